This is an optimization exercise on Yosys and OpenROAD, whose aim is small area, not a production implementation. Where RTL was checked, it was by simulation tests only, not by an equivalence proof against the original. Order is by start time. A run may have started before the one above it ended, and the first run may already hold edits. Not every run is shown, and edits may drop behaviour that the tests do not exercise. The RTL of runs 1 to 3 was laid out without a check of its function. No activity file was given, so power comes from the tool's default toggle rates.

===== standard.sh =====
#!/bin/bash
# synth_recipe.tcl (not shown) runs the flow's synth.tcl, then flattens the netlist and writes it again
# the make line also repeats each setting of config.mk as NAME=value (left out here)
make -C /OpenROAD-flow-scripts/flow DESIGN_CONFIG=/design/flow/config.mk WORK_HOME=/design/flow/orfs CLKGATE_MAP_FILE= SYNTH_SCRIPT=/design/flow/synth_recipe.tcl "${@:-finish}"

===== config.mk =====
export PLATFORM = sky130hd
export DESIGN_NAME = gpio_mux_ctrl
export DESIGN_NICKNAME = gpio_mux_ctrl
export VERILOG_FILES = /design/flow/design.v
export SDC_FILE = /design/flow/constraint.sdc
export NUM_CORES = 4
export LEC_CHECK = 0
export CAP_MARGIN = 20
export CORE_AREA = 10 10 350 350
export DIE_AREA = 0 0 360 360
export SLEW_MARGIN = 20

===== flow/run.sh =====
#!/bin/bash
# Standard ORFS layout, except that the port buffers are the smallest buffer
# (buf_1) instead of the one buffer_ports picks by default.
set -euo pipefail
bash standard.sh 'BUFFER_PORTS_ARGS=-buffer_cell sky130_fd_sc_hd__buf_1' finish > flow_make.log 2>&1

===== constraint.sdc =====
create_clock -name core_clock -period 7.0 [get_ports {wb_clk_i}]
set_input_delay 1.4000 -clock core_clock [delete_from_list [all_inputs] [get_ports {wb_clk_i}]]
set_output_delay 1.4000 -clock core_clock [all_outputs]
set_load 0.01 [all_outputs]

===== design.v =====
module gpio_mux_ctrl #(
   parameter int          NUM_TEAMS    = 12,
   parameter int          NUM_PINS     = 34,
   parameter logic [31:0] BASE_ADDR    = 32'h3000_0000,
   parameter int          BLANK_CYCLES = 4
) (
   input  logic                          wb_clk_i,
   input  logic                          wb_rst_ni,
   input  logic                          wbs_stb_i,
   input  logic                          wbs_cyc_i,
   input  logic                          wbs_we_i,
   input  logic [3:0]                    wbs_sel_i,
   input  logic [31:0]                   wbs_dat_i,
   input  logic [31:0]                   wbs_adr_i,
   output logic                          wbs_ack_o,
   output logic [31:0]                   wbs_dat_o,
   input  logic [NUM_TEAMS*NUM_PINS-1:0] designs_gpio_out,
   input  logic [NUM_TEAMS*NUM_PINS-1:0] designs_gpio_oeb,
   output logic [NUM_PINS-1:0]           gpio_out,
   output logic [NUM_PINS-1:0]           gpio_oeb,
   output logic                          busy_o
);
   localparam int NUM_WORDS = (NUM_PINS + 3) / 4;
   localparam logic [5:0] CTRL_WORD = 6'h20;
   function automatic logic [3:0] enc(input logic [7:0] v);
      logic lowgrp;
      if (v > 8'd12) begin
         enc = 4'd0;
      end else begin
         lowgrp = (v[3:2] == 2'b00) & (v[1:0] != 2'b00);
         enc = {v[3] | lowgrp, v[2] | lowgrp, v[1:0]};
      end
   endfunction
   function automatic logic [3:0] dec(input logic [3:0] c);
      if ((c[3:2] == 2'b11) && (c[1:0] != 2'b00)) begin
         dec = {2'b00, c[1:0]};
      end else begin
         dec = c;
      end
   endfunction
   logic [2:0]                cnt_r;
   logic [NUM_PINS-1:0]       blank_r;
   logic [NUM_PINS-1:0][3:0]  shadow_r;
   logic [NUM_PINS-1:0][3:0]  active_r;
   logic                      ack_r;
   logic [3:0][3:0]           dat_r;
   logic                      req_s;
   logic                      hit_s;
   logic [5:0]                word_s;
   logic                      wr_s;
   logic                      busy_s;
   logic                      commit_s;
   logic [NUM_PINS-1:0]       diff_s;
   logic [3:0][3:0]           wcode_s;
   logic [NUM_WORDS*4-1:0][3:0] shadow_pad_s;
   logic [3:0][3:0]           rcode_s;
   logic [3:0][3:0]           rd_s;
   assign req_s    = wbs_stb_i & wbs_cyc_i & ~ack_r;
   assign hit_s    = (wbs_adr_i[31:8] == BASE_ADDR[31:8]);
   assign word_s   = wbs_adr_i[7:2];
   assign wr_s     = req_s & wbs_we_i & hit_s;
   assign busy_s   = (cnt_r != 3'd0);
   assign commit_s = wr_s & (word_s == CTRL_WORD) & wbs_sel_i[0] & wbs_dat_i[0] & ~busy_s;
   for (genvar b = 0; b < 4; b++) begin : g_lane
      assign wcode_s[b] = enc(wbs_dat_i[8*b +: 8]);
   end
   for (genvar p = 0; p < NUM_PINS; p++) begin : g_pin
      localparam int         BYTE = p % 4;
      localparam logic [5:0] WORD = 6'(p / 4);
      logic [1:0] hi, lo;
      logic       s1, s2, s3;
      logic       o1, o2, o3, e1, e2, e3;
      logic [3:0] o1v, o2v, o3v, e1v, e2v, e3v;
      always_ff @(posedge wb_clk_i or negedge wb_rst_ni) begin
         if (!wb_rst_ni) begin
            shadow_r[p] <= 4'd0;
         end else if (wr_s && (word_s == WORD) && wbs_sel_i[BYTE]) begin
            shadow_r[p] <= wcode_s[BYTE];
         end
      end
      assign diff_s[p] = (shadow_r[p] != active_r[p]);
      assign shadow_pad_s[p] = shadow_r[p];
      assign hi = active_r[p][3:2];
      assign lo = active_r[p][1:0];
      assign s1 = (hi == 2'd1) & ~blank_r[p];
      assign s2 = (hi == 2'd2) & ~blank_r[p];
      assign s3 = (hi == 2'd3) & ~blank_r[p];
      for (genvar l = 0; l < 4; l++) begin : g_lo
         localparam int T1 = 3 + l;
         localparam int T2 = 7 + l;
         localparam int T3 = (l == 0) ? 11 : l - 1;
         assign o1v[l] = designs_gpio_out[T1*NUM_PINS + p];
         assign o2v[l] = designs_gpio_out[T2*NUM_PINS + p];
         assign o3v[l] = designs_gpio_out[T3*NUM_PINS + p];
         assign e1v[l] = designs_gpio_oeb[T1*NUM_PINS + p];
         assign e2v[l] = designs_gpio_oeb[T2*NUM_PINS + p];
         assign e3v[l] = designs_gpio_oeb[T3*NUM_PINS + p];
      end
      assign o1 = o1v[lo];
      assign o2 = o2v[lo];
      assign o3 = o3v[lo];
      assign e1 = e1v[lo];
      assign e2 = e2v[lo];
      assign e3 = e3v[lo];
      assign gpio_out[p] = (s1 & o1) | (s2 & o2) | (s3 & o3);
      assign gpio_oeb[p] = ~(s1 | s2 | s3) | (s1 & e1) | (s2 & e2) | (s3 & e3);
   end
   for (genvar p = NUM_PINS; p < NUM_WORDS*4; p++) begin : g_pad
      assign shadow_pad_s[p] = 4'd0;
   end
   always_comb begin
      rcode_s = '0;
      for (int k = 0; k < NUM_WORDS; k++) begin
         if (word_s == 6'(k)) begin
            rcode_s = {shadow_pad_s[4*k+3], shadow_pad_s[4*k+2],
                       shadow_pad_s[4*k+1], shadow_pad_s[4*k]};
         end
      end
      for (int b = 0; b < 4; b++) begin
         rd_s[b] = dec(rcode_s[b]);
      end
      if (!hit_s) begin
         rd_s = '0;
      end else if (word_s == CTRL_WORD) begin
         rd_s = {12'd0, 1'b0, 1'b0, busy_s, 1'b0};
      end
   end
   always_ff @(posedge wb_clk_i or negedge wb_rst_ni) begin
      if (!wb_rst_ni) begin
         ack_r <= 1'b0;
         dat_r <= '0;
      end else begin
         ack_r <= req_s;
         dat_r <= req_s ? rd_s : '0;
      end
   end
   always_ff @(posedge wb_clk_i or negedge wb_rst_ni) begin
      if (!wb_rst_ni) begin
         cnt_r    <= 3'd0;
         blank_r  <= '0;
         active_r <= '0;
      end else begin
         if (commit_s) begin
            active_r <= shadow_r;
            blank_r  <= diff_s;
            cnt_r    <= (|diff_s) ? 3'(BLANK_CYCLES + 1) : 3'd1;
         end else if (busy_s) begin
            cnt_r <= cnt_r - 3'd1;
            if (cnt_r == 3'd1) begin
               blank_r <= '0;
            end
         end
      end
   end
   for (genvar b = 0; b < 4; b++) begin : g_dat
      assign wbs_dat_o[8*b +: 8] = {4'd0, dat_r[b]};
   end
   assign wbs_ack_o = ack_r;
   assign busy_o    = busy_s;
endmodule

==> results by group, run 1 <==
Floorplanning
  • Floorplan core area: 115,000 um2
  • Core Rows: 124
  • Initial Util: 19.3%
  • # IOs: 991
  • Die width: 360 um
  • Chip height: 360 um
  • Die ar.: 130,000 um2

CTS
  • TritonCTS Sinks: 326
  • Worst-Skew Late Latency: 0.55 ns
  • H-Tree Level Count: 2
  • Cts bufs inserted: 37
  • Clock slew at reported path FFs: 0.06 ns
  • CTS tree: built
  • Setup bufs post-CTS: 0
  • Hold buffers post-CTS: 0
  • Clock buffer depth: 3
  • Root buffer cell: clkbuf_16
  • Gates resized, CTS repair: 0

Cells and area
  • Fin util: 24.8%
  • Final Instance Count excl. Fillers: 4,644
  • P&R area growth vs syn: 28.4%
  • Design area: 28,400 um2
  • Final-stage net count: 3,992
  • Share of layout cells above drive strength 1: 13.2%
  • # fillers: 12,485

STA
  • Worst clock skew: 0.0313 ns
  • Hold Fails Final Rpt: 0
  • Worst-Margin Slew: 1.23 ns
  • Setup tns final: 0 ns
  • Final period utilization: 60.9%
  • Minimum clock period: 4.26 ns
  • Fin. max-slew vios: 0
  • RSZ-0062 raised after global routing: false
  • Rel. slew slack: 18.1%
  • Final setup vio count: 0
  • Max Clk Rate: 235 MHz

Synth
  • #FFs+latches synth: 326
  • Area of the mapped netlist: 22,100 um2
  • Share of flip-flops with an asynchronous set or reset: 100%
  • Syn Inst Count: 2,228
  • Post-synthesis sequential area ratio: 36.9%
  • Yosys warning total: 1
  • Mean post-synth cell area: 9.92 um2
  • Top-count cell post-synth: nand2_1
  • Yosys top cell area share: 36.9%
  • Post-synth EDFFs: 0
  • Synth area leader: dfrtp_1
  • Most used flip-flop cell after synthesis: dfrtp_1
  • Netlist cell types: 67
  • Dominant cells by area after synthesis: dfrtp_1 37%, mux4_2 21%, nand2_1 11%, xor2_1 5.4%, o21ai_0 3.7%
  • Synth top cells by count: 633 x nand2_1, 326 x dfrtp_1, 206 x mux4_2

GRT
  • M2 GR Usage: 29.9%
  • Number of global-route vias before repair: 22,414
  • GRT Total Usage: 16.7%
  • Gr ovfl total: 0
  • Antenna violations before repair: 12
  • Gr busiest metal: met2
  • First-pass GRT wire length: 161,000 um
  • Met1 Resource Use GR: 20.9%
  • Largest net degree at the start of global routing: 156
  • Met3 Usage GRT: 2.56%

Placed design
  • Placed cells: 4,573
  • IO buf count: 972
  • Area after DPL: 27,100 um2
  • Hpwl dp: 96,200 um
  • Routability cong.: 0.941

Power and ir drop
  • Leak pwr: 11.5 nW
  • Worst vdd rail ir drop: 0.000146 V
  • Final Power: 0.00433 W
  • Power Dens Cells: 152 nW/um2

Worst setup path
  • Crit Path Max Fanout: 17
  • CP Cell Sequence: buf_1, or4b_1, nor2_2, a221oi_1, o32ai_1, nand2_1, a211oi_1
  • Slowest CP cell: or4b_1
  • Worst Setup Start Kind: primary input
  • Critical Path RT: 7.43 ns
  • Worst Path Arrival: 4.69 ns
  • Endpoint type of the worst setup path: register
  • WS Path Type: in -> reg
  • CP peak stage delay: 0.87 ns

Detailed routing
  • Vias/cell: 4.56
  • Drt first pass iters: 8
  • Vias: 21,195
  • Wirelength per Cell: 24.5 um
  • Drt drc: 0
  • DRT iter0 DRCs: 1,343
  • Drt total wl: 114,000 um
  • ANT nets after route: 0

Run status
  • Status: complete, no violations

Run
  • Max-cap violation count: 0

Hold path
  • Worst Hold Class: reg -> reg
==> metrics by stage <==
step	setup slack [ns]	hold slack [ns]
2_1_floorplan	3.24	0.450
3_3_place_gp	2.04	0.470
3_5_place_dp	1.98	0.491
4_1_cts	2.57	0.505
5_1_grt	2.37	0.514
6_report	2.74	0.500
==> final timing paths <==
kind	from	endpoint	slack (ns)	cells past startpoint
max in group asynchronous	wb_rst_ni	active_r[30]	4.92	2
min in group asynchronous	wb_rst_ni	blank_r[30]	0.78	1
hold reg to reg	cnt_r[1]	cnt_r[1]	0.50	2
setup / recovery	wbs_adr_i[4]	dat_r[15]	2.74	7
hold / removal	cnt_r[1]	cnt_r[1]	0.50	2
setup reg to reg	cnt_r[0]	blank_r[1]	3.85	8
==> per-layer routing <==
metal	vias to the layer above	share of wire, %
li1	9738	-
met1	10474	43
met2	846	50
met3	133	4.6
met4	4	2.5
met5	-	0.024
==> registers in the layout, indices dropped and copies added (netlist names) <==
name      flops
ack_r         1
active_r    136
blank_r      34
cnt_r         3
dat_r        16
shadow_r    136
==> area by class of cell <==
type | instances | area, um2 | area share, %
inverters | 9 | 33.8 | 0.119
clock inverters | 17 | 179 | 0.631
flip-flops and latches | 326 | 8160 | 28.7
repair buffers | 998 | 3870 | 13.7
well taps | 1512 | 1890 | 6.67
clock buffers | 49 | 1070 | 3.78
multi-input cells | 1728 | 13200 | 46.4
diodes | 5 | 12.5 | 0.0441
==> critical path: cells and delay by family <==
family / cells / cell delay [ns]
AOI/OAI and AO/OA: 3 / 1.29
and+or+nand+nor: 3 / 1.71
buffers and inverters: 1 / 0.27
==> kinds of logic after synthesis <==
| group | after synthesis | synth area share (%) |
|---|---|---|
| other cells | 1 | 0.0170 |
| xor+xnor | 136 | 5.39 |
| flops | 326 | 36.9 |
| mux | 295 | 25.2 |
| compound gates | 349 | 9.28 |
| simple gates | 929 | 18.6 |
| fa+ha+maj | 3 | 0.170 |
| buf+inv | 189 | 4.37 |
==> power by group <==
group	switching (W)	leakage (nW)	internal, W
Clock	0.000850	0.607	0.00116
Combinational	0.000212	6.35	0.000214
Sequential	0.000000397	4.56	0.00188
Total	0.00106	11.5	0.00326
==> layout by cell type (no fill, tap or decap), drive strengths merged, types with 5 or more instances in the layout <==
master	count
a21boi	5
a21oi	85
a221o	7
a221oi	9
a22oi	6
buf	996
clkbuf	51
clkinv	8
conb	16
dfrtp	326
diode	5
inv	12
mux2	37
mux2i	52
mux4	206
nand2	634
nand3	40
nand4	9
nor2	93
nor3	9
nor3b	35
nor4	48
o21a	5
o21ai	183
o221ai	5
o2bb2ai	11
o311ai	9
or2	36
xor2	136
==> inputs of run 2 (changes only) <==
==> design.v (replaced) <==
module gpio_mux_ctrl #(
   parameter int          NUM_TEAMS    = 12,
   parameter int          NUM_PINS     = 34,
   parameter logic [31:0] BASE_ADDR    = 32'h3000_0000,
   parameter int          BLANK_CYCLES = 4
) (
   input  logic                          wb_clk_i,
   input  logic                          wb_rst_ni,
   input  logic                          wbs_stb_i,
   input  logic                          wbs_cyc_i,
   input  logic                          wbs_we_i,
   input  logic [3:0]                    wbs_sel_i,
   input  logic [31:0]                   wbs_dat_i,
   input  logic [31:0]                   wbs_adr_i,
   output logic                          wbs_ack_o,
   output logic [31:0]                   wbs_dat_o,
   input  logic [NUM_TEAMS*NUM_PINS-1:0] designs_gpio_out,
   input  logic [NUM_TEAMS*NUM_PINS-1:0] designs_gpio_oeb,
   output logic [NUM_PINS-1:0]           gpio_out,
   output logic [NUM_PINS-1:0]           gpio_oeb,
   output logic                          busy_o
);
   localparam int NUM_WORDS = (NUM_PINS + 3) / 4;
   localparam logic [5:0] CTRL_WORD = 6'h20;
   function automatic logic [3:0] enc(input logic [7:0] v);
      logic lowgrp;
      if (v > 8'd12) begin
         enc = 4'd0;
      end else begin
         lowgrp = (v[3:2] == 2'b00) & (v[1:0] != 2'b00);
         enc = {v[3] | lowgrp, v[2] | lowgrp, v[1:0]};
      end
   endfunction
   function automatic logic [3:0] dec(input logic [3:0] c);
      if ((c[3:2] == 2'b11) && (c[1:0] != 2'b00)) begin
         dec = {2'b00, c[1:0]};
      end else begin
         dec = c;
      end
   endfunction
   logic [2:0]                cnt_r;
   logic [NUM_PINS-1:0]       blank_r;
   logic [NUM_PINS-1:0][3:0]  shadow_r;
   logic [NUM_PINS-1:0][3:0]  active_r;
   logic                      ack_r;
   logic [3:0][3:0]           dat_r;
   logic                      req_s;
   logic                      hit_s;
   logic [5:0]                word_s;
   logic                      wr_s;
   logic                      busy_s;
   logic                      last_s;
   logic                      commit_s;
   logic                      commit_n_s;
   logic                      keep_s;
   logic [NUM_PINS-1:0]       diff_s;
   logic [NUM_PINS-1:0][3:0]  shadow_d_s;
   logic [NUM_PINS-1:0][3:0]  active_d_s;
   logic [NUM_PINS-1:0]       blank_d_s;
   logic [3:0][3:0]           wcode_s;
   logic [NUM_WORDS-1:0]      rsel_s;
   logic                      rctl_s;
   logic [NUM_WORDS*4-1:0][3:0] shadow_pad_s;
   logic [3:0][3:0]           rcode_s;
   logic [3:0][3:0]           rd_s;
   assign req_s      = wbs_stb_i & wbs_cyc_i & ~ack_r;
   assign hit_s      = (wbs_adr_i[31:8] == BASE_ADDR[31:8]);
   assign word_s     = wbs_adr_i[7:2];
   assign wr_s       = req_s & wbs_we_i & hit_s;
   assign busy_s     = (cnt_r != 3'd0);
   assign last_s     = (cnt_r == 3'd1);
   assign commit_s   = wr_s & (word_s == CTRL_WORD) & wbs_sel_i[0] & wbs_dat_i[0] & ~busy_s;
   assign commit_n_s = ~commit_s;
   assign keep_s     = ~last_s;
   for (genvar b = 0; b < 4; b++) begin : g_lane
      assign wcode_s[b] = enc(wbs_dat_i[8*b +: 8]);
   end
   for (genvar p = 0; p < NUM_PINS; p++) begin : g_pin
      localparam int         BYTE = p % 4;
      localparam logic [5:0] WORD = 6'(p / 4);
      logic       we, we_n;
      logic       s1, s2, s3, own;
      logic [3:0] zo, ze;
      logic       mo, me;
      assign we   = wr_s & (word_s == WORD) & wbs_sel_i[BYTE];
      assign we_n = ~we;
      for (genvar i = 0; i < 4; i++) begin : g_bit
         gmc_ao22 u_sh (.a1(we), .a2(wcode_s[BYTE][i]), .b1(we_n), .b2(shadow_r[p][i]),
                        .y(shadow_d_s[p][i]));
         gmc_ao22 u_ac (.a1(commit_s), .a2(shadow_r[p][i]), .b1(commit_n_s),
                        .b2(active_r[p][i]), .y(active_d_s[p][i]));
      end
      gmc_ne4 u_ne (.a(shadow_r[p]), .b(active_r[p]), .y(diff_s[p]));
      gmc_ao22 u_bl (.a1(commit_s), .a2(diff_s[p]), .b1(keep_s), .b2(blank_r[p]),
                     .y(blank_d_s[p]));
      gmc_hidec u_hd (.hi(active_r[p][3:2]), .blank(blank_r[p]),
                      .s1(s1), .s2(s2), .s3(s3), .own(own));
      for (genvar l = 0; l < 4; l++) begin : g_lo
         localparam int T1 = 3 + l;
         localparam int T2 = 7 + l;
         localparam int T3 = (l == 0) ? 11 : l - 1;
         gmc_aoi222 u_o (.s1(s1), .s2(s2), .s3(s3),
                         .d1(designs_gpio_out[T1*NUM_PINS + p]),
                         .d2(designs_gpio_out[T2*NUM_PINS + p]),
                         .d3(designs_gpio_out[T3*NUM_PINS + p]), .y(zo[l]));
         gmc_aoi222 u_e (.s1(s1), .s2(s2), .s3(s3),
                         .d1(designs_gpio_oeb[T1*NUM_PINS + p]),
                         .d2(designs_gpio_oeb[T2*NUM_PINS + p]),
                         .d3(designs_gpio_oeb[T3*NUM_PINS + p]), .y(ze[l]));
      end
      gmc_mux4 u_mo (.d(zo), .s(active_r[p][1:0]), .y(mo));
      gmc_mux4 u_me (.d(ze), .s(active_r[p][1:0]), .y(me));
      gmc_inv  u_io (.a(mo), .y(gpio_out[p]));
      gmc_nand2 u_ie (.a(me), .b(own), .y(gpio_oeb[p]));
      assign shadow_pad_s[p] = shadow_r[p];
   end
   for (genvar p = NUM_PINS; p < NUM_WORDS*4; p++) begin : g_pad
      assign shadow_pad_s[p] = 4'd0;
   end
   for (genvar k = 0; k < NUM_WORDS; k++) begin : g_rsel
      assign rsel_s[k] = req_s & hit_s & (word_s == 6'(k));
   end
   assign rctl_s = req_s & hit_s & (word_s == CTRL_WORD) & busy_s;
   for (genvar b = 0; b < 4; b++) begin : g_rd
      for (genvar i = 0; i < 4; i++) begin : g_bit
         logic [NUM_WORDS-1:0] col;
         for (genvar k = 0; k < NUM_WORDS; k++) begin : g_w
            assign col[k] = shadow_pad_s[4*k + b][i];
         end
         gmc_andor #(.N(NUM_WORDS)) u_ao (.s(rsel_s), .d(col), .y(rcode_s[b][i]));
      end
      if (b == 0) begin : g_ctl
         assign rd_s[b] = dec(rcode_s[b]) | {2'b00, rctl_s, 1'b0};
      end else begin : g_dat
         assign rd_s[b] = dec(rcode_s[b]);
      end
   end
   always_ff @(posedge wb_clk_i or negedge wb_rst_ni) begin
      if (!wb_rst_ni) begin
         ack_r <= 1'b0;
         dat_r <= '0;
      end else begin
         ack_r <= req_s;
         dat_r <= rd_s;
      end
   end
   always_ff @(posedge wb_clk_i or negedge wb_rst_ni) begin
      if (!wb_rst_ni) begin
         cnt_r <= 3'd0;
      end else if (commit_s) begin
         cnt_r <= (|diff_s) ? 3'(BLANK_CYCLES + 1) : 3'd1;
      end else if (busy_s) begin
         cnt_r <= cnt_r - 3'd1;
      end
   end
   always_ff @(posedge wb_clk_i or negedge wb_rst_ni) begin
      if (!wb_rst_ni) begin
         shadow_r <= '0;
         active_r <= '0;
         blank_r  <= '0;
      end else begin
         shadow_r <= shadow_d_s;
         active_r <= active_d_s;
         blank_r  <= blank_d_s;
      end
   end
   for (genvar b = 0; b < 4; b++) begin : g_dat
      assign wbs_dat_o[8*b +: 8] = {4'd0, dat_r[b]};
   end
   assign wbs_ack_o = ack_r;
   assign busy_o    = busy_s;
endmodule
module gmc_ao22 (
   input  logic a1, a2, b1, b2,
   output logic y
);
   assign y = (a1 & a2) | (b1 & b2);
endmodule
module gmc_ne4 (
   input  logic [3:0] a, b,
   output logic       y
);
   assign y = |(a ^ b);
endmodule
module gmc_hidec (
   input  logic [1:0] hi,
   input  logic       blank,
   output logic       s1, s2, s3, own
);
   assign s1  = ~hi[1] &  hi[0] & ~blank;
   assign s2  =  hi[1] & ~hi[0] & ~blank;
   assign s3  =  hi[1] &  hi[0] & ~blank;
   assign own = (hi[1] | hi[0]) & ~blank;
endmodule
module gmc_aoi222 (
   input  logic s1, s2, s3, d1, d2, d3,
   output logic y
);
   assign y = ~((s1 & d1) | (s2 & d2) | (s3 & d3));
endmodule
module gmc_mux4 (
   input  logic [3:0] d,
   input  logic [1:0] s,
   output logic       y
);
   assign y = d[s];
endmodule
module gmc_inv (
   input  logic a,
   output logic y
);
   assign y = ~a;
endmodule
module gmc_nand2 (
   input  logic a, b,
   output logic y
);
   assign y = ~(a & b);
endmodule
module gmc_andor #(
   parameter int N = 9
) (
   input  logic [N-1:0] s, d,
   output logic         y
);
   assign y = |(s & d);
endmodule
--- a/config.mk
+++ b/config.mk
@@ -6,6 +6,8 @@
 export NUM_CORES = 4
 export LEC_CHECK = 0
 export CAP_MARGIN = 20
-export CORE_AREA = 10 10 350 350
-export DIE_AREA = 0 0 360 360
+export CORE_AREA = 5 5 225 225
+export CTS_BUF_LIST = sky130_fd_sc_hd__clkbuf_2 sky130_fd_sc_hd__clkbuf_4
+export DIE_AREA = 0 0 230 230
 export SLEW_MARGIN = 20
+export SYNTH_HIERARCHICAL = 1
==> results by group, run 2 <==
Synth
  • Synth area leader: dfrtp_1
  • Yosys warning total: 7 (+6)
  • Post-synth EDFFs: 0 (unchanged)
  • XOR/XNOR share of the synthesized area: 5.93% (+0.54 points)
  • Top-count cell post-synth: dfrtp_1
  • Most used flip-flop cell after synthesis: dfrtp_1
  • Share of flip-flops with an asynchronous set or reset: 100% (unchanged)
  • Area of the mapped netlist: 20,100 um2 (-9.1%)
  • Yosys top cell area share: 40.6% (+3.7 points)
  • Mean post-synth cell area: 12.2 um2 (+23%)
  • Post-synthesis simple-gate area fraction: 10.7% (-7.9 points)
  • Post-synthesis mux area share: 7.67% (-18 points)
  • Main combinational cell family by area after synthesis: compound AO/OA/AOI/OAI gates
  • Netlist cell types: 41 (-39%)
  • Synth top cells by count: 326 x dfrtp_1, 322 x a22o_1, 288 x a222oi_1
  • Syn Inst Count: 1,652 (-26%)
  • Adder-Cell Fraction of Synth Area: 0.187% (+0.017 points)
  • #FFs+latches synth: 326 (unchanged)
  • Post-synthesis sequential area ratio: 40.6% (+3.7 points)
  • Dominant cells by area after synthesis: dfrtp_1 41%, a222oi_1 14%, a22o_1 14%, mux4_2 7.6%, xnor2_1 5.9%
  • Complex-gate fraction of the synthesized area: 32.9% (+24 points)

Floorplanning
  • Die width: 230 um (-36%)
  • Chip height: 230 um (-36%)
  • Core Rows: 80 (-35%)
  • Initial Util: 42.0% (+23 points)

Run status
  • Status: did not finish
  • Last stage reached: I/O pin placement
  • Log Error: [ERROR PPL-0024] Number of IO pins (991) exceeds maximum number of available positions (826). Increase the die perimeter from 920.00um to 1347.76um.
==> run 2: changes by cell type after synthesis, sizes merged, moves of 37 or more <==
cell / before / now
xnor2: 0 / 136
o21ai: 183 / 9
mux2: 37 / 0
mux2i: 52 / 1
clkbuf: 123 / 8
mux4: 206 / 68
a21oi: 85 / 1
a22o: 1 / 322
nand2: 634 / 52
a222oi: 4 / 288
nor2: 93 / 8
xor2: 136 / 0
==> run 2: kinds of logic after synthesis <==
| logic type | after synthesis |
|---|---|
| AO/OA/AOI/OAI | 704 |
| AND/OR/NAND/NOR | 343 |
| flip-flops | 326 |
| XOR/XNOR | 136 |
| buffers and inverters | 70 |
| multiplexers | 69 |
| adder cells (fa/ha/maj) | 3 |
| other | 1 |
==> run 2: modules after synthesis, one instance, submodules excluded, excerpt <==
module	times used	area [um2]	cells inside	flip-flops and latches
gmc_aoi222	272	10.0	1	0
gmc_hidec	34	35.0	4	0
gmc_inv	34	3.75	1	0
gmc_mux4	68	22.5	1	0
gmc_nand2	34	3.75	1	0
gmc_ne4	34	41.3	5	0
gpio_mux_ctrl	1	9560	552	326
==> inputs of run 3 (changes only) <==
--- a/config.mk
+++ b/config.mk
@@ -6,8 +6,8 @@
 export NUM_CORES = 4
 export LEC_CHECK = 0
 export CAP_MARGIN = 20
-export CORE_AREA = 5 5 225 225
+export CORE_AREA = 10 10 350 350
 export CTS_BUF_LIST = sky130_fd_sc_hd__clkbuf_2 sky130_fd_sc_hd__clkbuf_4
-export DIE_AREA = 0 0 230 230
+export DIE_AREA = 0 0 360 360
 export SLEW_MARGIN = 20
 export SYNTH_HIERARCHICAL = 1
==> results by group, run 3 <==
Worst setup path
  • Critical Path RT: 5.60 ns
  • WS Path Type: reg -> out
  • Reg2reg path depth: 10
  • Worst Setup Start Kind: register
  • RR Endpoint: dat_r[3]
  • R2R Setup Slk: 3.65 ns
  • Crit Path Max Fanout: 8
  • Endpoint type of the worst setup path: output pin
  • Worst Path Arrival: 3.78 ns
  • Reg2reg start: ack_r

Detailed routing
  • Drt drc: 0
  • ANT nets after route: 0
  • Drt first pass iters: 13
  • Wirelength per Cell: 27.1 um
  • Vias/cell: 5.10
  • Drt total wl: 117,000 um
  • DRT iter0 DRCs: 2,993
  • Vias: 22,012

Floorplanning
  • Die width: 360 um (+57%)
  • Core Rows: 124 (+55%)
  • Die ar.: 130,000 um2
  • # IOs: 991
  • Initial Util: 17.5% (-24 points)
  • Floorplan core area: 115,000 um2
  • Chip height: 360 um (+57%)

Synth
  • Post-synth EDFFs: 0 (unchanged)
  • Dominant cells by area after synthesis: dfrtp_1 41%, a222oi_1 14%, a22o_1 14%, mux4_2 7.6%, xnor2_1 5.9%
  • Top-count cell post-synth: dfrtp_1
  • Synth top cells by count: 326 x dfrtp_1, 322 x a22o_1, 288 x a222oi_1
  • Yosys top cell area share: 40.6% (unchanged)
  • Syn Inst Count: 1,652 (unchanged)
  • Most used flip-flop cell after synthesis: dfrtp_1
  • Post-synthesis sequential area ratio: 40.6% (unchanged)
  • Netlist cell types: 41 (unchanged)
  • Share of flip-flops with an asynchronous set or reset: 100% (unchanged)
  • Synth area leader: dfrtp_1
  • Mean post-synth cell area: 12.2 um2 (unchanged)
  • #FFs+latches synth: 326 (unchanged)
  • Area of the mapped netlist: 20,100 um2 (unchanged)
  • Yosys warning total: 7 (unchanged)

Cells and area
  • Register area: 8160 um2
  • Design area: 26,900 um2
  • # fillers: 12,550
  • P&R area growth vs syn: 33.9%
  • Multi-input logic area: 11,700 um2
  • Final-stage net count: 3,613
  • Share of layout cells above drive strength 1: 11.7%
  • Most common cell after layout, fill and taps aside: buf_1
  • Biggest regs: active_r x136, shadow_r x136, blank_r x34
  • Most frequent cells in the layout: 971 x buf_1, 326 x dfrtp_1, 322 x a22o_1, 288 x a222oi_1, 136 x xnor2_1

STA
  • Minimum clock period: 5.18 ns
  • Fin. max-slew vios: 0
  • Hold Fails Final Rpt: 0
  • Rel. slew slack: 14.2%
  • Final setup vio count: 0
  • Worst clock skew: 0.0524 ns
  • Max Clk Rate: 193 MHz
  • Setup tns final: 0 ns
  • Worst-Margin Slew: 1.28 ns
  • RSZ-0062 raised after global routing: false
  • Final period utilization: 74.0%

Hold path
  • Worst Hold Class: reg -> reg
  • Hold endpoint: blank_r[14]
  • Hold_sp: blank_r[14]
  • Hold Crit Depth: 1

CTS
  • H-Tree Level Count: 3
  • Gates resized, CTS repair: 0
  • CTS tree: built
  • Worst-Skew Late Latency: 0.80 ns
  • Hold buffers post-CTS: 0
  • Root buffer cell: clkbuf_4
  • Clock slew at reported path FFs: 0.07 ns
  • TritonCTS Sinks: 326
  • Setup bufs post-CTS: 0
  • Clock buffer depth: 3
  • Cts bufs inserted: 81

Run status
  • Status: complete, no violations

GRT
  • Gr ovfl total: 0
  • First-pass GRT wire length: 163,000 um
  • Largest net degree at the start of global routing: 157
  • GRT Total Usage: 17.0%
  • Antenna violations before repair: 36
  • Number of global-route vias before repair: 22,510

Power and ir drop
  • Leak pwr: 9.70 nW
  • Final Power: 0.00388 W
  • Worst vdd rail ir drop: 0.0000730 V
  • Power Dens Cells: 144 nW/um2

Run
  • Max-cap violation count: 0

Placed design
  • Hpwl dp: 97,900 um
  • Area after DPL: 25,800 um2
  • Routability cong.: 0.958
  • IO buf count: 972
-- run 3: worst max path at each step --
stage                              from             to  slack, ns  cells after the start
after floorplan           wbs_adr_i[20]    active_r[0]       0.59                      5
after global placement     wbs_adr_i[3]  active_r[104]       2.06                      7
after detailed placement   wbs_adr_i[2]   active_r[13]       2.03                      7
after CTS                 active_r[123]   gpio_oeb[30]       1.84                      5
after global routing      active_r[122]   gpio_oeb[30]       1.80                      5
final                     active_r[122]   gpio_oeb[30]       1.82                      5
-- run 3: cells by family after synthesis --
group	after synthesis	synth area share, %
compound gates	704	32.9
simple gates	343	10.7
other cells	1	0.0187
mux	69	7.67
xor+xnor	136	5.93
buf+inv	70	1.96
fa+ha+maj	3	0.187
flops	326	40.6
-- run 3: layer usage --
layer,part of all wire (%),routed length [um],global-route usage [%]
met1,41,48500,21.2
met2,48,56700,28.9
met4,2.8,3280,5.35
met3,7.2,8430,3.69
met5,0.073,86,0
-- run 3: through the flow --
stage / std cells / util [%] / hold WS [ns] / setup WS, ns
final: 4315 / 23.5 / 0.559 / 1.82
after floorplan: 1675 / - / 0.510 / 0.590
after global routing: 4306 / 23.5 / 0.589 / 1.80
after global placement: 4150 / 22.5 / 0.536 / 2.06
after detailed placement: 4150 / 22.5 / 0.546 / 2.03
after CTS: 4299 / 23.4 / 0.562 / 1.84
-- run 3: critical path, cell delays in order, from the launching register on --
cell and delay, ns:
dfrtp_1 0.45, nor3b_2 1.05, a222oi_1 0.50, mux4_2 0.60, nand2_1 0.20, buf_1 0.19
-- run 3: power breakdown --
part	switching (W)	internal (W)	leakage, nW
Clock	0.000827	0.000867	0.633
Combinational	0.000181	0.000123	4.51
Sequential	0.000000130	0.00188	4.56
Total	0.00101	0.00287	9.70
-- run 3: area by class of cell --
class	count	share of cell area [%]
Clock inverter	36	0.870
Sequential cell	326	30.3
Inverter	38	0.549
Clock buffer	113	3.16
Multi-Input combinational cell	1279	43.6
Timing Repair Buffer	995	14.3
Tap cell	1512	7.04
Antenna cell	16	0.149
-- run 3: Yosys stat by module (local to each module, per instance), a selection --
module,cells inside,copies in the design,flops+latches
gmc_ao22,1,306,0
gmc_aoi222,1,272,0
gmc_hidec,4,34,0
gmc_inv,1,34,0
gmc_ne4,5,34,0
gpio_mux_ctrl,552,1,326
==> inputs of run 4 (changes only) <==
--- a/design.v
+++ b/design.v
@@ -79,7 +79,7 @@
       localparam int         BYTE = p % 4;
       localparam logic [5:0] WORD = 6'(p / 4);
       logic       we, we_n;
-      logic       s1, s2, s3, own;
+      logic       s1, s2, s3, unown, own;
       logic [3:0] zo, ze;
       logic       mo, me;
       assign we   = wr_s & (word_s == WORD) & wbs_sel_i[BYTE];
@@ -93,8 +93,11 @@
       gmc_ne4 u_ne (.a(shadow_r[p]), .b(active_r[p]), .y(diff_s[p]));
       gmc_ao22 u_bl (.a1(commit_s), .a2(diff_s[p]), .b1(keep_s), .b2(blank_r[p]),
                      .y(blank_d_s[p]));
-      gmc_hidec u_hd (.hi(active_r[p][3:2]), .blank(blank_r[p]),
-                      .s1(s1), .s2(s2), .s3(s3), .own(own));
+      gmc_nor3b u_s1 (.a(active_r[p][3]), .b(blank_r[p]), .cn(active_r[p][2]), .y(s1));
+      gmc_nor3b u_s2 (.a(active_r[p][2]), .b(blank_r[p]), .cn(active_r[p][3]), .y(s2));
+      gmc_and3b u_s3 (.an(blank_r[p]), .b(active_r[p][3]), .c(active_r[p][2]), .y(s3));
+      gmc_nor2  u_un (.a(active_r[p][3]), .b(active_r[p][2]), .y(unown));
+      gmc_nor2  u_ow (.a(unown), .b(blank_r[p]), .y(own));
       for (genvar l = 0; l < 4; l++) begin : g_lo
          localparam int T1 = 3 + l;
          localparam int T2 = 7 + l;
@@ -127,7 +130,11 @@
          for (genvar k = 0; k < NUM_WORDS; k++) begin : g_w
             assign col[k] = shadow_pad_s[4*k + b][i];
          end
-         gmc_andor #(.N(NUM_WORDS)) u_ao (.s(rsel_s), .d(col), .y(rcode_s[b][i]));
+         if (b < NUM_PINS - 4*(NUM_WORDS-1)) begin : g_9
+            gmc_andor9 u_ao (.s(rsel_s), .d(col), .y(rcode_s[b][i]));
+         end else begin : g_8
+            gmc_andor8 u_ao (.s(rsel_s[7:0]), .d(col[7:0]), .y(rcode_s[b][i]));
+         end
       end
       if (b == 0) begin : g_ctl
          assign rd_s[b] = dec(rcode_s[b]) | {2'b00, rctl_s, 1'b0};
@@ -182,15 +189,29 @@
 );
    assign y = |(a ^ b);
 endmodule
-module gmc_hidec (
-   input  logic [1:0] hi,
-   input  logic       blank,
-   output logic       s1, s2, s3, own
-);
-   assign s1  = ~hi[1] &  hi[0] & ~blank;
-   assign s2  =  hi[1] & ~hi[0] & ~blank;
-   assign s3  =  hi[1] &  hi[0] & ~blank;
-   assign own = (hi[1] | hi[0]) & ~blank;
+module gmc_nor3b (
+   input  logic a, b, cn,
+   output logic y
+);
+   assign y = ~(a | b | ~cn);
+endmodule
+module gmc_and3b (
+   input  logic an, b, c,
+   output logic y
+);
+   assign y = ~an & b & c;
+endmodule
+module gmc_nor2 (
+   input  logic a, b,
+   output logic y
+);
+   assign y = ~(a | b);
+endmodule
+module gmc_nand3 (
+   input  logic a, b, c,
+   output logic y
+);
+   assign y = ~(a & b & c);
 endmodule
 module gmc_aoi222 (
    input  logic s1, s2, s3, d1, d2, d3,
@@ -217,11 +238,32 @@
 );
    assign y = ~(a & b);
 endmodule
-module gmc_andor #(
-   parameter int N = 9
-) (
-   input  logic [N-1:0] s, d,
-   output logic         y
-);
-   assign y = |(s & d);
-endmodule
+module gmc_andor9 (
+   input  logic [8:0] s, d,
+   output logic       y
+);
+   logic [2:0] z;
+   for (genvar g = 0; g < 3; g++) begin : g_grp
+      gmc_aoi222 u_a (.s1(s[3*g]), .s2(s[3*g+1]), .s3(s[3*g+2]),
+                      .d1(d[3*g]), .d2(d[3*g+1]), .d3(d[3*g+2]), .y(z[g]));
+   end
+   gmc_nand3 u_n (.a(z[0]), .b(z[1]), .c(z[2]), .y(y));
+endmodule
+module gmc_andor8 (
+   input  logic [7:0] s, d,
+   output logic       y
+);
+   logic [2:0] z;
+   for (genvar g = 0; g < 2; g++) begin : g_grp
+      gmc_aoi222 u_a (.s1(s[3*g]), .s2(s[3*g+1]), .s3(s[3*g+2]),
+                      .d1(d[3*g]), .d2(d[3*g+1]), .d3(d[3*g+2]), .y(z[g]));
+   end
+   gmc_aoi22 u_b (.s1(s[6]), .s2(s[7]), .d1(d[6]), .d2(d[7]), .y(z[2]));
+   gmc_nand3 u_n (.a(z[0]), .b(z[1]), .c(z[2]), .y(y));
+endmodule
+module gmc_aoi22 (
+   input  logic s1, s2, d1, d2,
+   output logic y
+);
+   assign y = ~((s1 & d1) | (s2 & d2));
+endmodule
==> flow/run.sh (replaced) <==
#!/bin/bash
# Standard ORFS layout with two changes:
#  - after the standard synthesis, every combinational cell is given the
#    smallest-area variant of its family (the resizer upsizes where timing,
#    slew or load needs it); registers keep their cells;
#  - the port buffers are the smallest buffer (buf_1).
set -euo pipefail
R=orfs/results/sky130hd/gpio_mux_ctrl/base
ARGS=('BUFFER_PORTS_ARGS=-buffer_cell sky130_fd_sc_hd__buf_1')
bash standard.sh "${ARGS[@]}" synth > log_synth.log 2>&1
python3 flow/downsize.py "$FLOW_HOME/platforms/sky130hd/lib/sky130_fd_sc_hd__tt_025C_1v80.lib" \
   "$R/1_2_yosys.v" > log_downsize.log 2>&1
rm -f "$R/1_synth.odb" "$R/1_synth.sdc"
bash standard.sh "${ARGS[@]}" finish > log_finish.log 2>&1
==> flow/downsize.py (new file) <==
#!/usr/bin/env python3
"""Give every combinational cell in a mapped netlist the smallest-area variant
of its family (same function and pins, other drive strength). Registers keep
their cell. Usage: downsize.py LIB NETLIST (rewritten in place)."""
import re
import sys
from collections import defaultdict

lib_path, net_path = sys.argv[1], sys.argv[2]
lib = open(lib_path).read()
area, pins, seq = {}, {}, set()
for m in re.finditer(r'\n\s*cell\s*\(\s*"?(\w+)"?\s*\)\s*\{', lib):
    name = m.group(1)
    start = m.end()
    nxt = lib.find('\n    cell', start)
    body = lib[start:nxt if nxt > 0 else len(lib)]
    a = re.search(r'area\s*:\s*([\d.]+)', body)
    if not a:
        continue
    area[name] = float(a.group(1))
    pins[name] = tuple(sorted(re.findall(r'\bpin\s*\(\s*"?(\w+)"?\s*\)', body)))
    funcs = tuple(sorted(re.findall(r'function\s*:\s*"([^"]*)"', body)))
    pins[name] = (pins[name], funcs)
    if re.search(r'\b(ff|latch|statetable)\s*\(', body):
        seq.add(name)

fam = defaultdict(list)
for n in area:
    if 'lpflow' in n or 'probe' in n or n in seq:
        continue
    m = re.match(r'(sky130_fd_sc_hd__\w+?)_(\d+)$', n)
    if m:
        fam[m.group(1)].append(n)

best = {}
for f, cells in fam.items():
    for c in cells:
        same = [d for d in cells if pins[d] == pins[c]]
        best[c] = min(same, key=lambda d: (area[d], d != c, d))

net = open(net_path).read()
count = defaultdict(int)


def sub(m):
    c = m.group(1)
    b = best.get(c, c)
    if b != c:
        count[(c, b)] += 1
    return b + m.group(2)


net = re.sub(r'\b(sky130_fd_sc_hd__\w+)(\s+\S+\s*\()', sub, net)
open(net_path, 'w').write(net)
for (c, b), n in sorted(count.items()):
    print(f'{n:5d} {c} -> {b}')
==> results by group, run 4 <==
Power and ir drop
  • Combinational power share: 7.9% (about the same)
  • Power Dens Cells: 144 nW/um2 (-0.19%)
  • Internal Power: 0.00283 W (-1.5%)
  • Seq pwr share: 49.3% (+0.8 points)
  • Clk pwr share: 42.8% (-0.8 points)
  • P_sw: 0.000991 W (-1.7%)
  • Sw frac: 25.9% (-0.047 points)
  • Worst vdd rail ir drop: 0.0000782 V (+7.1%)
  • Leak pwr: 9.67 nW (-0.28%)

CTS
  • Root buffer cell: clkbuf_4
  • Cts bufs inserted: 86 (+6.2%)
  • Setup bufs post-CTS: 0 (unchanged)
  • H-Tree Level Count: 3 (unchanged)
  • CTS tree: built
  • Worst-Skew Late Latency: 0.84 ns (+0.04 ns)
  • Gates resized, CTS repair: 0 (unchanged)
  • Clock slew at reported path FFs: 0.08 ns (about the same)
  • TritonCTS Sinks: 326 (unchanged)
  • Hold buffers post-CTS: 0 (unchanged)
  • Clock buffer depth: 3 (unchanged)

Cells and area
  • Register area: 8160 um2 (unchanged)
  • P&R area growth vs syn: 35.1%
  • Most frequent cells in the layout: 971 x buf_1, 326 x dfrtp_1, 312 x a222oi_1, 306 x a22o_1, 136 x xnor2_1
  • Share of layout cells above drive strength 1: 9.01% (-2.7 points)
  • Design area: 26,500 um2 (-1.4%)
  • Multi-input logic area: 11,300 um2 (-3.1%)
  • Final Instance Count excl. Fillers: 4,322 (+0.16%)
  • Most common cell after layout, fill and taps aside: buf_1
  • Biggest regs: active_r x136, shadow_r x136, blank_r x34
  • # fillers: 12,557 (+0.056%)
  • Fin util: 23.2% (-0.32 points)
  • Final-stage net count: 3,633 (+0.55%)

GRT
  • First-pass GRT wire length: 163,000 um (about the same)
  • GRT Total Usage: 17.0% (+0.029 points)
  • Largest net degree at the start of global routing: 161 (+2.5%)
  • Antenna violations before repair: 24 (-33%)
  • Number of global-route vias before repair: 22,608 (+0.44%)
  • Gr ovfl total: 0 (unchanged)

Detailed routing
  • Drt first pass iters: 10 (-3)
  • Drt total wl: 118,000 um (+0.89%)
  • Vias: 22,112 (+0.45%)
  • ANT nets after route: 0 (unchanged)
  • DRT iter0 DRCs: 2,939 (-1.8%)
  • Drt drc: 0 (unchanged)
  • Wirelength per Cell: 27.3 um (+0.73%)
  • Vias/cell: 5.12 (+0.29%)

Worst setup path
  • Endpoint type of the worst setup path: output pin
  • Critical Path RT: 5.60 ns (about the same)
  • RR Endpoint: dat_r[14]
  • WS Path Type: reg -> out
  • Crit Path Max Fanout: 8 (unchanged)
  • Worst Setup Start Kind: register
  • Reg2reg start: ack_r
  • R2R Setup Slk: 3.06 ns (-0.59 ns)
  • Reg2reg path depth: 9 (-1)
  • Worst Path Arrival: 3.71 ns (-0.07 ns)

Placed design
  • Area after DPL: 25,400 um2 (-1.3%)
  • Placed cells: 4,163 (+0.31%)
  • Routability cong.: 0.991 (+3.4%)
  • Hpwl dp: 99,000 um (+1.0%)
  • IO buf count: 972 (unchanged)

STA
  • RSZ-0062 raised after global routing: false
  • Max Clk Rate: 196 MHz (+1.5%)
  • Worst clock skew: 0.0542 ns (+0.00182 ns)
  • Final setup vio count: 0 (unchanged)
  • Final period utilization: 72.9% (-1.1 points)
  • Rel. slew slack: 24.4% (+10 points)
  • Setup tns final: 0 ns (unchanged)
  • Minimum clock period: 5.11 ns (-0.0774 ns)
  • Fin. max-slew vios: 0 (unchanged)
  • WHS: 0.447 ns (-0.113 ns)
  • Hold Fails Final Rpt: 0 (unchanged)
  • Worst-Margin Slew: 1.13 ns (-0.149 ns)

Floorplanning
  • # IOs: 991 (unchanged)
  • Floorplan core area: 115,000 um2 (unchanged)
  • Chip height: 360 um (unchanged)
  • Initial Util: 17.1% (-0.40 points)
  • Die ar.: 130,000 um2 (unchanged)
  • Die width: 360 um (unchanged)
  • Core Rows: 124 (unchanged)

Hold path
  • Worst Hold Class: in -> async

Synth
  • Mean post-synth cell area: 11.8 um2 (-3.4%)
  • Yosys warning total: 7 (unchanged)
  • Area of the mapped netlist: 19,600 um2 (-2.3%)
  • Syn Inst Count: 1,670 (+1.1%)

Run status
  • Status: complete, no violations

Run
  • Max-cap violation count: 0 (unchanged)
==> run 4: power groups by stage <==
stage / clock, W / sequential, W / combinational [W]
final: 0.00163 / 0.00188 / 0.000303
after global routing: 0.00178 / 0.00188 / 0.000333
after CTS: 0.00169 / 0.00188 / 0.000302
after detailed placement: 0 / 0.00192 / 0.000300
after global placement: 0 / 0.00192 / 0.000295
after floorplan: 0 / 0.00192 / 0.0000305
==> run 4: critical path: stages (launching register included) <==
cell and delay [ns]:
dfrtp_1 0.49, nor3b_1 0.77, a222oi_1 0.29, mux4_2 0.54
nand2_1 0.10, buf_1 0.66
==> run 4: routing by layer <==
layer | track usage [%] | part of all wire [%] | up-vias
met1 | 20.6 | 41 | 10982
li1 | - | - | 9694
met4 | 5.50 | 3.0 | 14
met3 | 4.11 | 7.3 | 173
met2 | 29.4 | 49 | 1249
met5 | 0 | 0.079 | -
==> run 4: stage by stage <==
step | total power (W) | setup slack, ns
finish | 0.00382 | 1.89
global route | 0.00400 | 1.64
CTS | 0.00388 | 1.76
detailed placement | 0.00222 | 0.951
global placement | 0.00221 | 1.01
floorplan | 0.00195 | 0.539
==> run 4: cell type report <==
type,count,area share (%)
antenna,13,0.123
clock buffer,119,3.37
clock inverter,25,0.524
inverter,38,0.557
multi-input combinational,1289,42.8
sequential,326,30.8
tap,1512,7.13
timing repair buffer,1000,14.8
==> run 4: how the worst max path moves through the flow <==
stage	to	depth (start not counted)	start
after floorplan	active_r[0]	5	wbs_adr_i[3]
after global placement	dat_r[3]	10	wbs_adr_i[31]
after detailed placement	dat_r[3]	10	wbs_adr_i[31]
after CTS	gpio_oeb[30]	5	active_r[122]
after global routing	gpio_oeb[30]	5	active_r[122]
final	gpio_oeb[30]	5	active_r[122]
==> inputs of run 5 (changes only) <==
==> flow/run.sh (replaced) <==
#!/bin/bash
# Standard ORFS layout with two changes:
#  - after the standard synthesis, every combinational cell is given the
#    smallest-area variant of its family (the resizer upsizes where timing,
#    slew or load needs it); registers keep their cells;
#  - the port buffers are the smallest buffer (buf_1);
#  - the clock tree uses larger sink clusters and no dummy loads.
set -euo pipefail
R=orfs/results/sky130hd/gpio_mux_ctrl/base
ARGS=('BUFFER_PORTS_ARGS=-buffer_cell sky130_fd_sc_hd__buf_1'
      'CTS_ARGS=-sink_clustering_enable -repair_clock_nets -dont_use_dummy_load -buf_list sky130_fd_sc_hd__clkbuf_8 -sink_clustering_size 16 -sink_clustering_max_diameter 60')
bash standard.sh "${ARGS[@]}" synth > log_synth.log 2>&1
python3 flow/downsize.py "$FLOW_HOME/platforms/sky130hd/lib/sky130_fd_sc_hd__tt_025C_1v80.lib" \
   "$R/1_2_yosys.v" > log_downsize.log 2>&1
rm -f "$R/1_synth.odb" "$R/1_synth.sdc"
bash standard.sh "${ARGS[@]}" finish > log_finish.log 2>&1
==> results by group, run 5 <==
Run status
  • Status: complete, no violations

Detailed routing
  • Drt drc: 0 (unchanged)
  • Wirelength per Cell: 27.8 um (+1.9%)
  • ANT nets after route: 0 (unchanged)
  • Vias/cell: 5.16 (+0.94%)
  • Drt first pass iters: 13 (+3)
  • Drt total wl: 117,000 um (-0.75%)
  • DRT iter0 DRCs: 2,917 (-0.75%)
  • Vias: 21,736 (-1.7%)

GRT
  • Gr ovfl total: 0 (unchanged)
  • GRT Total Usage: 16.8% (-0.24 points)
  • Number of global-route vias before repair: 22,015 (-2.6%)
  • Largest net degree at the start of global routing: 161 (unchanged)
  • First-pass GRT wire length: 161,000 um (-0.96%)
  • Antenna violations before repair: 23 (-4.2%)

STA
  • RSZ-0062 raised after global routing: false
  • Fin. max-slew vios: 0 (unchanged)
  • Final period utilization: 72.2% (-0.70 points)
  • Worst-Margin Slew: 1.19 ns (+0.0591 ns)
  • Max Clk Rate: 198 MHz (+0.97%)
  • Setup tns final: 0 ns (unchanged)
  • Minimum clock period: 5.06 ns (-0.0488 ns)
  • Hold Fails Final Rpt: 0 (unchanged)
  • Final setup vio count: 0 (unchanged)
  • Rel. slew slack: 20.4% (-3.9 points)
  • Worst clock skew: 0.0653 ns (+0.0111 ns)

Worst setup path
  • Endpoint type of the worst setup path: register
  • Crit Path Max Fanout: 43 (+35)
  • Reg2reg path depth: 9 (unchanged)
  • Worst Path Arrival: 5.54 ns (+1.83 ns)
  • Critical Path RT: 7.48 ns (+1.88 ns)
  • Worst Setup Start Kind: primary input
  • WS Path Type: in -> reg

Power and ir drop
  • Combinational power share: 9.5% (+1.6 points)
  • Clk pwr share: 31.3% (-12 points)
  • Final Power: 0.00318 W (-17%)
  • Worst vdd rail ir drop: 0.000112 V (+43%)
  • Seq pwr share: 59.2% (+9.9 points)
  • Leak pwr: 9.25 nW (-4.3%)
  • P_sw: 0.000807 W (-19%)
  • Sw frac: 25.4% (-0.57 points)
  • Internal Power: 0.00238 W (-16%)
  • Power Dens Cells: 123 nW/um2 (-15%)

CTS
  • Hold buffers post-CTS: 0 (unchanged)
  • Worst-Skew Late Latency: 0.64 ns (-0.20 ns)
  • Clock buffer depth: 3 (unchanged)
  • Clock slew at reported path FFs: 0.09 ns (about the same)
  • Cts bufs inserted: 29 (-66%)
  • H-Tree Level Count: 1 (-2)
  • Root buffer cell: clkbuf_8
  • TritonCTS Sinks: 326 (unchanged)
  • Setup bufs post-CTS: 0 (unchanged)
  • CTS tree: built
  • Gates resized, CTS repair: 0 (unchanged)

Floorplanning
  • Floorplan core area: 115,000 um2 (unchanged)
  • Chip height: 360 um (unchanged)
  • Core Rows: 124 (unchanged)
  • Die ar.: 130,000 um2 (unchanged)
  • # IOs: 991 (unchanged)
  • Initial Util: 17.1% (unchanged)
  • Die width: 360 um (unchanged)

Placed design
  • Routability cong.: 0.991 (unchanged)
  • IO buf count: 972 (unchanged)
  • Hpwl dp: 99,000 um (unchanged)

Cells and area
  • Most common cell after layout, fill and taps aside: buf_1
  • # fillers: 12,533 (-0.19%)
  • Multi-input logic area: 11,300 um2 (unchanged)
  • Most frequent cells in the layout: 971 x buf_1, 326 x dfrtp_1, 312 x a222oi_1, 306 x a22o_1, 136 x xnor2_1
  • P&R area growth vs syn: 31.9%
  • Share of layout cells above drive strength 1: 5.59% (-3.4 points)
  • Final-stage net count: 3,576 (-1.6%)
  • Register area: 8160 um2 (unchanged)
  • Biggest regs: active_r x136, shadow_r x136, blank_r x34

Hold path
  • Worst Hold Class: reg -> reg
  • Hold Crit Depth: 2

Synth
  • Yosys warning total: 7 (unchanged)
  • Mean post-synth cell area: 11.8 um2 (unchanged)
  • Syn Inst Count: 1,670 (unchanged)
  • Area of the mapped netlist: 19,600 um2 (unchanged)

Run
  • Max-cap violation count: 0 (unchanged)
## run 5: cell type report
type	instances	area share, %
Inverter	38	0.570
Sequential cell	326	31.5
Clock buffer	29	1.54
Tap cell	1512	7.31
Antenna cell	15	0.145
Multi-Input combinational cell	1289	43.8
Timing Repair Buffer	1000	15.1
## run 5: routing by layer
layer | GRT usage [%] | wire [um] | up-vias
li1 | - | - | 9506
met3 | 2.98 | 7540 | 152
met2 | 29.2 | 57500 | 1171
met4 | 4.97 | 3500 | 10
met5 | 0 | 62 | -
met1 | 20.9 | 48600 | 10897
## run 5: final timing paths
| check | startpoint | endpoint | slack [ns] |
|---|---|---|---|
| max reg2reg | ack_r | dat_r[14] | 3.10 |
| min in group asynchronous | wb_rst_ni | blank_r[1] | 0.64 |
| min reg2reg | cnt_r[1] | cnt_r[1] | 0.56 |
| min | cnt_r[1] | cnt_r[1] | 0.56 |
| max in group asynchronous | wb_rst_ni | active_r[93] | 5.06 |
| max | wbs_adr_i[31] | dat_r[14] | 1.94 |
## run 5: per-stage QoR
step	instance area (um2)	setup WS [ns]	instances	hold slack, ns	util, %
final	25900	1.94	4209	0.558	22.6
after CTS	25800	1.63	4192	0.560	22.6
after global placement	25400	1.01	4162	0.545	22.2
after detailed placement	25400	0.951	4163	0.553	22.2
after floorplan	19700	0.539	1685	0.510	-
after global routing	25900	1.57	4202	0.597	22.6
## run 5: critical path, stage by stage
cell      delay (ns)
buf_1           0.15
nor4b_1         0.72
nand4_1         0.55
or3_2           0.98
nor3_2          0.87
buf_4           0.35
a222oi_1        0.11
nand3_1         0.14
or2_2           0.13
a21boi_0        0.07
## run 5: power groups by stage
stage          clock network, W  logic [W]  registers [W]
3_5_place_dp                  0   0.000300        0.00192
5_1_grt                 0.00110   0.000333        0.00188
6_report               0.000996   0.000303        0.00188
3_3_place_gp                  0   0.000295        0.00192
2_1_floorplan                 0  0.0000305        0.00192
4_1_cts                 0.00104   0.000302        0.00188
==> inputs of run 6 (changes only) <==
--- a/config.mk
+++ b/config.mk
@@ -7,7 +7,7 @@
 export LEC_CHECK = 0
 export CAP_MARGIN = 20
 export CORE_AREA = 10 10 350 350
-export CTS_BUF_LIST = sky130_fd_sc_hd__clkbuf_2 sky130_fd_sc_hd__clkbuf_4
 export DIE_AREA = 0 0 360 360
+export PLACE_DENSITY = 0.8
 export SLEW_MARGIN = 20
 export SYNTH_HIERARCHICAL = 1
==> results by group, run 6 <==
GRT
  • Largest net degree at the start of global routing: 158 (-1.9%)
  • GRT Total Usage: 17.6% (+0.83 points)
  • Number of global-route vias before repair: 22,538 (+2.4%)
  • Antenna violations before repair: 34 (+48%)
  • First-pass GRT wire length: 167,000 um (+3.5%)
  • Gr ovfl total: 0 (unchanged)

Detailed routing
  • Vias/cell: 5.26 (+1.9%)
  • ANT nets after route: 0 (unchanged)
  • DRT iter0 DRCs: 3,654 (+25%)
  • DR WL met3: 9940 um (+32%)
  • Drt total wl: 123,000 um (+4.7%)
  • Vias: 22,218 (+2.2%)
  • Drt drc: 0 (unchanged)
  • Wire length on met1: 50,500 um (+3.9%)
  • Top Metal Used: met5
  • Wirelength per Cell: 29.0 um (+4.3%)
  • Drt first pass iters: 9 (-4)
  • Met2 wire len: 58,200 um (+1.2%)

STA
  • Fin. max-slew vios: 0 (unchanged)
  • Worst clock skew: 0.0826 ns (+0.0173 ns)
  • Setup tns final: 0 ns (unchanged)
  • Final setup vio count: 0 (unchanged)
  • Max Clk Rate: 203 MHz (+2.9%)
  • Worst-Margin Slew: 1.11 ns (-0.0780 ns)
  • Rel. slew slack: 25.6% (+5.2 points)
  • Hold Fails Final Rpt: 0 (unchanged)
  • RSZ-0062 raised after global routing: false
  • Minimum clock period: 4.92 ns (-0.140 ns)
  • WHS: 0.569 ns (+0.0104 ns)
  • Final period utilization: 70.2% (-2.0 points)

CTS
  • Setup bufs post-CTS: 0 (unchanged)
  • Cts bufs inserted: 35 (+21%)
  • TritonCTS Sinks: 326 (unchanged)
  • Root buffer cell: clkbuf_8
  • Worst-Skew Late Latency: 0.61 ns (-0.03 ns)
  • CTS tree: built
  • Clock slew at reported path FFs: 0.09 ns (about the same)
  • Gates resized, CTS repair: 0 (unchanged)
  • H-Tree Level Count: 2 (+1)
  • Hold buffers post-CTS: 0 (unchanged)
  • Clock buffer depth: 3 (unchanged)

Hold path
  • Hold Crit Depth: 2 (unchanged)
  • Worst Hold Class: reg -> reg

Floorplanning
  • Initial Util: 17.1% (unchanged)
  • Die width: 360 um (unchanged)
  • Chip height: 360 um (unchanged)
  • Floorplan core area: 115,000 um2 (unchanged)
  • Core Rows: 124 (unchanged)
  • # IOs: 991 (unchanged)
  • Die ar.: 130,000 um2 (unchanged)

Worst setup path
  • Crit path launch: active_r[122]
  • WS Path Type: reg -> out
  • Worst Path Arrival: 3.52 ns (-2.02 ns)
  • Reg2reg start: ack_r
  • R2R Setup Slk: 3.16 ns (+0.06 ns)
  • RR Endpoint: dat_r[3]
  • Critical Path End: gpio_oeb[30]
  • Worst Setup Start Kind: register
  • Critical Path RT: 5.60 ns (-1.88 ns)
  • Endpoint type of the worst setup path: output pin
  • Crit Path Max Fanout: 8 (-81%)
  • Reg2reg path depth: 9 (unchanged)

Run
  • Max-cap violation count: 0 (unchanged)

Placed design
  • Routability cong.: 1.01 (+1.8%)
  • Hpwl dp: 104,000 um (+5.1%)
  • IO buf count: 972 (unchanged)

Cells and area
  • Most common cell after layout, fill and taps aside: buf_1
  • P&R area growth vs syn: 32.7%
  • Most frequent cells in the layout: 971 x buf_1, 326 x dfrtp_1, 312 x a222oi_1, 306 x a22o_1, 136 x xnor2_1
  • Final-stage net count: 3,588 (+0.34%)
  • Biggest regs: active_r x136, shadow_r x136, blank_r x34
  • Share of layout cells above drive strength 1: 6.09% (+0.49 points)

Synth
  • Mean post-synth cell area: 11.8 um2 (unchanged)
  • Area of the mapped netlist: 19,600 um2 (unchanged)
  • Syn Inst Count: 1,670 (unchanged)
  • Yosys warning total: 7 (unchanged)

Power and ir drop
  • Worst vdd rail ir drop: 0.000117 V (+4.1%)
  • Leak pwr: 9.34 nW (+0.97%)
  • Power Dens Cells: 126 nW/um2 (+2.7%)

Run status
  • Status: complete, no violations
-- run 6: final cells by class --
cell class | instances | area [um2]
inverters | 38 | 148
diodes | 17 | 42.5
clock buffers | 35 | 482
fillers | 12374 | 88500
multi-input cells | 1289 | 11400
flip-flops and latches | 326 | 8160
well taps | 1512 | 1890
repair buffers | 1006 | 3970
-- run 6: worst min-delay path by stage --
stage / startpoint / end / slack (ns)
final: cnt_r[2] / cnt_r[2] / 0.57
after detailed placement: cnt_r[2] / cnt_r[2] / 0.56
after global routing: ack_r / ack_r / 0.59
after global placement: cnt_r[2] / cnt_r[2] / 0.54
after floorplan: cnt_r[2] / cnt_r[2] / 0.51
after CTS: cnt_r[2] / cnt_r[2] / 0.57
-- run 6: power by group --
group / total [W] / switching, W / internal (W)
sequential: 0.00188 / 0.000000164 / 0.00188
combinational: 0.000303 / 0.000176 / 0.000126
clock: 0.00110 / 0.000657 / 0.000445
-- run 6: per-layer routing --
layer / vias up / track usage, %
met5: - / 0
met4: 16 / 5.30
met3: 211 / 4.18
met2: 1407 / 29.6
met1: 11046 / 22.1
li1: 9538 / -
-- run 6: critical path: stages (launching register included) --
cell	delay [ns]
dfrtp_1	0.53
nor3b_1	0.80
a222oi_1	0.25
mux4_2	0.53
nand2_1	0.09
buf_1	0.69
-- run 6: stage by stage --
step	instances	instance area (um2)	utilization, %	setup slack, ns	power [W]
finish	4223	26000	22.7	2.08	0.00329
global route	4211	26000	22.7	1.85	0.00342
CTS	4204	25900	22.7	2.03	0.00333
detailed placement	4169	25500	22.2	1.61	0.00222
global placement	4168	25400	22.2	1.69	0.00221
floorplan	1685	19700	-	0.539	0.00195
==> inputs of run 7 (changes only) <==
--- a/design.v
+++ b/design.v
@@ -50,6 +50,7 @@
    logic                      wr_s;
    logic                      busy_s;
    logic                      last_s;
+   logic                      any_diff_s;
    logic                      commit_s;
    logic                      commit_n_s;
    logic                      keep_s;
@@ -58,6 +59,8 @@
    logic [NUM_PINS-1:0][3:0]  active_d_s;
    logic [NUM_PINS-1:0]       blank_d_s;
    logic [3:0][3:0]           wcode_s;
+   logic [3:0]                bsel_s, bsel_n_s;
+   logic [NUM_WORDS-1:0]      wsel_s, wsel_n_s;
    logic [NUM_WORDS-1:0]      rsel_s;
    logic                      rctl_s;
    logic [NUM_WORDS*4-1:0][3:0] shadow_pad_s;
@@ -68,12 +71,19 @@
    assign word_s     = wbs_adr_i[7:2];
    assign wr_s       = req_s & wbs_we_i & hit_s;
    assign busy_s     = (cnt_r != 3'd0);
-   assign last_s     = (cnt_r == 3'd1);
+   assign last_s     = cnt_r[0] & ~cnt_r[1];
+   assign any_diff_s = |diff_s;
    assign commit_s   = wr_s & (word_s == CTRL_WORD) & wbs_sel_i[0] & wbs_dat_i[0] & ~busy_s;
    assign commit_n_s = ~commit_s;
    assign keep_s     = ~last_s;
    for (genvar b = 0; b < 4; b++) begin : g_lane
-      assign wcode_s[b] = enc(wbs_dat_i[8*b +: 8]);
+      assign wcode_s[b]  = enc(wbs_dat_i[8*b +: 8]);
+      assign bsel_s[b]   = wr_s & wbs_sel_i[b];
+      assign bsel_n_s[b] = ~bsel_s[b];
+   end
+   for (genvar k = 0; k < NUM_WORDS; k++) begin : g_wsel
+      assign wsel_s[k]   = (word_s == 6'(k));
+      assign wsel_n_s[k] = ~wsel_s[k];
    end
    for (genvar p = 0; p < NUM_PINS; p++) begin : g_pin
       localparam int         BYTE = p % 4;
@@ -82,8 +92,8 @@
       logic       s1, s2, s3, unown, own;
       logic [3:0] zo, ze;
       logic       mo, me;
-      assign we   = wr_s & (word_s == WORD) & wbs_sel_i[BYTE];
-      assign we_n = ~we;
+      gmc_nand2 u_wn (.a(wsel_s[p/4]), .b(bsel_s[BYTE]), .y(we_n));
+      gmc_nor2  u_we (.a(wsel_n_s[p/4]), .b(bsel_n_s[BYTE]), .y(we));
       for (genvar i = 0; i < 4; i++) begin : g_bit
          gmc_ao22 u_sh (.a1(we), .a2(wcode_s[BYTE][i]), .b1(we_n), .b2(shadow_r[p][i]),
                         .y(shadow_d_s[p][i]));
@@ -93,9 +103,9 @@
       gmc_ne4 u_ne (.a(shadow_r[p]), .b(active_r[p]), .y(diff_s[p]));
       gmc_ao22 u_bl (.a1(commit_s), .a2(diff_s[p]), .b1(keep_s), .b2(blank_r[p]),
                      .y(blank_d_s[p]));
-      gmc_nor3b u_s1 (.a(active_r[p][3]), .b(blank_r[p]), .cn(active_r[p][2]), .y(s1));
-      gmc_nor3b u_s2 (.a(active_r[p][2]), .b(blank_r[p]), .cn(active_r[p][3]), .y(s2));
-      gmc_and3b u_s3 (.an(blank_r[p]), .b(active_r[p][3]), .c(active_r[p][2]), .y(s3));
+      gmc_nor2b u_s1 (.a(active_r[p][3]), .bn(active_r[p][2]), .y(s1));
+      gmc_nor2b u_s2 (.a(active_r[p][2]), .bn(active_r[p][3]), .y(s2));
+      gmc_and2  u_s3 (.a(active_r[p][3]), .b(active_r[p][2]), .y(s3));
       gmc_nor2  u_un (.a(active_r[p][3]), .b(active_r[p][2]), .y(unown));
       gmc_nor2  u_ow (.a(unown), .b(blank_r[p]), .y(own));
       for (genvar l = 0; l < 4; l++) begin : g_lo
@@ -113,7 +123,7 @@
       end
       gmc_mux4 u_mo (.d(zo), .s(active_r[p][1:0]), .y(mo));
       gmc_mux4 u_me (.d(ze), .s(active_r[p][1:0]), .y(me));
-      gmc_inv  u_io (.a(mo), .y(gpio_out[p]));
+      gmc_nor2 u_io (.a(mo), .b(blank_r[p]), .y(gpio_out[p]));
       gmc_nand2 u_ie (.a(me), .b(own), .y(gpio_oeb[p]));
       assign shadow_pad_s[p] = shadow_r[p];
    end
@@ -154,10 +164,10 @@
    always_ff @(posedge wb_clk_i or negedge wb_rst_ni) begin
       if (!wb_rst_ni) begin
          cnt_r <= 3'd0;
-      end else if (commit_s) begin
-         cnt_r <= (|diff_s) ? 3'(BLANK_CYCLES + 1) : 3'd1;
       end else if (busy_s) begin
-         cnt_r <= cnt_r - 3'd1;
+         cnt_r <= {~cnt_r[0], cnt_r[2], cnt_r[1]};
+      end else begin
+         cnt_r <= {commit_s & any_diff_s, 1'b0, commit_s & ~any_diff_s};
       end
    end
    always_ff @(posedge wb_clk_i or negedge wb_rst_ni) begin
@@ -189,17 +199,17 @@
 );
    assign y = |(a ^ b);
 endmodule
-module gmc_nor3b (
-   input  logic a, b, cn,
-   output logic y
-);
-   assign y = ~(a | b | ~cn);
-endmodule
-module gmc_and3b (
-   input  logic an, b, c,
-   output logic y
-);
-   assign y = ~an & b & c;
+module gmc_nor2b (
+   input  logic a, bn,
+   output logic y
+);
+   assign y = ~(a | ~bn);
+endmodule
+module gmc_and2 (
+   input  logic a, b,
+   output logic y
+);
+   assign y = a & b;
 endmodule
 module gmc_nor2 (
    input  logic a, b,
@@ -225,12 +235,6 @@
    output logic       y
 );
    assign y = d[s];
-endmodule
-module gmc_inv (
-   input  logic a,
-   output logic y
-);
-   assign y = ~a;
 endmodule
 module gmc_nand2 (
    input  logic a, b,
--- a/flow/run.sh
+++ b/flow/run.sh
@@ -8,7 +8,7 @@
 set -euo pipefail
 R=orfs/results/sky130hd/gpio_mux_ctrl/base
 ARGS=('BUFFER_PORTS_ARGS=-buffer_cell sky130_fd_sc_hd__buf_1'
-      'CTS_ARGS=-sink_clustering_enable -repair_clock_nets -dont_use_dummy_load -buf_list sky130_fd_sc_hd__clkbuf_8 -sink_clustering_size 16 -sink_clustering_max_diameter 60')
+      'CTS_ARGS=-sink_clustering_enable -repair_clock_nets -dont_use_dummy_load -buf_list sky130_fd_sc_hd__clkbuf_4 -sink_clustering_size 8 -sink_clustering_max_diameter 50')
 bash standard.sh "${ARGS[@]}" synth > log_synth.log 2>&1
 python3 flow/downsize.py "$FLOW_HOME/platforms/sky130hd/lib/sky130_fd_sc_hd__tt_025C_1v80.lib" \
    "$R/1_2_yosys.v" > log_downsize.log 2>&1
--- a/config.mk
+++ b/config.mk
@@ -7,7 +7,7 @@
 export LEC_CHECK = 0
 export CAP_MARGIN = 20
 export CORE_AREA = 10 10 350 350
+export CTS_BUF_LIST = sky130_fd_sc_hd__clkbuf_2 sky130_fd_sc_hd__clkbuf_4
 export DIE_AREA = 0 0 360 360
-export PLACE_DENSITY = 0.8
 export SLEW_MARGIN = 20
 export SYNTH_HIERARCHICAL = 1
==> results by group, run 7 <==
Worst setup path
  • WS Path Type: reg -> out
  • Critical Path RT: 5.60 ns (about the same)
  • Reg2reg start: ack_r
  • Worst Path Arrival: 3.50 ns (-0.02 ns)
  • Crit path launch: active_r[123]
  • Crit Path Max Fanout: 8 (unchanged)
  • Endpoint type of the worst setup path: output pin
  • Worst Setup Start Kind: register

Cells and area
  • Multi-input logic area: 11,100 um2 (-2.5%)
  • Register area: 8160 um2 (unchanged)
  • Most common cell after layout, fill and taps aside: buf_1
  • Final-stage net count: 3,580 (-0.22%)
  • Share of layout cells above drive strength 1: 5.80% (-0.29 points)
  • Design area: 25,400 um2 (-2.4%)
  • # fillers: 12,655 (+2.3%)
  • Biggest regs: active_r x136, shadow_r x136, blank_r x34
  • P&R area growth vs syn: 32.2%
  • Most frequent cells in the layout: 971 x buf_1, 326 x dfrtp_1, 312 x a222oi_1, 306 x a22o_1, 140 x nor2_1

Floorplanning
  • Die width: 360 um (unchanged)
  • Floorplan core area: 115,000 um2 (unchanged)
  • # IOs: 991 (unchanged)
  • Die ar.: 130,000 um2 (unchanged)
  • Chip height: 360 um (unchanged)
  • Initial Util: 16.8% (-0.35 points)
  • Core Rows: 124 (unchanged)

STA
  • Final setup vio count: 0 (unchanged)
  • Fin. max-slew vios: 0 (unchanged)
  • Worst-Margin Slew: 1.15 ns (+0.0362 ns)
  • RSZ-0062 raised after global routing: false
  • Final period utilization: 70.0% (-0.26 points)
  • Hold Fails Final Rpt: 0 (unchanged)
  • Setup tns final: 0 ns (unchanged)
  • Rel. slew slack: 23.4% (-2.3 points)
  • Max Clk Rate: 204 MHz (+0.37%)
  • Minimum clock period: 4.90 ns (-0.0180 ns)
  • Worst clock skew: 0.0713 ns (-0.0113 ns)

GRT
  • First-pass GRT wire length: 168,000 um (+0.81%)
  • Antenna violations before repair: 30 (-12%)
  • Largest net degree at the start of global routing: 172 (+8.9%)
  • GRT Total Usage: 17.9% (+0.26 points)
  • Gr ovfl total: 0 (unchanged)
  • Number of global-route vias before repair: 21,945 (-2.6%)

Detailed routing
  • Vias/cell: 5.15 (-2.1%)
  • Wirelength per Cell: 29.4 um (+1.4%)
  • Vias: 21,708 (-2.3%)
  • Drt total wl: 124,000 um (+1.2%)
  • ANT nets after route: 0 (unchanged)
  • Drt first pass iters: 14 (+5)
  • DRT iter0 DRCs: 3,292 (-9.9%)
  • Drt drc: 0 (unchanged)

CTS
  • Hold buffers post-CTS: 0 (unchanged)
  • Gates resized, CTS repair: 0 (unchanged)
  • Clock buffer depth: 3 (unchanged)
  • Cts bufs inserted: 51 (+46%)
  • Clock slew at reported path FFs: 0.06 ns (-0.03 ns)
  • CTS tree: built
  • Worst-Skew Late Latency: 0.80 ns (+0.19 ns)
  • Root buffer cell: clkbuf_4
  • TritonCTS Sinks: 326 (unchanged)
  • H-Tree Level Count: 2 (unchanged)
  • Setup bufs post-CTS: 0 (unchanged)

Placed design
  • Hpwl dp: 103,000 um (-0.58%)
  • IO buf count: 972 (unchanged)
  • Routability cong.: 0.956 (-5.2%)
  • Area after DPL: 25,000 um2 (-2.0%)

Power and ir drop
  • Final Power: 0.00317 W (-3.5%)
  • Power Dens Cells: 125 nW/um2 (-1.2%)
  • Leak pwr: 9.05 nW (-3.1%)
  • Worst vdd rail ir drop: 0.0000679 V (-42%)

Synth
  • Mean post-synth cell area: 11.6 um2 (-0.95%)
  • Syn Inst Count: 1,652 (-1.1%)
  • Area of the mapped netlist: 19,200 um2 (-2.0%)
  • Yosys warning total: 7 (unchanged)

Run
  • Max-cap violation count: 0 (unchanged)

Hold path
  • Worst Hold Class: reg -> reg
  • Hold_sp: cnt_r[2]

Run status
  • Status: complete, no violations
## run 7: final timing paths
check | depth (start not counted) | to | slack, ns
hold reg to reg | 0 | cnt_r[1] | 0.40
hold / removal | 0 | cnt_r[1] | 0.40
max in group asynchronous | 2 | shadow_r[117] | 4.95
min in group asynchronous | 1 | active_r[124] | 0.69
setup reg to reg | 9 | dat_r[14] | 4.01
setup / recovery | 5 | gpio_out[30] | 2.10
## run 7: where the power goes
group          switching (W)  internal (W)  total (W)
registers        0.000000177       0.00188    0.00188
clock network       0.000667      0.000331   0.000998
logic               0.000168      0.000122   0.000291
total               0.000835       0.00234    0.00317
## run 7: metrics by stage
step	util, %	worst slack (ns)	instances	hold slack, ns
3_5_place_dp	21.8	1.97	4148	0.393
2_1_floorplan	-	1.60	1667	0.457
5_1_grt	22.2	1.95	4208	0.415
4_1_cts	22.1	1.92	4199	0.396
3_3_place_gp	21.8	2.00	4147	0.377
6_report	22.2	2.10	4214	0.402
## run 7: final cells by class
type,count,area share [%]
Inverter,10,0.158
Clock buffer,51,1.51
Antenna cell,13,0.128
Tap cell,1512,7.44
Multi-Input combinational cell,1313,43.5
Timing Repair Buffer,989,15.1
Sequential cell,326,32.1
## run 7: worst max-delay path, stage by stage, from the launching register on
cell and delay [ns]:
dfrtp_1 0.45, nor2b_2 0.81, a222oi_1 0.36, mux4_2 0.62, nor2_1 0.12, buf_1 0.37
## run 7: routing by layer
| metal | global-route usage, % | up-vias | routed length, um |
|---|---|---|---|
| met5 | 0 | - | 60 |
| met4 | 4.90 | 10 | 3480 |
| met3 | 2.91 | 144 | 7730 |
| met2 | 31.2 | 1222 | 60900 |
| met1 | 22.5 | 10937 | 51900 |
| li1 | - | 9395 | - |
==> inputs of run 8 (changes only) <==
--- a/flow/run.sh
+++ b/flow/run.sh
@@ -8,7 +8,7 @@
 set -euo pipefail
 R=orfs/results/sky130hd/gpio_mux_ctrl/base
 ARGS=('BUFFER_PORTS_ARGS=-buffer_cell sky130_fd_sc_hd__buf_1'
-      'CTS_ARGS=-sink_clustering_enable -repair_clock_nets -dont_use_dummy_load -buf_list sky130_fd_sc_hd__clkbuf_4 -sink_clustering_size 8 -sink_clustering_max_diameter 50')
+      'CTS_ARGS=-sink_clustering_enable -repair_clock_nets -dont_use_dummy_load -buf_list sky130_fd_sc_hd__clkbuf_8 -sink_clustering_size 16 -sink_clustering_max_diameter 60')
 bash standard.sh "${ARGS[@]}" synth > log_synth.log 2>&1
 python3 flow/downsize.py "$FLOW_HOME/platforms/sky130hd/lib/sky130_fd_sc_hd__tt_025C_1v80.lib" \
    "$R/1_2_yosys.v" > log_downsize.log 2>&1
==> results by group, run 8 <==
Cells and area
  • Final-stage net count: 3,557 (-0.64%)
  • Biggest regs: active_r x136, shadow_r x136, blank_r x34
  • P&R area growth vs syn: 32.2% (about the same)
  • Fin util: 22.2% (about the same)
  • Share of layout cells above drive strength 1: 4.99% (-0.81 points)
  • Most common cell after layout, fill and taps aside: buf_1
  • Most frequent cells in the layout: 971 x buf_1, 326 x dfrtp_1, 312 x a222oi_1, 306 x a22o_1, 140 x nor2_1

Synth
  • Area of the mapped netlist: 19,200 um2 (unchanged)
  • Mean post-synth cell area: 11.6 um2 (unchanged)
  • Yosys warning total: 7 (unchanged)
  • Syn Inst Count: 1,652 (unchanged)

Worst setup path
  • Crit path max-delay family: compound AO/OA/AOI/OAI gates
  • Critical Path RT: 5.60 ns (about the same)
  • Worst Path Arrival: 3.31 ns (-0.19 ns)
  • CP Cell Sequence: nor2b_2, buf_4, a222oi_1, mux4_2, nor2_1, buf_1
  • Buf/Inv on CP: 2 (+1)
  • WS Path Type: reg -> out
  • R2R Setup Slk: 3.62 ns (-0.39 ns)
  • Endpoint type of the worst setup path: output pin
  • CP peak stage delay: 1.00 ns (+0.19 ns)
  • Worst Setup Start Kind: register
  • Slowest CP cell: a222oi_1
  • Crit Path Max Fanout: 8 (unchanged)

GRT
  • Antenna violations before repair: 32 (+6.7%)
  • GRT Total Usage: 17.8% (-0.10 points)
  • Number of global-route vias before repair: 21,770 (-0.80%)
  • First-pass GRT wire length: 168,000 um (-0.23%)
  • Gr ovfl total: 0 (unchanged)
  • Largest net degree at the start of global routing: 172 (unchanged)

STA
  • Worst clock skew: 0.0898 ns (+0.0185 ns)
  • Fin. max-slew vios: 0 (unchanged)
  • Final period utilization: 67.3% (-2.7 points)
  • Final worst slack: 2.29 ns (+0.190 ns)
  • RSZ-0062 raised after global routing: false
  • Final setup vio count: 0 (unchanged)
  • Max Clk Rate: 212 MHz (+4.0%)
  • Minimum clock period: 4.71 ns (-0.190 ns)
  • Hold Fails Final Rpt: 0 (unchanged)
  • Rel. slew slack: 18.2% (-5.2 points)
  • Setup tns final: 0 ns (unchanged)
  • Worst-Margin Slew: 1.23 ns (+0.0770 ns)

Run status
  • Status: complete, no violations

CTS
  • Clock slew at reported path FFs: 0.11 ns (+0.05 ns)
  • Root buffer cell: clkbuf_8
  • CTS tree: built
  • Clock buffer depth: 3 (unchanged)
  • Hold buffers post-CTS: 0 (unchanged)
  • TritonCTS Sinks: 326 (unchanged)
  • Gates resized, CTS repair: 0 (unchanged)
  • H-Tree Level Count: 1 (-1)
  • Cts bufs inserted: 29 (-43%)
  • Setup bufs post-CTS: 0 (unchanged)
  • Worst-Skew Late Latency: 0.65 ns (-0.15 ns)

Detailed routing
  • Drt total wl: 124,000 um (-0.32%)
  • DRT iter0 DRCs: 3,215 (-2.3%)
  • Wirelength per Cell: 29.5 um (+0.29%)
  • Vias: 21,611 (-0.45%)
  • Drt drc: 0 (unchanged)
  • Vias/cell: 5.16 (+0.17%)
  • Drt first pass iters: 12 (-2)
  • ANT nets after route: 0 (unchanged)

Placed design
  • Hpwl dp: 103,000 um (unchanged)
  • Placement Setup Slack: 1.97 ns (unchanged)
  • IO buf count: 972 (unchanged)
  • Routability cong.: 0.956 (unchanged)

Power and ir drop
  • Power Dens Cells: 125 nW/um2 (+0.31%)
  • P_sw: 0.000810 W (-3.1%)
  • Seq pwr share: 59.2% (-0.2 points)
  • Leak pwr: 9.02 nW (-0.36%)
  • Final Power: 0.00318 W (+0.30%)
  • Worst vdd rail ir drop: 0.000110 V (+62%)
  • Combinational power share: 9.1% (about the same)
  • Clk pwr share: 31.7% (+0.2 points)
  • Internal Power: 0.00237 W (+1.5%)
  • Sw frac: 25.5% (-0.88 points)

Floorplanning
  • Floorplan core area: 115,000 um2 (unchanged)
  • Die width: 360 um (unchanged)
  • Chip height: 360 um (unchanged)
  • Core Rows: 124 (unchanged)
  • Initial Util: 16.8% (unchanged)
  • # IOs: 991 (unchanged)
  • Die ar.: 130,000 um2 (unchanged)

Hold path
  • Worst Hold Class: reg -> reg

Run
  • Max-cap violation count: 0 (unchanged)
==> run 8: cell type report <==
| type | instances | area [um2] |
|---|---|---|
| fillers | 12646 | 89100 |
| multi-input cells | 1313 | 11100 |
| flip-flops and latches | 326 | 8160 |
| repair buffers | 988 | 3830 |
| well taps | 1512 | 1890 |
| clock buffers | 29 | 399 |
| inverters | 10 | 40.0 |
| diodes | 10 | 25.0 |
==> run 8: worst register-to-register path: stages (launching register included) <==
cell	delay, ns
dfrtp_1	0.40
and3b_1	0.22
and3_1	0.36
nand2_1	0.45
nor2_2	1.08
a222oi_1	0.38
nand3_1	0.19
or2_2	0.13
a21boi_0	0.09
==> run 8: metal layers <==
metal | global-route usage, % | wire (um)
met4 | 4.15 | 3270
met5 | 0 | 63
met1 | 22.6 | 52000
met2 | 31.3 | 60800
met3 | 2.58 | 7500
==> run 8: through the flow <==
stage / instances / hold slack [ns] / area [um2]
3_5_place_dp: 4148 / 0.393 / 25000
2_1_floorplan: 1667 / 0.457 / 19300
6_report: 4188 / 0.465 / 25400
5_1_grt: 4185 / 0.475 / 25400
4_1_cts: 4177 / 0.458 / 25400
3_3_place_gp: 4147 / 0.377 / 24900
==> run 8: power groups by stage <==
| stage | clock, W | sequential, W | combinational, W |
|---|---|---|---|
| CTS | 0.00105 | 0.00188 | 0.000289 |
| global route | 0.00111 | 0.00188 | 0.000319 |
| floorplan | 0 | 0.00192 | 0.0000222 |
| finish | 0.00101 | 0.00188 | 0.000290 |
| detailed placement | 0 | 0.00192 | 0.000287 |
| global placement | 0 | 0.00192 | 0.000283 |
==> run 8: worst paths after layout <==
kind	cells after the start	endpoint	from
worst max register to register	8	dat_r[6]	ack_r
max in group asynchronous	2	shadow_r[55]	wb_rst_ni
worst max-delay path	6	gpio_out[20]	active_r[82]
worst min-delay path	1	cnt_r[2]	cnt_r[0]
worst min register to register	1	cnt_r[2]	cnt_r[0]
min in group asynchronous	1	active_r[46]	wb_rst_ni
==> inputs of run 9 (changes only) <==
--- a/flow/run.sh
+++ b/flow/run.sh
@@ -8,7 +8,7 @@
 set -euo pipefail
 R=orfs/results/sky130hd/gpio_mux_ctrl/base
 ARGS=('BUFFER_PORTS_ARGS=-buffer_cell sky130_fd_sc_hd__buf_1'
-      'CTS_ARGS=-sink_clustering_enable -repair_clock_nets -dont_use_dummy_load -buf_list sky130_fd_sc_hd__clkbuf_8 -sink_clustering_size 16 -sink_clustering_max_diameter 60')
+      'CTS_ARGS=-sink_clustering_enable -repair_clock_nets -dont_use_dummy_load -buf_list sky130_fd_sc_hd__clkbuf_4 -sink_clustering_size 8 -sink_clustering_max_diameter 50')
 bash standard.sh "${ARGS[@]}" synth > log_synth.log 2>&1
 python3 flow/downsize.py "$FLOW_HOME/platforms/sky130hd/lib/sky130_fd_sc_hd__tt_025C_1v80.lib" \
    "$R/1_2_yosys.v" > log_downsize.log 2>&1
--- a/config.mk
+++ b/config.mk
@@ -7,7 +7,6 @@
 export LEC_CHECK = 0
 export CAP_MARGIN = 20
 export CORE_AREA = 10 10 350 350
-export CTS_BUF_LIST = sky130_fd_sc_hd__clkbuf_2 sky130_fd_sc_hd__clkbuf_4
 export DIE_AREA = 0 0 360 360
 export SLEW_MARGIN = 20
 export SYNTH_HIERARCHICAL = 1
==> results by group, run 9 <==
Run status
  • Status: complete, no violations

Synth
  • Mean post-synth cell area: 11.6 um2 (unchanged)
  • Area of the mapped netlist: 19,200 um2 (unchanged)
  • Yosys warning total: 7 (unchanged)
  • Syn Inst Count: 1,652 (unchanged)

Worst setup path
  • Buf/Inv on CP: 1 (-1)
  • WS Path Type: reg -> out
  • Worst Setup Start Kind: register
  • Crit Path Max Fanout: 8 (unchanged)
  • Critical Path RT: 5.60 ns (about the same)
  • CP peak stage delay: 0.81 ns (-0.19 ns)
  • Endpoint type of the worst setup path: output pin
  • CP Cell Sequence: nor2b_2, a222oi_1, mux4_2, nor2_1, buf_1
  • Worst Path Arrival: 3.50 ns (+0.19 ns)
  • Crit path max-delay family: simple AND/OR/NAND/NOR gates
  • Slowest CP cell: nor2b_2

Detailed routing
  • DRT iter0 DRCs: 3,292 (+2.4%)
  • Wirelength per Cell: 29.4 um (-0.29%)
  • Drt total wl: 124,000 um (+0.33%)
  • Vias/cell: 5.15 (-0.17%)
  • Vias: 21,708 (+0.45%)
  • Drt first pass iters: 14 (+2)
  • ANT nets after route: 0 (unchanged)
  • Drt drc: 0 (unchanged)

GRT
  • First-pass GRT wire length: 168,000 um (+0.23%)
  • Gr ovfl total: 0 (unchanged)
  • Largest net degree at the start of global routing: 172 (unchanged)
  • GRT Total Usage: 17.9% (+0.10 points)
  • Antenna violations before repair: 30 (-6.3%)
  • Number of global-route vias before repair: 21,945 (+0.80%)

STA
  • Minimum clock period: 4.90 ns (+0.190 ns)
  • Worst clock skew: 0.0713 ns (-0.0185 ns)
  • Rel. slew slack: 23.4% (+5.2 points)
  • Max Clk Rate: 204 MHz (-3.9%)
  • Setup tns final: 0 ns (unchanged)
  • Final period utilization: 70.0% (+2.7 points)
  • Hold Fails Final Rpt: 0 (unchanged)
  • Worst-Margin Slew: 1.15 ns (-0.0770 ns)
  • Final setup vio count: 0 (unchanged)
  • Fin. max-slew vios: 0 (unchanged)
  • RSZ-0062 raised after global routing: false

CTS
  • Hold buffers post-CTS: 0 (unchanged)
  • Clock buffer depth: 3 (unchanged)
  • TritonCTS Sinks: 326 (unchanged)
  • CTS tree: built
  • Setup bufs post-CTS: 0 (unchanged)
  • H-Tree Level Count: 2 (+1)
  • Cts bufs inserted: 51 (+76%)
  • Root buffer cell: clkbuf_4
  • Worst-Skew Late Latency: 0.80 ns (+0.15 ns)
  • Clock slew at reported path FFs: 0.06 ns (-0.05 ns)
  • Gates resized, CTS repair: 0 (unchanged)

Cells and area
  • Final-stage net count: 3,580 (+0.65%)
  • Share of layout cells above drive strength 1: 5.80% (+0.81 points)
  • Most common cell after layout, fill and taps aside: buf_1
  • Most frequent cells in the layout: 971 x buf_1, 326 x dfrtp_1, 312 x a222oi_1, 306 x a22o_1, 140 x nor2_1
  • Design area: 25,400 um2 (about the same)
  • P&R area growth vs syn: 32.2% (about the same)
  • Biggest regs: active_r x136, shadow_r x136, blank_r x34

Floorplanning
  • # IOs: 991 (unchanged)
  • Die ar.: 130,000 um2 (unchanged)
  • Core Rows: 124 (unchanged)
  • Floorplan core area: 115,000 um2 (unchanged)
  • Die width: 360 um (unchanged)
  • Initial Util: 16.8% (unchanged)
  • Chip height: 360 um (unchanged)

Power and ir drop
  • Worst vdd rail ir drop: 0.0000679 V (-38%)
  • Power Dens Cells: 125 nW/um2 (-0.31%)
  • Final Power: 0.00317 W (-0.30%)
  • Leak pwr: 9.05 nW (+0.36%)

Placed design
  • IO buf count: 972 (unchanged)
  • Routability cong.: 0.956 (unchanged)
  • Area after DPL: 25,000 um2 (unchanged)
  • Hpwl dp: 103,000 um (unchanged)

Hold path
  • Worst Hold Class: reg -> reg

Run
  • Max-cap violation count: 0 (unchanged)
-- run 9: per-layer routing --
layer	part of all wire, %	routed length (um)	up-vias	global-route usage (%)
met2	49	60900	1222	31.2
met4	2.8	3480	10	4.90
li1	-	-	9395	-
met3	6.2	7730	144	2.91
met1	42	51900	10937	22.5
met5	0.048	60	-	0
-- run 9: final timing paths --
kind / startpoint / to / slack [ns] / depth (start not counted)
min in group asynchronous: wb_rst_ni / active_r[124] / 0.69 / 1
setup / recovery: active_r[123] / gpio_out[30] / 2.10 / 5
setup reg to reg: ack_r / dat_r[14] / 4.01 / 9
hold / removal: cnt_r[2] / cnt_r[1] / 0.40 / 0
hold reg to reg: cnt_r[2] / cnt_r[1] / 0.40 / 0
max in group asynchronous: wb_rst_ni / shadow_r[117] / 4.95 / 2
-- run 9: stage by stage --
step | utilization, % | instances | setup slack (ns) | hold WS (ns)
after floorplan | - | 1667 | 1.60 | 0.457
after global placement | 21.8 | 4147 | 2.00 | 0.377
after detailed placement | 21.8 | 4148 | 1.97 | 0.393
after CTS | 22.1 | 4199 | 1.92 | 0.396
after global routing | 22.2 | 4208 | 1.95 | 0.415
final | 22.2 | 4214 | 2.10 | 0.402
-- run 9: layout make-up --
type / instances / area, um2
multi-input combinational: 1313 / 11100
timing repair buffer: 989 / 3840
fill: 12655 / 89100
tap: 1512 / 1890
sequential: 326 / 8160
inverter: 10 / 40.0
clock buffer: 51 / 383
antenna: 13 / 32.5
-- run 9: power by group --
group / switching (W) / total (W) / internal (W) / leakage (nW)
clock: 0.000667 / 0.000998 / 0.000331 / 0.235
combinational: 0.000168 / 0.000291 / 0.000122 / 4.26
sequential: 0.000000177 / 0.00188 / 0.00188 / 4.56
==> inputs of run 10 (changes only) <==
--- a/design.v
+++ b/design.v
@@ -75,7 +75,7 @@
    assign any_diff_s = |diff_s;
    assign commit_s   = wr_s & (word_s == CTRL_WORD) & wbs_sel_i[0] & wbs_dat_i[0] & ~busy_s;
    assign commit_n_s = ~commit_s;
-   assign keep_s     = ~last_s;
+   assign keep_s     = ~last_s & ~commit_s;
    for (genvar b = 0; b < 4; b++) begin : g_lane
       assign wcode_s[b]  = enc(wbs_dat_i[8*b +: 8]);
       assign bsel_s[b]   = wr_s & wbs_sel_i[b];
@@ -174,12 +174,13 @@
       if (!wb_rst_ni) begin
          shadow_r <= '0;
          active_r <= '0;
-         blank_r  <= '0;
       end else begin
          shadow_r <= shadow_d_s;
          active_r <= active_d_s;
-         blank_r  <= blank_d_s;
-      end
+      end
+   end
+   always_ff @(posedge wb_clk_i) begin
+      blank_r <= blank_d_s;
    end
    for (genvar b = 0; b < 4; b++) begin : g_dat
       assign wbs_dat_o[8*b +: 8] = {4'd0, dat_r[b]};
==> results by group, run 10 <==
Power and ir drop
  • Sw frac: 26.1% (-0.23 points)
  • Combinational power share: 9.2% (about the same)
  • Power Dens Cells: 124 nW/um2 (-0.31%)
  • Leak pwr: 8.88 nW (-1.9%)
  • Internal Power: 0.00232 W (-0.57%)
  • Clk pwr share: 31.0% (-0.5 points)
  • Seq pwr share: 59.8% (+0.4 points)
  • Worst vdd rail ir drop: 0.0000697 V (+2.7%)
  • P_sw: 0.000821 W (-1.7%)

Floorplanning
  • Initial Util: 16.6% (-0.15 points)
  • Die ar.: 130,000 um2 (unchanged)
  • Floorplan core area: 115,000 um2 (unchanged)
  • Die width: 360 um (unchanged)
  • Core Rows: 124 (unchanged)
  • Chip height: 360 um (unchanged)
  • # IOs: 991 (unchanged)

GRT
  • Number of global-route vias before repair: 21,817 (-0.58%)
  • First-pass GRT wire length: 170,000 um (+1.3%)
  • Antenna violations before repair: 41 (+37%)
  • GRT Total Usage: 18.2% (+0.38 points)
  • Largest net degree at the start of global routing: 154 (-10%)
  • Gr ovfl total: 0 (unchanged)

CTS
  • TritonCTS Sinks: 326 (unchanged)
  • Gates resized, CTS repair: 0 (unchanged)
  • Worst-Skew Late Latency: 0.73 ns (-0.07 ns)
  • Cts bufs inserted: 49 (-3.9%)
  • Hold buffers post-CTS: 0 (unchanged)
  • Setup bufs post-CTS: 0 (unchanged)
  • CTS tree: built
  • Clock slew at reported path FFs: 0.09 ns (+0.03 ns)
  • H-Tree Level Count: 2 (unchanged)
  • Root buffer cell: clkbuf_4
  • Clock buffer depth: 3 (unchanged)

STA
  • Worst-Margin Slew: 1.17 ns (+0.0253 ns)
  • Hold Fails Final Rpt: 0 (unchanged)
  • Setup tns final: 0 ns (unchanged)
  • RSZ-0062 raised after global routing: false
  • Max Clk Rate: 201 MHz (-1.5%)
  • Fin. max-slew vios: 0 (unchanged)
  • Rel. slew slack: 21.5% (-1.8 points)
  • Final setup vio count: 0 (unchanged)
  • Minimum clock period: 4.97 ns (+0.0727 ns)
  • Worst clock skew: 0.0520 ns (-0.0193 ns)
  • WHS: 0.400 ns (-0.00236 ns)
  • Final period utilization: 71.0% (+1.0 points)

Cells and area
  • Final-stage net count: 3,589 (+0.25%)
  • Most frequent cells in the layout: 971 x buf_1, 312 x a222oi_1, 306 x a22o_1, 292 x dfrtp_1, 140 x nor2_1
  • Biggest regs: active_r x136, shadow_r x136, blank_r x34
  • Most common cell after layout, fill and taps aside: buf_1
  • Share of layout cells above drive strength 1: 6.00% (+0.20 points)
  • P&R area growth vs syn: 32.6%

Worst setup path
  • RR Endpoint: active_r[122]
  • Endpoint type of the worst setup path: output pin
  • CP peak stage delay: 0.95 ns (+0.14 ns)
  • Worst Path Arrival: 3.57 ns (+0.07 ns)
  • Crit Path Max Fanout: 8 (unchanged)
  • Critical Path RT: 5.60 ns (about the same)
  • Reg2reg path depth: 6 (-3)
  • Critical Path End: gpio_out[16]
  • Crit path launch: active_r[66]
  • Worst Setup Start Kind: register
  • Levels on crit path: 5 (unchanged)
  • R2R Setup Slk: 3.59 ns (-0.42 ns)
  • Reg2reg start: cnt_r[1]
  • CP Cell Sequence: nor2b_1, a222oi_1, mux4_2, nor2_1, buf_1
  • Buf/Inv on CP: 1 (unchanged)
  • Crit path max-delay family: simple AND/OR/NAND/NOR gates
  • WS Path Type: reg -> out
  • Slowest CP cell: nor2b_1

Synth
  • Mean post-synth cell area: 11.5 um2 (-0.93%)
  • Area of the mapped netlist: 19,100 um2 (-0.87%)
  • Syn Inst Count: 1,653 (+0.061%)
  • Yosys warning total: 7 (unchanged)

Detailed routing
  • Vias: 21,719 (+0.051%)
  • DRT iter0 DRCs: 3,138 (-4.7%)
  • Vias/cell: 5.14 (-0.21%)
  • Wirelength per Cell: 30.0 um (+1.9%)
  • ANT nets after route: 0 (unchanged)
  • Drt first pass iters: 8 (-6)
  • Drt drc: 0 (unchanged)
  • Drt total wl: 127,000 um (+2.1%)

Placed design
  • Hpwl dp: 107,000 um (+3.5%)
  • IO buf count: 972 (unchanged)
  • Routability cong.: 0.965 (+0.94%)

Run status
  • Status: complete, no violations

Hold path
  • Worst Hold Class: reg -> reg

Run
  • Max-cap violation count: 0 (unchanged)
==> run 10: how the worst min path moves through the flow <==
stage	start	cells past startpoint	to	slack [ns]
after global placement	cnt_r[2]	0	cnt_r[1]	0.38
after CTS	cnt_r[2]	0	cnt_r[1]	0.41
after floorplan	cnt_r[0]	1	cnt_r[2]	0.46
after detailed placement	cnt_r[2]	0	cnt_r[1]	0.40
final	cnt_r[2]	0	cnt_r[1]	0.40
after global routing	cnt_r[2]	0	cnt_r[1]	0.42
==> run 10: through the flow <==
step	util (%)	total power [W]	area (um2)	instances	setup slack, ns
after global placement	21.7	0.00220	24800	4160	2.14
final	22.1	0.00314	25300	4225	2.03
after CTS	22.0	0.00318	25200	4209	2.04
after global routing	22.1	0.00328	25200	4217	2.00
after detailed placement	21.7	0.00220	24800	4160	2.09
after floorplan	-	0.00194	19100	1668	1.59
==> run 10: area by class of cell <==
class	instances	area [um2]
Clock buffer	49	368
Multi-Input combinational cell	1313	11100
Antenna cell	15	37.5
Timing Repair Buffer	999	3890
Sequential cell	326	7990
Fill cell	12630	89200
Tap cell	1512	1890
Inverter	11	43.8
==> run 10: routing by layer <==
| metal | track usage, % | share of wire (%) | up-vias |
|---|---|---|---|
| met4 | 6.85 | 3.9 | 14 |
| met2 | 31.3 | 49 | 1262 |
| met5 | 0 | 0.067 | - |
| met1 | 22.4 | 40 | 10865 |
| li1 | - | - | 9404 |
| met3 | 3.52 | 7.2 | 174 |
==> run 10: power groups by stage <==
stage / registers, W / logic [W] / clock network, W
4_1_cts: 0.00188 / 0.000288 / 0.00101
5_1_grt: 0.00188 / 0.000316 / 0.00108
3_5_place_dp: 0.00192 / 0.000286 / 0
2_1_floorplan: 0.00192 / 0.0000222 / 0
6_report: 0.00188 / 0.000290 / 0.000975
3_3_place_gp: 0.00192 / 0.000281 / 0
==> run 10: worst register-to-register path, delay by kind of cell (launching register included) <==
kind,cells,cell delay [ns]
buffers and inverters,2,1.13
and+or+nand+nor,3,1.41
DFF,1,0.40
AOI/OAI and AO/OA,1,0.33
==> inputs of run 11 (changes only) <==
--- a/flow/run.sh
+++ b/flow/run.sh
@@ -1,10 +1,11 @@
 #!/bin/bash
-# Standard ORFS layout with two changes:
+# Standard ORFS layout with three changes:
 #  - after the standard synthesis, every combinational cell is given the
 #    smallest-area variant of its family (the resizer upsizes where timing,
 #    slew or load needs it); registers keep their cells;
 #  - the port buffers are the smallest buffer (buf_1);
-#  - the clock tree uses larger sink clusters and no dummy loads.
+#  - the clock tree uses small clock buffers, sink clusters of at most 8 and
+#    no dummy loads.
 set -euo pipefail
 R=orfs/results/sky130hd/gpio_mux_ctrl/base
 ARGS=('BUFFER_PORTS_ARGS=-buffer_cell sky130_fd_sc_hd__buf_1'
==> results by group, run 11 <==
STA
  • Setup tns final: 0 ns (unchanged)
  • Worst-Margin Slew: 1.17 ns (unchanged)
  • Rel. slew slack: 21.5% (unchanged)
  • Minimum clock period: 4.97 ns (unchanged)
  • Worst clock skew: 0.0520 ns (unchanged)
  • WHS: 0.400 ns (unchanged)
  • Final period utilization: 71.0% (unchanged)
  • RSZ-0062 raised after global routing: false
  • Final setup vio count: 0 (unchanged)
  • Hold Fails Final Rpt: 0 (unchanged)
  • Max Clk Rate: 201 MHz (unchanged)
  • Fin. max-slew vios: 0 (unchanged)

Cells and area
  • Multi-input logic area: 11,100 um2 (unchanged)
  • Biggest regs: active_r x136, shadow_r x136, blank_r x34
  • P&R area growth vs syn: 32.6% (unchanged)
  • Most common cell after layout, fill and taps aside: buf_1
  • Final-stage net count: 3,589 (unchanged)
  • # fillers: 12,630 (unchanged)
  • Most frequent cells in the layout: 971 x buf_1, 312 x a222oi_1, 306 x a22o_1, 292 x dfrtp_1, 140 x nor2_1
  • Register area: 7990 um2 (unchanged)
  • Share of layout cells above drive strength 1: 6.00% (unchanged)

Floorplanning
  • Initial Util: 16.6% (unchanged)
  • Die width: 360 um (unchanged)
  • Chip height: 360 um (unchanged)
  • # IOs: 991 (unchanged)
  • Core Rows: 124 (unchanged)
  • Floorplan core area: 115,000 um2 (unchanged)
  • Die ar.: 130,000 um2 (unchanged)

CTS
  • Worst-Skew Late Latency: 0.73 ns (about the same)
  • Root buffer cell: clkbuf_4
  • Hold buffers post-CTS: 0 (unchanged)
  • Clock buffer depth: 3 (unchanged)
  • CTS tree: built
  • Clock slew at reported path FFs: 0.09 ns (about the same)
  • TritonCTS Sinks: 326 (unchanged)
  • Gates resized, CTS repair: 0 (unchanged)
  • Cts bufs inserted: 49 (unchanged)
  • H-Tree Level Count: 2 (unchanged)
  • Setup bufs post-CTS: 0 (unchanged)

Worst setup path
  • WS Path Type: reg -> out
  • Crit Path Max Fanout: 8 (unchanged)
  • Worst Path Arrival: 3.57 ns (about the same)
  • Endpoint type of the worst setup path: output pin
  • Critical Path RT: 5.60 ns (about the same)
  • Worst Setup Start Kind: register

Run status
  • Status: complete, no violations

GRT
  • Number of global-route vias before repair: 21,817 (unchanged)
  • Largest net degree at the start of global routing: 154 (unchanged)
  • Gr ovfl total: 0 (unchanged)
  • Antenna violations before repair: 41 (unchanged)
  • First-pass GRT wire length: 170,000 um (unchanged)
  • GRT Total Usage: 18.2% (unchanged)

Synth
  • Area of the mapped netlist: 19,100 um2 (unchanged)
  • Mean post-synth cell area: 11.5 um2 (unchanged)
  • Yosys warning total: 7 (unchanged)
  • Syn Inst Count: 1,653 (unchanged)

Placed design
  • Routability cong.: 0.965 (unchanged)
  • IO buf count: 972 (unchanged)
  • Hpwl dp: 107,000 um (unchanged)

Detailed routing
  • Wirelength per Cell: 30.0 um (unchanged)
  • ANT nets after route: 0 (unchanged)
  • DRT iter0 DRCs: 3,138 (unchanged)
  • Drt drc: 0 (unchanged)
  • Drt first pass iters: 8 (unchanged)
  • Drt total wl: 127,000 um (unchanged)
  • Vias/cell: 5.14 (unchanged)
  • Vias: 21,719 (unchanged)

Run
  • Max-cap violation count: 0 (unchanged)

Hold path
  • Worst Hold Class: reg -> reg

Power and ir drop
  • Leak pwr: 8.88 nW (unchanged)
  • Power Dens Cells: 124 nW/um2 (unchanged)
  • Worst vdd rail ir drop: 0.0000697 V (unchanged)
==> run 11: cell counts in the layout (fill, tap and decap cells not counted) <==
No cell type changed its count.
==> run 11: layer usage <==
metal  GRT usage, %  vias up  part of all wire [%]
met5              0        -                 0.067
li1               -     9404                     -
met3           3.52      174                   7.2
met2           31.3     1262                    49
met1           22.4    10865                    40
met4           6.85       14                   3.9
==> run 11: worst paths after layout <==
check / start / cells after the start / slack (ns) / end
min reg2reg: cnt_r[2] / 0 / 0.40 / cnt_r[1]
max in group asynchronous: wb_rst_ni / 2 / 4.67 / active_r[120]
max reg2reg: cnt_r[1] / 6 / 3.59 / active_r[122]
max: active_r[66] / 5 / 2.03 / gpio_out[16]
min in group asynchronous: wb_rst_ni / 1 / 0.80 / shadow_r[97]
min: cnt_r[2] / 0 / 0.40 / cnt_r[1]
==> run 11: worst max-delay path, cell delays in order (launching register included) <==
cell and delay (ns):
dfrtp_1 0.45, nor2b_1 0.95, a222oi_1 0.56, mux4_2 0.56
nor2_1 0.11, buf_1 0.19
==> run 11: final cells by class <==
type | instances | share of cell area, %
antenna | 15 | 0.149
clock buffer | 49 | 1.46
inverter | 11 | 0.173
multi-input combinational | 1313 | 43.7
sequential | 326 | 31.6
tap | 1512 | 7.49
timing repair buffer | 999 | 15.4
==> run 11: metrics by stage <==
step	utilization [%]	worst slack [ns]	total power [W]	cells	instance area (um2)
6_report	22.1	2.03	0.00314	4225	25300
5_1_grt	22.1	2.00	0.00328	4217	25200
4_1_cts	22.0	2.04	0.00318	4209	25200
3_5_place_dp	21.7	2.09	0.00220	4160	24800
3_3_place_gp	21.7	2.14	0.00220	4160	24800
2_1_floorplan	-	1.59	0.00194	1668	19100
==> run 11: power by group <==
group          leakage, nW  switching, W  total, W  internal, W
combinational         4.30      0.000166  0.000290     0.000123
clock                0.226      0.000655  0.000975     0.000320
sequential            4.35   0.000000144   0.00188      0.00188
==> inputs of run 12 (changes only) <==
--- a/config.mk
+++ b/config.mk
@@ -8,5 +8,6 @@
 export CAP_MARGIN = 20
 export CORE_AREA = 10 10 350 350
 export DIE_AREA = 0 0 360 360
+export GPL_TIMING_DRIVEN = 0
 export SLEW_MARGIN = 20
 export SYNTH_HIERARCHICAL = 1
==> results by group, run 12 <==
Run status
  • Status: complete, no violations

CTS
  • Gates resized, CTS repair: 0 (unchanged)
  • Root buffer cell: clkbuf_4
  • Clock buffer depth: 3 (unchanged)
  • Worst-Skew Late Latency: 0.80 ns (+0.07 ns)
  • Hold buffers post-CTS: 0 (unchanged)
  • H-Tree Level Count: 2 (unchanged)
  • TritonCTS Sinks: 326 (unchanged)
  • Clock slew at reported path FFs: 0.10 ns (about the same)
  • Cts bufs inserted: 52 (+6.1%)
  • Setup bufs post-CTS: 0 (unchanged)
  • CTS tree: built

Cells and area
  • Final-stage net count: 3,602 (+0.36%)
  • P&R area growth vs syn: 34.3%
  • Share of layout cells above drive strength 1: 5.86% (-0.14 points)
  • Most frequent cells in the layout: 988 x buf_1, 312 x a222oi_1, 306 x a22o_1, 292 x dfrtp_1, 140 x nor2_1
  • Most common cell after layout, fill and taps aside: buf_1
  • Biggest regs: active_r x136, shadow_r x136, blank_r x34
  • Design area: 25,600 um2 (+1.3%)

Power and ir drop
  • Worst vdd rail ir drop: 0.0000839 V (+20%)
  • Leak pwr: 8.97 nW (+1.1%)
  • Power Dens Cells: 124 nW/um2 (about the same)

GRT
  • Antenna violations before repair: 41 (unchanged)
  • First-pass GRT wire length: 172,000 um (+1.1%)
  • Gr ovfl total: 0 (unchanged)
  • Number of global-route vias before repair: 22,271 (+2.1%)
  • Largest net degree at the start of global routing: 92 (-40%)
  • GRT Total Usage: 18.4% (+0.16 points)

Detailed routing
  • Vias/cell: 5.17 (+0.64%)
  • Wirelength per Cell: 30.1 um (+0.28%)
  • Drt drc: 0 (unchanged)
  • Drt total wl: 127,000 um (+0.61%)
  • DRT iter0 DRCs: 3,282 (+4.6%)
  • Drt first pass iters: 10 (+2)
  • ANT nets after route: 0 (unchanged)
  • Vias: 21,930 (+0.97%)

Worst setup path
  • Critical Path End: gpio_out[20]
  • Reg2reg path depth: 8 (+2)
  • WS Path Type: reg -> out
  • Worst Setup Start Kind: register
  • Reg2reg start: ack_r
  • Endpoint type of the worst setup path: output pin
  • Critical Path RT: 5.60 ns (about the same)
  • Crit path launch: active_r[83]
  • R2R Setup Slk: 3.60 ns (about the same)
  • Worst Path Arrival: 3.86 ns (+0.29 ns)
  • Crit Path Max Fanout: 8 (unchanged)
  • RR Endpoint: dat_r[3]

Floorplanning
  • Initial Util: 16.6% (unchanged)
  • Core Rows: 124 (unchanged)
  • # IOs: 991 (unchanged)
  • Die ar.: 130,000 um2 (unchanged)
  • Chip height: 360 um (unchanged)
  • Die width: 360 um (unchanged)
  • Floorplan core area: 115,000 um2 (unchanged)

STA
  • Minimum clock period: 5.26 ns (+0.292 ns)
  • Worst clock skew: 0.0874 ns (+0.0354 ns)
  • RSZ-0062 raised after global routing: false
  • Fin. max-slew vios: 0 (unchanged)
  • WHS: 0.484 ns (+0.0843 ns)
  • Final period utilization: 75.2% (+4.2 points)
  • Max Clk Rate: 190 MHz (-5.6%)
  • Worst-Margin Slew: 1.13 ns (-0.0429 ns)
  • Final worst slack: 1.74 ns (-0.292 ns)
  • Final setup vio count: 0 (unchanged)
  • Hold Fails Final Rpt: 0 (unchanged)
  • Rel. slew slack: 24.4% (+2.9 points)

Placed design
  • Hpwl dp: 108,000 um (+0.69%)
  • Area after DPL: 25,200 um2 (+1.3%)
  • IO buf count: 972 (unchanged)
  • Placement Setup Slack: 2.02 ns (-0.0732 ns)
  • Routability cong.: 0.937 (-3.0%)

Synth
  • Mean post-synth cell area: 11.5 um2 (unchanged)
  • Syn Inst Count: 1,653 (unchanged)
  • Area of the mapped netlist: 19,100 um2 (unchanged)
  • Yosys warning total: 7 (unchanged)

Hold path
  • Worst Hold Class: in -> async

Run
  • Max-cap violation count: 0 (unchanged)
-- run 12: critical path, cell delays in order, from the launching register on --
cell	delay [ns]
dfrtp_1	0.50
and2_1	0.91
a222oi_1	0.49
mux4_2	0.54
nor2_1	0.11
buf_1	0.46
-- run 12: layer usage --
layer  up-vias  GRT usage (%)  part of all wire (%)
li1       9430              -                     -
met1     10946           22.6                    40
met2      1346           32.0                    49
met3       192           3.71                   7.1
met4        16           5.88                   3.7
met5         -              0                 0.075
-- run 12: stage by stage --
step                      setup TNS, ns  cells  power, W  util, %
after floorplan                       0   1668   0.00194        -
after global routing                  0   4230   0.00332     22.3
after detailed placement              0   4171   0.00222     22.0
after CTS                             0   4223   0.00323     22.3
after global placement         -3579.95   4152   0.00220     21.5
final                                 0   4239   0.00318     22.3
-- run 12: layout make-up --
type                       count  area, um2
multi-input combinational   1313      11100
antenna                       16       40.0
fill                       12626      88900
timing repair buffer         991       4060
sequential                   326       7990
inverter                      11       48.8
tap                         1512       1890
buffer                        18       73.8
clock buffer                  52        390
-- run 12: worst min-delay path by stage --
stage | endpoint | startpoint
final | active_r[131] | wb_rst_ni
after global routing | active_r[131] | wb_rst_ni
after CTS | active_r[131] | wb_rst_ni
after detailed placement | blank_r[12] | blank_r[12]
after global placement | blank_r[10] | blank_r[10]
after floorplan | cnt_r[2] | cnt_r[0]
-- run 12: power breakdown --
group | internal [W] | leakage (nW) | total (W) | switching [W]
Clock | 0.000338 | 0.239 | 0.00100 | 0.000663
Combinational | 0.000134 | 4.38 | 0.000304 | 0.000171
Sequential | 0.00188 | 4.35 | 0.00188 | 0.000000172
==> inputs of run 13 (changes only) <==
--- a/flow/run.sh
+++ b/flow/run.sh
@@ -9,7 +9,7 @@
 set -euo pipefail
 R=orfs/results/sky130hd/gpio_mux_ctrl/base
 ARGS=('BUFFER_PORTS_ARGS=-buffer_cell sky130_fd_sc_hd__buf_1'
-      'CTS_ARGS=-sink_clustering_enable -repair_clock_nets -dont_use_dummy_load -buf_list sky130_fd_sc_hd__clkbuf_4 -sink_clustering_size 8 -sink_clustering_max_diameter 50')
+      'CTS_ARGS=-sink_clustering_enable -repair_clock_nets -dont_use_dummy_load -buf_list sky130_fd_sc_hd__clkbuf_4 -sink_clustering_size 10 -sink_clustering_max_diameter 40')
 bash standard.sh "${ARGS[@]}" synth > log_synth.log 2>&1
 python3 flow/downsize.py "$FLOW_HOME/platforms/sky130hd/lib/sky130_fd_sc_hd__tt_025C_1v80.lib" \
    "$R/1_2_yosys.v" > log_downsize.log 2>&1
--- a/config.mk
+++ b/config.mk
@@ -8,6 +8,5 @@
 export CAP_MARGIN = 20
 export CORE_AREA = 10 10 350 350
 export DIE_AREA = 0 0 360 360
-export GPL_TIMING_DRIVEN = 0
 export SLEW_MARGIN = 20
 export SYNTH_HIERARCHICAL = 1
==> results by group, run 13 <==
Worst setup path
  • Worst Setup Start Kind: register
  • Reg2reg start: cnt_r[1]
  • Critical Path End: gpio_out[20]
  • RR Endpoint: active_r[40]
  • Endpoint type of the worst setup path: output pin
  • Worst Path Arrival: 3.55 ns (-0.31 ns)
  • Reg2reg path depth: 6 (-2)
  • Critical Path RT: 5.60 ns (about the same)
  • R2R Setup Slk: 3.50 ns (-0.10 ns)
  • Crit Path Max Fanout: 8 (unchanged)
  • WS Path Type: reg -> out
  • Crit path launch: active_r[82]

GRT
  • Gr ovfl total: 0 (unchanged)
  • GRT Total Usage: 18.3% (-0.14 points)
  • First-pass GRT wire length: 170,000 um (-1.2%)
  • Antenna violations before repair: 50 (+22%)
  • Number of global-route vias before repair: 21,739 (-2.4%)
  • Largest net degree at the start of global routing: 154 (+67%)

Placed design
  • Routability cong.: 0.965 (+3.1%)
  • Placement Setup Slack: 2.09 ns (+0.0732 ns)
  • IO buf count: 972 (unchanged)
  • Hpwl dp: 107,000 um (-0.68%)
  • Placed cells: 4,160 (-0.26%)

Detailed routing
  • Drt first pass iters: 10 (unchanged)
  • Wirelength per Cell: 30.0 um (-0.26%)
  • Vias/cell: 5.14 (-0.66%)
  • Wire length on met1: 50,400 um (-1.6%)
  • Vias: 21,702 (-1.0%)
  • ANT nets after route: 0 (unchanged)
  • Drt total wl: 127,000 um (-0.63%)
  • DR WL met3: 9340 um (+3.1%)
  • DRT iter0 DRCs: 3,340 (+1.8%)
  • Top Metal Used: met5
  • Met2 wire len: 62,400 um (-0.12%)
  • Drt drc: 0 (unchanged)

CTS
  • Clock slew at reported path FFs: 0.12 ns (+0.02 ns)
  • Hold buffers post-CTS: 0 (unchanged)
  • Gates resized, CTS repair: 0 (unchanged)
  • Setup bufs post-CTS: 0 (unchanged)
  • Clock buffer depth: 3 (unchanged)
  • TritonCTS Sinks: 326 (unchanged)
  • Root buffer cell: clkbuf_4
  • Cts bufs inserted: 46 (-12%)
  • CTS tree: built
  • Worst-Skew Late Latency: 0.79 ns (about the same)
  • H-Tree Level Count: 2 (unchanged)

Hold path
  • Worst Hold Class: reg -> reg

STA
  • Max Clk Rate: 202 MHz (+6.3%)
  • Final period utilization: 70.7% (-4.5 points)
  • Worst clock skew: 0.0916 ns (+0.00417 ns)
  • Final worst slack: 2.05 ns (+0.312 ns)
  • Fin. max-slew vios: 0 (unchanged)
  • Final setup vio count: 0 (unchanged)
  • Worst-Margin Slew: 1.18 ns (+0.0461 ns)
  • Rel. slew slack: 21.4% (-3.0 points)
  • RSZ-0062 raised after global routing: false
  • Minimum clock period: 4.95 ns (-0.312 ns)
  • Hold Fails Final Rpt: 0 (unchanged)
  • Setup tns final: 0 ns (unchanged)

Power and ir drop
  • Power Dens Cells: 124 nW/um2 (-0.45%)
  • Seq pwr share: 60.1% (+1.1 points)
  • Internal Power: 0.00230 W (-2.0%)
  • Combinational power share: 9.3% (-0.3 points)
  • Worst vdd rail ir drop: 0.0000669 V (-20%)
  • Sw frac: 26.4% (+0.18 points)
  • P_sw: 0.000824 W (-1.1%)
  • Leak pwr: 8.86 nW (-1.2%)
  • Clk pwr share: 30.6% (-0.8 points)
  • Final Power: 0.00313 W (-1.8%)

Cells and area
  • Share of layout cells above drive strength 1: 5.90% (+0.035 points)
  • # fillers: 12,615 (-0.087%)
  • Biggest regs: active_r x136, shadow_r x136, blank_r x34
  • P&R area growth vs syn: 32.5%
  • Most common cell after layout, fill and taps aside: buf_1
  • Final Instance Count excl. Fillers: 4,223 (-0.38%)
  • Most frequent cells in the layout: 971 x buf_1, 312 x a222oi_1, 306 x a22o_1, 292 x dfrtp_1, 140 x nor2_1
  • Final-stage net count: 3,586 (-0.44%)

Floorplanning
  • Die ar.: 130,000 um2 (unchanged)
  • Chip height: 360 um (unchanged)
  • Core Rows: 124 (unchanged)
  • Floorplan core area: 115,000 um2 (unchanged)
  • # IOs: 991 (unchanged)
  • Die width: 360 um (unchanged)
  • Initial Util: 16.6% (unchanged)

Synth
  • Yosys warning total: 7 (unchanged)
  • Syn Inst Count: 1,653 (unchanged)
  • Mean post-synth cell area: 11.5 um2 (unchanged)
  • Area of the mapped netlist: 19,100 um2 (unchanged)

Run status
  • Status: complete, no violations

Run
  • Max-cap violation count: 0 (unchanged)
==> run 13: final cells by class <==
class                           count  area (um2)  share of cell area [%]
Tap cell                         1512        1890                    7.49
Clock buffer                       46         345                    1.37
Multi-Input combinational cell   1313       11100                    43.8
Sequential cell                   326        7990                    31.6
Timing Repair Buffer              999        3890                    15.4
Inverter                           11        43.8                   0.173
Antenna cell                       16        40.0                   0.159
==> run 13: critical path: stages, from the launching register on <==
cell and delay (ns):
dfrtp_1 0.46, nor2b_2 0.18, buf_4 0.25, a222oi_1 1.05, mux4_2 0.44, nor2_1 0.04, buf_1 0.29
==> run 13: routing by layer <==
metal	global-route usage (%)	up-vias
met4	6.65	22
li1	-	9402
met2	31.4	1257
met1	22.2	10857
met3	3.95	164
met5	0	-
==> run 13: worst min-delay path by stage <==
stage,start,end,slack (ns),cells after the start
floorplan,cnt_r[0],cnt_r[2],0.46,1
global placement,cnt_r[2],cnt_r[1],0.38,0
detailed placement,cnt_r[2],cnt_r[1],0.40,0
CTS,cnt_r[2],cnt_r[1],0.38,0
global route,cnt_r[2],cnt_r[1],0.40,0
finish,cnt_r[2],cnt_r[1],0.37,0
==> run 13: through the flow <==
| stage | hold slack (ns) | util, % | cell area (um2) |
|---|---|---|---|
| after floorplan | 0.457 | - | 19100 |
| after global placement | 0.382 | 21.7 | 24800 |
| after detailed placement | 0.396 | 21.7 | 24800 |
| after CTS | 0.379 | 22.0 | 25200 |
| after global routing | 0.397 | 22.0 | 25200 |
| final | 0.371 | 22.1 | 25200 |
==> run 13: power by group through the flow <==
stage	Clock [W]	Combinational (W)	Sequential (W)
after floorplan	0	0.0000222	0.00192
final	0.000958	0.000290	0.00188
after CTS	0.000997	0.000288	0.00188
after detailed placement	0	0.000286	0.00192
after global placement	0	0.000281	0.00192
after global routing	0.00106	0.000316	0.00188
==> inputs of run 14 (changes only) <==
--- a/flow/run.sh
+++ b/flow/run.sh
@@ -9,7 +9,7 @@
 set -euo pipefail
 R=orfs/results/sky130hd/gpio_mux_ctrl/base
 ARGS=('BUFFER_PORTS_ARGS=-buffer_cell sky130_fd_sc_hd__buf_1'
-      'CTS_ARGS=-sink_clustering_enable -repair_clock_nets -dont_use_dummy_load -buf_list sky130_fd_sc_hd__clkbuf_4 -sink_clustering_size 10 -sink_clustering_max_diameter 40')
+      'CTS_ARGS=-sink_clustering_enable -repair_clock_nets -dont_use_dummy_load -buf_list sky130_fd_sc_hd__clkbuf_8 -sink_clustering_size 12 -sink_clustering_max_diameter 40')
 bash standard.sh "${ARGS[@]}" synth > log_synth.log 2>&1
 python3 flow/downsize.py "$FLOW_HOME/platforms/sky130hd/lib/sky130_fd_sc_hd__tt_025C_1v80.lib" \
    "$R/1_2_yosys.v" > log_downsize.log 2>&1
==> results by group, run 14 <==
Run status
  • Status: complete, no violations

CTS
  • Setup bufs post-CTS: 0 (unchanged)
  • Clock buffer depth: 3 (unchanged)
  • H-Tree Level Count: 2 (unchanged)
  • TritonCTS Sinks: 326 (unchanged)
  • Hold buffers post-CTS: 0 (unchanged)
  • Cts bufs inserted: 44 (-4.3%)
  • Worst-Skew Late Latency: 0.65 ns (-0.14 ns)
  • Gates resized, CTS repair: 0 (unchanged)
  • CTS tree: built
  • Root buffer cell: clkbuf_8
  • Clock slew at reported path FFs: 0.08 ns (-0.04 ns)

Placed design
  • IO buf count: 972 (unchanged)
  • Routability cong.: 0.965 (unchanged)
  • Placed cells: 4,160 (unchanged)
  • Hpwl dp: 107,000 um (unchanged)

Power and ir drop
  • Worst vdd rail ir drop: 0.0000979 V (+46%)
  • Clk pwr share: 36.6% (+6.0 points)
  • Sw frac: 25.2% (-1.1 points)
  • Power Dens Cells: 134 nW/um2 (+8.3%)
  • Internal Power: 0.00256 W (+11%)
  • P_sw: 0.000863 W (+4.7%)
  • Combinational power share: 8.5% (-0.8 points)
  • Final Power: 0.00342 W (+9.4%)
  • Seq pwr share: 55.0% (-5.1 points)
  • Leak pwr: 8.97 nW (+1.2%)

Hold path
  • Hold Crit Depth: 0 (unchanged)
  • Worst Hold Class: reg -> reg

GRT
  • GRT Total Usage: 18.3% (+0.033 points)
  • Number of global-route vias before repair: 21,739 (unchanged)
  • Antenna violations before repair: 51 (+2.0%)
  • Gr ovfl total: 0 (unchanged)
  • Largest net degree at the start of global routing: 154 (unchanged)
  • First-pass GRT wire length: 170,000 um (about the same)

Detailed routing
  • Wirelength per Cell: 30.1 um (+0.17%)
  • Vias: 21,800 (+0.45%)
  • DRT iter0 DRCs: 3,144 (-5.9%)
  • ANT nets after route: 0 (unchanged)
  • Drt drc: 0 (unchanged)
  • Drt total wl: 127,000 um (+0.13%)
  • Vias/cell: 5.16 (+0.50%)
  • Drt first pass iters: 13 (+3)

Cells and area
  • Final-stage net count: 3,584 (-0.056%)
  • Share of layout cells above drive strength 1: 5.83% (-0.070 points)
  • Biggest regs: active_r x136, shadow_r x136, blank_r x34
  • P&R area growth vs syn: 33.8%
  • Multi-input logic area: 11,100 um2 (unchanged)
  • Most frequent cells in the layout: 971 x buf_1, 312 x a222oi_1, 306 x a22o_1, 292 x dfrtp_1, 140 x nor2_1
  • Final Instance Count excl. Fillers: 4,221 (-0.047%)
  • # fillers: 12,582 (-0.26%)
  • Register area: 7990 um2 (unchanged)
  • Most common cell after layout, fill and taps aside: buf_1

Worst setup path
  • Crit Path Max Fanout: 8 (unchanged)
  • Endpoint type of the worst setup path: output pin
  • Worst Setup Start Kind: register
  • Reg2reg path depth: 6 (unchanged)
  • Critical Path RT: 5.60 ns (about the same)
  • Worst Path Arrival: 3.39 ns (-0.16 ns)
  • WS Path Type: reg -> out

Floorplanning
  • Core Rows: 124 (unchanged)
  • Initial Util: 16.6% (unchanged)
  • # IOs: 991 (unchanged)
  • Die width: 360 um (unchanged)
  • Floorplan core area: 115,000 um2 (unchanged)
  • Chip height: 360 um (unchanged)
  • Die ar.: 130,000 um2 (unchanged)

STA
  • Rel. slew slack: 21.8% (+0.45 points)
  • Max Clk Rate: 209 MHz (+3.3%)
  • Final period utilization: 68.5% (-2.3 points)
  • Setup tns final: 0 ns (unchanged)
  • Final setup vio count: 0 (unchanged)
  • Worst clock skew: 0.0840 ns (-0.00760 ns)
  • Fin. max-slew vios: 0 (unchanged)
  • WHS: 0.379 ns (+0.00846 ns)
  • Hold Fails Final Rpt: 0 (unchanged)
  • Worst-Margin Slew: 1.17 ns (-0.00542 ns)
  • Minimum clock period: 4.79 ns (-0.159 ns)
  • RSZ-0062 raised after global routing: false

Synth
  • Area of the mapped netlist: 19,100 um2 (unchanged)
  • Syn Inst Count: 1,653 (unchanged)
  • Yosys warning total: 7 (unchanged)
  • Mean post-synth cell area: 11.5 um2 (unchanged)

Run
  • Max-cap violation count: 0 (unchanged)
## run 14: final cells by class
type | instances | share of cell area [%]
multi-input combinational | 1313 | 43.3
sequential | 326 | 31.3
timing repair buffer | 999 | 15.2
tap | 1512 | 7.42
clock buffer | 44 | 2.37
inverter | 11 | 0.172
antenna | 16 | 0.157
## run 14: power groups by stage
stage,Clock [W],Sequential [W],Combinational (W)
5_1_grt,0.00135,0.00188,0.000316
3_5_place_dp,0,0.00192,0.000286
2_1_floorplan,0,0.00192,0.0000222
4_1_cts,0.00129,0.00188,0.000288
6_report,0.00125,0.00188,0.000289
3_3_place_gp,0,0.00192,0.000281
## run 14: worst paths after layout
kind	startpoint	endpoint	slack (ns)
worst max-delay path	active_r[82]	gpio_out[20]	2.21
worst min-delay path	cnt_r[2]	cnt_r[1]	0.38
worst max register to register	cnt_r[1]	active_r[41]	3.50
worst min register to register	cnt_r[2]	cnt_r[1]	0.38
max in group asynchronous	wb_rst_ni	active_r[41]	4.51
min in group asynchronous	wb_rst_ni	shadow_r[18]	0.90
## run 14: per-layer routing
layer | part of all wire [%] | track usage (%)
met1 | 40 | 22.2
met2 | 49 | 31.5
met3 | 7.3 | 3.87
met4 | 3.6 | 6.98
met5 | 0.12 | 0
## run 14: critical path, stage by stage (launching register included)
cell and delay (ns):
dfrtp_1 0.45, nor2b_2 0.18, buf_4 0.25, a222oi_1 1.06
mux4_2 0.44, nor2_1 0.04, buf_1 0.29
## run 14: stage by stage
| step | utilization (%) | instance area [um2] | setup WS (ns) |
|---|---|---|---|
| floorplan | - | 19100 | 1.59 |
| global placement | 21.7 | 24800 | 2.14 |
| detailed placement | 21.7 | 24800 | 2.09 |
| CTS | 22.2 | 25400 | 2.18 |
| global route | 22.3 | 25500 | 2.14 |
| finish | 22.3 | 25500 | 2.21 |
==> inputs of run 15 (changes only) <==
--- a/flow/run.sh
+++ b/flow/run.sh
@@ -9,9 +9,9 @@
 set -euo pipefail
 R=orfs/results/sky130hd/gpio_mux_ctrl/base
 ARGS=('BUFFER_PORTS_ARGS=-buffer_cell sky130_fd_sc_hd__buf_1'
-      'CTS_ARGS=-sink_clustering_enable -repair_clock_nets -dont_use_dummy_load -buf_list sky130_fd_sc_hd__clkbuf_8 -sink_clustering_size 12 -sink_clustering_max_diameter 40')
+      'CTS_ARGS=-sink_clustering_enable -repair_clock_nets -dont_use_dummy_load -buf_list sky130_fd_sc_hd__clkbuf_4 -sink_clustering_size 8 -sink_clustering_max_diameter 50')
 bash standard.sh "${ARGS[@]}" synth > log_synth.log 2>&1
 python3 flow/downsize.py "$FLOW_HOME/platforms/sky130hd/lib/sky130_fd_sc_hd__tt_025C_1v80.lib" \
    "$R/1_2_yosys.v" > log_downsize.log 2>&1
 rm -f "$R/1_synth.odb" "$R/1_synth.sdc"
-bash standard.sh "${ARGS[@]}" finish > log_finish.log 2>&1
+bash standard.sh "${ARGS[@]}" SKIP_REPAIR_TIE_FANOUT=1 finish > log_finish.log 2>&1
==> results by group, run 15 <==
CTS
  • Cts bufs inserted: 51 (+16%)
  • H-Tree Level Count: 2 (unchanged)
  • Gates resized, CTS repair: 0 (unchanged)
  • Root buffer cell: clkbuf_4
  • TritonCTS Sinks: 326 (unchanged)
  • Clock buffer depth: 3 (unchanged)
  • Hold buffers post-CTS: 0 (unchanged)
  • Worst-Skew Late Latency: 0.80 ns (+0.15 ns)
  • Clock slew at reported path FFs: 0.09 ns (about the same)
  • Setup bufs post-CTS: 0 (unchanged)
  • CTS tree: built

Synth
  • Area of the mapped netlist: 19,100 um2 (unchanged)
  • Mean post-synth cell area: 11.5 um2 (unchanged)
  • Syn Inst Count: 1,653 (unchanged)
  • Yosys warning total: 7 (unchanged)

Detailed routing
  • Drt drc: 0 (unchanged)
  • Drt total wl: 123,000 um (-2.9%)
  • Vias/cell: 5.14 (-0.51%)
  • ANT nets after route: 0 (unchanged)
  • DRT iter0 DRCs: 3,049 (-3.0%)
  • Wirelength per Cell: 29.4 um (-2.2%)
  • Drt first pass iters: 13 (unchanged)
  • Vias: 21,530 (-1.2%)

Placed design
  • Routability cong.: 1.00 (+3.8%)
  • Hpwl dp: 103,000 um (-3.4%)
  • Placement Setup Slack: 1.83 ns (-0.268 ns)
  • IO buf count: 972 (unchanged)

Run status
  • Status: complete, no violations

STA
  • Fin. max-slew vios: 0 (unchanged)
  • RSZ-0062 raised after global routing: false
  • Max Clk Rate: 199 MHz (-4.7%)
  • Rel. slew slack: 14.7% (-7.2 points)
  • Worst-Margin Slew: 1.28 ns (+0.106 ns)
  • Worst clock skew: 0.137 ns (+0.0529 ns)
  • Final period utilization: 71.8% (+3.3 points)
  • WHS: 0.400 ns (+0.0207 ns)
  • Setup tns final: 0 ns (unchanged)
  • Hold Fails Final Rpt: 0 (unchanged)
  • Final setup vio count: 0 (unchanged)
  • Final worst slack: 1.97 ns (-0.234 ns)
  • Minimum clock period: 5.03 ns (+0.234 ns)

GRT
  • GRT Total Usage: 17.8% (-0.51 points)
  • Antenna violations before repair: 51 (unchanged)
  • First-pass GRT wire length: 168,000 um (-1.5%)
  • Gr ovfl total: 0 (unchanged)
  • Number of global-route vias before repair: 21,981 (+1.1%)
  • Largest net degree at the start of global routing: 172 (+12%)

Floorplanning
  • Die width: 360 um (unchanged)
  • Chip height: 360 um (unchanged)
  • # IOs: 991 (unchanged)
  • Initial Util: 16.6% (unchanged)
  • Floorplan core area: 115,000 um2 (unchanged)
  • Die ar.: 130,000 um2 (unchanged)
  • Core Rows: 124 (unchanged)

Power and ir drop
  • Clk pwr share: 31.4% (-5.2 points)
  • Seq pwr share: 59.6% (+4.6 points)
  • Combinational power share: 9.0% (+0.5 points)
  • Power Dens Cells: 125 nW/um2 (-6.4%)
  • Internal Power: 0.00233 W (-8.8%)
  • P_sw: 0.000821 W (-4.8%)
  • Worst vdd rail ir drop: 0.0000781 V (-20%)
  • Sw frac: 26.0% (+0.81 points)
  • Final Power: 0.00315 W (-7.8%)
  • Leak pwr: 8.75 nW (-2.4%)

Cells and area
  • P&R area growth vs syn: 31.9%
  • Biggest regs: active_r x136, shadow_r x136, blank_r x34
  • # fillers: 12,688 (+0.84%)
  • Most frequent cells in the layout: 971 x buf_1, 312 x a222oi_1, 306 x a22o_1, 292 x dfrtp_1, 140 x nor2_1
  • Most common cell after layout, fill and taps aside: buf_1
  • Final-stage net count: 3,558 (-0.73%)
  • Share of layout cells above drive strength 1: 5.51% (-0.32 points)

Worst setup path
  • Crit path max-delay family: simple AND/OR/NAND/NOR gates
  • Reg2reg start: ack_r
  • CP Cell Sequence: nor2b_2, a222oi_1, buf_4, mux4_2, nor2_1, buf_1
  • WS Path Type: reg -> out
  • Crit Path Max Fanout: 8 (unchanged)
  • Critical Path RT: 5.60 ns (about the same)
  • Buf/Inv on CP: 2 (unchanged)
  • Worst Path Arrival: 3.63 ns (+0.24 ns)
  • CP peak stage delay: 0.83 ns (-0.23 ns)
  • Slowest CP cell: nor2b_2
  • Worst Setup Start Kind: register
  • Crit path launch: active_r[123]
  • Endpoint type of the worst setup path: output pin

Hold path
  • Worst Hold Class: reg -> reg
  • Hold_sp: cnt_r[2]

Run
  • Max-cap violation count: 0 (unchanged)
[run 15: power by group through the flow]
stage / registers (W) / logic [W] / clock network [W]
after floorplan: 0.00192 / 0.0000222 / 0
after global placement: 0.00192 / 0.000276 / 0
after detailed placement: 0.00192 / 0.000282 / 0
after CTS: 0.00188 / 0.000284 / 0.00103
after global routing: 0.00188 / 0.000310 / 0.00110
final: 0.00188 / 0.000284 / 0.000990
[run 15: per-layer routing]
metal  up-vias  part of all wire [%]  global-route usage (%)
met5         -                 0.081                       0
met4        14                   3.4                    5.53
met3       199                   7.3                    3.98
met2      1200                    48                    30.6
met1     10771                    41                    21.9
li1       9346                     -                       -
[run 15: cell type report]
| cell class | count | area, um2 | share of cell area, % |
|---|---|---|---|
| multi-input combinational | 1298 | 11000 | 43.9 |
| sequential | 326 | 7990 | 31.8 |
| timing repair buffer | 981 | 3760 | 15.0 |
| tap | 1512 | 1890 | 7.53 |
| clock buffer | 51 | 383 | 1.52 |
| inverter | 11 | 43.8 | 0.174 |
| antenna | 11 | 27.5 | 0.110 |
[run 15: final timing paths]
kind                                  to  slack, ns  depth (start not counted)
min                             cnt_r[1]       0.40                          0
min reg2reg                     cnt_r[1]       0.40                          0
min in group asynchronous    active_r[2]       0.62                          1
max                         gpio_out[30]       1.97                          6
max reg2reg                    dat_r[14]       3.36                          8
max in group asynchronous  active_r[122]       4.94                          2
[run 15: through the flow]
step	cell area, um2	util, %	cells
2_1_floorplan	19100	-	1653
3_3_place_gp	24700	21.6	4127
3_5_place_dp	24700	21.6	4127
4_1_cts	25100	21.9	4178
5_1_grt	25100	21.9	4185
6_report	25100	21.9	4190
==> inputs of run 16 (changes only) <==
--- a/flow/run.sh
+++ b/flow/run.sh
@@ -10,8 +10,11 @@
 R=orfs/results/sky130hd/gpio_mux_ctrl/base
 ARGS=('BUFFER_PORTS_ARGS=-buffer_cell sky130_fd_sc_hd__buf_1'
       'CTS_ARGS=-sink_clustering_enable -repair_clock_nets -dont_use_dummy_load -buf_list sky130_fd_sc_hd__clkbuf_4 -sink_clustering_size 8 -sink_clustering_max_diameter 50')
+# Layout steps only (not synthesis): also keep the resizer off the largest
+# buffers and inverters.
+DONT_USE=(sky130_fd_sc_hd__probe_p_8 sky130_fd_sc_hd__probec_p_8 sky130_fd_sc_hd__lpflow_bleeder_1 sky130_fd_sc_hd__lpflow_clkbufkapwr_1 sky130_fd_sc_hd__lpflow_clkbufkapwr_16 sky130_fd_sc_hd__lpflow_clkbufkapwr_2 sky130_fd_sc_hd__lpflow_clkbufkapwr_4 sky130_fd_sc_hd__lpflow_clkbufkapwr_8 sky130_fd_sc_hd__lpflow_clkinvkapwr_1 sky130_fd_sc_hd__lpflow_clkinvkapwr_16 sky130_fd_sc_hd__lpflow_clkinvkapwr_2 sky130_fd_sc_hd__lpflow_clkinvkapwr_4 sky130_fd_sc_hd__lpflow_clkinvkapwr_8 sky130_fd_sc_hd__lpflow_decapkapwr_12 sky130_fd_sc_hd__lpflow_decapkapwr_3 sky130_fd_sc_hd__lpflow_decapkapwr_4 sky130_fd_sc_hd__lpflow_decapkapwr_6 sky130_fd_sc_hd__lpflow_decapkapwr_8 sky130_fd_sc_hd__lpflow_inputiso0n_1 sky130_fd_sc_hd__lpflow_inputiso0p_1 sky130_fd_sc_hd__lpflow_inputiso1n_1 sky130_fd_sc_hd__lpflow_inputiso1p_1 sky130_fd_sc_hd__lpflow_inputisolatch_1 sky130_fd_sc_hd__lpflow_isobufsrc_1 sky130_fd_sc_hd__lpflow_isobufsrc_16 sky130_fd_sc_hd__lpflow_isobufsrc_2 sky130_fd_sc_hd__lpflow_isobufsrc_4 sky130_fd_sc_hd__lpflow_isobufsrc_8 sky130_fd_sc_hd__lpflow_isobufsrckapwr_16 sky130_fd_sc_hd__lpflow_lsbuf_lh_hl_isowell_tap_1 sky130_fd_sc_hd__lpflow_lsbuf_lh_hl_isowell_tap_2 sky130_fd_sc_hd__lpflow_lsbuf_lh_hl_isowell_tap_4 sky130_fd_sc_hd__lpflow_lsbuf_lh_isowell_4 sky130_fd_sc_hd__lpflow_lsbuf_lh_isowell_tap_1 sky130_fd_sc_hd__lpflow_lsbuf_lh_isowell_tap_2 sky130_fd_sc_hd__lpflow_lsbuf_lh_isowell_tap_4 sky130_fd_sc_hd__fill_1 sky130_fd_sc_hd__fill_2 sky130_fd_sc_hd__fill_4 sky130_fd_sc_hd__fill_8 sky130_fd_sc_hd__buf_6 sky130_fd_sc_hd__buf_8 sky130_fd_sc_hd__buf_12 sky130_fd_sc_hd__buf_16 sky130_fd_sc_hd__bufinv_8 sky130_fd_sc_hd__bufinv_16 sky130_fd_sc_hd__inv_8 sky130_fd_sc_hd__inv_12 sky130_fd_sc_hd__inv_16 sky130_fd_sc_hd__clkinv_8 sky130_fd_sc_hd__clkinv_16)
 bash standard.sh "${ARGS[@]}" synth > log_synth.log 2>&1
 python3 flow/downsize.py "$FLOW_HOME/platforms/sky130hd/lib/sky130_fd_sc_hd__tt_025C_1v80.lib" \
    "$R/1_2_yosys.v" > log_downsize.log 2>&1
 rm -f "$R/1_synth.odb" "$R/1_synth.sdc"
-bash standard.sh "${ARGS[@]}" SKIP_REPAIR_TIE_FANOUT=1 finish > log_finish.log 2>&1
+bash standard.sh "${ARGS[@]}" "DONT_USE_CELLS=${DONT_USE[*]}" finish > log_finish.log 2>&1
==> results by group, run 16 <==
Run status
  • Status: complete, no violations

GRT
  • First-pass GRT wire length: 172,000 um (+2.6%)
  • Number of global-route vias before repair: 22,241 (+1.2%)
  • Antenna violations before repair: 51 (unchanged)
  • GRT Total Usage: 18.3% (+0.53 points)
  • Gr ovfl total: 0 (unchanged)
  • Largest net degree at the start of global routing: 117 (-32%)

STA
  • Hold Fails Final Rpt: 0 (unchanged)
  • WHS: 0.408 ns (+0.00746 ns)
  • Final period utilization: 72.8% (+0.97 points)
  • Setup tns final: 0 ns (unchanged)
  • Worst-Margin Slew: 1.31 ns (+0.0343 ns)
  • RSZ-0062 raised after global routing: false
  • Minimum clock period: 5.09 ns (+0.0677 ns)
  • Final setup vio count: 0 (unchanged)
  • Max Clk Rate: 196 MHz (-1.3%)
  • Worst clock skew: 0.0448 ns (-0.0921 ns)
  • Rel. slew slack: 12.5% (-2.2 points)
  • Fin. max-slew vios: 0 (unchanged)

CTS
  • H-Tree Level Count: 2 (unchanged)
  • Clock buffer depth: 3 (unchanged)
  • Cts bufs inserted: 49 (-3.9%)
  • Gates resized, CTS repair: 0 (unchanged)
  • Root buffer cell: clkbuf_4
  • CTS tree: built
  • Setup bufs post-CTS: 0 (unchanged)
  • TritonCTS Sinks: 326 (unchanged)
  • Hold buffers post-CTS: 0 (unchanged)
  • Clock slew at reported path FFs: 0.09 ns (about the same)
  • Worst-Skew Late Latency: 0.69 ns (-0.11 ns)

Cells and area
  • Most frequent cells in the layout: 971 x buf_1, 312 x a222oi_1, 306 x a22o_1, 292 x dfrtp_1, 140 x nor2_1
  • Most common cell after layout, fill and taps aside: buf_1
  • Final-stage net count: 3,586 (+0.79%)
  • Biggest regs: active_r x136, shadow_r x136, blank_r x34
  • Design area: 25,300 um2 (+0.63%)
  • Final Instance Count excl. Fillers: 4,222 (+0.76%)
  • Fin util: 22.1% (+0.14 points)
  • P&R area growth vs syn: 32.7%
  • Share of layout cells above drive strength 1: 5.49% (-0.020 points)

Placed design
  • IO buf count: 972 (unchanged)
  • Routability cong.: 0.966 (-3.5%)
  • Hpwl dp: 107,000 um (+4.0%)
  • Placed cells: 4,158 (+0.75%)
  • Area after DPL: 24,900 um2 (+0.84%)

Worst setup path
  • Buf/Inv on CP: 2 (unchanged)
  • Worst Setup Start Kind: register
  • CP Cell Sequence: nor2b_2, dlygate4sd1_1, a222oi_1, mux4_2, nand2_1, buf_1
  • Crit Path Max Fanout: 6 (-2)
  • CP peak stage delay: 0.90 ns (+0.07 ns)
  • Slowest CP cell: nor2b_2
  • Endpoint type of the worst setup path: output pin
  • Critical Path RT: 5.60 ns (about the same)
  • Worst Path Arrival: 3.69 ns (+0.06 ns)
  • Crit path max-delay family: simple AND/OR/NAND/NOR gates
  • WS Path Type: reg -> out

Run
  • Max-cap violation count: 0 (unchanged)

Power and ir drop
  • Combinational power share: 9.2% (+0.2 points)
  • Sw frac: 25.9% (-0.13 points)
  • P_sw: 0.000812 W (-1.2%)
  • Worst vdd rail ir drop: 0.0000613 V (-22%)
  • Power Dens Cells: 124 nW/um2 (-1.3%)
  • Clk pwr share: 30.8% (-0.6 points)
  • Seq pwr share: 60.0% (+0.4 points)
  • Leak pwr: 8.91 nW (+1.8%)
  • Internal Power: 0.00232 W (-0.46%)

Detailed routing
  • ANT nets after route: 0 (unchanged)
  • Wirelength per Cell: 30.1 um (+2.4%)
  • Drt total wl: 127,000 um (+3.2%)
  • Drt first pass iters: 10 (-3)
  • DRT iter0 DRCs: 2,949 (-3.3%)
  • Drt drc: 0 (unchanged)
  • Vias/cell: 5.18 (+0.72%)
  • Vias: 21,851 (+1.5%)

Hold path
  • Worst Hold Class: reg -> reg

Floorplanning
  • Floorplan core area: 115,000 um2 (unchanged)
  • Die ar.: 130,000 um2 (unchanged)
  • Initial Util: 16.6% (unchanged)
  • Core Rows: 124 (unchanged)
  • Die width: 360 um (unchanged)
  • Chip height: 360 um (unchanged)
  • # IOs: 991 (unchanged)

Synth
  • Area of the mapped netlist: 19,100 um2 (unchanged)
  • Yosys warning total: 7 (unchanged)
  • Mean post-synth cell area: 11.5 um2 (unchanged)
  • Syn Inst Count: 1,653 (unchanged)
## run 16: final timing paths
path,cells after the start,endpoint,slack (ns),startpoint
max reg2reg,6,active_r[122],3.40,cnt_r[1]
min in group asynchronous,1,active_r[130],0.77,wb_rst_ni
max,6,gpio_oeb[20],1.91,active_r[82]
min reg2reg,0,cnt_r[1],0.41,cnt_r[2]
max in group asynchronous,2,active_r[120],4.62,wb_rst_ni
min,0,cnt_r[1],0.41,cnt_r[2]
## run 16: final cells by class
type,count,area (um2)
timing repair buffer,996,3910
inverter,11,43.8
tap,1512,1890
clock buffer,49,368
sequential,326,7990
multi-input combinational,1313,11100
fill,12718,89200
antenna,15,37.5
## run 16: power groups by stage
stage	logic (W)	clock network (W)	registers, W
global route	0.000316	0.00107	0.00188
CTS	0.000288	0.00101	0.00188
detailed placement	0.000286	0	0.00192
global placement	0.000280	0	0.00192
floorplan	0.0000222	0	0.00192
finish	0.000288	0.000966	0.00188
## run 16: worst register-to-register path, cell delays in order (launching register included)
cell and delay [ns]:
dfrtp_1 0.42, or3_1 0.43, and4b_1 0.28, and3_4 0.80, inv_4 0.64, bufbuf_8 0.51, a22o_1 0.38
## run 16: routing by layer
metal,global-route usage [%],part of all wire [%]
met5,0,0.072
met2,32.1,49
met3,3.80,7.9
met4,5.84,3.3
met1,22.2,39
## run 16: stage by stage
stage / setup WS [ns] / power (W)
6_report: 1.91 / 0.00313
5_1_grt: 1.69 / 0.00326
4_1_cts: 1.71 / 0.00318
3_5_place_dp: 1.97 / 0.00220
3_3_place_gp: 2.02 / 0.00220
2_1_floorplan: 1.59 / 0.00194
==> inputs of run 17 (changes only) <==
==> flow/run.sh (replaced) <==
#!/bin/bash
# Standard ORFS layout with four changes:
#  - after the standard synthesis, every combinational cell is given the
#    smallest-area variant of its family (the resizer upsizes where timing,
#    slew or load needs it); registers keep their cells;
#  - the port buffers are the smallest buffer (buf_1);
#  - the clock tree uses small clock buffers, sink clusters of at most 8 and
#    no dummy loads;
#  - the constant outputs share one tie cell (no tie fan-out repair).
set -euo pipefail
R=orfs/results/sky130hd/gpio_mux_ctrl/base
ARGS=('BUFFER_PORTS_ARGS=-buffer_cell sky130_fd_sc_hd__buf_1'
      'CTS_ARGS=-sink_clustering_enable -repair_clock_nets -dont_use_dummy_load -buf_list sky130_fd_sc_hd__clkbuf_4 -sink_clustering_size 8 -sink_clustering_max_diameter 50')
bash standard.sh "${ARGS[@]}" synth > log_synth.log 2>&1
python3 flow/downsize.py "$FLOW_HOME/platforms/sky130hd/lib/sky130_fd_sc_hd__tt_025C_1v80.lib" \
   "$R/1_2_yosys.v" > log_downsize.log 2>&1
rm -f "$R/1_synth.odb" "$R/1_synth.sdc"
bash standard.sh "${ARGS[@]}" SKIP_REPAIR_TIE_FANOUT=1 finish > log_finish.log 2>&1
==> results by group, run 17 <==
CTS
  • Hold buffers post-CTS: 0 (unchanged)
  • Root buffer cell: clkbuf_4
  • TritonCTS Sinks: 326 (unchanged)
  • CTS tree: built
  • Setup bufs post-CTS: 0 (unchanged)
  • Cts bufs inserted: 51 (+4.1%)
  • Gates resized, CTS repair: 0 (unchanged)
  • Worst-Skew Late Latency: 0.80 ns (+0.11 ns)
  • H-Tree Level Count: 2 (unchanged)
  • Clock slew at reported path FFs: 0.09 ns (about the same)
  • Clock buffer depth: 3 (unchanged)

GRT
  • Met1 Resource Use GR: 21.9% (-0.28 points)
  • M2 GR Usage: 30.6% (-1.5 points)
  • Gr ovfl total: 0 (unchanged)
  • GRT Total Usage: 17.8% (-0.53 points)
  • Largest net degree at the start of global routing: 172 (+47%)
  • Antenna violations before repair: 51 (unchanged)
  • Gr busiest metal: met2
  • Met3 Usage GRT: 3.98% (+0.18 points)
  • First-pass GRT wire length: 168,000 um (-2.5%)
  • Number of global-route vias before repair: 21,981 (-1.2%)

Detailed routing
  • ANT nets after route: 0 (unchanged)
  • DRT iter0 DRCs: 3,049 (+3.4%)
  • Drt first pass iters: 13 (+3)
  • Vias: 21,530 (-1.5%)
  • Drt drc: 0 (unchanged)
  • Wirelength per Cell: 29.4 um (-2.3%)
  • Drt total wl: 123,000 um (-3.1%)
  • Vias/cell: 5.14 (-0.72%)

STA
  • Fin. max-slew vios: 0 (unchanged)
  • RSZ-0062 raised after global routing: false
  • Worst-Margin Slew: 1.28 ns (-0.0343 ns)
  • Final setup vio count: 0 (unchanged)
  • Minimum clock period: 5.03 ns (-0.0677 ns)
  • Max Clk Rate: 199 MHz (+1.3%)
  • Final period utilization: 71.8% (-0.97 points)
  • Rel. slew slack: 14.7% (+2.2 points)
  • Setup tns final: 0 ns (unchanged)
  • Hold Fails Final Rpt: 0 (unchanged)
  • Worst clock skew: 0.137 ns (+0.0921 ns)

Cells and area
  • Final-stage net count: 3,558 (-0.78%)
  • # fillers: 12,688 (-0.24%)
  • Final Instance Count excl. Fillers: 4,190 (-0.76%)
  • Most common cell after layout, fill and taps aside: buf_1
  • Biggest regs: active_r x136, shadow_r x136, blank_r x34
  • Multi-input logic area: 11,000 um2 (-0.20%)
  • P&R area growth vs syn: 31.9%
  • Share of layout cells above drive strength 1: 5.51% (+0.020 points)
  • Register area: 7990 um2 (unchanged)
  • Most frequent cells in the layout: 971 x buf_1, 312 x a222oi_1, 306 x a22o_1, 292 x dfrtp_1, 140 x nor2_1

Placed design
  • IO buf count: 972 (unchanged)
  • Placed cells: 4,127 (-0.75%)
  • Routability cong.: 1.00 (+3.6%)
  • Hpwl dp: 103,000 um (-3.9%)

Floorplanning
  • Core Rows: 124 (unchanged)
  • # IOs: 991 (unchanged)
  • Die ar.: 130,000 um2 (unchanged)
  • Chip height: 360 um (unchanged)
  • Floorplan core area: 115,000 um2 (unchanged)
  • Initial Util: 16.6% (unchanged)
  • Die width: 360 um (unchanged)

Run
  • Max-cap violation count: 0 (unchanged)

Worst setup path
  • Crit path max-delay family: simple AND/OR/NAND/NOR gates
  • Levels on crit path: 6 (unchanged)
  • CP Cell Sequence: nor2b_2, a222oi_1, buf_4, mux4_2, nor2_1, buf_1
  • Crit Path Max Fanout: 8 (+2)
  • Buf/Inv on CP: 2 (unchanged)
  • Worst Path Arrival: 3.63 ns (-0.06 ns)
  • Slowest CP cell: nor2b_2
  • CP peak stage delay: 0.83 ns (-0.07 ns)
  • Critical Path RT: 5.60 ns (about the same)
  • Reg2reg path depth: 8 (+2)
  • WS Path Type: reg -> out
  • Endpoint type of the worst setup path: output pin
  • Worst Setup Start Kind: register

Power and ir drop
  • Worst vdd rail ir drop: 0.0000781 V (+27%)
  • Power Dens Cells: 125 nW/um2 (+1.3%)
  • Leak pwr: 8.75 nW (-1.8%)

Synth
  • Yosys warning total: 7 (unchanged)
  • Mean post-synth cell area: 11.5 um2 (unchanged)
  • Syn Inst Count: 1,653 (unchanged)
  • Area of the mapped netlist: 19,100 um2 (unchanged)

Run status
  • Status: complete, no violations

Hold path
  • Hold Crit Depth: 0 (unchanged)
  • Worst Hold Class: reg -> reg
run 17: cell count changes in the layout (fill, tap and decap cells not counted), moves of 2 or more:
cell	before	now
diode_2	15	11
dlygate4sd1_1	12	0
bufbuf_8	4	0
conb_1	16	1
nor2_2	8	2
clkbuf_4	50	52
buf_12	0	3
nor2_4	0	6
clkdlybuf4s18_2	6	0
buf_4	1	5
run 17: stage by stage:
step / area [um2] / utilization [%] / hold slack (ns) / total power, W / setup WS [ns]
finish: 25100 / 21.9 / 0.400 / 0.00315 / 1.97
global route: 25100 / 21.9 / 0.425 / 0.00329 / 1.61
CTS: 25100 / 21.9 / 0.398 / 0.00320 / 1.70
detailed placement: 24700 / 21.6 / 0.389 / 0.00220 / 1.83
global placement: 24700 / 21.6 / 0.376 / 0.00219 / 1.89
floorplan: 19100 / - / 0.457 / 0.00194 / 1.59
run 17: worst paths after layout:
check                              startpoint       endpoint  slack (ns)
min in group asynchronous           wb_rst_ni    active_r[2]        0.62
worst max register to register          ack_r      dat_r[14]        3.36
worst min register to register       cnt_r[2]       cnt_r[1]        0.40
worst min-delay path                 cnt_r[2]       cnt_r[1]        0.40
worst max-delay path            active_r[123]   gpio_out[30]        1.97
max in group asynchronous           wb_rst_ni  active_r[122]        4.94
run 17: routing by layer:
metal | vias up | routed length, um
li1 | 9346 | -
met1 | 10771 | 50500
met2 | 1200 | 59400
met3 | 199 | 9040
met4 | 14 | 4140
met5 | - | 100
run 17: final cells by class:
cell class,count,area share [%]
tap,1512,7.53
multi-input combinational,1298,43.9
timing repair buffer,981,15.0
sequential,326,31.8
antenna,11,0.110
inverter,11,0.174
clock buffer,51,1.52
run 17: power breakdown:
group	internal, W	leakage (nW)	switching (W)	total [W]
sequential	0.00188	4.35	0.000000615	0.00188
clock	0.000332	0.235	0.000658	0.000990
combinational	0.000122	4.16	0.000162	0.000284
==> inputs of run 18 (changes only) <==
--- a/flow/run.sh
+++ b/flow/run.sh
@@ -10,6 +10,7 @@
 set -euo pipefail
 R=orfs/results/sky130hd/gpio_mux_ctrl/base
 ARGS=('BUFFER_PORTS_ARGS=-buffer_cell sky130_fd_sc_hd__buf_1'
+      'PLACE_PINS_ARGS=-min_distance 1 -min_distance_in_tracks'
       'CTS_ARGS=-sink_clustering_enable -repair_clock_nets -dont_use_dummy_load -buf_list sky130_fd_sc_hd__clkbuf_4 -sink_clustering_size 8 -sink_clustering_max_diameter 50')
 bash standard.sh "${ARGS[@]}" synth > log_synth.log 2>&1
 python3 flow/downsize.py "$FLOW_HOME/platforms/sky130hd/lib/sky130_fd_sc_hd__tt_025C_1v80.lib" \
--- a/config.mk
+++ b/config.mk
@@ -6,7 +6,7 @@
 export NUM_CORES = 4
 export LEC_CHECK = 0
 export CAP_MARGIN = 20
-export CORE_AREA = 10 10 350 350
-export DIE_AREA = 0 0 360 360
+export CORE_AREA = 6 6 294 294
+export DIE_AREA = 0 0 300 300
 export SLEW_MARGIN = 20
 export SYNTH_HIERARCHICAL = 1
==> results by group, run 18 <==
Run status
  • Status: complete, no violations

Power and ir drop
  • Worst vdd rail ir drop: 0.0000806 V (+3.2%)
  • P_sw: 0.000782 W (-4.7%)
  • Seq pwr share: 60.4% (+0.8 points)
  • Final Power: 0.00311 W (-1.4%)
  • Power Dens Cells: 127 nW/um2 (+0.99%)
  • Combinational power share: 8.2% (-0.8 points)
  • Sw frac: 25.2% (-0.87 points)
  • Clk pwr share: 31.4% (about the same)
  • Leak pwr: 8.77 nW (+0.24%)
  • Internal Power: 0.00233 W (-0.25%)

Worst setup path
  • WS Path Type: reg -> out
  • Reg2reg start: ack_r
  • Endpoint type of the worst setup path: output pin
  • Reg2reg path depth: 8 (unchanged)
  • Crit path launch: active_r[106]
  • RR Endpoint: dat_r[2]
  • R2R Setup Slk: 3.87 ns (+0.51 ns)
  • Critical Path RT: 5.60 ns (about the same)
  • Critical Path End: gpio_out[26]
  • Worst Path Arrival: 3.05 ns (-0.58 ns)
  • Crit Path Max Fanout: 8 (unchanged)
  • Worst Setup Start Kind: register

Detailed routing
  • Wirelength per Cell: 23.8 um (-19%)
  • DRT iter0 DRCs: 3,183 (+4.4%)
  • ANT nets after route: 0 (unchanged)
  • Drt total wl: 89,300 um (-27%)
  • Vias/cell: 5.61 (+9.1%)
  • Vias: 21,045 (-2.3%)
  • Drt drc: 0 (unchanged)
  • Drt first pass iters: 10 (-3)

Floorplanning
  • Die ar.: 90,000 um2 (-31%)
  • Chip height: 300 um (-17%)
  • Die width: 300 um (-17%)
  • # IOs: 991 (unchanged)
  • Core Rows: 105 (-15%)
  • Initial Util: 23.2% (+6.6 points)
  • Floorplan core area: 82,100 um2 (-28%)

CTS
  • Cts bufs inserted: 50 (-2.0%)
  • Clock slew at reported path FFs: 0.10 ns (about the same)
  • Root buffer cell: clkbuf_4
  • Clock buffer depth: 3 (unchanged)
  • H-Tree Level Count: 2 (unchanged)
  • CTS tree: built
  • Worst-Skew Late Latency: 0.74 ns (-0.06 ns)
  • Setup bufs post-CTS: 0 (unchanged)
  • TritonCTS Sinks: 326 (unchanged)
  • Hold buffers post-CTS: 0 (unchanged)
  • Gates resized, CTS repair: 0 (unchanged)

STA
  • Setup tns final: 0 ns (unchanged)
  • Fin. max-slew vios: 0 (unchanged)
  • Final period utilization: 63.6% (-8.2 points)
  • Minimum clock period: 4.45 ns (-0.575 ns)
  • Max Clk Rate: 225 MHz (+13%)
  • Worst-Margin Slew: 1.17 ns (-0.111 ns)
  • Final setup vio count: 0 (unchanged)
  • RSZ-0062 raised after global routing: false
  • Hold Fails Final Rpt: 0 (unchanged)
  • Rel. slew slack: 22.1% (+7.4 points)
  • Worst clock skew: 0.0427 ns (-0.0942 ns)
  • WHS: 0.404 ns (+0.00415 ns)

Cells and area
  • Multi-input logic area: 11,000 um2 (-0.49%)
  • Final Instance Count excl. Fillers: 3,753 (-10%)
  • # fillers: 8,633 (-32%)
  • Most common cell after layout, fill and taps aside: buf_1
  • Final-stage net count: 3,564 (+0.17%)
  • Biggest regs: active_r x136, shadow_r x136, blank_r x34
  • Register area: 7990 um2 (unchanged)
  • Most frequent cells in the layout: 971 x buf_1, 312 x a222oi_1, 306 x a22o_1, 292 x dfrtp_1, 145 x nor2_1
  • Share of layout cells above drive strength 1: 5.42% (-0.087 points)
  • P&R area growth vs syn: 28.7%

Placed design
  • Hpwl dp: 70,300 um (-32%)
  • IO buf count: 972 (unchanged)
  • Placed cells: 3,693 (-11%)
  • Routability cong.: 0.926 (-7.5%)

GRT
  • GRT Total Usage: 18.0% (+0.18 points)
  • First-pass GRT wire length: 126,000 um (-25%)
  • Number of global-route vias before repair: 20,374 (-7.3%)
  • Antenna violations before repair: 17 (-67%)
  • Gr ovfl total: 0 (unchanged)
  • Largest net degree at the start of global routing: 156 (-9.3%)

Run
  • Max-cap violation count: 0 (unchanged)

Synth
  • Yosys warning total: 7 (unchanged)
  • Area of the mapped netlist: 19,100 um2 (unchanged)
  • Mean post-synth cell area: 11.5 um2 (unchanged)
  • Syn Inst Count: 1,653 (unchanged)

Hold path
  • Worst Hold Class: reg -> reg
## run 18: changes by cell type in the layout (fill, tap and decap cells not counted), sizes merged
cell / delta
buf: +7
clkbuf: -1
diode: -1
## run 18: routing by layer
metal	track usage, %	vias up	part of all wire, %
li1	-	9360	-
met2	29.2	1274	46
met5	0	-	0.084
met4	6.87	12	4.2
met1	22.2	10143	40
met3	5.90	256	9.9
## run 18: through the flow
| stage | worst slack, ns | util [%] | area (um2) |
|---|---|---|---|
| floorplan | 1.59 | - | 19100 |
| global placement | 2.60 | 29.4 | 24100 |
| detailed placement | 2.54 | 29.4 | 24100 |
| CTS | 2.47 | 29.8 | 24500 |
| global route | 2.41 | 29.9 | 24500 |
| finish | 2.55 | 29.9 | 24500 |
## run 18: critical path, stage by stage, from the launching register on
cell	delay [ns]
dfrtp_1	0.47
nor2b_1	0.56
a222oi_1	0.27
mux4_2	0.55
nor2_1	0.11
buf_1	0.33
## run 18: cell type report
| cell class | instances | share of cell area [%] |
|---|---|---|
| flip-flops and latches | 326 | 32.6 |
| well taps | 1070 | 5.46 |
| repair buffers | 988 | 15.4 |
| clock buffers | 50 | 1.53 |
| inverters | 11 | 0.178 |
| multi-input cells | 1298 | 44.7 |
| diodes | 10 | 0.102 |
## run 18: worst min-delay path by stage
stage / slack, ns / endpoint / cells past startpoint / startpoint
final: 0.40 / cnt_r[1] / 0 / cnt_r[2]
after global routing: 0.43 / cnt_r[1] / 0 / cnt_r[2]
after CTS: 0.40 / cnt_r[1] / 0 / cnt_r[2]
after detailed placement: 0.38 / cnt_r[1] / 0 / cnt_r[2]
after global placement: 0.38 / cnt_r[1] / 0 / cnt_r[2]
after floorplan: 0.46 / cnt_r[2] / 1 / cnt_r[0]
## run 18: power by group through the flow
stage | logic [W] | clock network [W] | registers [W]
floorplan | 0.0000222 | 0 | 0.00192
global placement | 0.000247 | 0 | 0.00192
detailed placement | 0.000252 | 0 | 0.00192
CTS | 0.000253 | 0.00102 | 0.00188
global route | 0.000281 | 0.00109 | 0.00188
finish | 0.000255 | 0.000976 | 0.00188
==> inputs of run 19 (changes only) <==
--- a/flow/run.sh
+++ b/flow/run.sh
@@ -10,7 +10,6 @@
 set -euo pipefail
 R=orfs/results/sky130hd/gpio_mux_ctrl/base
 ARGS=('BUFFER_PORTS_ARGS=-buffer_cell sky130_fd_sc_hd__buf_1'
-      'PLACE_PINS_ARGS=-min_distance 1 -min_distance_in_tracks'
       'CTS_ARGS=-sink_clustering_enable -repair_clock_nets -dont_use_dummy_load -buf_list sky130_fd_sc_hd__clkbuf_4 -sink_clustering_size 8 -sink_clustering_max_diameter 50')
 bash standard.sh "${ARGS[@]}" synth > log_synth.log 2>&1
 python3 flow/downsize.py "$FLOW_HOME/platforms/sky130hd/lib/sky130_fd_sc_hd__tt_025C_1v80.lib" \
==> config.mk (replaced) <==
export PLATFORM = sky130hd
export DESIGN_NAME = gpio_mux_ctrl
export DESIGN_NICKNAME = gpio_mux_ctrl
export VERILOG_FILES = /design/flow/design.v
export SDC_FILE = /design/flow/constraint.sdc
export NUM_CORES = 4
export LEC_CHECK = 0
export CAP_MARGIN = 5
export CORE_AREA = 10 10 350 350
export DIE_AREA = 0 0 360 360
export SLEW_MARGIN = 5
export SYNTH_HIERARCHICAL = 1
==> results by group, run 19 <==
Synth
  • Syn Inst Count: 1,653 (unchanged)
  • Yosys warning total: 7 (unchanged)
  • Mean post-synth cell area: 11.5 um2 (unchanged)
  • Area of the mapped netlist: 19,100 um2 (unchanged)

GRT
  • Antenna violations before repair: 48 (+31)
  • Largest net degree at the start of global routing: 172 (+10%)
  • Number of global-route vias before repair: 22,022 (+8.1%)
  • First-pass GRT wire length: 168,000 um (+33%)
  • M2 GR Usage: 30.5% (+1.3 points)
  • Met3 Usage GRT: 3.91% (-2.0 points)
  • Met1 Resource Use GR: 21.9% (-0.32 points)
  • Gr ovfl total: 0 (unchanged)
  • Gr busiest metal: met2
  • GRT Total Usage: 17.8% (-0.20 points)

Run status
  • Status: complete, no violations

CTS
  • H-Tree Level Count: 2 (unchanged)
  • Root buffer cell: clkbuf_4
  • Clock buffer depth: 3 (unchanged)
  • Setup bufs post-CTS: 0 (unchanged)
  • Hold buffers post-CTS: 0 (unchanged)
  • CTS tree: built
  • Gates resized, CTS repair: 0 (unchanged)
  • Worst-Skew Late Latency: 0.79 ns (+0.05 ns)
  • Cts bufs inserted: 51 (+2.0%)
  • TritonCTS Sinks: 326 (unchanged)
  • Clock slew at reported path FFs: 0.08 ns (-0.02 ns)

STA
  • Final period utilization: 70.8% (+7.2 points)
  • Minimum clock period: 4.95 ns (+0.502 ns)
  • Setup tns final: 0 ns (unchanged)
  • RSZ-0062 raised after global routing: false
  • Worst-Margin Slew: 1.33 ns (+0.159 ns)
  • Worst clock skew: 0.148 ns (+0.106 ns)
  • Final setup vio count: 0 (unchanged)
  • Max Clk Rate: 202 MHz (-10%)
  • Final worst slack: 2.05 ns (-0.502 ns)
  • Fin. max-slew vios: 0 (unchanged)
  • Rel. slew slack: 11.5% (-11 points)
  • Hold Fails Final Rpt: 0 (unchanged)

Power and ir drop
  • Worst vdd rail ir drop: 0.0000803 V (-0.40%)
  • Final Power: 0.00315 W (+1.2%)
  • Leak pwr: 8.74 nW (-0.33%)
  • Power Dens Cells: 125 nW/um2 (-1.0%)

Placed design
  • Placement Setup Slack: 1.87 ns (-0.666 ns)
  • IO buf count: 972 (unchanged)
  • Routability cong.: 1.00 (+8.2%)
  • Hpwl dp: 103,000 um (+47%)

Worst setup path
  • Worst Path Arrival: 3.55 ns (+0.50 ns)
  • CP peak stage delay: 0.78 ns (+0.22 ns)
  • Crit path max-delay family: simple AND/OR/NAND/NOR gates
  • WS Path Type: reg -> out
  • Reg2reg start: ack_r
  • Reg2reg path depth: 8 (unchanged)
  • R2R Setup Slk: 3.62 ns (-0.25 ns)
  • Critical Path RT: 5.60 ns (about the same)
  • Worst Setup Start Kind: register
  • Endpoint type of the worst setup path: output pin
  • Critical Path End: gpio_out[30]
  • Levels on crit path: 6 (+1)
  • CP Cell Sequence: nor2b_2, a222oi_1, buf_4, mux4_2, nor2_1, buf_1
  • Buf/Inv on CP: 2 (+1)
  • Crit Path Max Fanout: 8 (unchanged)
  • Crit path launch: active_r[123]
  • Slowest CP cell: nor2b_2
  • RR Endpoint: dat_r[14]

Detailed routing
  • Drt total wl: 123,000 um (+37%)
  • Vias/cell: 5.13 (-8.4%)
  • Wirelength per Cell: 29.3 um (+23%)
  • Drt first pass iters: 11 (+1)
  • Drt drc: 0 (unchanged)
  • Vias: 21,530 (+2.3%)
  • DRT iter0 DRCs: 3,047 (-4.3%)
  • ANT nets after route: 0 (unchanged)

Cells and area
  • P&R area growth vs syn: 31.7%
  • Biggest regs: active_r x136, shadow_r x136, blank_r x34
  • Most frequent cells in the layout: 971 x buf_1, 312 x a222oi_1, 306 x a22o_1, 292 x dfrtp_1, 140 x nor2_1
  • Share of layout cells above drive strength 1: 5.48% (+0.052 points)
  • Final-stage net count: 3,557 (-0.20%)
  • Most common cell after layout, fill and taps aside: buf_1
  • Fin util: 21.9% (-8.0 points)

Floorplanning
  • # IOs: 991 (unchanged)
  • Die width: 360 um (+20%)
  • Chip height: 360 um (+20%)
  • Floorplan core area: 115,000 um2 (+39%)
  • Initial Util: 16.6% (-6.6 points)
  • Die ar.: 130,000 um2 (+44%)
  • Core Rows: 124 (+18%)

Run
  • Max-cap violation count: 0 (unchanged)

Hold path
  • Worst Hold Class: reg -> reg
run 19: cell types whose count changed in the layout (fill, tap and decap cells not counted), sizes merged:
cell	change
buf	-8
clkbuf	+1
diode	+5
run 19: how the worst min path moves through the flow:
stage | startpoint | end | slack (ns) | cells past startpoint
6_report | cnt_r[2] | cnt_r[1] | 0.40 | 0
5_1_grt | cnt_r[2] | cnt_r[1] | 0.43 | 0
4_1_cts | cnt_r[2] | cnt_r[1] | 0.40 | 0
3_5_place_dp | cnt_r[2] | cnt_r[1] | 0.39 | 0
3_3_place_gp | cnt_r[2] | cnt_r[1] | 0.38 | 0
2_1_floorplan | cnt_r[0] | cnt_r[2] | 0.46 | 1
run 19: cell type report:
type	instances	area, um2
multi-input combinational	1298	11000
fill	12637	89400
clock buffer	51	383
inverter	11	43.8
antenna	15	37.5
tap	1512	1890
sequential	326	7990
timing repair buffer	980	3750
run 19: report_power, final:
part | leakage (nW) | switching [W] | internal (W)
Sequential | 4.35 | 0.000000538 | 0.00188
Clock | 0.235 | 0.000651 | 0.000332
Combinational | 4.16 | 0.000163 | 0.000122
run 19: layer usage:
| metal | up-vias | wire (um) |
|---|---|---|
| met1 | 10732 | 50300 |
| met5 | - | 85 |
| met3 | 185 | 8890 |
| li1 | 9360 | - |
| met4 | 12 | 4470 |
| met2 | 1241 | 59100 |
run 19: through the flow:
stage                     instance area, um2  std cells  hold WS (ns)
final                                  25100       4193         0.396
after global routing                   25100       4184         0.425
after CTS                              25100       4178         0.398
after detailed placement               24700       4127         0.389
after global placement                 24700       4127         0.376
after floorplan                        19100       1653         0.457
==> inputs of run 20 (changes only) <==
--- a/flow/run.sh
+++ b/flow/run.sh
@@ -10,7 +10,7 @@
 set -euo pipefail
 R=orfs/results/sky130hd/gpio_mux_ctrl/base
 ARGS=('BUFFER_PORTS_ARGS=-buffer_cell sky130_fd_sc_hd__buf_1'
-      'CTS_ARGS=-sink_clustering_enable -repair_clock_nets -dont_use_dummy_load -buf_list sky130_fd_sc_hd__clkbuf_4 -sink_clustering_size 8 -sink_clustering_max_diameter 50')
+      'CTS_ARGS=-sink_clustering_enable -repair_clock_nets -dont_use_dummy_load -buf_list sky130_fd_sc_hd__clkbuf_16 -sink_clustering_size 30 -sink_clustering_max_diameter 60')
 bash standard.sh "${ARGS[@]}" synth > log_synth.log 2>&1
 python3 flow/downsize.py "$FLOW_HOME/platforms/sky130hd/lib/sky130_fd_sc_hd__tt_025C_1v80.lib" \
    "$R/1_2_yosys.v" > log_downsize.log 2>&1
--- a/config.mk
+++ b/config.mk
@@ -5,8 +5,8 @@
 export SDC_FILE = /design/flow/constraint.sdc
 export NUM_CORES = 4
 export LEC_CHECK = 0
-export CAP_MARGIN = 5
+export CAP_MARGIN = 20
 export CORE_AREA = 10 10 350 350
 export DIE_AREA = 0 0 360 360
-export SLEW_MARGIN = 5
+export SLEW_MARGIN = 20
 export SYNTH_HIERARCHICAL = 1
==> results by group, run 20 <==
CTS
  • Gates resized, CTS repair: 0 (unchanged)
  • H-Tree Level Count: 1 (-1)
  • Clock slew at reported path FFs: 0.05 ns (-0.03 ns)
  • CTS tree: built
  • TritonCTS Sinks: 326 (unchanged)
  • Setup bufs post-CTS: 0 (unchanged)
  • Worst-Skew Late Latency: 0.60 ns (-0.19 ns)
  • Clock buffer depth: 3 (unchanged)
  • Cts bufs inserted: 27 (-47%)
  • Hold buffers post-CTS: 0 (unchanged)
  • Root buffer cell: clkbuf_16

Synth
  • Syn Inst Count: 1,653 (unchanged)
  • Area of the mapped netlist: 19,100 um2 (unchanged)
  • Yosys warning total: 7 (unchanged)
  • Mean post-synth cell area: 11.5 um2 (unchanged)

Floorplanning
  • Initial Util: 16.6% (unchanged)
  • # IOs: 991 (unchanged)
  • Die ar.: 130,000 um2 (unchanged)
  • Floorplan core area: 115,000 um2 (unchanged)
  • Die width: 360 um (unchanged)
  • Chip height: 360 um (unchanged)
  • Core Rows: 124 (unchanged)

Cells and area
  • # fillers: 12,616 (-0.17%)
  • Most frequent cells in the layout: 971 x buf_1, 312 x a222oi_1, 306 x a22o_1, 292 x dfrtp_1, 140 x nor2_1
  • Most common cell after layout, fill and taps aside: buf_1
  • Final-stage net count: 3,534 (-0.65%)
  • Fin util: 22.2% (+0.28 points)
  • Final Instance Count excl. Fillers: 4,166 (-0.64%)
  • Share of layout cells above drive strength 1: 4.65% (-0.82 points)
  • Design area: 25,400 um2 (+1.3%)
  • Multi-input logic area: 11,000 um2 (+0.27%)
  • P&R area growth vs syn: 33.4%
  • Register area: 7990 um2 (unchanged)
  • Biggest regs: active_r x136, shadow_r x136, blank_r x34

Detailed routing
  • Vias: 21,378 (-0.71%)
  • ANT nets after route: 0 (unchanged)
  • Vias/cell: 5.13 (about the same)
  • DRT iter0 DRCs: 3,251 (+6.7%)
  • Drt total wl: 123,000 um (-0.18%)
  • Drt first pass iters: 13 (+2)
  • Wirelength per Cell: 29.4 um (+0.47%)
  • Drt drc: 0 (unchanged)

Placed design
  • Area after DPL: 24,700 um2 (about the same)
  • Hpwl dp: 103,000 um (+0.14%)
  • Routability cong.: 1.00 (unchanged)
  • Placed cells: 4,127 (unchanged)
  • IO buf count: 972 (unchanged)

STA
  • Max Clk Rate: 209 MHz (+3.6%)
  • Final setup vio count: 0 (unchanged)
  • Final period utilization: 68.3% (-2.5 points)
  • RSZ-0062 raised after global routing: false
  • Fin. max-slew vios: 0 (unchanged)
  • Minimum clock period: 4.78 ns (-0.172 ns)
  • Setup tns final: 0 ns (unchanged)
  • Rel. slew slack: 21.4% (+9.9 points)
  • Hold Fails Final Rpt: 0 (unchanged)
  • WHS: 0.404 ns (+0.00769 ns)
  • Worst-Margin Slew: 1.18 ns (-0.148 ns)
  • Worst clock skew: 0.0577 ns (-0.0905 ns)

Power and ir drop
  • Leak pwr: 8.85 nW (+1.2%)
  • Power Dens Cells: 138 nW/um2 (+9.8%)
  • Worst vdd rail ir drop: 0.000157 V (+96%)

GRT
  • Largest net degree at the start of global routing: 172 (unchanged)
  • Antenna violations before repair: 49 (+2.1%)
  • First-pass GRT wire length: 167,000 um (-0.50%)
  • Gr ovfl total: 0 (unchanged)
  • GRT Total Usage: 17.7% (-0.11 points)
  • Number of global-route vias before repair: 21,754 (-1.2%)

Worst setup path
  • Crit path launch: active_r[123]
  • Worst Setup Start Kind: register
  • R2R Setup Slk: 3.56 ns (-0.06 ns)
  • Endpoint type of the worst setup path: output pin
  • Critical Path RT: 5.60 ns (about the same)
  • Crit Path Max Fanout: 8 (unchanged)
  • RR Endpoint: dat_r[14]
  • WS Path Type: reg -> out
  • Reg2reg start: ack_r
  • Worst Path Arrival: 3.38 ns (-0.17 ns)
  • Reg2reg path depth: 8 (unchanged)

Hold path
  • Worst Hold Class: reg -> reg
  • Hold_sp: cnt_r[2]
  • Hold endpoint: cnt_r[1]
  • Hold Crit Depth: 0 (unchanged)

Run status
  • Status: complete, no violations

Run
  • Max-cap violation count: 0 (unchanged)
-- run 20: changes by cell type in the layout (fill, tap and decap cells not counted), sizes merged --
cell / delta
buf: +1
diode: -4
clkbuf: -24
-- run 20: area by class of cell --
class	count	area share, %
Tap cell	1512	7.44
Antenna cell	11	0.108
Clock buffer	27	2.66
Timing Repair Buffer	981	14.8
Inverter	11	0.172
Multi-Input combinational cell	1298	43.4
Sequential cell	326	31.4
-- run 20: critical path, cell delays in order (launching register included) --
cell and delay (ns):
dfrtp_1 0.44, nor2b_2 0.77, a222oi_1 0.29, buf_4 0.24, mux4_2 0.48, nor2_1 0.18
buf_1 0.43
-- run 20: worst max-delay path by stage --
stage                   end  slack, ns  cells after the start
6_report       gpio_out[30]       2.22                      6
5_1_grt        gpio_out[30]       1.87                      6
4_1_cts        gpio_out[30]       1.98                      6
3_5_place_dp       dat_r[7]       1.83                      9
3_3_place_gp       dat_r[7]       1.89                      9
2_1_floorplan   active_r[0]       1.59                      5
-- run 20: where the power goes --
part	switching, W	internal (W)	total [W]
Clock	0.000662	0.000674	0.00134
Combinational	0.000162	0.000122	0.000284
Sequential	0.000000625	0.00188	0.00188
-- run 20: per-layer routing --
metal	global-route usage (%)	vias up	share of wire [%]
met5	0	-	0.064
li1	-	9297	-
met2	30.7	1202	48
met3	3.60	179	7.5
met4	5.16	12	3.4
met1	21.9	10688	41
-- run 20: stage by stage --
| stage | total power, W | setup WS, ns |
|---|---|---|
| CTS | 0.00355 | 1.98 |
| floorplan | 0.00194 | 1.59 |
| global placement | 0.00219 | 1.89 |
| global route | 0.00362 | 1.87 |
| detailed placement | 0.00220 | 1.83 |
| finish | 0.00350 | 2.22 |
==> inputs of run 21 (changes only) <==
--- a/design.v
+++ b/design.v
@@ -38,6 +38,7 @@
          dec = c;
       end
    endfunction
+   logic                      init_r;
    logic [2:0]                cnt_r;
    logic [NUM_PINS-1:0]       blank_r;
    logic [NUM_PINS-1:0][3:0]  shadow_r;
@@ -53,6 +54,8 @@
    logic                      any_diff_s;
    logic                      commit_s;
    logic                      commit_n_s;
+   logic                      act_ld_s;
+   logic                      act_hold_s;
    logic                      keep_s;
    logic [NUM_PINS-1:0]       diff_s;
    logic [NUM_PINS-1:0][3:0]  shadow_d_s;
@@ -72,18 +75,20 @@
    assign wr_s       = req_s & wbs_we_i & hit_s;
    assign busy_s     = (cnt_r != 3'd0);
    assign last_s     = cnt_r[0] & ~cnt_r[1];
-   assign any_diff_s = |diff_s;
+   assign any_diff_s = (|diff_s) & ~init_r;
    assign commit_s   = wr_s & (word_s == CTRL_WORD) & wbs_sel_i[0] & wbs_dat_i[0] & ~busy_s;
    assign commit_n_s = ~commit_s;
    assign keep_s     = ~last_s & ~commit_s;
+   assign act_ld_s   = commit_s & ~init_r;
+   assign act_hold_s = commit_n_s & ~init_r;
    for (genvar b = 0; b < 4; b++) begin : g_lane
       assign wcode_s[b]  = enc(wbs_dat_i[8*b +: 8]);
-      assign bsel_s[b]   = wr_s & wbs_sel_i[b];
-      assign bsel_n_s[b] = ~bsel_s[b];
+      assign bsel_s[b]   = (wr_s & wbs_sel_i[b]) | init_r;
+      assign bsel_n_s[b] = ~(wr_s & wbs_sel_i[b]);
    end
    for (genvar k = 0; k < NUM_WORDS; k++) begin : g_wsel
-      assign wsel_s[k]   = (word_s == 6'(k));
-      assign wsel_n_s[k] = ~wsel_s[k];
+      assign wsel_s[k]   = (word_s == 6'(k)) | init_r;
+      assign wsel_n_s[k] = ~(word_s == 6'(k));
    end
    for (genvar p = 0; p < NUM_PINS; p++) begin : g_pin
       localparam int         BYTE = p % 4;
@@ -97,17 +102,17 @@
       for (genvar i = 0; i < 4; i++) begin : g_bit
          gmc_ao22 u_sh (.a1(we), .a2(wcode_s[BYTE][i]), .b1(we_n), .b2(shadow_r[p][i]),
                         .y(shadow_d_s[p][i]));
-         gmc_ao22 u_ac (.a1(commit_s), .a2(shadow_r[p][i]), .b1(commit_n_s),
+         gmc_ao22 u_ac (.a1(act_ld_s), .a2(shadow_r[p][i]), .b1(act_hold_s),
                         .b2(active_r[p][i]), .y(active_d_s[p][i]));
       end
       gmc_ne4 u_ne (.a(shadow_r[p]), .b(active_r[p]), .y(diff_s[p]));
-      gmc_ao22 u_bl (.a1(commit_s), .a2(diff_s[p]), .b1(keep_s), .b2(blank_r[p]),
+      gmc_ao22 u_bl (.a1(act_ld_s), .a2(diff_s[p]), .b1(keep_s), .b2(blank_r[p]),
                      .y(blank_d_s[p]));
       gmc_nor2b u_s1 (.a(active_r[p][3]), .bn(active_r[p][2]), .y(s1));
       gmc_nor2b u_s2 (.a(active_r[p][2]), .bn(active_r[p][3]), .y(s2));
       gmc_and2  u_s3 (.a(active_r[p][3]), .b(active_r[p][2]), .y(s3));
       gmc_nor2  u_un (.a(active_r[p][3]), .b(active_r[p][2]), .y(unown));
-      gmc_nor2  u_ow (.a(unown), .b(blank_r[p]), .y(own));
+      gmc_nor3  u_ow (.a(unown), .b(blank_r[p]), .c(init_r), .y(own));
       for (genvar l = 0; l < 4; l++) begin : g_lo
          localparam int T1 = 3 + l;
          localparam int T2 = 7 + l;
@@ -123,7 +128,7 @@
       end
       gmc_mux4 u_mo (.d(zo), .s(active_r[p][1:0]), .y(mo));
       gmc_mux4 u_me (.d(ze), .s(active_r[p][1:0]), .y(me));
-      gmc_nor2 u_io (.a(mo), .b(blank_r[p]), .y(gpio_out[p]));
+      gmc_nor3 u_io (.a(mo), .b(blank_r[p]), .c(init_r), .y(gpio_out[p]));
       gmc_nand2 u_ie (.a(me), .b(own), .y(gpio_oeb[p]));
       assign shadow_pad_s[p] = shadow_r[p];
    end
@@ -131,7 +136,7 @@
       assign shadow_pad_s[p] = 4'd0;
    end
    for (genvar k = 0; k < NUM_WORDS; k++) begin : g_rsel
-      assign rsel_s[k] = req_s & hit_s & (word_s == 6'(k));
+      assign rsel_s[k] = req_s & hit_s & (word_s == 6'(k)) & ~init_r;
    end
    assign rctl_s = req_s & hit_s & (word_s == CTRL_WORD) & busy_s;
    for (genvar b = 0; b < 4; b++) begin : g_rd
@@ -172,12 +177,14 @@
    end
    always_ff @(posedge wb_clk_i or negedge wb_rst_ni) begin
       if (!wb_rst_ni) begin
-         shadow_r <= '0;
-         active_r <= '0;
-      end else begin
-         shadow_r <= shadow_d_s;
-         active_r <= active_d_s;
-      end
+         init_r <= 1'b1;
+      end else begin
+         init_r <= 1'b0;
+      end
+   end
+   always_ff @(posedge wb_clk_i) begin
+      shadow_r <= shadow_d_s;
+      active_r <= active_d_s;
    end
    always_ff @(posedge wb_clk_i) begin
       blank_r <= blank_d_s;
@@ -217,6 +224,12 @@
    output logic y
 );
    assign y = ~(a | b);
+endmodule
+module gmc_nor3 (
+   input  logic a, b, c,
+   output logic y
+);
+   assign y = ~(a | b | c);
 endmodule
 module gmc_nand3 (
    input  logic a, b, c,
--- a/flow/run.sh
+++ b/flow/run.sh
@@ -10,7 +10,7 @@
 set -euo pipefail
 R=orfs/results/sky130hd/gpio_mux_ctrl/base
 ARGS=('BUFFER_PORTS_ARGS=-buffer_cell sky130_fd_sc_hd__buf_1'
-      'CTS_ARGS=-sink_clustering_enable -repair_clock_nets -dont_use_dummy_load -buf_list sky130_fd_sc_hd__clkbuf_16 -sink_clustering_size 30 -sink_clustering_max_diameter 60')
+      'CTS_ARGS=-sink_clustering_enable -repair_clock_nets -dont_use_dummy_load -buf_list sky130_fd_sc_hd__clkbuf_4 -sink_clustering_size 8 -sink_clustering_max_diameter 50')
 bash standard.sh "${ARGS[@]}" synth > log_synth.log 2>&1
 python3 flow/downsize.py "$FLOW_HOME/platforms/sky130hd/lib/sky130_fd_sc_hd__tt_025C_1v80.lib" \
    "$R/1_2_yosys.v" > log_downsize.log 2>&1
==> results by group, run 21 <==
Floorplanning
  • Die width: 360 um (unchanged)
  • Floorplan core area: 115,000 um2 (unchanged)
  • Chip height: 360 um (unchanged)
  • Die ar.: 130,000 um2 (unchanged)
  • # IOs: 991 (unchanged)
  • Initial Util: 15.6% (-1.1 points)
  • Core Rows: 124 (unchanged)

Worst setup path
  • Worst Setup Start Kind: register
  • Crit path launch: active_r[42]
  • Reg2reg start: init_r
  • Crit Path Max Fanout: 9 (+1)
  • Endpoint type of the worst setup path: output pin
  • Critical Path RT: 5.60 ns (about the same)
  • Worst Path Arrival: 3.76 ns (+0.38 ns)
  • Reg2reg path depth: 7 (-1)
  • WS Path Type: reg -> out

CTS
  • TritonCTS Sinks: 327 (+0.31%)
  • Gates resized, CTS repair: 0 (unchanged)
  • Clock slew at reported path FFs: 0.09 ns (+0.04 ns)
  • Clock buffer depth: 3 (unchanged)
  • Setup bufs post-CTS: 0 (unchanged)
  • Cts bufs inserted: 53 (+96%)
  • Root buffer cell: clkbuf_4
  • Worst-Skew Late Latency: 0.78 ns (+0.18 ns)
  • H-Tree Level Count: 2 (+1)
  • Hold buffers post-CTS: 0 (unchanged)
  • CTS tree: built

STA
  • Final setup vio count: 0 (unchanged)
  • Fin. max-slew vios: 0 (unchanged)
  • RSZ-0062 raised after global routing: false
  • Final worst slack: 1.84 ns (-0.376 ns)
  • Hold Fails Final Rpt: 0 (unchanged)
  • Worst-Margin Slew: 1.14 ns (-0.0412 ns)
  • Max Clk Rate: 194 MHz (-7.3%)
  • Final period utilization: 73.7% (+5.4 points)
  • Setup tns final: 0 ns (unchanged)
  • Rel. slew slack: 24.2% (+2.8 points)
  • Worst clock skew: 0.0760 ns (+0.0183 ns)
  • Minimum clock period: 5.16 ns (+0.376 ns)

Placed design
  • Routability cong.: 0.966 (-3.6%)
  • IO buf count: 972 (unchanged)
  • Placement Setup Slack: 2.42 ns (+0.591 ns)
  • Hpwl dp: 96,000 um (-7.0%)

Detailed routing
  • Drt total wl: 114,000 um (-7.2%)
  • Wirelength per Cell: 27.0 um (-8.2%)
  • Vias/cell: 5.02 (-2.2%)
  • Drt first pass iters: 9 (-4)
  • Drt drc: 0 (unchanged)
  • ANT nets after route: 0 (unchanged)
  • DRT iter0 DRCs: 2,892 (-11%)
  • Vias: 21,142 (-1.1%)

Power and ir drop
  • Clk pwr share: 31.8% (-6.4 points)
  • Power Dens Cells: 132 nW/um2 (-3.9%)
  • Leak pwr: 6.89 nW (-22%)
  • Combinational power share: 9.3% (+1.2 points)
  • Worst vdd rail ir drop: 0.0000736 V (-53%)
  • P_sw: 0.000839 W (+1.7%)
  • Seq pwr share: 58.9% (+5.2 points)
  • Sw frac: 26.5% (+2.9 points)
  • Internal Power: 0.00233 W (-13%)

Cells and area
  • Most frequent cells in the layout: 971 x buf_1, 312 x a222oi_1, 306 x a22o_1, 306 x dfxtp_1, 136 x xnor2_1
  • Multi-input logic area: 11,100 um2 (+1.0%)
  • Final-stage net count: 3,571 (+1.0%)
  • Most common cell after layout, fill and taps aside: buf_1
  • Share of layout cells above drive strength 1: 5.63% (+0.98 points)
  • P&R area growth vs syn: 34.1%
  • Register area: 6660 um2 (-17%)
  • Biggest regs: active_r x136, shadow_r x136, blank_r x34
  • # fillers: 12,669 (+0.42%)

Hold path
  • Hold_sp: cnt_r[2]
  • Worst Hold Class: reg -> reg
  • Hold Crit Depth: 0 (unchanged)

Synth
  • Syn Inst Count: 1,658 (+0.30%)
  • Mean post-synth cell area: 10.8 um2 (-6.6%)
  • Area of the mapped netlist: 17,800 um2 (-6.4%)
  • Yosys warning total: 7 (unchanged)

GRT
  • GRT Total Usage: 16.3% (-1.4 points)
  • Antenna violations before repair: 41 (-16%)
  • First-pass GRT wire length: 155,000 um (-7.4%)
  • Number of global-route vias before repair: 21,423 (-1.5%)
  • Gr ovfl total: 0 (unchanged)
  • Largest net degree at the start of global routing: 171 (-0.58%)

Run
  • Max-cap violation count: 0 (unchanged)

Run status
  • Status: complete, no violations
==> run 21: cell count changes in the layout (fill, tap and decap cells not counted), sizes merged, moves of 4 or more <==
cell | before | now
and3 | 15 | 9
clkbuf | 28 | 55
diode | 11 | 21
dfxtp | 34 | 306
nand2b | 0 | 9
inv | 11 | 4
dfrtp | 292 | 20
a21o | 1 | 5
nor2 | 148 | 83
nor3 | 3 | 70
nand3 | 24 | 19
buf | 980 | 986
==> run 21: layout make-up <==
cell class	count	share of cell area, %
antenna	21	0.220
clock buffer	53	1.66
inverter	4	0.0627
multi-input combinational	1308	46.6
sequential	327	27.8
tap	1512	7.90
timing repair buffer	988	15.8
==> run 21: stage by stage <==
step                      instance area [um2]  instances  utilization (%)  hold slack, ns  power (W)
after floorplan                         17800       1658                -           0.452    0.00196
after global placement                  23500       4138             20.5           0.382    0.00219
after detailed placement                23500       4138             20.5           0.399    0.00220
after CTS                               23900       4191             20.9           0.442    0.00323
after global routing                    23900       4207             20.9           0.451    0.00331
final                                   23900       4213             20.9           0.443    0.00317
==> run 21: path summary, 6_finish.rpt <==
check	to	slack, ns
setup / recovery	gpio_out[10]	1.84
hold / removal	cnt_r[1]	0.44
setup reg to reg	dat_r[2]	3.56
hold reg to reg	cnt_r[1]	0.44
max in group asynchronous	dat_r[15]	5.62
min in group asynchronous	cnt_r[0]	0.75
==> run 21: power by group through the flow <==
| stage | Combinational, W | Sequential, W | Clock (W) |
|---|---|---|---|
| 2_1_floorplan | 0.0000470 | 0.00191 | 0 |
| 3_3_place_gp | 0.000284 | 0.00191 | 0 |
| 3_5_place_dp | 0.000290 | 0.00191 | 0 |
| 4_1_cts | 0.000292 | 0.00187 | 0.00107 |
| 5_1_grt | 0.000320 | 0.00187 | 0.00113 |
| 6_report | 0.000295 | 0.00187 | 0.00101 |
==> run 21: critical path, stage by stage, from the launching register on <==
cell and delay, ns:
dfxtp_1 0.45, nor2b_2 0.93, a222oi_1 0.55, mux4_2 0.55, nor3_1 0.18, buf_1 0.31
==> run 21: routing by layer <==
layer  vias to the layer above  routed length [um]  track usage (%)  share of wire [%]
met2                      1192               54200             27.7                 48
met4                        14                4790             6.88                4.2
li1                       9472                   -                -                  -
met1                     10282               46300             19.8                 41
met5                         -                  92                0              0.081
met3                       182                8370             3.26                7.4

## static timing again, ports no longer ideal
No port has a modelled driver above. Below, the same layouts with a new extraction and two added sets of constraints. Step 1: set_driving_cell puts a clkbuf_16 on wb_clk_i and a buf_2 on each other input, an assumption about the parent block. Step 2, shift: input delay + t, output delay - t, t = (earliest + latest rising clock arrival at the registers) / 2. This alone moves slack from input paths to output paths. Three values: ideal ports, drivers, drivers and shift; two values: the first two.
run | shift t [ns] | setup slack, ns | worst hold slack (ns) | worst setup path at the end | slew at the worst register clock pin (ns)
run 1 | 0.605 | 2.740 / 2.633 / 2.028 | 0.500 / 0.500 / 0.500 | input to register | 0.07 / 0.07
run 3 | 0.835 | 1.817 / 1.757 / 2.051 | 0.559 / 0.559 / 0.559 | input to register | 0.08 / 0.08
run 4 | 0.879 | 1.894 / 1.833 / 1.300 | 0.447 / 0.488 / 0.562 | input to register | 0.08 / 0.08
run 5 | 0.670 | 1.943 / 1.967 / 1.297 | 0.558 / 0.558 / 0.558 | input to register | 0.10 / 0.10
run 6 | 0.626 | 2.083 / 2.033 / 1.787 | 0.569 / 0.569 / 0.569 | input to register | 0.11 / 0.11
run 7 | 0.816 | 2.101 / 2.035 / 2.312 | 0.402 / 0.402 / 0.402 | input to output | 0.10 / 0.10
run 8 | 0.679 | 2.291 / 2.224 / 2.012 | 0.465 / 0.465 / 0.465 | input to register | 0.11 / 0.11
run 9 | 0.816 | 2.101 / 2.035 / 2.312 | 0.402 / 0.402 / 0.402 | input to output | 0.10 / 0.10
run 10 | 0.786 | 2.028 / 1.957 / 2.064 | 0.400 / 0.400 / 0.400 | input to register | 0.11 / 0.11
run 11 | 0.786 | 2.028 / 1.957 / 2.064 | 0.400 / 0.400 / 0.400 | input to register | 0.11 / 0.11
run 12 | 0.841 | 1.736 / 1.664 / 2.066 | 0.484 / 0.486 / 0.513 | input to register | 0.10 / 0.10
run 13 | 0.812 | 2.049 / 1.978 / 2.187 | 0.371 / 0.371 / 0.371 | input to register | 0.12 / 0.12
run 14 | 0.677 | 2.207 / 2.135 / 2.255 | 0.379 / 0.379 / 0.379 | input to register | 0.08 / 0.08
run 15 | 0.790 | 1.973 / 1.916 / 1.614 | 0.400 / 0.400 / 0.400 | input to register | 0.11 / 0.11
run 16 | 0.741 | 1.905 / 1.834 / 1.915 | 0.408 / 0.408 / 0.408 | input to register | 0.11 / 0.11
run 17 | 0.790 | 1.973 / 1.916 / 1.614 | 0.400 / 0.400 / 0.400 | input to register | 0.11 / 0.11
run 18 | 0.776 | 2.548 / 2.494 / 2.372 | 0.404 / 0.404 / 0.404 | input to register | 0.10 / 0.10
run 19 | 0.786 | 2.046 / 1.986 / 1.901 | 0.396 / 0.396 / 0.396 | input to register | 0.11 / 0.11
run 20 | 0.612 | 2.218 / 2.154 / 1.910 | 0.404 / 0.404 / 0.404 | input to register | 0.10 / 0.10
run 21 | 0.795 | 1.842 / 1.791 / 2.413 | 0.443 / 0.443 / 0.443 | input to output | 0.10 / 0.10
After both steps setup and hold are still met in every run listed. For run 1, which loses most, drivers alone change the setup slack by -0.107 ns; drivers and shift together by -0.712 ns.
